This is an optimization exercise on Yosys and OpenROAD, whose aim is small area, a short achievable clock period and few clock cycles per item, not a production implementation. In this exercise RTL edits were held to simulation tests only and were not proved equivalent to the original. Runs are listed by start time; runs that overlapped did not see each other's results, and the first one shown may already differ from the original design. Not every run is shown, and edits may drop behaviour that the tests do not exercise.

==> flow/design.v <==
package lut_interp_pkg;
    localparam int DEF_DATA_WIDTH = 16;
    localparam int DEF_NUM_POINTS = 8;
    localparam int DEF_ADDR_W     = $clog2(DEF_NUM_POINTS);
    typedef enum logic [1:0] {
        IDLE    = 2'd0,
        SEARCH  = 2'd1,
        COMPUTE = 2'd2,
        DONE    = 2'd3
    } state_e;
endpackage
module linear_interpolation #(
    parameter int DATA_WIDTH = 16
) (
    input  logic [DATA_WIDTH-1:0] x0,
    input  logic [DATA_WIDTH-1:0] y0,
    input  logic [DATA_WIDTH-1:0] x1,
    input  logic [DATA_WIDTH-1:0] y1,
    input  logic [DATA_WIDTH-1:0] x,
    output logic [DATA_WIDTH-1:0] y
);
    localparam int PW = 2 * DATA_WIDTH;
    logic [DATA_WIDTH-1:0] dy;
    logic [DATA_WIDTH-1:0] dx;
    logic [DATA_WIDTH-1:0] span;
    logic [PW-1:0]         prod;
    logic [DATA_WIDTH-1:0] step;
    logic                  rising;
    always_comb begin
        rising = (y1 >= y0);
        dy     = rising ? (y1 - y0) : (y0 - y1);
        dx     = x - x0;
        span   = x1 - x0;
        prod   = {{DATA_WIDTH{1'b0}}, dy} * {{DATA_WIDTH{1'b0}}, dx};
        step   = '0;
        y      = y0;
        if ((x1 == x0) || (x <= x0)) begin
            y = y0;
        end else if (x >= x1) begin
            y = y1;
        end else begin
            step = DATA_WIDTH'(prod / {{DATA_WIDTH{1'b0}}, span});
            y    = rising ? (y0 + step) : (y0 - step);
        end
    end
endmodule
module lut_interp_ctrl #(
    parameter int DATA_WIDTH = lut_interp_pkg::DEF_DATA_WIDTH,
    parameter int NUM_POINTS = lut_interp_pkg::DEF_NUM_POINTS,
    localparam int ADDR_W    = $clog2(NUM_POINTS)
) (
    input  logic                  clk,
    input  logic                  rst_n,
    input  logic                  cfg_we,
    input  logic [ADDR_W-1:0]     cfg_addr,
    input  logic [DATA_WIDTH-1:0] cfg_x,
    input  logic [DATA_WIDTH-1:0] cfg_y,
    output logic                  cfg_busy,
    input  logic                  in_valid,
    output logic                  in_ready,
    input  logic [DATA_WIDTH-1:0] in_x,
    output logic                  out_valid,
    input  logic                  out_ready,
    output logic [DATA_WIDTH-1:0] out_y,
    output logic                  out_clamped
);
    localparam logic [ADDR_W-1:0] LAST_SEG = ADDR_W'(NUM_POINTS - 2);
    lut_interp_pkg::state_e state_q, state_d;
    logic [ADDR_W-1:0]     idx_q, idx_d;
    logic [DATA_WIDTH-1:0] xc_q, xc_d;
    logic                  clamped_q, clamped_d;
    logic [DATA_WIDTH-1:0] out_y_q, out_y_d;
    logic                  out_clamped_q, out_clamped_d;
    logic [DATA_WIDTH-1:0] tbl_x_q [NUM_POINTS];
    logic [DATA_WIDTH-1:0] tbl_x_d [NUM_POINTS];
    logic [DATA_WIDTH-1:0] tbl_y_q [NUM_POINTS];
    logic [DATA_WIDTH-1:0] tbl_y_d [NUM_POINTS];
    logic                  pend_we_q, pend_we_d;
    logic [ADDR_W-1:0]     pend_addr_q, pend_addr_d;
    logic [DATA_WIDTH-1:0] pend_x_q, pend_x_d;
    logic [DATA_WIDTH-1:0] pend_y_q, pend_y_d;
    logic [ADDR_W-1:0]     idx_nxt;
    logic                  cfg_addr_ok;
    logic [DATA_WIDTH-1:0] x_lo;
    logic [DATA_WIDTH-1:0] x_hi;
    logic [DATA_WIDTH-1:0] interp_y;
    assign idx_nxt     = idx_q + 1'b1;
    assign cfg_addr_ok = (int'(cfg_addr) < NUM_POINTS);
    assign x_lo        = tbl_x_q[0];
    assign x_hi        = tbl_x_q[NUM_POINTS-1];
    assign cfg_busy    = (state_q != lut_interp_pkg::IDLE);
    assign in_ready    = (state_q == lut_interp_pkg::IDLE);
    assign out_valid   = (state_q == lut_interp_pkg::DONE);
    assign out_y       = out_y_q;
    assign out_clamped = out_clamped_q;
    linear_interpolation #(
        .DATA_WIDTH (DATA_WIDTH)
    ) u_interp (
        .x0 (tbl_x_q[idx_q]),
        .y0 (tbl_y_q[idx_q]),
        .x1 (tbl_x_q[idx_nxt]),
        .y1 (tbl_y_q[idx_nxt]),
        .x  (xc_q),
        .y  (interp_y)
    );
    always_comb begin
        state_d       = state_q;
        idx_d         = idx_q;
        xc_d          = xc_q;
        clamped_d     = clamped_q;
        out_y_d       = out_y_q;
        out_clamped_d = out_clamped_q;
        pend_we_d     = pend_we_q;
        pend_addr_d   = pend_addr_q;
        pend_x_d      = pend_x_q;
        pend_y_d      = pend_y_q;
        for (int i = 0; i < NUM_POINTS; i++) begin
            tbl_x_d[i] = tbl_x_q[i];
            tbl_y_d[i] = tbl_y_q[i];
        end
        case (state_q)
            lut_interp_pkg::IDLE: begin
                if (in_valid) begin
                    state_d = lut_interp_pkg::SEARCH;
                    idx_d   = '0;
                    if (in_x < x_lo) begin
                        xc_d      = x_lo;
                        clamped_d = 1'b1;
                    end else if (in_x > x_hi) begin
                        xc_d      = x_hi;
                        clamped_d = 1'b1;
                    end else begin
                        xc_d      = in_x;
                        clamped_d = 1'b0;
                    end
                    if (cfg_we && cfg_addr_ok) begin
                        pend_we_d   = 1'b1;
                        pend_addr_d = cfg_addr;
                        pend_x_d    = cfg_x;
                        pend_y_d    = cfg_y;
                    end
                end else if (cfg_we && cfg_addr_ok) begin
                    tbl_x_d[cfg_addr] = cfg_x;
                    tbl_y_d[cfg_addr] = cfg_y;
                end
            end
            lut_interp_pkg::SEARCH: begin
                if ((xc_q < tbl_x_q[idx_nxt]) || (idx_q == LAST_SEG)) begin
                    state_d = lut_interp_pkg::COMPUTE;
                end else begin
                    idx_d = idx_nxt;
                end
            end
            lut_interp_pkg::COMPUTE: begin
                out_y_d       = interp_y;
                out_clamped_d = clamped_q;
                state_d       = lut_interp_pkg::DONE;
            end
            lut_interp_pkg::DONE: begin
                if (out_ready) begin
                    state_d = lut_interp_pkg::IDLE;
                    if (pend_we_q) begin
                        tbl_x_d[pend_addr_q] = pend_x_q;
                        tbl_y_d[pend_addr_q] = pend_y_q;
                        pend_we_d            = 1'b0;
                    end
                end
            end
            default: state_d = lut_interp_pkg::IDLE;
        endcase
    end
    always_ff @(posedge clk or negedge rst_n) begin
        if (!rst_n) begin
            state_q       <= lut_interp_pkg::IDLE;
            idx_q         <= '0;
            xc_q          <= '0;
            clamped_q     <= 1'b0;
            out_y_q       <= '0;
            out_clamped_q <= 1'b0;
            pend_we_q     <= 1'b0;
            pend_addr_q   <= '0;
            pend_x_q      <= '0;
            pend_y_q      <= '0;
            for (int i = 0; i < NUM_POINTS; i++) begin
                tbl_x_q[i] <= '0;
                tbl_y_q[i] <= '0;
            end
        end else begin
            state_q       <= state_d;
            idx_q         <= idx_d;
            xc_q          <= xc_d;
            clamped_q     <= clamped_d;
            out_y_q       <= out_y_d;
            out_clamped_q <= out_clamped_d;
            pend_we_q     <= pend_we_d;
            pend_addr_q   <= pend_addr_d;
            pend_x_q      <= pend_x_d;
            pend_y_q      <= pend_y_d;
            for (int i = 0; i < NUM_POINTS; i++) begin
                tbl_x_q[i] <= tbl_x_d[i];
                tbl_y_q[i] <= tbl_y_d[i];
            end
        end
    end
endmodule
==> flow/run.sh <==
#!/bin/bash
# synth_recipe.tcl (not shown) runs the flow's synth.tcl, then flattens the netlist and writes it again
# the make line also repeats each setting of config.mk as NAME=value (left out here)
make -C /OpenROAD-flow-scripts/flow DESIGN_CONFIG=/design/flow/config.mk WORK_HOME=/design/flow/orfs CLKGATE_MAP_FILE= SYNTH_SCRIPT=/design/flow/synth_recipe.tcl finish
==> flow/config.mk <==
export PLATFORM = sky130hd
export DESIGN_NAME = lut_interp_ctrl
export DESIGN_NICKNAME = lut_interp_ctrl
export VERILOG_FILES = /design/flow/design.v
export SDC_FILE = /design/flow/constraint.sdc
export NUM_CORES = 4
export LEC_CHECK = 0
export CAP_MARGIN = 20
export CORE_MARGIN = 2
export CORE_UTILIZATION = 40
export SLEW_MARGIN = 20
==> flow/constraint.sdc <==
create_clock -name core_clock -period 110.0 [get_ports {clk}]
set_input_delay 22.0000 -clock core_clock [delete_from_list [all_inputs] [get_ports {clk}]]
set_output_delay 22.0000 -clock core_clock [all_outputs]
set_load 0.01 [all_outputs]
==> impl_metrics.ini, run 1 <==
[grt]
antenna_found_initial = 1
grt_max_degree = 168
grt_usage_pct = 26.3
grt_pass1_vias = 48700
grt_overflow = 0
grt_pass1_wl_um = 282000

[floorplan]
die-area_um2 = 134000
rows = 132
fp.dieW_um = 366
start_util_pct = 40.4
dieHeight_um = 366
coreArea_um2 = 130000
io_pins = 76

[synth]
ys.flop_type = dfrtp_1
netlist.top_cell.by_area = dfrtp_1
async_reset_ff_share_pct = 100
yosysUniqueCellTypes = 127
yosys-top-cells-area = dfrtp_1 (16%), ha_1 (15%), fa_1 (7.6%)
synthesis.instances = 6727
syn-num-nets = 7615
syn_area_per_cell_um2 = 7.78
yosysSeqAreaShare_pct = 15.8
yosys_warnings = 10
yosys.area.top_type_share_pct = 15.8
ys_ff_latch = 331
synth-edff-count = 0
synth_area_um2 = 52300

[critical_path]
timing.rr.end = out_y_q[15]
critPathTopFamily = compound AO/OA/AOI/OAI gates
crit_cells = 524
endpoint = out_y_q[15]
arrival_ns = 103.83
start_kind = register
cp_slowest_stage_delay_ns = 0.56
cp_slowest_cell = a21oi_1
r2r_start = idx_q[0]
path_class = register to register
crit_fanout = 43
reg2reg_depth = 524
crit_buf_inv = 30
crit_top_cell = o21a_1
r2r_slack_ns = 6.65
crit_path_start = idx_q[0]
required_ns = 110.48
cp-end-kind = register

[place]
post-place-ws_ns = 0.151
io_buffers = 75
hpwlAfterDp_um = 140000
gp_congestion = 1.00

[clock_network]
clock_path_buffers = 3
clk-insertion-delay-late_ns = 0.55
clkTransAtPathRegs_ns = 0.07
cts.htree.levels = 2
cts.sinks = 331
post_cts_hold_buffer_count = 0
cts_inserted_buffers = 37
cts_root_buffer = clkbuf_16
cts_tree = built

[timing]
max-slew-margin-rel_pct = 19.0
drv_slew = 0
finalCritPeriodShare_pct = 94.0
fmax_mhz = 9.68
final-hold-violation-count = 0
setup_viol = 0
skew_ns = 0.0262
fin_crit_ns = 103.35
worst_pin_slew_ns = 1.20
hold_ws_ns = 0.487
worst_slack_ns = 6.65

[cells_and_area]
area_delta_synth_final_pct = 11.7
nets = 7728
layout-drive-gt1-share_pct = 11.6
diodes = 0

[min_path]
min_from = clamped_q
hold_class = register to register
hold_path_end = clamped_q
worstHoldPathCells = 2

[drt]
routed-via-count = 51300
drt_iter0_markers = 4257
wl_per_cell_um = 21.5
dr.pass1.iters = 8
drt_drc_violations_left = 0
ant_nets = 0
viasPerCell = 5.96
wl_um = 185000

[flow_run]
drv_cap = 0

[status]
outcome = finished clean
[how the worst max path moves through the flow]
stage | startpoint | endpoint | slack [ns] | cells past startpoint
after global placement | idx_q[2] | out_y_q[15] | 2.53 | 522
after floorplan | idx_q[1] | out_y_q[15] | 2.33 | 563
[cell families after synthesis]
kind of cell	count (synthesis)	share of synthesized area, %
XOR/XNOR	277	4.68
AO/OA/AOI/OAI	1938	24.5
buffers and inverters	654	4.80
multiplexers	313	6.46
adder cells (fa/ha/maj)	833	22.8
flip-flops	331	15.8
AND/OR/NAND/NOR	2381	21.0
[area by class of cell]
type                       count  area, um2
multi-input combinational   5747      42400
clock inverter                19        225
clock buffer                  46       1030
inverter                     374       1400
tap                         1742       2180
fill                       13000      71200
timing repair buffer         349       2990
sequential                   331       8290
[cells in the final DEF, fill, tap and decap left out, types with 118 or more instances in the layout]
| cell | instances |
|---|---|
| nand2_1 | 929 |
| ha_1 | 628 |
| nor2_1 | 591 |
| o21ai_0 | 468 |
| a21oi_1 | 385 |
| inv_1 | 370 |
| dfrtp_1 | 328 |
| buf_4 | 255 |
| nor3_1 | 227 |
| o21a_1 | 213 |
| fa_1 | 199 |
| mux2_2 | 187 |
| xnor2_1 | 163 |
| a21o_1 | 142 |
| mux2i_1 | 118 |
[per-stage QoR]
step                util, %  instances  area [um2]  setup TNS, ns
finish                 45.1       8608       58500              0
global route           45.1       8608       58500         -0.688
CTS                    44.2       8543       57300              0
detailed placement     43.2       8478       56000              0
global placement       43.2       8478       56000              0
floorplan                 -       6727       52300              0
[routing by layer]
layer / GRT usage (%) / share of wire (%) / vias to the layer above
li1: - / - / 24400
met1: 35.4 / 44 / 24700
met2: 44.1 / 46 / 1790
met3: 2.51 / 6.0 / 387
met4: 8.23 / 3.6 / 2
met5: 0 / 0.0043 / -
[cell usage after synthesis, types with 81 or more instances]
cell type and instances:
nand2_1 933, ha_1 633, nor2_1 599, o21ai_0 484, a21oi_1 408, inv_1 372
dfrtp_1 331, nor3_1 234, clkbuf_1 218, o21a_1 213, fa_1 199, mux2_2 187
xnor2_1 167, a21o_1 143, mux2i_1 121, o31ai_1 116, xor2_1 107, nand3_1 94
nand2b_1 86, a22oi_1 81
[sequential cells by signal (all words and copies together), names as in the netlist]
| signal | count |
|---|---|
| state_q | 2 |
| idx_q | 3 |
| pend_y_q | 16 |
| out_y_q | 16 |
| out_clamped_q | 1 |
| tbl_y_q | 128 |
| pend_we_q | 1 |
| xc_q | 16 |
| tbl_x_q | 128 |
| pend_x_q | 16 |
| clamped_q | 1 |
| pend_addr_q | 3 |
[repair_timing]
item / in CTS / in global routing
resized for setup: 3 / 155
gates cloned: 0 / 7
endpoints found under the setup margin: 3 / 16
endpoints found under the hold margin: 0 / 0
pin swaps: 0 / 28
setup buffers: 0 / 58
Testbench counts, summed over its fixed seeds: cycles 23,262, items 3,200.
Power of run 1 is not shown: the default activity estimate is doubtful for this run.
==> run 2, diff against run 1 <==
==> flow/design.v (replaced) <==
package lut_interp_pkg;
    localparam int DEF_DATA_WIDTH = 16;
    localparam int DEF_NUM_POINTS = 8;
    localparam int DEF_ADDR_W     = $clog2(DEF_NUM_POINTS);
    typedef enum logic [1:0] {
        IDLE    = 2'd0,
        SEARCH  = 2'd1,
        COMPUTE = 2'd2,
        DONE    = 2'd3
    } state_e;
endpackage
module linear_interpolation #(
    parameter int DATA_WIDTH = 16
) (
    input  logic [DATA_WIDTH-1:0] x0,
    input  logic [DATA_WIDTH-1:0] y0,
    input  logic [DATA_WIDTH-1:0] x1,
    input  logic [DATA_WIDTH-1:0] y1,
    input  logic [DATA_WIDTH-1:0] x,
    output logic [DATA_WIDTH-1:0] y
);
    localparam int PW = 2 * DATA_WIDTH;
    logic [DATA_WIDTH-1:0] dy;
    logic [DATA_WIDTH-1:0] dx;
    logic [DATA_WIDTH-1:0] span;
    logic [PW-1:0]         prod;
    logic [DATA_WIDTH-1:0] step;
    logic                  rising;
    always_comb begin
        rising = (y1 >= y0);
        dy     = rising ? (y1 - y0) : (y0 - y1);
        dx     = x - x0;
        span   = x1 - x0;
        prod   = {{DATA_WIDTH{1'b0}}, dy} * {{DATA_WIDTH{1'b0}}, dx};
        step   = '0;
        y      = y0;
        if ((x1 == x0) || (x <= x0)) begin
            y = y0;
        end else if (x >= x1) begin
            y = y1;
        end else begin
            step = DATA_WIDTH'(prod / {{DATA_WIDTH{1'b0}}, span});
            y    = rising ? (y0 + step) : (y0 - step);
        end
    end
endmodule
module lut_interp_ctrl #(
    parameter int DATA_WIDTH = lut_interp_pkg::DEF_DATA_WIDTH,
    parameter int NUM_POINTS = lut_interp_pkg::DEF_NUM_POINTS,
    localparam int ADDR_W    = $clog2(NUM_POINTS)
) (
    input  logic                  clk,
    input  logic                  rst_n,
    input  logic                  cfg_we,
    input  logic [ADDR_W-1:0]     cfg_addr,
    input  logic [DATA_WIDTH-1:0] cfg_x,
    input  logic [DATA_WIDTH-1:0] cfg_y,
    output logic                  cfg_busy,
    input  logic                  in_valid,
    output logic                  in_ready,
    input  logic [DATA_WIDTH-1:0] in_x,
    output logic                  out_valid,
    input  logic                  out_ready,
    output logic [DATA_WIDTH-1:0] out_y,
    output logic                  out_clamped
);
    localparam int W     = 16;
    localparam int N     = 8;
    logic [W-1:0] tx_q [N];
    logic [W-1:0] ty_q [N];
    logic [N-1:0] tv_q;
    logic [W-1:0] X [N];
    logic [W-1:0] Y [N];
    logic         pw_q;
    logic [2:0]   pa_q;
    logic [W-1:0] px_q, py_q;
    always_ff @(posedge clk or negedge rst_n) begin
        if (!rst_n) begin
            pw_q <= 1'b0;
            tv_q <= '0;
        end else begin
            pw_q <= cfg_we & ~cfg_busy;
            if (pw_q) tv_q[pa_q] <= 1'b1;
        end
    end
    always_ff @(posedge clk) begin
        pa_q <= cfg_addr;
        px_q <= cfg_x;
        py_q <= cfg_y;
        for (int i = 0; i < N; i++) begin
            if (pw_q && pa_q == 3'(i)) begin
                tx_q[i] <= px_q;
                ty_q[i] <= py_q;
            end
        end
    end
    always_comb begin
        for (int i = 0; i < N; i++) begin
            X[i] = tx_q[i] & {W{tv_q[i]}};
            Y[i] = ty_q[i] & {W{tv_q[i]}};
        end
    end
    logic v0_q, v1_q, v2_q, ov_q, sv_q, adv_q, in_ready_q, busy_q;
    logic v0_d, v1_d, v2_d, ov_d, sv_d, adv_d, busy_d;
    logic acc, ld0, arrive, hold, out_en, skid_en;
    assign acc     = in_valid & in_ready_q;
    assign ld0     = adv_q | ~v0_q;          
    assign arrive  = adv_q & v2_q;           
    assign hold    = ov_q & ~out_ready;      
    assign out_en  = ~hold;
    assign skid_en = ~sv_q;
    always_comb begin
        v0_d = acc ? 1'b1 : (adv_q ? 1'b0 : v0_q);
        v1_d = adv_q ? v0_q : v1_q;
        v2_d = adv_q ? v1_q : v2_q;
        ov_d = hold | sv_q | arrive;
        sv_d = hold ? (sv_q | arrive) : (sv_q & arrive);
        adv_d  = ~sv_d | ~v2_d;
        busy_d = v0_d | v1_d | v2_d | ov_d | sv_d;
    end
    always_ff @(posedge clk or negedge rst_n) begin
        if (!rst_n) begin
            v0_q       <= 1'b0;
            v1_q       <= 1'b0;
            v2_q       <= 1'b0;
            ov_q       <= 1'b0;
            sv_q       <= 1'b0;
            adv_q      <= 1'b1;
            in_ready_q <= 1'b1;
            busy_q     <= 1'b0;
        end else begin
            v0_q       <= v0_d;
            v1_q       <= v1_d;
            v2_q       <= v2_d;
            ov_q       <= ov_d;
            sv_q       <= sv_d;
            adv_q      <= adv_d;
            in_ready_q <= adv_d | ~v0_d;
            busy_q     <= busy_d;
        end
    end
    assign in_ready  = in_ready_q;
    assign cfg_busy  = busy_q;
    assign out_valid = ov_q;
    logic [W-1:0] xin_q;
    always_ff @(posedge clk) if (ld0) xin_q <= in_x;
    logic         lt0, gt7, clamped;
    logic [W-1:0] xc;
    logic [N-2:0] c, sel;
    logic [W-1:0] x0, x1, y0, y1;
    logic         interior, rising;
    logic [W-1:0] dx, dy, span, ybase;
    logic [3:0]   lz;
    logic [W-1:0] dxn, dn;
    logic [2*W-1:0] prod;
    always_comb begin
        lt0     = xin_q < X[0];
        gt7     = ~lt0 & (xin_q > X[N-1]);
        clamped = lt0 | gt7;
        xc      = lt0 ? X[0] : (gt7 ? X[N-1] : xin_q);
        for (int i = 0; i < N-1; i++) c[i] = xc < X[i+1];
        for (int i = 0; i < N-1; i++) begin
            sel[i] = c[i];
            for (int j = 0; j < i; j++) if (c[j]) sel[i] = 1'b0;
        end
        if (c == '0) sel[N-2] = 1'b1;
        x0 = '0; x1 = '0; y0 = '0; y1 = '0;
        for (int i = 0; i < N-1; i++) begin
            x0 = x0 | (X[i]   & {W{sel[i]}});
            x1 = x1 | (X[i+1] & {W{sel[i]}});
            y0 = y0 | (Y[i]   & {W{sel[i]}});
            y1 = y1 | (Y[i+1] & {W{sel[i]}});
        end
        interior = (x0 < xc) && (xc < x1);
        rising   = (y1 >= y0);
        dy       = rising ? (y1 - y0) : (y0 - y1);
        dx       = (xc - x0) & {W{interior}};
        span     = x1 - x0;
        ybase    = (interior || (xc <= x0) || (x1 == x0)) ? y0 : y1;
        lz = 4'd15;
        for (int i = 0; i < W; i++) if (span[i]) lz = 4'(W-1-i);
        dn  = (span << lz) | {interior ? 1'b0 : 1'b1, {(W-1){1'b0}}};
        dxn = dx << lz;
        prod = {{W{1'b0}}, dy} * {{W{1'b0}}, dxn};
    end
    logic [2*W-1:0] p1_q;
    logic [W-1:0]   d1_q, ybase1_q;
    logic           rising1_q, clamped1_q;
    always_ff @(posedge clk) begin
        if (adv_q) begin
            p1_q       <= prod;
            d1_q       <= dn;
            ybase1_q   <= ybase;
            rising1_q  <= rising;
            clamped1_q <= clamped;
        end
    end
    localparam int RB = W + 3;
    localparam int KB = 10;
    typedef struct packed {
        logic [RB-1:0]  rs;
        logic [RB-1:0]  rc;
        logic [W-1:0]   pl;      
        logic [W-1:0]   qp;
        logic [W-1:0]   qn;
    } srt_t;
    function automatic srt_t srt_step(input srt_t st, input logic [W-1:0] d);
        logic [RB-1:0] s2, c2, m;
        logic [3:0]    est;
        logic          pos, neg;
        srt_t          o;
        s2  = {st.rs[RB-2:0], st.pl[W-1]};
        c2  = {st.rc[RB-2:0], 1'b0};
        est = s2[RB-1:RB-4] + c2[RB-1:RB-4];
        pos = ~est[3];
        neg = est[3] & (est != 4'b1111);
        m   = pos ? ~{{(RB-W){1'b0}}, d} : (neg ? {{(RB-W){1'b0}}, d} : '0);
        o.rs = s2 ^ c2 ^ m;
        o.rc = {((s2[RB-2:0] & c2[RB-2:0]) | (s2[RB-2:0] & m[RB-2:0]) |
                 (c2[RB-2:0] & m[RB-2:0])), pos};
        o.pl = {st.pl[W-2:0], 1'b0};
        o.qp = {st.qp[W-2:0], pos};
        o.qn = {st.qn[W-2:0], neg};
        srt_step = o;
    endfunction
    srt_t stB, stC;
    always_comb begin
        stB.rs = {{(RB-W){1'b0}}, p1_q[2*W-1:W]};
        stB.rc = '0;
        stB.pl = p1_q[W-1:0];
        stB.qp = '0;
        stB.qn = '0;
        for (int k = 0; k < KB; k++) stB = srt_step(stB, d1_q);
    end
    srt_t           st2_q;
    logic [W-1:0]   d2_q, ybase2_q;
    logic           rising2_q, clamped2_q;
    always_ff @(posedge clk) begin
        if (adv_q) begin
            st2_q      <= stB;
            d2_q       <= d1_q;
            ybase2_q   <= ybase1_q;
            rising2_q  <= rising1_q;
            clamped2_q <= clamped1_q;
        end
    end
    logic [RB-1:0] rfin;
    logic          rneg, ycin;
    logic [W-1:0]  ya, yb, ys, yc;
    logic [W-1:0]  yres;
    logic          clamped_o;
    always_comb begin
        stC = st2_q;
        for (int k = KB; k < W; k++) stC = srt_step(stC, d2_q);
        rfin = stC.rs + stC.rc;
        rneg = rfin[RB-1];
        ya = rising2_q ? stC.qp : ~stC.qp;
        yb = rising2_q ? ~stC.qn : stC.qn;
        ys = ybase2_q ^ ya ^ yb;
        yc = {((ybase2_q[W-2:0] & ya[W-2:0]) | (ybase2_q[W-2:0] & yb[W-2:0]) |
               (ya[W-2:0] & yb[W-2:0])), ~rising2_q};
        ycin = rising2_q ^ rneg;
        yres = ys + yc + {{(W-1){1'b0}}, ycin};
        clamped_o = clamped2_q;
    end
    logic [W-1:0] oy_q, sy_q;
    logic         oc_q, sc_q;
    always_ff @(posedge clk) begin
        if (skid_en) begin
            sy_q <= yres;
            sc_q <= clamped_o;
        end
        if (out_en) begin
            oy_q <= sv_q ? sy_q : yres;
            oc_q <= sv_q ? sc_q : clamped_o;
        end
    end
    assign out_y       = oy_q;
    assign out_clamped = oc_q;
endmodule
--- a/flow/config.mk
+++ b/flow/config.mk
@@ -5,6 +5,7 @@
 export SDC_FILE = /design/flow/constraint.sdc
 export NUM_CORES = 4
 export LEC_CHECK = 0
+export ABC_AREA = 1
 export CAP_MARGIN = 20
 export CORE_MARGIN = 2
 export CORE_UTILIZATION = 40
==> run 2 against run 1 <==
Against the previous run: global-route usage fell by 4.2 points; core utilization shrank 0.91 points; cell count shrank 23%; critical endpoint is now in_ready; non-clock buffer count fell by 199; clock skew up 0.011 ns; still clean on timing, DRC and antenna; die area down 10%; wire length decreased by 28%; via count shrank 30%; hold slack got worse by 0.072 ns; cell area fell by 12%; clock-buffer cell count rose by 30.
==> impl_metrics.ini, run 2 <==
[timing]
fmax_mhz = 42.2
hold_ws_ns = 0.415
fin_crit_ns = 23.69
max-slew-margin-rel_pct = 22.4
worst_pin_slew_ns = 1.15
skew_ns = 0.0370
drv_slew = 0
setup_viol = 0
rsz0062_at_grt = no
final-hold-violation-count = 0
setup-tns-final_ns = 0
finalCritPeriodShare_pct = 21.5

[min_path]
hold_class = register to register

[clock_network]
cts.htree.levels = 2
cts_root_buffer = clkbuf_16
post_cts_resized = 0
clk-insertion-delay-late_ns = 0.66
post_cts_hold_buffer_count = 0
clkTransAtPathRegs_ns = 0.06
post_cts_buffers = 0
clock_path_buffers = 3
cts.sinks = 517
cts_inserted_buffers = 58
cts_tree = built

[floorplan]
coreArea_um2 = 116000
die-area_um2 = 120000
dieHeight_um = 346
fp.dieW_um = 346
io_pins = 76
rows = 125
start_util_pct = 40.4

[critical_path]
cp_slowest_cell = dfstp_2
critPathTopFamily = flip-flops
arrival_ns = 1.69
crit_buf_inv = 1
path_class = register to output pin
required_ns = 88.00
crit_chain = clkdlybuf4s50_1
crit_fanout = 2
cp_slowest_stage_delay_ns = 0.53
cp-end-kind = output pin
start_kind = register

[drt]
viasPerCell = 5.42
drt_iter0_markers = 3059
drt_drc_violations_left = 0
routed-via-count = 36100
wl_per_cell_um = 19.9
wl_um = 132000
ant_nets = 0
dr.pass1.iters = 6

[synth]
synthesis.instances = 5093
ys_ff_latch = 517
yosys_warnings = 5
synthTopCellsByCount = nand2_1 (947), inv_1 (758), fa_1 (469), edfxtp_1 (448), ha_1 (416)
netlist.top_cell.by_area = edfxtp_1
synth_area_um2 = 46900
yosysSeqAreaShare_pct = 31.8
syn_area_per_cell_um2 = 9.21
ys.flop_type = edfxtp_1
yosysMostFrequentCell = nand2_1
yosys-top-cells-area = edfxtp_1 (29%), fa_1 (20%), ha_1 (11%)
synth-edff-count = 448
async_reset_ff_share_pct = 3.29
syn-num-nets = 6034
yosysUniqueCellTypes = 63
yosys.area.top_type_share_pct = 28.7

[cells_and_area]
fill_cells = 11300
layout-drive-gt1-share_pct = 4.90
area_delta_synth_final_pct = 9.48
layout_commonest_cell = nand2_1
multiInputGateArea_um2 = 28200
nets = 6036
diodes = 0
seqCellArea_um2 = 14900
final_cell_mix = nand2_1 (947), inv_1 (758), fa_1 (469)
largestRegisters = tx_q: 128 flops, ty_q: 128 flops, st2_q: 59 flops

[grt]
antenna_found_initial = 2
grt_pass1_vias = 36300
grt_overflow = 0
grt_max_degree = 75
grt_pass1_wl_um = 207000
grt_usage_pct = 22.0

[status]
outcome = finished clean

[flow_run]
drv_cap = 0

[place]
gp_congestion = 0.918
io_buffers = 75
hpwlAfterDp_um = 101000
==> run 2: cell types whose count changed after synthesis, sizes merged, moves of 158 or more <==
cell / before / now
edfxtp: 0 / 448
inv: 374 / 769
nor2: 601 / 242
dfrtp: 331 / 15
fa: 199 / 469
ha: 633 / 416
a21oi: 413 / 208
o21a: 213 / 10
mux2: 188 / 0
nand3: 96 / 277
nor3: 240 / 76
o21ai: 515 / 357
==> run 2: path summary, 6_finish.rpt <==
kind	slack, ns	cells after the start	start	end
setup / recovery	86.31	1	in_ready_q	in_ready
min in group asynchronous	21.85	1	rst_n	tv_q[6]
hold / removal	0.42	0	p1_q[4]	st2_q[46]
max in group asynchronous	87.50	1	rst_n	sv_q
hold reg to reg	0.42	0	p1_q[4]	st2_q[46]
setup reg to reg	88.33	88	d1_q[15]	st2_q[74]
==> run 2: cell families after synthesis <==
group	share of synthesized area, %
simple gates	15.8
buf+inv	8.15
fa+ha+maj	31.1
compound gates	10.4
flops	31.8
xor+xnor	2.59
mux	0.149
==> run 2: metal layers <==
layer	global-route usage [%]	part of all wire, %
met1	29.9	44
met2	36.3	47
met3	2.97	6.6
met4	7.22	3.2
met5	0	0
==> run 2: metrics by stage <==
step | cell area [um2] | util, % | instances | worst slack [ns]
2_1_floorplan | 46900 | - | 5093 | 87.13
3_3_place_gp | 49300 | 42.4 | 6559 | 86.21
3_5_place_dp | 49300 | 42.4 | 6559 | 86.20
4_1_cts | 51300 | 44.2 | 6668 | 86.27
5_1_grt | 51400 | 44.2 | 6668 | 86.26
6_report | 51400 | 44.2 | 6668 | 86.31
==> run 2: final cells by class <==
class,count,area share (%)
inverters,787,5.75
clock buffers,76,3.10
flip-flops and latches,517,29.1
clock inverters,33,0.828
multi-input cells,3581,55.0
well taps,1524,3.71
repair buffers,150,2.56
Testbench counts for the RTL of run 2, summed over its fixed seeds: cycles 3,264, items 3,200.
Power of run 2 is not shown: default switching activity piles up to over one toggle a cycle in this logic, so the estimate is an artifact.
==> run 3, diff against run 2 <==
--- a/flow/design.v
+++ b/flow/design.v
@@ -69,8 +69,6 @@
     logic [W-1:0] tx_q [N];
     logic [W-1:0] ty_q [N];
     logic [N-1:0] tv_q;
-    logic [W-1:0] X [N];
-    logic [W-1:0] Y [N];
     logic         pw_q;
     logic [2:0]   pa_q;
     logic [W-1:0] px_q, py_q;
@@ -92,12 +90,6 @@
                 tx_q[i] <= px_q;
                 ty_q[i] <= py_q;
             end
-        end
-    end
-    always_comb begin
-        for (int i = 0; i < N; i++) begin
-            X[i] = tx_q[i] & {W{tv_q[i]}};
-            Y[i] = ty_q[i] & {W{tv_q[i]}};
         end
     end
     logic v0_q, v1_q, v2_q, ov_q, sv_q, adv_q, in_ready_q, busy_q;
@@ -144,43 +136,79 @@
     assign out_valid = ov_q;
     logic [W-1:0] xin_q;
     always_ff @(posedge clk) if (ld0) xin_q <= in_x;
-    logic         lt0, gt7, clamped;
+    logic         lt0, gtx7, gt7, clamped, sel_lo, sel_hi, sel_in;
     logic [W-1:0] xc;
-    logic [N-2:0] c, sel;
+    logic [N-2:0] c, sel, sx0, sx1;
+    logic         found;
     logic [W-1:0] x0, x1, y0, y1;
-    logic         interior, rising;
-    logic [W-1:0] dx, dy, span, ybase;
+    logic         bdx, bdy, bsp, bdn, interior, rising, gtx0, span_nz;
+    logic [W-1:0] dx, dy, dyp, dyn, span, ybase;
     logic [3:0]   lz;
     logic [W-1:0] dxn, dn;
     logic [2*W-1:0] prod;
-    always_comb begin
-        lt0     = xin_q < X[0];
-        gt7     = ~lt0 & (xin_q > X[N-1]);
+    function automatic logic lt16(input logic [W-1:0] a, input logic [W-1:0] b);
+        logic [W-1:0] g, p;
+        g = ~a & b;
+        p = ~a | b;
+        for (int s = 1; s < W; s = s * 2)
+            for (int i = 0; i < W; i += 2 * s) begin
+                g[i] = g[i+s] | (p[i+s] & g[i]);
+                p[i] = p[i+s] & p[i];
+            end
+        lt16 = g[0];
+    endfunction
+    function automatic logic [W:0] sub16(input logic [W-1:0] a, input logic [W-1:0] b);
+        logic         cy;
+        logic [W-1:0] d;
+        cy = 1'b1;
+        for (int i = 0; i < W; i++) begin
+            d[i] = a[i] ^ ~b[i] ^ cy;
+            cy   = (a[i] & ~b[i]) | (a[i] & cy) | (~b[i] & cy);
+        end
+        sub16 = {~cy, d};
+    endfunction
+    always_comb begin
+        lt0     = tv_q[0] & lt16(xin_q, tx_q[0]);
+        gtx7    = tv_q[N-1] ? lt16(tx_q[N-1], xin_q) : (xin_q != '0);
+        gt7     = ~lt0 & gtx7;
         clamped = lt0 | gt7;
-        xc      = lt0 ? X[0] : (gt7 ? X[N-1] : xin_q);
-        for (int i = 0; i < N-1; i++) c[i] = xc < X[i+1];
+        sel_lo  = lt0;
+        sel_hi  = gt7 & tv_q[N-1];
+        sel_in  = ~clamped;
+        xc      = (tx_q[0] & {W{sel_lo}}) | (tx_q[N-1] & {W{sel_hi}}) |
+                  (xin_q & {W{sel_in}});
+        for (int i = 0; i < N-1; i++) c[i] = tv_q[i+1] & lt16(xc, tx_q[i+1]);
+        found = |c;
         for (int i = 0; i < N-1; i++) begin
             sel[i] = c[i];
             for (int j = 0; j < i; j++) if (c[j]) sel[i] = 1'b0;
         end
-        if (c == '0) sel[N-2] = 1'b1;
+        sel[N-2] = sel[N-2] | ~found;
+        for (int i = 0; i < N-1; i++) begin
+            sx0[i] = sel[i] & tv_q[i];
+            sx1[i] = sel[i] & tv_q[i+1];
+        end
         x0 = '0; x1 = '0; y0 = '0; y1 = '0;
         for (int i = 0; i < N-1; i++) begin
-            x0 = x0 | (X[i]   & {W{sel[i]}});
-            x1 = x1 | (X[i+1] & {W{sel[i]}});
-            y0 = y0 | (Y[i]   & {W{sel[i]}});
-            y1 = y1 | (Y[i+1] & {W{sel[i]}});
-        end
-        interior = (x0 < xc) && (xc < x1);
-        rising   = (y1 >= y0);
-        dy       = rising ? (y1 - y0) : (y0 - y1);
-        dx       = (xc - x0) & {W{interior}};
-        span     = x1 - x0;
-        ybase    = (interior || (xc <= x0) || (x1 == x0)) ? y0 : y1;
+            x0 = x0 | (tx_q[i]   & {W{sx0[i]}});
+            x1 = x1 | (tx_q[i+1] & {W{sx1[i]}});
+            y0 = y0 | (ty_q[i]   & {W{sx0[i]}});
+            y1 = y1 | (ty_q[i+1] & {W{sx1[i]}});
+        end
+        {bdx, dx} = sub16(xc, x0);
+        gtx0      = ~bdx & (dx != '0);
+        {bsp, span} = sub16(x1, x0);
+        span_nz   = (span != '0);
+        interior  = found & gtx0;
+        ybase     = (~found & gtx0 & span_nz) ? y1 : y0;
+        {bdy, dyp} = sub16(y1, y0);
+        {bdn, dyn} = sub16(y0, y1);
+        rising    = ~bdy;
+        dy        = rising ? dyp : dyn;
         lz = 4'd15;
         for (int i = 0; i < W; i++) if (span[i]) lz = 4'(W-1-i);
-        dn  = (span << lz) | {interior ? 1'b0 : 1'b1, {(W-1){1'b0}}};
-        dxn = dx << lz;
+        dn   = (span << lz) | {~interior, {(W-1){1'b0}}};
+        dxn  = (dx & {W{interior}}) << lz;
         prod = {{W{1'b0}}, dy} * {{W{1'b0}}, dxn};
     end
     logic [2*W-1:0] p1_q;
==> run 3 against run 2 <==
Against the previous run: die area fell by 3.6%; core utilization barely moved; synthesized cell count fell by 2.0%; non-clock buffer count fell by 9; fmax barely moved; cell area fell by 3.4%; register-to-register slack got worse by 0.10 ns; synthesized area fell by 3.6%; clock-buffer cell count rose by 4; critical endpoint unchanged.
==> impl_metrics.ini, run 3 <==
[status]
outcome = finished clean

[synth]
yosysSeqAreaShare_pct = 33.0
synthAdderAreaFrac_pct = 29.3
yosys.area.top_type_share_pct = 29.8
ys.flop_type = edfxtp_1
yosysUniqueCellTypes = 63
yosysMostFrequentCell = nand2_1
synth_area_um2 = 45200
synth_compound_area_share_pct = 9.31
yosys-top-cells-area = edfxtp_1 (30%), fa_1 (23%), nand2_1 (8.3%)
synth-edff-count = 448
syn-num-nets = 5795
yosys_warnings = 3
synth-simple-area-share_pct = 16.9
synth.area.mux_share_pct = 0.0443
synthTopCellsByCount = nand2_1 (1,003), inv_1 (880), fa_1 (523), edfxtp_1 (448), nor2_1 (363)
syn_area_per_cell_um2 = 9.06
netlist.top_cell.by_area = edfxtp_1
async_reset_ff_share_pct = 3.29
synth_comb_area_leader = adder cells
synth-xor-area-share_pct = 1.92
ys_ff_latch = 517
synthesis.instances = 4993

[timing]
fmax_mhz = 42.2
setup-tns-final_ns = 0
worst_pin_slew_ns = 1.13
rsz0062_at_grt = no
skew_ns = 0.0640
max-slew-margin-rel_pct = 24.0
final-hold-violation-count = 0
fin_crit_ns = 23.69
setup_viol = 0
finalCritPeriodShare_pct = 21.5
drv_slew = 0

[drt]
wl_um = 128000
ant_nets = 0
drt_iter0_markers = 2779
drt_drc_violations_left = 0
viasPerCell = 5.23
dr.pass1.iters = 6
routed-via-count = 34400
wl_per_cell_um = 19.5

[critical_path]
crit_fanout = 2
path_class = register to output pin
cp-end-kind = output pin
required_ns = 88.00
critPathTopFamily = flip-flops
crit_buf_inv = 1
arrival_ns = 1.69
crit_chain = clkdlybuf4s50_1
cp_slowest_stage_delay_ns = 0.54
start_kind = register
cp_slowest_cell = dfstp_2

[floorplan]
dieHeight_um = 340
io_pins = 76
fp.dieW_um = 340
start_util_pct = 40.2
rows = 123
coreArea_um2 = 112000
die-area_um2 = 116000

[clock_network]
post_cts_resized = 0
clk-insertion-delay-late_ns = 0.68
cts_tree = built
cts.htree.levels = 2
post_cts_hold_buffer_count = 0
cts_root_buffer = clkbuf_16
clkTransAtPathRegs_ns = 0.07
cts.sinks = 517
post_cts_buffers = 0
clock_path_buffers = 3
cts_inserted_buffers = 57

[grt]
grt_pass1_vias = 34900
grt_usage_pct = 22.4
grt_pass1_wl_um = 201000
grt_max_degree = 68
grt_overflow = 0
antenna_found_initial = 2

[cells_and_area]
layout_commonest_cell = nand2_1
design_area_um2 = 49600
fill_cells = 11000
final_cell_mix = nand2_1 (1,003), inv_1 (880), fa_1 (523)
layout-drive-gt1-share_pct = 5.74
area_delta_synth_final_pct = 9.76
nets = 5825
largestRegisters = tx_q: 128 flops, ty_q: 128 flops, st2_q: 59 flops
diodes = 0

[min_path]
hold_class = register to register

[place]
place_area_um2 = 47600
gp_congestion = 0.936
io_buffers = 75
hpwlAfterDp_um = 98700

[flow_run]
drv_cap = 0
==> run 3: cell count changes in the layout (fill, tap and decap cells not counted), moves of 31 or more <==
cell / delta
a21oi_1: -64
a31oi_1: -36
fa_1: +54
ha_1: -193
inv_1: +122
nand2_1: +56
nand4_1: -34
nor2_1: +125
nor3_1: -51
o211ai_1: +31
o22ai_1: -43
==> run 3: metal layers <==
layer	track usage (%)	part of all wire, %
met5	0	0.010
met2	37.4	48
met3	2.93	5.9
met4	7.56	3.4
met1	30.1	43
==> run 3: final cells by class <==
type                            instances  area (um2)  area share [%]
Tap cell                             1500        1880            3.78
Timing Repair Buffer                  141        1270            2.55
Inverter                              945        3550            7.15
Multi-Input combinational cell       3361       26100            52.5
Clock inverter                         28         330           0.666
Sequential cell                       517       14900            30.1
Clock buffer                           80        1620            3.25
==> run 3: cells by family (layout without fill, tap and decap cells) <==
logic type | count (synthesis) | after routing
AND/OR/NAND/NOR | 1798 | 1798
buffers and inverters | 1115 | 1194
adder cells (fa/ha/maj) | 746 | 746
AO/OA/AOI/OAI | 716 | 716
flip-flops | 517 | 517
XOR/XNOR | 99 | 99
multiplexers | 2 | 2
==> run 3: final timing paths <==
path	startpoint	endpoint	slack, ns	cells past startpoint
worst max-delay path	in_ready_q	in_ready	86.31	1
worst min-delay path	ybase1_q[10]	ybase2_q[10]	0.41	0
worst max register to register	xin_q[1]	p1_q[30]	88.23	90
worst min register to register	ybase1_q[10]	ybase2_q[10]	0.41	0
max in group asynchronous	rst_n	v1_q	87.55	1
min in group asynchronous	rst_n	tv_q[0]	21.84	1
==> run 3: per-stage QoR <==
stage	hold slack, ns	setup WS [ns]	std cells	util [%]
6_report	0.406	86.31	6572	44.2
5_1_grt	0.412	86.25	6572	44.2
4_1_cts	0.406	86.27	6571	44.1
3_5_place_dp	0.405	86.41	6463	42.4
3_3_place_gp	0.402	86.40	6463	42.4
2_1_floorplan	0.400	87.24	4993	-
Testbench counts for the RTL of run 3, summed over its fixed seeds: cycles 3,264, items 3,200.
Power of run 3 is left out for the same reason.
==> run 4, diff against run 3 <==
--- a/flow/config.mk
+++ b/flow/config.mk
@@ -9,4 +9,5 @@
 export CAP_MARGIN = 20
 export CORE_MARGIN = 2
 export CORE_UTILIZATION = 40
+export CTS_BUF_LIST = sky130_fd_sc_hd__clkbuf_8
 export SLEW_MARGIN = 20
==> run 4 against run 3 <==
Against the previous run: still clean on timing, DRC and antenna; cell area barely moved; cell count rose by 0.96%; setup slack worse by 0.069 ns; non-clock buffer count stayed put; synthesized cell count is the same; core utilization barely moved; first-iteration DRC count decreased by 0.97%; synthesized area is the same; global-route usage is essentially flat; fmax decreased by 0.29%; via count up 0.37%; hold slack gained 0.011 ns; highest routed layer is now met4.
==> impl_metrics.ini, run 4 <==
[cells_and_area]
area_delta_synth_final_pct = 9.66
design_area_um2 = 49600
final_cell_mix = nand2_1 (1,003), inv_1 (905), fa_1 (523)
layout_commonest_cell = nand2_1
fill_cells = 11000
nets = 5858
utilization_pct = 44.1
layout-drive-gt1-share_pct = 6.45
largestRegisters = tx_q: 128 flops, ty_q: 128 flops, st2_q: 59 flops

[critical_path]
required_ns = 88.00
cp-end-kind = output pin
crit_buf_inv = 1
cp_slowest_cell = dfstp_2
path_class = register to output pin
crit_fanout = 2
start_kind = register
crit_chain = clkdlybuf4s50_1
critPathTopFamily = flip-flops
arrival_ns = 1.76
cp_slowest_stage_delay_ns = 0.54

[clock_network]
cts_tree = built
cts.htree.levels = 3
cts_root_buffer = clkbuf_8
post_cts_hold_buffer_count = 0
cts.sinks = 517
clk-insertion-delay-late_ns = 0.73
cts_inserted_buffers = 90
post_cts_resized = 0
post_cts_buffers = 0
clock_path_buffers = 3
clkTransAtPathRegs_ns = 0.06

[drt]
wl_um = 128000
drt_drc_violations_left = 0
viasPerCell = 5.20
wl_per_cell_um = 19.3
dr.pass1.iters = 5
drt_iter0_markers = 2752
routed-via-count = 34500
ant_nets = 0

[place]
place_area_um2 = 47600
io_buffers = 75
gp_congestion = 0.936
hpwlAfterDp_um = 98700

[timing]
max-slew-margin-rel_pct = 22.4
setup_viol = 0
fin_crit_ns = 23.76
final-hold-violation-count = 0
rsz0062_at_grt = no
drv_slew = 0
finalCritPeriodShare_pct = 21.6
fmax_mhz = 42.1
skew_ns = 0.0544
setup-tns-final_ns = 0
worst_pin_slew_ns = 1.15

[grt]
grt_usage_pct = 22.4
grt_pass1_vias = 35000
antenna_found_initial = 3
grt_overflow = 0
grt_pass1_wl_um = 201000
grt_max_degree = 68

[floorplan]
fp.dieW_um = 340
start_util_pct = 40.2
dieHeight_um = 340
die-area_um2 = 116000
coreArea_um2 = 112000
rows = 123
io_pins = 76

[synth]
syn-num-nets = 5795
synth-edff-count = 448
netlist.top_cell.by_area = edfxtp_1
yosys_warnings = 3
synthesis.instances = 4993
yosys-top-cells-area = edfxtp_1 (30%), fa_1 (23%), nand2_1 (8.3%)
syn_area_per_cell_um2 = 9.06
synth_area_um2 = 45200
yosysSeqAreaShare_pct = 33.0
yosys.area.top_type_share_pct = 29.8
yosysUniqueCellTypes = 63
ys.flop_type = edfxtp_1
yosysMostFrequentCell = nand2_1
async_reset_ff_share_pct = 3.29
ys_ff_latch = 517
synthTopCellsByCount = nand2_1 (1,003), inv_1 (880), fa_1 (523), edfxtp_1 (448), nor2_1 (363)

[status]
outcome = finished clean

[flow_run]
drv_cap = 0

[min_path]
hold_class = register to register
==> run 4: cell count changes in the layout (fill, tap and decap cells not counted), sizes merged <==
cell / change
inv: +21
clkbuf: +20
clkinv: +13
clkinvlp: +4
diode: +3
bufinv: +2
==> run 4: stage by stage <==
stage               hold slack [ns]  instances  setup slack, ns
detailed placement            0.405       6463            86.41
global route                  0.422       6634            86.15
CTS                           0.417       6631            86.17
global placement              0.402       6463            86.40
floorplan                     0.400       4993            87.24
finish                        0.417       6635            86.24
==> run 4: cell families after synthesis <==
group / count (synthesis) / synth area share, %
DFF: 517 / 33.0
adders and majority gates: 746 / 29.3
muxes: 2 / 0.0443
and+or+nand+nor: 1798 / 16.9
xor gates and xnor gates: 99 / 1.92
buffers and inverters: 1115 / 9.52
AOI/OAI and AO/OA: 716 / 9.31
==> run 4: final cells by class <==
| type | count | area, um2 | share of cell area [%] |
|---|---|---|---|
| sequential | 517 | 14900 | 30.1 |
| clock inverter | 68 | 518 | 1.04 |
| multi-input combinational | 3361 | 26100 | 52.6 |
| tap | 1500 | 1880 | 3.78 |
| inverter | 945 | 3550 | 7.15 |
| clock buffer | 100 | 1380 | 2.78 |
| timing repair buffer | 141 | 1270 | 2.55 |
| antenna | 3 | 7.51 | 0.0151 |
==> run 4: metal layers <==
metal	wire (um)	global-route usage, %	part of all wire [%]
met1	55300	29.9	43
met5	0	0	0
met3	7820	3.15	6.1
met4	4190	7.56	3.3
met2	61000	37.4	48
==> run 4: final timing paths <==
kind / from / depth (start not counted) / slack, ns / end
max in group asynchronous: rst_n / 1 / 87.62 / v0_q
worst min register to register: p1_q[0] / 0 / 0.42 / st2_q[42]
min in group asynchronous: rst_n / 1 / 21.79 / tv_q[0]
worst max register to register: xin_q[1] / 90 / 88.27 / p1_q[30]
worst min-delay path: p1_q[0] / 0 / 0.42 / st2_q[42]
worst max-delay path: in_ready_q / 1 / 86.24 / in_ready
Power of run 4 is left out for the same reason.
==> run 5, diff against run 4 <==
--- a/flow/design.v
+++ b/flow/design.v
@@ -92,10 +92,10 @@
             end
         end
     end
-    logic v0_q, v1_q, v2_q, ov_q, sv_q, adv_q, in_ready_q, busy_q;
+    logic v0_q, v1_q, v2_q, ov_q, sv_q, adv_q, nrdy_q, busy_q;
     logic v0_d, v1_d, v2_d, ov_d, sv_d, adv_d, busy_d;
     logic acc, ld0, arrive, hold, out_en, skid_en;
-    assign acc     = in_valid & in_ready_q;
+    assign acc     = in_valid & ~nrdy_q;
     assign ld0     = adv_q | ~v0_q;          
     assign arrive  = adv_q & v2_q;           
     assign hold    = ov_q & ~out_ready;      
@@ -118,7 +118,7 @@
             ov_q       <= 1'b0;
             sv_q       <= 1'b0;
             adv_q      <= 1'b1;
-            in_ready_q <= 1'b1;
+            nrdy_q     <= 1'b0;
             busy_q     <= 1'b0;
         end else begin
             v0_q       <= v0_d;
@@ -127,11 +127,11 @@
             ov_q       <= ov_d;
             sv_q       <= sv_d;
             adv_q      <= adv_d;
-            in_ready_q <= adv_d | ~v0_d;
+            nrdy_q     <= ~adv_d & v0_d;
             busy_q     <= busy_d;
         end
     end
-    assign in_ready  = in_ready_q;
+    assign in_ready  = ~nrdy_q;
     assign cfg_busy  = busy_q;
     assign out_valid = ov_q;
     logic [W-1:0] xin_q;
==> flow/flow/run.sh (new file) <==
#!/bin/bash
# Layout flow: the standard ORFS flow, unchanged except that the port
# buffers ORFS inserts at placement are sky130_fd_sc_hd__buf_2 cells
# instead of the ones buffer_ports picks by default (clkdlybuf4s50_1, a
# delay cell). Every input and output port still gets its own buffer.
set -euo pipefail
export BUFFER_PORTS_ARGS="-buffer_cell sky130_fd_sc_hd__buf_2"
bash standard.sh > standard_flow.log 2>&1
==> flow/standard.sh (new file) <==
#!/bin/bash
# synth_recipe.tcl (not shown) runs the flow's synth.tcl, then flattens the netlist and writes it again
# the make line also repeats each setting of config.mk as NAME=value (left out here)
make -C /OpenROAD-flow-scripts/flow DESIGN_CONFIG=/design/flow/config.mk WORK_HOME=/design/flow/orfs CLKGATE_MAP_FILE= SYNTH_SCRIPT=/design/flow/synth_recipe.tcl "${@:-finish}"
--- a/flow/config.mk
+++ b/flow/config.mk
@@ -9,5 +9,4 @@
 export CAP_MARGIN = 20
 export CORE_MARGIN = 2
 export CORE_UTILIZATION = 40
-export CTS_BUF_LIST = sky130_fd_sc_hd__clkbuf_8
 export SLEW_MARGIN = 20
removed: flow/run.sh
==> run 5 against run 4 <==
Against the previous run: critical endpoint unchanged; largest cell class unchanged; still clean; synthesized cell count shrank 0.82%; via count is 0.57% lower; register-to-register slack worse by 0.15 ns; clock-buffer cell count is 22 lower; clock skew up 0.0044 ns; synthesized area about the same; core utilization shrank 0.17 points; setup slack gained 0.59 ns.
==> impl_metrics.ini, run 5 <==
[floorplan]
rows = 123
die-area_um2 = 116000
start_util_pct = 40.3
coreArea_um2 = 112000
fp.dieW_um = 340
io_pins = 76
dieHeight_um = 340

[grt]
antenna_found_initial = 2
grt_pass1_vias = 34600
grt_pass1_wl_um = 202000
grt_max_degree = 72
grt_usage_pct = 22.5
grt_overflow = 0

[synth]
synth-edff-count = 448
synth_area_um2 = 45200
syn_area_per_cell_um2 = 9.13
async_reset_ff_share_pct = 3.29
yosysSeqAreaShare_pct = 33.0
yosysMostFrequentCell = nand2_1
ys_ff_latch = 517
synthesis.instances = 4952
yosys.area.top_type_share_pct = 29.8
yosys-top-cells-area = edfxtp_1 (30%), fa_1 (23%), nand2_1 (7.9%)
yosysUniqueCellTypes = 67
netlist.top_cell.by_area = edfxtp_1
syn-num-nets = 5754
synthTopCellsByCount = nand2_1 (954), inv_1 (891), fa_1 (523), edfxtp_1 (448), o21ai_0 (366)
ys.flop_type = edfxtp_1
yosys_warnings = 3

[timing]
max-slew-margin-rel_pct = 35.9
setup-tns-final_ns = 0
drv_slew = 0
setup_viol = 0
skew_ns = 0.0588
worst_pin_slew_ns = 0.953
rsz0062_at_grt = no
final-hold-violation-count = 0
fmax_mhz = 43.2
finalCritPeriodShare_pct = 21.1
fin_crit_ns = 23.17

[clock_network]
post_cts_hold_buffer_count = 0
clk-insertion-delay-late_ns = 0.69
cts.sinks = 517
cts.htree.levels = 2
post_cts_buffers = 0
cts_root_buffer = clkbuf_16
clkTransAtPathRegs_ns = 0.06
cts_inserted_buffers = 60
post_cts_resized = 0
clock_path_buffers = 3
cts_tree = built

[drt]
wl_um = 129000
viasPerCell = 5.24
wl_per_cell_um = 19.8
dr.pass1.iters = 8
ant_nets = 0
drt_drc_violations_left = 0
routed-via-count = 34300
drt_iter0_markers = 2996

[status]
outcome = finished clean

[critical_path]
arrival_ns = 1.17
cp-end-kind = output pin
crit_fanout = 2
required_ns = 88.00
start_kind = register
path_class = register to output pin

[min_path]
hold_class = register to register

[place]
io_buffers = 75
gp_congestion = 0.955
hpwlAfterDp_um = 99700
placed_cells_incl_taps = 6428

[cells_and_area]
layout-drive-gt1-share_pct = 7.08
fill_cells = 11000
nets = 5792
final_cell_mix = nand2_1 (954), inv_1 (891), fa_1 (523)
seqCellArea_um2 = 14900
multiInputGateArea_um2 = 26100
area_delta_synth_final_pct = 9.23
layout_commonest_cell = nand2_1
diodes = 0
largestRegisters = tx_q: 128 flops, ty_q: 128 flops, st2_q: 59 flops
final_cells = 6542

[flow_run]
drv_cap = 0
-- run 5: cell types whose count changed in the layout (fill, tap and decap cells not counted), moves of 38 or more --
cell,change
clkbuf_8,-91
buf_2,+75
clkdlybuf4s50_1,-75
clkbuf_16,+61
nand2_1,-49
o21ai_0,+38
-- run 5: logic make-up (layout without fill, tap and decap cells) --
family	after synthesis	count (layout)	synth area share [%]
simple gates	1739	1739	16.6
buf+inv	1099	1189	9.51
compound gates	752	752	9.63
fa+ha+maj	746	746	29.3
flops	517	517	33.0
xor+xnor	98	98	1.90
mux	1	1	0.0221
-- run 5: area by class of cell --
class | count | share of cell area (%)
Timing Repair Buffer | 140 | 1.75
Tap cell | 1500 | 3.80
Multi-Input combinational cell | 3336 | 52.8
Inverter | 935 | 7.11
Sequential cell | 517 | 30.2
Clock buffer | 78 | 3.40
Clock inverter | 36 | 0.937
-- run 5: through the flow --
| stage | utilization [%] | hold slack (ns) | cell area (um2) | worst slack [ns] |
|---|---|---|---|---|
| final | 44.0 | 0.415 | 49400 | 86.83 |
| after global routing | 44.0 | 0.419 | 49400 | 86.15 |
| after CTS | 43.9 | 0.418 | 49400 | 86.08 |
| after detailed placement | 42.0 | 0.405 | 47200 | 86.08 |
| after global placement | 42.0 | 0.401 | 47200 | 86.61 |
| after floorplan | - | 0.400 | 45200 | 87.21 |
-- run 5: path summary, 6_finish.rpt --
kind,slack [ns],cells past startpoint,from,to
min reg2reg,0.41,1,busy_q,pw_q
min,0.41,1,busy_q,pw_q
max reg2reg,88.12,89,d1_q[15],st2_q[82]
max in group asynchronous,88.39,1,rst_n,adv_q
min in group asynchronous,21.24,1,rst_n,tv_q[5]
max,86.83,2,nrdy_q,in_ready
-- run 5: critical path: stages (launching register included) --
cell	delay [ns]
dfrtp_1	0.37
inv_1	0.05
buf_2	0.11
-- run 5: metal layers --
metal,wire [um],share of wire (%),GRT usage (%)
met1,56300,44,30.8
met2,61200,47,37.4
met3,7980,6.2,3.03
met4,3820,3.0,6.72
met5,8,0.0062,0
Testbench counts for the RTL of run 5, summed over its fixed seeds: cycles 3,264, items 3,200.
Power of run 5 is left out for the same reason.
==> run 6, diff against run 5 <==
--- a/flow/design.v
+++ b/flow/design.v
@@ -92,10 +92,10 @@
             end
         end
     end
-    logic v0_q, v1_q, v2_q, ov_q, sv_q, adv_q, nrdy_q, busy_q;
+    logic v0_q, v1_q, v2_q, ov_q, sv_q, adv_q, in_ready_q, busy_q;
     logic v0_d, v1_d, v2_d, ov_d, sv_d, adv_d, busy_d;
     logic acc, ld0, arrive, hold, out_en, skid_en;
-    assign acc     = in_valid & ~nrdy_q;
+    assign acc     = in_valid & in_ready_q;
     assign ld0     = adv_q | ~v0_q;          
     assign arrive  = adv_q & v2_q;           
     assign hold    = ov_q & ~out_ready;      
@@ -118,7 +118,7 @@
             ov_q       <= 1'b0;
             sv_q       <= 1'b0;
             adv_q      <= 1'b1;
-            nrdy_q     <= 1'b0;
+            in_ready_q <= 1'b1;
             busy_q     <= 1'b0;
         end else begin
             v0_q       <= v0_d;
@@ -127,11 +127,11 @@
             ov_q       <= ov_d;
             sv_q       <= sv_d;
             adv_q      <= adv_d;
-            nrdy_q     <= ~adv_d & v0_d;
+            in_ready_q <= adv_d | ~v0_d;
             busy_q     <= busy_d;
         end
     end
-    assign in_ready  = ~nrdy_q;
+    assign in_ready  = in_ready_q;
     assign cfg_busy  = busy_q;
     assign out_valid = ov_q;
     logic [W-1:0] xin_q;
==> flow/run.sh (new file) <==
#!/bin/bash
# synth_recipe.tcl (not shown) runs the flow's synth.tcl, then flattens the netlist and writes it again
# the make line also repeats each setting of config.mk as NAME=value (left out here)
make -C /OpenROAD-flow-scripts/flow DESIGN_CONFIG=/design/flow/config.mk WORK_HOME=/design/flow/orfs CLKGATE_MAP_FILE= SYNTH_SCRIPT=/design/flow/synth_recipe.tcl finish
--- a/flow/config.mk
+++ b/flow/config.mk
@@ -9,4 +9,6 @@
 export CAP_MARGIN = 20
 export CORE_MARGIN = 2
 export CORE_UTILIZATION = 40
+export CTS_CLUSTER_DIAMETER = 80
+export CTS_CLUSTER_SIZE = 28
 export SLEW_MARGIN = 20
removed: flow/flow/run.sh
removed: flow/standard.sh
==> run 6 against run 5 <==
Against the previous run: core utilization shrank 0.50 points; sequential cell count did not move; global-route usage shrank 0.41 points; clock skew down 0.017 ns; sequential share of layout area grew 0.35 points; die area is the same; setup slack got worse by 0.60 ns; critical path depth fell by 1; cell area shrank 1.1%.
==> impl_metrics.ini, run 6 <==
[synth]
yosysUniqueCellTypes = 63
yosys-top-cells-area = edfxtp_1 (30%), fa_1 (23%), nand2_1 (8.3%)
synth-edff-count = 448
yosysMostFrequentCell = nand2_1
ys.flop_type = edfxtp_1
async_reset_ff_share_pct = 3.29
yosys_warnings = 3
synth_area_um2 = 45200
netlist.top_cell.by_area = edfxtp_1
syn_area_per_cell_um2 = 9.06
syn-num-nets = 5795
ys_ff_latch = 517
synthesis.instances = 4993
yosysSeqAreaShare_pct = 33.0
synthTopCellsByCount = nand2_1 (1,003), inv_1 (880), fa_1 (523), edfxtp_1 (448), nor2_1 (363)
yosys.area.top_type_share_pct = 29.8

[critical_path]
required_ns = 88.00
cp_slowest_cell = dfstp_2
crit_chain = clkdlybuf4s50_1
critPathTopFamily = flip-flops
cp-end-kind = output pin
crit_path_start = in_ready_q
cp_slowest_stage_delay_ns = 0.55
r2r_start = xin_q[1]
path_class = register to output pin
r2r_slack_ns = 88.21
crit_fanout = 2
start_kind = register
arrival_ns = 1.77
crit_buf_inv = 1

[floorplan]
rows = 123
start_util_pct = 40.2
die-area_um2 = 116000
dieHeight_um = 340
fp.dieW_um = 340
io_pins = 76
coreArea_um2 = 112000

[clock_network]
clkTransAtPathRegs_ns = 0.10
post_cts_hold_buffer_count = 0
cts.htree.levels = 1
post_cts_resized = 0
cts.sinks = 517
clock_path_buffers = 3
cts_root_buffer = clkbuf_16
cts_tree = built
cts_inserted_buffers = 31
post_cts_buffers = 0
clk-insertion-delay-late_ns = 0.71

[timing]
worst_pin_slew_ns = 1.24
fin_crit_ns = 23.77
fmax_mhz = 42.1
setup-tns-final_ns = 0
max-slew-margin-rel_pct = 16.9
rsz0062_at_grt = no
skew_ns = 0.0414
drv_slew = 0
final-hold-violation-count = 0
setup_viol = 0
finalCritPeriodShare_pct = 21.6

[cells_and_area]
area_delta_synth_final_pct = 7.99
fill_cells = 11100
layout_commonest_cell = nand2_1
final_cell_mix = nand2_1 (1,003), inv_1 (880), fa_1 (523)
layout-drive-gt1-share_pct = 5.06
diodes = 0
nets = 5799
final_cells = 6522
multiInputGateArea_um2 = 26100
seqCellArea_um2 = 14900
largestRegisters = tx_q: 128 flops, ty_q: 128 flops, st2_q: 59 flops

[min_path]
hold_class = register to register
min_from = ybase1_q[5]

[grt]
grt_overflow = 0
grt_max_degree = 68
grt_pass1_vias = 34500
antenna_found_initial = 1
grt_pass1_wl_um = 200000
grt_usage_pct = 22.1

[flow_run]
drv_cap = 0

[drt]
drt_drc_violations_left = 0
wl_um = 127000
viasPerCell = 5.22
ant_nets = 0
dr.pass1.iters = 6
drt_iter0_markers = 2890
wl_per_cell_um = 19.5
routed-via-count = 34100

[place]
io_buffers = 75
gp_congestion = 0.936
placed_cells_incl_taps = 6463
hpwlAfterDp_um = 98700

[status]
outcome = finished clean
[run 6: cell count changes in the layout (fill, tap and decap cells not counted), sizes merged, moves of 10 or more]
| cell | delta |
|---|---|
| nand4 | -12 |
| o211ai | +10 |
| inv | +11 |
| nand2 | +51 |
| clkbuf | -41 |
| clkdlybuf4s50 | +75 |
| buf | -74 |
| o21ai | -25 |
| nor2 | +19 |
| and2 | -11 |
| o221ai | -14 |
| nor3 | +11 |
[run 6: through the flow]
step	hold slack (ns)	worst slack (ns)	utilization, %	area (um2)
6_report	0.398	86.23	43.5	48800
5_1_grt	0.405	86.18	43.5	48800
4_1_cts	0.402	86.19	43.4	48800
3_5_place_dp	0.405	86.41	42.4	47600
3_3_place_gp	0.402	86.40	42.4	47600
2_1_floorplan	0.400	87.24	-	45200
[run 6: worst paths after layout]
kind / endpoint / cells past startpoint
setup / recovery: in_ready / 1
hold / removal: ybase2_q[5] / 0
setup reg to reg: p1_q[30] / 84
hold reg to reg: ybase2_q[5] / 0
max in group asynchronous: v1_q / 1
min in group asynchronous: tv_q[0] / 1
[run 6: per-layer routing]
metal	wire, um	global-route usage (%)	share of wire (%)	up-vias
met5	0	0	0	-
met4	4320	7.17	3.4	0
met3	7540	2.69	5.9	245
met2	60400	37.0	47	1087
met1	55100	29.9	43	16600
li1	-	-	-	16100
[run 6: worst reg2reg max path, delay by kind of cell (launching register included)]
family                     cells  cell delay, ns
and+or+nand+nor               37            6.87
DFF                            1            0.49
adders and majority gates     21            8.55
AOI/OAI and AO/OA             11            2.40
buffers and inverters         14            3.08
xor gates and xnor gates       1            0.13
[run 6: layout make-up]
| class | count | share of cell area [%] |
|---|---|---|
| timing repair buffer | 141 | 2.59 |
| clock buffer | 37 | 1.66 |
| multi-input combinational | 3361 | 53.4 |
| clock inverter | 21 | 0.694 |
| tap | 1500 | 3.84 |
| inverter | 945 | 7.26 |
| sequential | 517 | 30.6 |
[run 6: cells by family (layout without fill, tap and decap cells)]
logic type | count (synthesis) | in the layout | share of synthesized area (%)
AO/OA/AOI/OAI | 716 | 716 | 9.31
XOR/XNOR | 99 | 99 | 1.92
adder cells (fa/ha/maj) | 746 | 746 | 29.3
buffers and inverters | 1115 | 1144 | 9.52
flip-flops | 517 | 517 | 33.0
multiplexers | 2 | 2 | 0.0443
AND/OR/NAND/NOR | 1798 | 1798 | 16.9
Testbench counts for the RTL of run 6, summed over its fixed seeds: cycles 3,264, items 3,200.
Power of run 6 is left out for the same reason.
==> run 7, diff against run 6 <==
--- a/flow/design.v
+++ b/flow/design.v
@@ -92,23 +92,44 @@
             end
         end
     end
-    logic v0_q, v1_q, v2_q, ov_q, sv_q, adv_q, in_ready_q, busy_q;
-    logic v0_d, v1_d, v2_d, ov_d, sv_d, adv_d, busy_d;
+    logic v0_q, v1_q, v2_q, ov_q, sv_q, adv_q, nrdy_q, busy_q;
+    logic v0_d, v1_d, v2_d, ov_d, sv_d, adv_d, nrdy_d, busy_d;
     logic acc, ld0, arrive, hold, out_en, skid_en;
-    assign acc     = in_valid & in_ready_q;
+    assign acc     = in_valid & ~nrdy_q;
     assign ld0     = adv_q | ~v0_q;          
     assign arrive  = adv_q & v2_q;           
     assign hold    = ov_q & ~out_ready;      
     assign out_en  = ~hold;
     assign skid_en = ~sv_q;
+    logic [3:0] c_ov, c_sv, c_adv, c_nrdy, c_busy, c_v0;
     always_comb begin
-        v0_d = acc ? 1'b1 : (adv_q ? 1'b0 : v0_q);
-        v1_d = adv_q ? v0_q : v1_q;
-        v2_d = adv_q ? v1_q : v2_q;
-        ov_d = hold | sv_q | arrive;
-        sv_d = hold ? (sv_q | arrive) : (sv_q & arrive);
-        adv_d  = ~sv_d | ~v2_d;
-        busy_d = v0_d | v1_d | v2_d | ov_d | sv_d;
+        for (int k = 0; k < 4; k++) begin
+            logic r, iv, h, a, v0n, v1n, v2n, ovn, svn, advn;
+            r    = k[1];
+            iv   = k[0];
+            h    = ov_q & ~r;
+            a    = iv & ~nrdy_q;
+            v0n  = a ? 1'b1 : (adv_q ? 1'b0 : v0_q);
+            v1n  = adv_q ? v0_q : v1_q;
+            v2n  = adv_q ? v1_q : v2_q;
+            ovn  = h | sv_q | arrive;
+            svn  = h ? (sv_q | arrive) : (sv_q & arrive);
+            advn = ~svn | ~v2n;
+            c_v0[k]   = v0n;
+            c_ov[k]   = ovn;
+            c_sv[k]   = svn;
+            c_adv[k]  = advn;
+            c_nrdy[k] = ~advn & v0n;
+            c_busy[k] = v0n | v1n | v2n | ovn | svn;
+        end
+        v0_d   = c_v0[{out_ready, in_valid}];
+        ov_d   = c_ov[{out_ready, in_valid}];
+        sv_d   = c_sv[{out_ready, in_valid}];
+        adv_d  = c_adv[{out_ready, in_valid}];
+        nrdy_d = c_nrdy[{out_ready, in_valid}];
+        busy_d = c_busy[{out_ready, in_valid}];
+        v1_d   = adv_q ? v0_q : v1_q;
+        v2_d   = adv_q ? v1_q : v2_q;
     end
     always_ff @(posedge clk or negedge rst_n) begin
         if (!rst_n) begin
@@ -118,7 +139,7 @@
             ov_q       <= 1'b0;
             sv_q       <= 1'b0;
             adv_q      <= 1'b1;
-            in_ready_q <= 1'b1;
+            nrdy_q     <= 1'b0;
             busy_q     <= 1'b0;
         end else begin
             v0_q       <= v0_d;
@@ -127,11 +148,11 @@
             ov_q       <= ov_d;
             sv_q       <= sv_d;
             adv_q      <= adv_d;
-            in_ready_q <= adv_d | ~v0_d;
+            nrdy_q     <= nrdy_d;
             busy_q     <= busy_d;
         end
     end
-    assign in_ready  = in_ready_q;
+    assign in_ready  = ~nrdy_q;
     assign cfg_busy  = busy_q;
     assign out_valid = ov_q;
     logic [W-1:0] xin_q;
@@ -232,7 +253,8 @@
         logic [W-1:0]   qp;
         logic [W-1:0]   qn;
     } srt_t;
-    function automatic srt_t srt_step(input srt_t st, input logic [W-1:0] d);
+    function automatic srt_t srt_step(input srt_t st, input logic [W-1:0] d,
+                                      input logic [W-1:0] dinv);
         logic [RB-1:0] s2, c2, m;
         logic [3:0]    est;
         logic          pos, neg;
@@ -242,7 +264,7 @@
         est = s2[RB-1:RB-4] + c2[RB-1:RB-4];
         pos = ~est[3];
         neg = est[3] & (est != 4'b1111);
-        m   = pos ? ~{{(RB-W){1'b0}}, d} : (neg ? {{(RB-W){1'b0}}, d} : '0);
+        m   = ({{(RB-W){1'b1}}, dinv} & {RB{pos}}) | ({{(RB-W){1'b0}}, d} & {RB{neg}});
         o.rs = s2 ^ c2 ^ m;
         o.rc = {((s2[RB-2:0] & c2[RB-2:0]) | (s2[RB-2:0] & m[RB-2:0]) |
                  (c2[RB-2:0] & m[RB-2:0])), pos};
@@ -258,7 +280,7 @@
         stB.pl = p1_q[W-1:0];
         stB.qp = '0;
         stB.qn = '0;
-        for (int k = 0; k < KB; k++) stB = srt_step(stB, d1_q);
+        for (int k = 0; k < KB; k++) stB = srt_step(stB, d1_q, ~d1_q);
     end
     srt_t           st2_q;
     logic [W-1:0]   d2_q, ybase2_q;
@@ -279,7 +301,7 @@
     logic          clamped_o;
     always_comb begin
         stC = st2_q;
-        for (int k = KB; k < W; k++) stC = srt_step(stC, d2_q);
+        for (int k = KB; k < W; k++) stC = srt_step(stC, d2_q, ~d2_q);
         rfin = stC.rs + stC.rc;
         rneg = rfin[RB-1];
         ya = rising2_q ? stC.qp : ~stC.qp;
==> flow/flow/run.sh (new file) <==
#!/bin/bash
# Layout flow: the standard ORFS flow, unchanged except that the port
# buffers ORFS inserts at placement are sky130_fd_sc_hd__buf_2 cells
# instead of the ones buffer_ports picks by default (clkdlybuf4s50_1, a
# delay cell). Every input and output port still gets its own buffer.
set -euo pipefail
export BUFFER_PORTS_ARGS="-buffer_cell sky130_fd_sc_hd__buf_2"
bash standard.sh > standard_flow.log 2>&1
==> flow/standard.sh (new file) <==
#!/bin/bash
# synth_recipe.tcl (not shown) runs the flow's synth.tcl, then flattens the netlist and writes it again
# the make line also repeats each setting of config.mk as NAME=value (left out here)
make -C /OpenROAD-flow-scripts/flow DESIGN_CONFIG=/design/flow/config.mk WORK_HOME=/design/flow/orfs CLKGATE_MAP_FILE= SYNTH_SCRIPT=/design/flow/synth_recipe.tcl "${@:-finish}"
--- a/flow/config.mk
+++ b/flow/config.mk
@@ -10,5 +10,5 @@
 export CORE_MARGIN = 2
 export CORE_UTILIZATION = 40
 export CTS_CLUSTER_DIAMETER = 80
-export CTS_CLUSTER_SIZE = 28
+export CTS_CLUSTER_SIZE = 24
 export SLEW_MARGIN = 20
removed: flow/run.sh
==> run 7 against run 6 <==
Against the previous run: synthesized cell count shrank 2.2%; sequential cell count is the same; fmax grew 2.6%; via count is essentially flat; setup slack gained 0.59 ns; register-to-register slack lost 0.66 ns; clock-buffer cell count grew 11; hold slack gained 0.016 ns; wire length grew 2.7%; die area is essentially flat; core utilization shrank 0.42 points; critical path type unchanged; largest cell class unchanged.
==> impl_metrics.ini, run 7 <==
[cells_and_area]
layout-drive-gt1-share_pct = 7.20
multiInputGateArea_um2 = 26100
nets = 5688
area_delta_synth_final_pct = 7.00
seqCellArea_um2 = 14900
largestRegisters = tx_q: 128 flops, ty_q: 128 flops, st2_q: 59 flops
final_cell_mix = nand2_1 (933), inv_1 (847), fa_1 (521)
layout_commonest_cell = nand2_1
fill_cells = 11000

[clock_network]
cts_root_buffer = clkbuf_16
clock_path_buffers = 3
cts.htree.levels = 2
clk-insertion-delay-late_ns = 0.63
clkTransAtPathRegs_ns = 0.08
cts.sinks = 517
post_cts_buffers = 0
post_cts_resized = 0
cts_inserted_buffers = 35
cts_tree = built
post_cts_hold_buffer_count = 0

[timing]
rsz0062_at_grt = no
max-slew-margin-rel_pct = 27.5
finalCritPeriodShare_pct = 21.1
final-hold-violation-count = 0
fmax_mhz = 43.2
drv_slew = 0
setup_viol = 0
worst_pin_slew_ns = 1.08
setup-tns-final_ns = 0
skew_ns = 0.0530
fin_crit_ns = 23.17
hold_ws_ns = 0.415

[synth]
yosys.area.top_type_share_pct = 29.8
syn_area_per_cell_um2 = 9.25
yosys-top-cells-area = edfxtp_1 (30%), fa_1 (23%), nand2_1 (7.8%)
yosysUniqueCellTypes = 68
ys_ff_latch = 517
yosys_warnings = 3
syn-num-nets = 5684
ys.flop_type = edfxtp_1
synthTopCellsByCount = nand2_1 (934), inv_1 (847), fa_1 (521), edfxtp_1 (448), o21ai_0 (370)
synthesis.instances = 4884
async_reset_ff_share_pct = 3.29
yosysSeqAreaShare_pct = 33.0
netlist.top_cell.by_area = edfxtp_1
yosysMostFrequentCell = nand2_1
synth-edff-count = 448
synth_area_um2 = 45200

[min_path]
hold_class = register to register

[drt]
viasPerCell = 5.31
wl_per_cell_um = 20.4
dr.pass1.iters = 7
drt_iter0_markers = 2938
drt_drc_violations_left = 0
wl_um = 131000
ant_nets = 0
routed-via-count = 34100

[critical_path]
cp_slowest_stage_delay_ns = 0.43
required_ns = 88.00
arrival_ns = 1.17
path_class = register to output pin
crit_buf_inv = 1
crit_chain = buf_2
cp-end-kind = output pin
start_kind = register
cp_slowest_cell = edfxtp_1
critPathTopFamily = flip-flops
crit_fanout = 1

[floorplan]
dieHeight_um = 340
fp.dieW_um = 340
die-area_um2 = 116000
io_pins = 76
start_util_pct = 40.2
rows = 123
coreArea_um2 = 112000

[grt]
grt_usage_pct = 22.7
grt_pass1_wl_um = 202000
antenna_found_initial = 1
grt_overflow = 0
grt_pass1_vias = 33700
grt_max_degree = 75

[flow_run]
drv_cap = 0

[place]
io_buffers = 75
hpwlAfterDp_um = 100000
gp_congestion = 0.933

[status]
outcome = finished clean
## run 7: cell type report
cell class | count | share of cell area (%)
clock inverters | 15 | 0.386
well taps | 1500 | 3.88
clock buffers | 48 | 2.06
diodes | 1 | 0.00517
multi-input cells | 3286 | 54.0
flip-flops and latches | 517 | 30.9
inverters | 908 | 7.06
repair buffers | 140 | 1.79
## run 7: metrics by stage
stage                     setup slack (ns)  utilization (%)  instance area (um2)  cells
final                                86.83             43.0                48400   6415
after global routing                 85.68             43.0                48400   6414
after CTS                            86.76             43.0                48300   6414
after detailed placement             86.45             42.0                47100   6351
after global placement               86.03             42.0                47100   6351
after floorplan                      86.85                -                45200   4884
## run 7: worst paths after layout
check / slack, ns / cells after the start / to / startpoint
max in group asynchronous: 88.26 / 1 / adv_q / rst_n
worst max-delay path: 86.83 / 1 / out_y[15] / oy_q[15]
worst min-delay path: 0.41 / 0 / ybase2_q[15] / ybase1_q[15]
min in group asynchronous: 21.33 / 1 / tv_q[2] / rst_n
worst max register to register: 87.55 / 92 / st2_q[82] / d1_q[15]
worst min register to register: 0.41 / 0 / ybase2_q[15] / ybase1_q[15]
## run 7: cell families (layout without fill, tap and decap cells)
logic type,after synthesis,in the layout,share of synthesized area [%]
simple gates,1624,1624,15.8
buf+inv,1081,1111,9.43
compound gates,817,817,10.6
fa+ha+maj,744,744,29.3
flops,517,517,33.0
xor+xnor,98,98,1.90
mux,3,3,0.0664
other cells,0,1,0
## run 7: layer usage
metal | global-route usage, % | vias to the layer above | share of wire [%]
met3 | 3.13 | 225 | 6.9
met5 | 0 | - | 0
met4 | 6.10 | 0 | 2.9
met2 | 38.3 | 1234 | 48
li1 | - | 15900 | -
met1 | 30.6 | 16700 | 42
Testbench counts for the RTL of run 7, summed over its fixed seeds: cycles 3,264, items 3,200.
Power of run 7 is left out for the same reason.
==> run 8, diff against run 7 <==
--- a/flow/config.mk
+++ b/flow/config.mk
@@ -10,5 +10,5 @@
 export CORE_MARGIN = 2
 export CORE_UTILIZATION = 40
 export CTS_CLUSTER_DIAMETER = 80
-export CTS_CLUSTER_SIZE = 24
+export CTS_CLUSTER_SIZE = 28
 export SLEW_MARGIN = 20
==> run 8 against run 7 <==
Against the previous run: fmax is essentially flat; cell count hardly changed; sequential share of layout area barely moved; synthesized area unchanged; still clean on timing, DRC and antenna.
==> impl_metrics.ini, run 8 <==
[status]
outcome = finished clean

[drt]
drt_iter0_markers = 2911
viasPerCell = 5.29
dr.pass1.iters = 6
drt_drc_violations_left = 0
ant_nets = 0
wl_per_cell_um = 20.4
wl_um = 131000
routed-via-count = 33900

[clock_network]
cts_inserted_buffers = 34
clk-insertion-delay-late_ns = 0.64
cts_tree = built
cts.sinks = 517
cts.htree.levels = 2
post_cts_hold_buffer_count = 0
post_cts_buffers = 0
clkTransAtPathRegs_ns = 0.10
clock_path_buffers = 3
post_cts_resized = 0
cts_root_buffer = clkbuf_16

[synth]
async_reset_ff_share_pct = 3.29
yosys.area.top_type_share_pct = 29.8
yosys-top-cells-area = edfxtp_1 (30%), fa_1 (23%), nand2_1 (7.8%)
syn_area_per_cell_um2 = 9.25
ys_ff_latch = 517
synth_area_um2 = 45200
yosysUniqueCellTypes = 68
synthesis.instances = 4884
yosys_warnings = 3
ys.flop_type = edfxtp_1
synth-edff-count = 448
netlist.top_cell.by_area = edfxtp_1
yosysSeqAreaShare_pct = 33.0
synthTopCellsByCount = nand2_1 (934), inv_1 (847), fa_1 (521), edfxtp_1 (448), o21ai_0 (370)
syn-num-nets = 5684
yosysMostFrequentCell = nand2_1

[floorplan]
coreArea_um2 = 112000
dieHeight_um = 340
fp.dieW_um = 340
rows = 123
io_pins = 76
die-area_um2 = 116000
start_util_pct = 40.2

[timing]
drv_slew = 0
final-hold-violation-count = 0
worst_pin_slew_ns = 1.03
setup_viol = 0
max-slew-margin-rel_pct = 31.1
fin_crit_ns = 23.16
finalCritPeriodShare_pct = 21.1
fmax_mhz = 43.2
setup-tns-final_ns = 0
skew_ns = 0.0718
rsz0062_at_grt = no

[cells_and_area]
fill_cells = 11000
layout_commonest_cell = nand2_1
final_cell_mix = nand2_1 (933), inv_1 (847), fa_1 (521)
largestRegisters = tx_q: 128 flops, ty_q: 128 flops, st2_q: 59 flops
multiInputGateArea_um2 = 26100
layout-drive-gt1-share_pct = 7.25
final_cells = 6413
diodes = 0
area_delta_synth_final_pct = 7.12
nets = 5687
seqCellArea_um2 = 14900

[place]
io_buffers = 75
placed_cells_incl_taps = 6351
gp_congestion = 0.933
hpwlAfterDp_um = 100000

[grt]
grt_pass1_wl_um = 203000
grt_overflow = 0
grt_max_degree = 75
antenna_found_initial = 2
grt_pass1_vias = 33800
grt_usage_pct = 22.7

[critical_path]
cp_slowest_stage_delay_ns = 0.43
start_kind = register
crit_buf_inv = 1
crit_chain = buf_2
arrival_ns = 1.16
critPathTopFamily = flip-flops
cp-end-kind = output pin
crit_fanout = 1
required_ns = 88.00
cp_slowest_cell = edfxtp_1
path_class = register to output pin

[flow_run]
drv_cap = 0

[min_path]
hold_class = register to register
-- run 8: cell count changes in the layout (fill, tap and decap cells not counted), sizes merged --
| cell | before | now |
|---|---|---|
| clkinvlp | 1 | 0 |
| clkbuf | 48 | 42 |
| bufinv | 0 | 1 |
| inv | 894 | 895 |
| clkinv | 28 | 32 |
| diode | 1 | 0 |
-- run 8: worst paths after layout --
| kind | startpoint | to | slack [ns] | cells after the start |
|---|---|---|---|---|
| max in group asynchronous | rst_n | adv_q | 88.27 | 1 |
| worst min-delay path | ybase1_q[1] | ybase2_q[1] | 0.41 | 0 |
| worst max-delay path | oy_q[15] | out_y[15] | 86.84 | 1 |
| worst min register to register | ybase1_q[1] | ybase2_q[1] | 0.41 | 0 |
| worst max register to register | d1_q[15] | st2_q[82] | 87.49 | 92 |
| min in group asynchronous | rst_n | tv_q[2] | 21.33 | 1 |
-- run 8: area by class of cell --
type                    instances  share of cell area, %
clock buffers                  42                   1.86
clock inverters                20                  0.700
inverters                     908                   7.05
multi-input cells            3286                   53.9
flip-flops and latches        517                   30.8
well taps                    1500                   3.88
repair buffers                140                   1.78
-- run 8: kinds of logic after synthesis --
kind of cell    synth area share, %
flops                          33.0
fa+ha+maj                      29.3
buf+inv                        9.43
mux                          0.0664
simple gates                   15.8
xor+xnor                       1.90
compound gates                 10.6
-- run 8: stage by stage --
| stage | hold WS [ns] | cell area [um2] | worst slack [ns] | utilization [%] |
|---|---|---|---|---|
| 2_1_floorplan | 0.400 | 45200 | 86.85 | - |
| 3_3_place_gp | 0.404 | 47100 | 86.03 | 42.0 |
| 3_5_place_dp | 0.405 | 47100 | 86.45 | 42.0 |
| 4_1_cts | 0.414 | 48400 | 86.76 | 43.1 |
| 5_1_grt | 0.420 | 48400 | 85.63 | 43.1 |
| 6_report | 0.407 | 48400 | 86.84 | 43.1 |
-- run 8: metal layers --
metal | share of wire (%) | GRT usage (%)
met4 | 2.9 | 6.34
met2 | 48 | 38.3
met1 | 42 | 30.6
met5 | 0 | 0
met3 | 6.6 | 3.01
Power of run 8 is left out for the same reason.
==> run 9, diff against run 8 <==
--- a/flow/design.v
+++ b/flow/design.v
@@ -44,6 +44,1367 @@
         end
     end
 endmodule
+module mul16cs (
+    input  logic [15:0] a,
+    input  logic [15:0] b,
+    output logic [31:0] s0,
+    output logic [31:0] s1
+);
+    logic m_w1;
+    assign m_w1 = a[0] & b[0];
+    logic m_w2;
+    assign m_w2 = a[1] & b[0];
+    logic m_w3;
+    assign m_w3 = a[2] & b[0];
+    logic m_w4;
+    assign m_w4 = a[3] & b[0];
+    logic m_w5;
+    assign m_w5 = a[4] & b[0];
+    logic m_w6;
+    assign m_w6 = a[5] & b[0];
+    logic m_w7;
+    assign m_w7 = a[6] & b[0];
+    logic m_w8;
+    assign m_w8 = a[7] & b[0];
+    logic m_w9;
+    assign m_w9 = a[8] & b[0];
+    logic m_w10;
+    assign m_w10 = a[9] & b[0];
+    logic m_w11;
+    assign m_w11 = a[10] & b[0];
+    logic m_w12;
+    assign m_w12 = a[11] & b[0];
+    logic m_w13;
+    assign m_w13 = a[12] & b[0];
+    logic m_w14;
+    assign m_w14 = a[13] & b[0];
+    logic m_w15;
+    assign m_w15 = a[14] & b[0];
+    logic m_w16;
+    assign m_w16 = a[15] & b[0];
+    logic m_w17;
+    assign m_w17 = a[0] & b[1];
+    logic m_w18;
+    assign m_w18 = a[1] & b[1];
+    logic m_w19;
+    assign m_w19 = a[2] & b[1];
+    logic m_w20;
+    assign m_w20 = a[3] & b[1];
+    logic m_w21;
+    assign m_w21 = a[4] & b[1];
+    logic m_w22;
+    assign m_w22 = a[5] & b[1];
+    logic m_w23;
+    assign m_w23 = a[6] & b[1];
+    logic m_w24;
+    assign m_w24 = a[7] & b[1];
+    logic m_w25;
+    assign m_w25 = a[8] & b[1];
+    logic m_w26;
+    assign m_w26 = a[9] & b[1];
+    logic m_w27;
+    assign m_w27 = a[10] & b[1];
+    logic m_w28;
+    assign m_w28 = a[11] & b[1];
+    logic m_w29;
+    assign m_w29 = a[12] & b[1];
+    logic m_w30;
+    assign m_w30 = a[13] & b[1];
+    logic m_w31;
+    assign m_w31 = a[14] & b[1];
+    logic m_w32;
+    assign m_w32 = a[15] & b[1];
+    logic m_w33;
+    assign m_w33 = a[0] & b[2];
+    logic m_w34;
+    assign m_w34 = a[1] & b[2];
+    logic m_w35;
+    assign m_w35 = a[2] & b[2];
+    logic m_w36;
+    assign m_w36 = a[3] & b[2];
+    logic m_w37;
+    assign m_w37 = a[4] & b[2];
+    logic m_w38;
+    assign m_w38 = a[5] & b[2];
+    logic m_w39;
+    assign m_w39 = a[6] & b[2];
+    logic m_w40;
+    assign m_w40 = a[7] & b[2];
+    logic m_w41;
+    assign m_w41 = a[8] & b[2];
+    logic m_w42;
+    assign m_w42 = a[9] & b[2];
+    logic m_w43;
+    assign m_w43 = a[10] & b[2];
+    logic m_w44;
+    assign m_w44 = a[11] & b[2];
+    logic m_w45;
+    assign m_w45 = a[12] & b[2];
+    logic m_w46;
+    assign m_w46 = a[13] & b[2];
+    logic m_w47;
+    assign m_w47 = a[14] & b[2];
+    logic m_w48;
+    assign m_w48 = a[15] & b[2];
+    logic m_w49;
+    assign m_w49 = a[0] & b[3];
+    logic m_w50;
+    assign m_w50 = a[1] & b[3];
+    logic m_w51;
+    assign m_w51 = a[2] & b[3];
+    logic m_w52;
+    assign m_w52 = a[3] & b[3];
+    logic m_w53;
+    assign m_w53 = a[4] & b[3];
+    logic m_w54;
+    assign m_w54 = a[5] & b[3];
+    logic m_w55;
+    assign m_w55 = a[6] & b[3];
+    logic m_w56;
+    assign m_w56 = a[7] & b[3];
+    logic m_w57;
+    assign m_w57 = a[8] & b[3];
+    logic m_w58;
+    assign m_w58 = a[9] & b[3];
+    logic m_w59;
+    assign m_w59 = a[10] & b[3];
+    logic m_w60;
+    assign m_w60 = a[11] & b[3];
+    logic m_w61;
+    assign m_w61 = a[12] & b[3];
+    logic m_w62;
+    assign m_w62 = a[13] & b[3];
+    logic m_w63;
+    assign m_w63 = a[14] & b[3];
+    logic m_w64;
+    assign m_w64 = a[15] & b[3];
+    logic m_w65;
+    assign m_w65 = a[0] & b[4];
+    logic m_w66;
+    assign m_w66 = a[1] & b[4];
+    logic m_w67;
+    assign m_w67 = a[2] & b[4];
+    logic m_w68;
+    assign m_w68 = a[3] & b[4];
+    logic m_w69;
+    assign m_w69 = a[4] & b[4];
+    logic m_w70;
+    assign m_w70 = a[5] & b[4];
+    logic m_w71;
+    assign m_w71 = a[6] & b[4];
+    logic m_w72;
+    assign m_w72 = a[7] & b[4];
+    logic m_w73;
+    assign m_w73 = a[8] & b[4];
+    logic m_w74;
+    assign m_w74 = a[9] & b[4];
+    logic m_w75;
+    assign m_w75 = a[10] & b[4];
+    logic m_w76;
+    assign m_w76 = a[11] & b[4];
+    logic m_w77;
+    assign m_w77 = a[12] & b[4];
+    logic m_w78;
+    assign m_w78 = a[13] & b[4];
+    logic m_w79;
+    assign m_w79 = a[14] & b[4];
+    logic m_w80;
+    assign m_w80 = a[15] & b[4];
+    logic m_w81;
+    assign m_w81 = a[0] & b[5];
+    logic m_w82;
+    assign m_w82 = a[1] & b[5];
+    logic m_w83;
+    assign m_w83 = a[2] & b[5];
+    logic m_w84;
+    assign m_w84 = a[3] & b[5];
+    logic m_w85;
+    assign m_w85 = a[4] & b[5];
+    logic m_w86;
+    assign m_w86 = a[5] & b[5];
+    logic m_w87;
+    assign m_w87 = a[6] & b[5];
+    logic m_w88;
+    assign m_w88 = a[7] & b[5];
+    logic m_w89;
+    assign m_w89 = a[8] & b[5];
+    logic m_w90;
+    assign m_w90 = a[9] & b[5];
+    logic m_w91;
+    assign m_w91 = a[10] & b[5];
+    logic m_w92;
+    assign m_w92 = a[11] & b[5];
+    logic m_w93;
+    assign m_w93 = a[12] & b[5];
+    logic m_w94;
+    assign m_w94 = a[13] & b[5];
+    logic m_w95;
+    assign m_w95 = a[14] & b[5];
+    logic m_w96;
+    assign m_w96 = a[15] & b[5];
+    logic m_w97;
+    assign m_w97 = a[0] & b[6];
+    logic m_w98;
+    assign m_w98 = a[1] & b[6];
+    logic m_w99;
+    assign m_w99 = a[2] & b[6];
+    logic m_w100;
+    assign m_w100 = a[3] & b[6];
+    logic m_w101;
+    assign m_w101 = a[4] & b[6];
+    logic m_w102;
+    assign m_w102 = a[5] & b[6];
+    logic m_w103;
+    assign m_w103 = a[6] & b[6];
+    logic m_w104;
+    assign m_w104 = a[7] & b[6];
+    logic m_w105;
+    assign m_w105 = a[8] & b[6];
+    logic m_w106;
+    assign m_w106 = a[9] & b[6];
+    logic m_w107;
+    assign m_w107 = a[10] & b[6];
+    logic m_w108;
+    assign m_w108 = a[11] & b[6];
+    logic m_w109;
+    assign m_w109 = a[12] & b[6];
+    logic m_w110;
+    assign m_w110 = a[13] & b[6];
+    logic m_w111;
+    assign m_w111 = a[14] & b[6];
+    logic m_w112;
+    assign m_w112 = a[15] & b[6];
+    logic m_w113;
+    assign m_w113 = a[0] & b[7];
+    logic m_w114;
+    assign m_w114 = a[1] & b[7];
+    logic m_w115;
+    assign m_w115 = a[2] & b[7];
+    logic m_w116;
+    assign m_w116 = a[3] & b[7];
+    logic m_w117;
+    assign m_w117 = a[4] & b[7];
+    logic m_w118;
+    assign m_w118 = a[5] & b[7];
+    logic m_w119;
+    assign m_w119 = a[6] & b[7];
+    logic m_w120;
+    assign m_w120 = a[7] & b[7];
+    logic m_w121;
+    assign m_w121 = a[8] & b[7];
+    logic m_w122;
+    assign m_w122 = a[9] & b[7];
+    logic m_w123;
+    assign m_w123 = a[10] & b[7];
+    logic m_w124;
+    assign m_w124 = a[11] & b[7];
+    logic m_w125;
+    assign m_w125 = a[12] & b[7];
+    logic m_w126;
+    assign m_w126 = a[13] & b[7];
+    logic m_w127;
+    assign m_w127 = a[14] & b[7];
+    logic m_w128;
+    assign m_w128 = a[15] & b[7];
+    logic m_w129;
+    assign m_w129 = a[0] & b[8];
+    logic m_w130;
+    assign m_w130 = a[1] & b[8];
+    logic m_w131;
+    assign m_w131 = a[2] & b[8];
+    logic m_w132;
+    assign m_w132 = a[3] & b[8];
+    logic m_w133;
+    assign m_w133 = a[4] & b[8];
+    logic m_w134;
+    assign m_w134 = a[5] & b[8];
+    logic m_w135;
+    assign m_w135 = a[6] & b[8];
+    logic m_w136;
+    assign m_w136 = a[7] & b[8];
+    logic m_w137;
+    assign m_w137 = a[8] & b[8];
+    logic m_w138;
+    assign m_w138 = a[9] & b[8];
+    logic m_w139;
+    assign m_w139 = a[10] & b[8];
+    logic m_w140;
+    assign m_w140 = a[11] & b[8];
+    logic m_w141;
+    assign m_w141 = a[12] & b[8];
+    logic m_w142;
+    assign m_w142 = a[13] & b[8];
+    logic m_w143;
+    assign m_w143 = a[14] & b[8];
+    logic m_w144;
+    assign m_w144 = a[15] & b[8];
+    logic m_w145;
+    assign m_w145 = a[0] & b[9];
+    logic m_w146;
+    assign m_w146 = a[1] & b[9];
+    logic m_w147;
+    assign m_w147 = a[2] & b[9];
+    logic m_w148;
+    assign m_w148 = a[3] & b[9];
+    logic m_w149;
+    assign m_w149 = a[4] & b[9];
+    logic m_w150;
+    assign m_w150 = a[5] & b[9];
+    logic m_w151;
+    assign m_w151 = a[6] & b[9];
+    logic m_w152;
+    assign m_w152 = a[7] & b[9];
+    logic m_w153;
+    assign m_w153 = a[8] & b[9];
+    logic m_w154;
+    assign m_w154 = a[9] & b[9];
+    logic m_w155;
+    assign m_w155 = a[10] & b[9];
+    logic m_w156;
+    assign m_w156 = a[11] & b[9];
+    logic m_w157;
+    assign m_w157 = a[12] & b[9];
+    logic m_w158;
+    assign m_w158 = a[13] & b[9];
+    logic m_w159;
+    assign m_w159 = a[14] & b[9];
+    logic m_w160;
+    assign m_w160 = a[15] & b[9];
+    logic m_w161;
+    assign m_w161 = a[0] & b[10];
+    logic m_w162;
+    assign m_w162 = a[1] & b[10];
+    logic m_w163;
+    assign m_w163 = a[2] & b[10];
+    logic m_w164;
+    assign m_w164 = a[3] & b[10];
+    logic m_w165;
+    assign m_w165 = a[4] & b[10];
+    logic m_w166;
+    assign m_w166 = a[5] & b[10];
+    logic m_w167;
+    assign m_w167 = a[6] & b[10];
+    logic m_w168;
+    assign m_w168 = a[7] & b[10];
+    logic m_w169;
+    assign m_w169 = a[8] & b[10];
+    logic m_w170;
+    assign m_w170 = a[9] & b[10];
+    logic m_w171;
+    assign m_w171 = a[10] & b[10];
+    logic m_w172;
+    assign m_w172 = a[11] & b[10];
+    logic m_w173;
+    assign m_w173 = a[12] & b[10];
+    logic m_w174;
+    assign m_w174 = a[13] & b[10];
+    logic m_w175;
+    assign m_w175 = a[14] & b[10];
+    logic m_w176;
+    assign m_w176 = a[15] & b[10];
+    logic m_w177;
+    assign m_w177 = a[0] & b[11];
+    logic m_w178;
+    assign m_w178 = a[1] & b[11];
+    logic m_w179;
+    assign m_w179 = a[2] & b[11];
+    logic m_w180;
+    assign m_w180 = a[3] & b[11];
+    logic m_w181;
+    assign m_w181 = a[4] & b[11];
+    logic m_w182;
+    assign m_w182 = a[5] & b[11];
+    logic m_w183;
+    assign m_w183 = a[6] & b[11];
+    logic m_w184;
+    assign m_w184 = a[7] & b[11];
+    logic m_w185;
+    assign m_w185 = a[8] & b[11];
+    logic m_w186;
+    assign m_w186 = a[9] & b[11];
+    logic m_w187;
+    assign m_w187 = a[10] & b[11];
+    logic m_w188;
+    assign m_w188 = a[11] & b[11];
+    logic m_w189;
+    assign m_w189 = a[12] & b[11];
+    logic m_w190;
+    assign m_w190 = a[13] & b[11];
+    logic m_w191;
+    assign m_w191 = a[14] & b[11];
+    logic m_w192;
+    assign m_w192 = a[15] & b[11];
+    logic m_w193;
+    assign m_w193 = a[0] & b[12];
+    logic m_w194;
+    assign m_w194 = a[1] & b[12];
+    logic m_w195;
+    assign m_w195 = a[2] & b[12];
+    logic m_w196;
+    assign m_w196 = a[3] & b[12];
+    logic m_w197;
+    assign m_w197 = a[4] & b[12];
+    logic m_w198;
+    assign m_w198 = a[5] & b[12];
+    logic m_w199;
+    assign m_w199 = a[6] & b[12];
+    logic m_w200;
+    assign m_w200 = a[7] & b[12];
+    logic m_w201;
+    assign m_w201 = a[8] & b[12];
+    logic m_w202;
+    assign m_w202 = a[9] & b[12];
+    logic m_w203;
+    assign m_w203 = a[10] & b[12];
+    logic m_w204;
+    assign m_w204 = a[11] & b[12];
+    logic m_w205;
+    assign m_w205 = a[12] & b[12];
+    logic m_w206;
+    assign m_w206 = a[13] & b[12];
+    logic m_w207;
+    assign m_w207 = a[14] & b[12];
+    logic m_w208;
+    assign m_w208 = a[15] & b[12];
+    logic m_w209;
+    assign m_w209 = a[0] & b[13];
+    logic m_w210;
+    assign m_w210 = a[1] & b[13];
+    logic m_w211;
+    assign m_w211 = a[2] & b[13];
+    logic m_w212;
+    assign m_w212 = a[3] & b[13];
+    logic m_w213;
+    assign m_w213 = a[4] & b[13];
+    logic m_w214;
+    assign m_w214 = a[5] & b[13];
+    logic m_w215;
+    assign m_w215 = a[6] & b[13];
+    logic m_w216;
+    assign m_w216 = a[7] & b[13];
+    logic m_w217;
+    assign m_w217 = a[8] & b[13];
+    logic m_w218;
+    assign m_w218 = a[9] & b[13];
+    logic m_w219;
+    assign m_w219 = a[10] & b[13];
+    logic m_w220;
+    assign m_w220 = a[11] & b[13];
+    logic m_w221;
+    assign m_w221 = a[12] & b[13];
+    logic m_w222;
+    assign m_w222 = a[13] & b[13];
+    logic m_w223;
+    assign m_w223 = a[14] & b[13];
+    logic m_w224;
+    assign m_w224 = a[15] & b[13];
+    logic m_w225;
+    assign m_w225 = a[0] & b[14];
+    logic m_w226;
+    assign m_w226 = a[1] & b[14];
+    logic m_w227;
+    assign m_w227 = a[2] & b[14];
+    logic m_w228;
+    assign m_w228 = a[3] & b[14];
+    logic m_w229;
+    assign m_w229 = a[4] & b[14];
+    logic m_w230;
+    assign m_w230 = a[5] & b[14];
+    logic m_w231;
+    assign m_w231 = a[6] & b[14];
+    logic m_w232;
+    assign m_w232 = a[7] & b[14];
+    logic m_w233;
+    assign m_w233 = a[8] & b[14];
+    logic m_w234;
+    assign m_w234 = a[9] & b[14];
+    logic m_w235;
+    assign m_w235 = a[10] & b[14];
+    logic m_w236;
+    assign m_w236 = a[11] & b[14];
+    logic m_w237;
+    assign m_w237 = a[12] & b[14];
+    logic m_w238;
+    assign m_w238 = a[13] & b[14];
+    logic m_w239;
+    assign m_w239 = a[14] & b[14];
+    logic m_w240;
+    assign m_w240 = a[15] & b[14];
+    logic m_w241;
+    assign m_w241 = a[0] & b[15];
+    logic m_w242;
+    assign m_w242 = a[1] & b[15];
+    logic m_w243;
+    assign m_w243 = a[2] & b[15];
+    logic m_w244;
+    assign m_w244 = a[3] & b[15];
+    logic m_w245;
+    assign m_w245 = a[4] & b[15];
+    logic m_w246;
+    assign m_w246 = a[5] & b[15];
+    logic m_w247;
+    assign m_w247 = a[6] & b[15];
+    logic m_w248;
+    assign m_w248 = a[7] & b[15];
+    logic m_w249;
+    assign m_w249 = a[8] & b[15];
+    logic m_w250;
+    assign m_w250 = a[9] & b[15];
+    logic m_w251;
+    assign m_w251 = a[10] & b[15];
+    logic m_w252;
+    assign m_w252 = a[11] & b[15];
+    logic m_w253;
+    assign m_w253 = a[12] & b[15];
+    logic m_w254;
+    assign m_w254 = a[13] & b[15];
+    logic m_w255;
+    assign m_w255 = a[14] & b[15];
+    logic m_w256;
+    assign m_w256 = a[15] & b[15];
+    logic m_w257;
+    logic m_w258;
+    assign m_w257 = m_w14 ^ m_w29;
+    assign m_w258 = m_w14 & m_w29;
+    logic m_w259;
+    logic m_w260;
+    assign m_w259 = m_w15 ^ m_w30 ^ m_w45;
+    assign m_w260 = (m_w15 & m_w30) | (m_w15 & m_w45) | (m_w30 & m_w45);
+    logic m_w261;
+    logic m_w262;
+    assign m_w261 = m_w60 ^ m_w75;
+    assign m_w262 = m_w60 & m_w75;
+    logic m_w263;
+    logic m_w264;
+    assign m_w263 = m_w16 ^ m_w31 ^ m_w46;
+    assign m_w264 = (m_w16 & m_w31) | (m_w16 & m_w46) | (m_w31 & m_w46);
+    logic m_w265;
+    logic m_w266;
+    assign m_w265 = m_w61 ^ m_w76 ^ m_w91;
+    assign m_w266 = (m_w61 & m_w76) | (m_w61 & m_w91) | (m_w76 & m_w91);
+    logic m_w267;
+    logic m_w268;
+    assign m_w267 = m_w106 ^ m_w121;
+    assign m_w268 = m_w106 & m_w121;
+    logic m_w269;
+    logic m_w270;
+    assign m_w269 = m_w32 ^ m_w47 ^ m_w62;
+    assign m_w270 = (m_w32 & m_w47) | (m_w32 & m_w62) | (m_w47 & m_w62);
+    logic m_w271;
+    logic m_w272;
+    assign m_w271 = m_w77 ^ m_w92 ^ m_w107;
+    assign m_w272 = (m_w77 & m_w92) | (m_w77 & m_w107) | (m_w92 & m_w107);
+    logic m_w273;
+    logic m_w274;
+    assign m_w273 = m_w122 ^ m_w137;
+    assign m_w274 = m_w122 & m_w137;
+    logic m_w275;
+    logic m_w276;
+    assign m_w275 = m_w48 ^ m_w63 ^ m_w78;
+    assign m_w276 = (m_w48 & m_w63) | (m_w48 & m_w78) | (m_w63 & m_w78);
+    logic m_w277;
+    logic m_w278;
+    assign m_w277 = m_w93 ^ m_w108 ^ m_w123;
+    assign m_w278 = (m_w93 & m_w108) | (m_w93 & m_w123) | (m_w108 & m_w123);
+    logic m_w279;
+    logic m_w280;
+    assign m_w279 = m_w64 ^ m_w79 ^ m_w94;
+    assign m_w280 = (m_w64 & m_w79) | (m_w64 & m_w94) | (m_w79 & m_w94);
+    logic m_w281;
+    logic m_w282;
+    assign m_w281 = m_w10 ^ m_w25;
+    assign m_w282 = m_w10 & m_w25;
+    logic m_w283;
+    logic m_w284;
+    assign m_w283 = m_w11 ^ m_w26 ^ m_w41;
+    assign m_w284 = (m_w11 & m_w26) | (m_w11 & m_w41) | (m_w26 & m_w41);
+    logic m_w285;
+    logic m_w286;
+    assign m_w285 = m_w56 ^ m_w71;
+    assign m_w286 = m_w56 & m_w71;
+    logic m_w287;
+    logic m_w288;
+    assign m_w287 = m_w12 ^ m_w27 ^ m_w42;
+    assign m_w288 = (m_w12 & m_w27) | (m_w12 & m_w42) | (m_w27 & m_w42);
+    logic m_w289;
+    logic m_w290;
+    assign m_w289 = m_w57 ^ m_w72 ^ m_w87;
+    assign m_w290 = (m_w57 & m_w72) | (m_w57 & m_w87) | (m_w72 & m_w87);
+    logic m_w291;
+    logic m_w292;
+    assign m_w291 = m_w102 ^ m_w117;
+    assign m_w292 = m_w102 & m_w117;
+    logic m_w293;
+    logic m_w294;
+    assign m_w293 = m_w13 ^ m_w28 ^ m_w43;
+    assign m_w294 = (m_w13 & m_w28) | (m_w13 & m_w43) | (m_w28 & m_w43);
+    logic m_w295;
+    logic m_w296;
+    assign m_w295 = m_w58 ^ m_w73 ^ m_w88;
+    assign m_w296 = (m_w58 & m_w73) | (m_w58 & m_w88) | (m_w73 & m_w88);
+    logic m_w297;
+    logic m_w298;
+    assign m_w297 = m_w103 ^ m_w118 ^ m_w133;
+    assign m_w298 = (m_w103 & m_w118) | (m_w103 & m_w133) | (m_w118 & m_w133);
+    logic m_w299;
+    logic m_w300;
+    assign m_w299 = m_w148 ^ m_w163;
+    assign m_w300 = m_w148 & m_w163;
+    logic m_w301;
+    logic m_w302;
+    assign m_w301 = m_w44 ^ m_w59 ^ m_w74;
+    assign m_w302 = (m_w44 & m_w59) | (m_w44 & m_w74) | (m_w59 & m_w74);
+    logic m_w303;
+    logic m_w304;
+    assign m_w303 = m_w89 ^ m_w104 ^ m_w119;
+    assign m_w304 = (m_w89 & m_w104) | (m_w89 & m_w119) | (m_w104 & m_w119);
+    logic m_w305;
+    logic m_w306;
+    assign m_w305 = m_w134 ^ m_w149 ^ m_w164;
+    assign m_w306 = (m_w134 & m_w149) | (m_w134 & m_w164) | (m_w149 & m_w164);
+    logic m_w307;
+    logic m_w308;
+    assign m_w307 = m_w179 ^ m_w194 ^ m_w209;
+    assign m_w308 = (m_w179 & m_w194) | (m_w179 & m_w209) | (m_w194 & m_w209);
+    logic m_w309;
+    logic m_w310;
+    assign m_w309 = m_w90 ^ m_w105 ^ m_w120;
+    assign m_w310 = (m_w90 & m_w105) | (m_w90 & m_w120) | (m_w105 & m_w120);
+    logic m_w311;
+    logic m_w312;
+    assign m_w311 = m_w135 ^ m_w150 ^ m_w165;
+    assign m_w312 = (m_w135 & m_w150) | (m_w135 & m_w165) | (m_w150 & m_w165);
+    logic m_w313;
+    logic m_w314;
+    assign m_w313 = m_w180 ^ m_w195 ^ m_w210;
+    assign m_w314 = (m_w180 & m_w195) | (m_w180 & m_w210) | (m_w195 & m_w210);
+    logic m_w315;
+    logic m_w316;
+    assign m_w315 = m_w225 ^ m_w258 ^ m_w259;
+    assign m_w316 = (m_w225 & m_w258) | (m_w225 & m_w259) | (m_w258 & m_w259);
+    logic m_w317;
+    logic m_w318;
+    assign m_w317 = m_w136 ^ m_w151 ^ m_w166;
+    assign m_w318 = (m_w136 & m_w151) | (m_w136 & m_w166) | (m_w151 & m_w166);
+    logic m_w319;
+    logic m_w320;
+    assign m_w319 = m_w181 ^ m_w196 ^ m_w211;
+    assign m_w320 = (m_w181 & m_w196) | (m_w181 & m_w211) | (m_w196 & m_w211);
+    logic m_w321;
+    logic m_w322;
+    assign m_w321 = m_w226 ^ m_w241 ^ m_w260;
+    assign m_w322 = (m_w226 & m_w241) | (m_w226 & m_w260) | (m_w241 & m_w260);
+    logic m_w323;
+    logic m_w324;
+    assign m_w323 = m_w262 ^ m_w263 ^ m_w265;
+    assign m_w324 = (m_w262 & m_w263) | (m_w262 & m_w265) | (m_w263 & m_w265);
+    logic m_w325;
+    logic m_w326;
+    assign m_w325 = m_w152 ^ m_w167 ^ m_w182;
+    assign m_w326 = (m_w152 & m_w167) | (m_w152 & m_w182) | (m_w167 & m_w182);
+    logic m_w327;
+    logic m_w328;
+    assign m_w327 = m_w197 ^ m_w212 ^ m_w227;
+    assign m_w328 = (m_w197 & m_w212) | (m_w197 & m_w227) | (m_w212 & m_w227);
+    logic m_w329;
+    logic m_w330;
+    assign m_w329 = m_w242 ^ m_w264 ^ m_w266;
+    assign m_w330 = (m_w242 & m_w264) | (m_w242 & m_w266) | (m_w264 & m_w266);
+    logic m_w331;
+    logic m_w332;
+    assign m_w331 = m_w268 ^ m_w269 ^ m_w271;
+    assign m_w332 = (m_w268 & m_w269) | (m_w268 & m_w271) | (m_w269 & m_w271);
+    logic m_w333;
+    logic m_w334;
+    assign m_w333 = m_w138 ^ m_w153 ^ m_w168;
+    assign m_w334 = (m_w138 & m_w153) | (m_w138 & m_w168) | (m_w153 & m_w168);
+    logic m_w335;
+    logic m_w336;
+    assign m_w335 = m_w183 ^ m_w198 ^ m_w213;
+    assign m_w336 = (m_w183 & m_w198) | (m_w183 & m_w213) | (m_w198 & m_w213);
+    logic m_w337;
+    logic m_w338;
+    assign m_w337 = m_w228 ^ m_w243 ^ m_w270;
+    assign m_w338 = (m_w228 & m_w243) | (m_w228 & m_w270) | (m_w243 & m_w270);
+    logic m_w339;
+    logic m_w340;
+    assign m_w339 = m_w272 ^ m_w274 ^ m_w275;
+    assign m_w340 = (m_w272 & m_w274) | (m_w272 & m_w275) | (m_w274 & m_w275);
+    logic m_w341;
+    logic m_w342;
+    assign m_w341 = m_w109 ^ m_w124 ^ m_w139;
+    assign m_w342 = (m_w109 & m_w124) | (m_w109 & m_w139) | (m_w124 & m_w139);
+    logic m_w343;
+    logic m_w344;
+    assign m_w343 = m_w154 ^ m_w169 ^ m_w184;
+    assign m_w344 = (m_w154 & m_w169) | (m_w154 & m_w184) | (m_w169 & m_w184);
+    logic m_w345;
+    logic m_w346;
+    assign m_w345 = m_w199 ^ m_w214 ^ m_w229;
+    assign m_w346 = (m_w199 & m_w214) | (m_w199 & m_w229) | (m_w214 & m_w229);
+    logic m_w347;
+    logic m_w348;
+    assign m_w347 = m_w244 ^ m_w276 ^ m_w278;
+    assign m_w348 = (m_w244 & m_w276) | (m_w244 & m_w278) | (m_w276 & m_w278);
+    logic m_w349;
+    logic m_w350;
+    assign m_w349 = m_w80 ^ m_w95 ^ m_w110;
+    assign m_w350 = (m_w80 & m_w95) | (m_w80 & m_w110) | (m_w95 & m_w110);
+    logic m_w351;
+    logic m_w352;
+    assign m_w351 = m_w125 ^ m_w140 ^ m_w155;
+    assign m_w352 = (m_w125 & m_w140) | (m_w125 & m_w155) | (m_w140 & m_w155);
+    logic m_w353;
+    logic m_w354;
+    assign m_w353 = m_w170 ^ m_w185 ^ m_w200;
+    assign m_w354 = (m_w170 & m_w185) | (m_w170 & m_w200) | (m_w185 & m_w200);
+    logic m_w355;
+    logic m_w356;
+    assign m_w355 = m_w215 ^ m_w230 ^ m_w245;
+    assign m_w356 = (m_w215 & m_w230) | (m_w215 & m_w245) | (m_w230 & m_w245);
+    logic m_w357;
+    logic m_w358;
+    assign m_w357 = m_w96 ^ m_w111 ^ m_w126;
+    assign m_w358 = (m_w96 & m_w111) | (m_w96 & m_w126) | (m_w111 & m_w126);
+    logic m_w359;
+    logic m_w360;
+    assign m_w359 = m_w141 ^ m_w156 ^ m_w171;
+    assign m_w360 = (m_w141 & m_w156) | (m_w141 & m_w171) | (m_w156 & m_w171);
+    logic m_w361;
+    logic m_w362;
+    assign m_w361 = m_w186 ^ m_w201 ^ m_w216;
+    assign m_w362 = (m_w186 & m_w201) | (m_w186 & m_w216) | (m_w201 & m_w216);
+    logic m_w363;
+    logic m_w364;
+    assign m_w363 = m_w112 ^ m_w127 ^ m_w142;
+    assign m_w364 = (m_w112 & m_w127) | (m_w112 & m_w142) | (m_w127 & m_w142);
+    logic m_w365;
+    logic m_w366;
+    assign m_w365 = m_w157 ^ m_w172 ^ m_w187;
+    assign m_w366 = (m_w157 & m_w172) | (m_w157 & m_w187) | (m_w172 & m_w187);
+    logic m_w367;
+    logic m_w368;
+    assign m_w367 = m_w128 ^ m_w143 ^ m_w158;
+    assign m_w368 = (m_w128 & m_w143) | (m_w128 & m_w158) | (m_w143 & m_w158);
+    logic m_w369;
+    logic m_w370;
+    assign m_w369 = m_w7 ^ m_w22;
+    assign m_w370 = m_w7 & m_w22;
+    logic m_w371;
+    logic m_w372;
+    assign m_w371 = m_w8 ^ m_w23 ^ m_w38;
+    assign m_w372 = (m_w8 & m_w23) | (m_w8 & m_w38) | (m_w23 & m_w38);
+    logic m_w373;
+    logic m_w374;
+    assign m_w373 = m_w53 ^ m_w68;
+    assign m_w374 = m_w53 & m_w68;
+    logic m_w375;
+    logic m_w376;
+    assign m_w375 = m_w9 ^ m_w24 ^ m_w39;
+    assign m_w376 = (m_w9 & m_w24) | (m_w9 & m_w39) | (m_w24 & m_w39);
+    logic m_w377;
+    logic m_w378;
+    assign m_w377 = m_w54 ^ m_w69 ^ m_w84;
+    assign m_w378 = (m_w54 & m_w69) | (m_w54 & m_w84) | (m_w69 & m_w84);
+    logic m_w379;
+    logic m_w380;
+    assign m_w379 = m_w99 ^ m_w114;
+    assign m_w380 = m_w99 & m_w114;
+    logic m_w381;
+    logic m_w382;
+    assign m_w381 = m_w40 ^ m_w55 ^ m_w70;
+    assign m_w382 = (m_w40 & m_w55) | (m_w40 & m_w70) | (m_w55 & m_w70);
+    logic m_w383;
+    logic m_w384;
+    assign m_w383 = m_w85 ^ m_w100 ^ m_w115;
+    assign m_w384 = (m_w85 & m_w100) | (m_w85 & m_w115) | (m_w100 & m_w115);
+    logic m_w385;
+    logic m_w386;
+    assign m_w385 = m_w130 ^ m_w145 ^ m_w281;
+    assign m_w386 = (m_w130 & m_w145) | (m_w130 & m_w281) | (m_w145 & m_w281);
+    logic m_w387;
+    logic m_w388;
+    assign m_w387 = m_w86 ^ m_w101 ^ m_w116;
+    assign m_w388 = (m_w86 & m_w101) | (m_w86 & m_w116) | (m_w101 & m_w116);
+    logic m_w389;
+    logic m_w390;
+    assign m_w389 = m_w131 ^ m_w146 ^ m_w161;
+    assign m_w390 = (m_w131 & m_w146) | (m_w131 & m_w161) | (m_w146 & m_w161);
+    logic m_w391;
+    logic m_w392;
+    assign m_w391 = m_w282 ^ m_w283 ^ m_w285;
+    assign m_w392 = (m_w282 & m_w283) | (m_w282 & m_w285) | (m_w283 & m_w285);
+    logic m_w393;
+    logic m_w394;
+    assign m_w393 = m_w132 ^ m_w147 ^ m_w162;
+    assign m_w394 = (m_w132 & m_w147) | (m_w132 & m_w162) | (m_w147 & m_w162);
+    logic m_w395;
+    logic m_w396;
+    assign m_w395 = m_w177 ^ m_w284 ^ m_w286;
+    assign m_w396 = (m_w177 & m_w284) | (m_w177 & m_w286) | (m_w284 & m_w286);
+    logic m_w397;
+    logic m_w398;
+    assign m_w397 = m_w287 ^ m_w289 ^ m_w291;
+    assign m_w398 = (m_w287 & m_w289) | (m_w287 & m_w291) | (m_w289 & m_w291);
+    logic m_w399;
+    logic m_w400;
+    assign m_w399 = m_w178 ^ m_w193 ^ m_w288;
+    assign m_w400 = (m_w178 & m_w193) | (m_w178 & m_w288) | (m_w193 & m_w288);
+    logic m_w401;
+    logic m_w402;
+    assign m_w401 = m_w290 ^ m_w292 ^ m_w293;
+    assign m_w402 = (m_w290 & m_w292) | (m_w290 & m_w293) | (m_w292 & m_w293);
+    logic m_w403;
+    logic m_w404;
+    assign m_w403 = m_w295 ^ m_w297 ^ m_w299;
+    assign m_w404 = (m_w295 & m_w297) | (m_w295 & m_w299) | (m_w297 & m_w299);
+    logic m_w405;
+    logic m_w406;
+    assign m_w405 = m_w257 ^ m_w294 ^ m_w296;
+    assign m_w406 = (m_w257 & m_w294) | (m_w257 & m_w296) | (m_w294 & m_w296);
+    logic m_w407;
+    logic m_w408;
+    assign m_w407 = m_w298 ^ m_w300 ^ m_w301;
+    assign m_w408 = (m_w298 & m_w300) | (m_w298 & m_w301) | (m_w300 & m_w301);
+    logic m_w409;
+    logic m_w410;
+    assign m_w409 = m_w303 ^ m_w305 ^ m_w307;
+    assign m_w410 = (m_w303 & m_w305) | (m_w303 & m_w307) | (m_w305 & m_w307);
+    logic m_w411;
+    logic m_w412;
+    assign m_w411 = m_w261 ^ m_w302 ^ m_w304;
+    assign m_w412 = (m_w261 & m_w302) | (m_w261 & m_w304) | (m_w302 & m_w304);
+    logic m_w413;
+    logic m_w414;
+    assign m_w413 = m_w306 ^ m_w308 ^ m_w309;
+    assign m_w414 = (m_w306 & m_w308) | (m_w306 & m_w309) | (m_w308 & m_w309);
+    logic m_w415;
+    logic m_w416;
+    assign m_w415 = m_w311 ^ m_w313 ^ m_w315;
+    assign m_w416 = (m_w311 & m_w313) | (m_w311 & m_w315) | (m_w313 & m_w315);
+    logic m_w417;
+    logic m_w418;
+    assign m_w417 = m_w267 ^ m_w310 ^ m_w312;
+    assign m_w418 = (m_w267 & m_w310) | (m_w267 & m_w312) | (m_w310 & m_w312);
+    logic m_w419;
+    logic m_w420;
+    assign m_w419 = m_w314 ^ m_w316 ^ m_w317;
+    assign m_w420 = (m_w314 & m_w316) | (m_w314 & m_w317) | (m_w316 & m_w317);
+    logic m_w421;
+    logic m_w422;
+    assign m_w421 = m_w319 ^ m_w321 ^ m_w323;
+    assign m_w422 = (m_w319 & m_w321) | (m_w319 & m_w323) | (m_w321 & m_w323);
+    logic m_w423;
+    logic m_w424;
+    assign m_w423 = m_w273 ^ m_w318 ^ m_w320;
+    assign m_w424 = (m_w273 & m_w318) | (m_w273 & m_w320) | (m_w318 & m_w320);
+    logic m_w425;
+    logic m_w426;
+    assign m_w425 = m_w322 ^ m_w324 ^ m_w325;
+    assign m_w426 = (m_w322 & m_w324) | (m_w322 & m_w325) | (m_w324 & m_w325);
+    logic m_w427;
+    logic m_w428;
+    assign m_w427 = m_w327 ^ m_w329 ^ m_w331;
+    assign m_w428 = (m_w327 & m_w329) | (m_w327 & m_w331) | (m_w329 & m_w331);
+    logic m_w429;
+    logic m_w430;
+    assign m_w429 = m_w277 ^ m_w326 ^ m_w328;
+    assign m_w430 = (m_w277 & m_w326) | (m_w277 & m_w328) | (m_w326 & m_w328);
+    logic m_w431;
+    logic m_w432;
+    assign m_w431 = m_w330 ^ m_w332 ^ m_w333;
+    assign m_w432 = (m_w330 & m_w332) | (m_w330 & m_w333) | (m_w332 & m_w333);
+    logic m_w433;
+    logic m_w434;
+    assign m_w433 = m_w335 ^ m_w337 ^ m_w339;
+    assign m_w434 = (m_w335 & m_w337) | (m_w335 & m_w339) | (m_w337 & m_w339);
+    logic m_w435;
+    logic m_w436;
+    assign m_w435 = m_w279 ^ m_w334 ^ m_w336;
+    assign m_w436 = (m_w279 & m_w334) | (m_w279 & m_w336) | (m_w334 & m_w336);
+    logic m_w437;
+    logic m_w438;
+    assign m_w437 = m_w338 ^ m_w340 ^ m_w341;
+    assign m_w438 = (m_w338 & m_w340) | (m_w338 & m_w341) | (m_w340 & m_w341);
+    logic m_w439;
+    logic m_w440;
+    assign m_w439 = m_w343 ^ m_w345 ^ m_w347;
+    assign m_w440 = (m_w343 & m_w345) | (m_w343 & m_w347) | (m_w345 & m_w347);
+    logic m_w441;
+    logic m_w442;
+    assign m_w441 = m_w280 ^ m_w342 ^ m_w344;
+    assign m_w442 = (m_w280 & m_w342) | (m_w280 & m_w344) | (m_w342 & m_w344);
+    logic m_w443;
+    logic m_w444;
+    assign m_w443 = m_w346 ^ m_w348 ^ m_w349;
+    assign m_w444 = (m_w346 & m_w348) | (m_w346 & m_w349) | (m_w348 & m_w349);
+    logic m_w445;
+    logic m_w446;
+    assign m_w445 = m_w351 ^ m_w353 ^ m_w355;
+    assign m_w446 = (m_w351 & m_w353) | (m_w351 & m_w355) | (m_w353 & m_w355);
+    logic m_w447;
+    logic m_w448;
+    assign m_w447 = m_w231 ^ m_w246 ^ m_w350;
+    assign m_w448 = (m_w231 & m_w246) | (m_w231 & m_w350) | (m_w246 & m_w350);
+    logic m_w449;
+    logic m_w450;
+    assign m_w449 = m_w352 ^ m_w354 ^ m_w356;
+    assign m_w450 = (m_w352 & m_w354) | (m_w352 & m_w356) | (m_w354 & m_w356);
+    logic m_w451;
+    logic m_w452;
+    assign m_w451 = m_w357 ^ m_w359 ^ m_w361;
+    assign m_w452 = (m_w357 & m_w359) | (m_w357 & m_w361) | (m_w359 & m_w361);
+    logic m_w453;
+    logic m_w454;
+    assign m_w453 = m_w202 ^ m_w217 ^ m_w232;
+    assign m_w454 = (m_w202 & m_w217) | (m_w202 & m_w232) | (m_w217 & m_w232);
+    logic m_w455;
+    logic m_w456;
+    assign m_w455 = m_w247 ^ m_w358 ^ m_w360;
+    assign m_w456 = (m_w247 & m_w358) | (m_w247 & m_w360) | (m_w358 & m_w360);
+    logic m_w457;
+    logic m_w458;
+    assign m_w457 = m_w362 ^ m_w363 ^ m_w365;
+    assign m_w458 = (m_w362 & m_w363) | (m_w362 & m_w365) | (m_w363 & m_w365);
+    logic m_w459;
+    logic m_w460;
+    assign m_w459 = m_w173 ^ m_w188 ^ m_w203;
+    assign m_w460 = (m_w173 & m_w188) | (m_w173 & m_w203) | (m_w188 & m_w203);
+    logic m_w461;
+    logic m_w462;
+    assign m_w461 = m_w218 ^ m_w233 ^ m_w248;
+    assign m_w462 = (m_w218 & m_w233) | (m_w218 & m_w248) | (m_w233 & m_w248);
+    logic m_w463;
+    logic m_w464;
+    assign m_w463 = m_w364 ^ m_w366 ^ m_w367;
+    assign m_w464 = (m_w364 & m_w366) | (m_w364 & m_w367) | (m_w366 & m_w367);
+    logic m_w465;
+    logic m_w466;
+    assign m_w465 = m_w144 ^ m_w159 ^ m_w174;
+    assign m_w466 = (m_w144 & m_w159) | (m_w144 & m_w174) | (m_w159 & m_w174);
+    logic m_w467;
+    logic m_w468;
+    assign m_w467 = m_w189 ^ m_w204 ^ m_w219;
+    assign m_w468 = (m_w189 & m_w204) | (m_w189 & m_w219) | (m_w204 & m_w219);
+    logic m_w469;
+    logic m_w470;
+    assign m_w469 = m_w234 ^ m_w249 ^ m_w368;
+    assign m_w470 = (m_w234 & m_w249) | (m_w234 & m_w368) | (m_w249 & m_w368);
+    logic m_w471;
+    logic m_w472;
+    assign m_w471 = m_w160 ^ m_w175 ^ m_w190;
+    assign m_w472 = (m_w160 & m_w175) | (m_w160 & m_w190) | (m_w175 & m_w190);
+    logic m_w473;
+    logic m_w474;
+    assign m_w473 = m_w205 ^ m_w220 ^ m_w235;
+    assign m_w474 = (m_w205 & m_w220) | (m_w205 & m_w235) | (m_w220 & m_w235);
+    logic m_w475;
+    logic m_w476;
+    assign m_w475 = m_w176 ^ m_w191 ^ m_w206;
+    assign m_w476 = (m_w176 & m_w191) | (m_w176 & m_w206) | (m_w191 & m_w206);
+    logic m_w477;
+    logic m_w478;
+    assign m_w477 = m_w5 ^ m_w20;
+    assign m_w478 = m_w5 & m_w20;
+    logic m_w479;
+    logic m_w480;
+    assign m_w479 = m_w6 ^ m_w21 ^ m_w36;
+    assign m_w480 = (m_w6 & m_w21) | (m_w6 & m_w36) | (m_w21 & m_w36);
+    logic m_w481;
+    logic m_w482;
+    assign m_w481 = m_w51 ^ m_w66;
+    assign m_w482 = m_w51 & m_w66;
+    logic m_w483;
+    logic m_w484;
+    assign m_w483 = m_w37 ^ m_w52 ^ m_w67;
+    assign m_w484 = (m_w37 & m_w52) | (m_w37 & m_w67) | (m_w52 & m_w67);
+    logic m_w485;
+    logic m_w486;
+    assign m_w485 = m_w82 ^ m_w97 ^ m_w369;
+    assign m_w486 = (m_w82 & m_w97) | (m_w82 & m_w369) | (m_w97 & m_w369);
+    logic m_w487;
+    logic m_w488;
+    assign m_w487 = m_w83 ^ m_w98 ^ m_w113;
+    assign m_w488 = (m_w83 & m_w98) | (m_w83 & m_w113) | (m_w98 & m_w113);
+    logic m_w489;
+    logic m_w490;
+    assign m_w489 = m_w370 ^ m_w371 ^ m_w373;
+    assign m_w490 = (m_w370 & m_w371) | (m_w370 & m_w373) | (m_w371 & m_w373);
+    logic m_w491;
+    logic m_w492;
+    assign m_w491 = m_w129 ^ m_w372 ^ m_w374;
+    assign m_w492 = (m_w129 & m_w372) | (m_w129 & m_w374) | (m_w372 & m_w374);
+    logic m_w493;
+    logic m_w494;
+    assign m_w493 = m_w375 ^ m_w377 ^ m_w379;
+    assign m_w494 = (m_w375 & m_w377) | (m_w375 & m_w379) | (m_w377 & m_w379);
+    logic m_w495;
+    logic m_w496;
+    assign m_w495 = m_w376 ^ m_w378 ^ m_w380;
+    assign m_w496 = (m_w376 & m_w378) | (m_w376 & m_w380) | (m_w378 & m_w380);
+    logic m_w497;
+    logic m_w498;
+    assign m_w497 = m_w381 ^ m_w383 ^ m_w385;
+    assign m_w498 = (m_w381 & m_w383) | (m_w381 & m_w385) | (m_w383 & m_w385);
+    logic m_w499;
+    logic m_w500;
+    assign m_w499 = m_w382 ^ m_w384 ^ m_w386;
+    assign m_w500 = (m_w382 & m_w384) | (m_w382 & m_w386) | (m_w384 & m_w386);
+    logic m_w501;
+    logic m_w502;
+    assign m_w501 = m_w387 ^ m_w389 ^ m_w391;
+    assign m_w502 = (m_w387 & m_w389) | (m_w387 & m_w391) | (m_w389 & m_w391);
+    logic m_w503;
+    logic m_w504;
+    assign m_w503 = m_w388 ^ m_w390 ^ m_w392;
+    assign m_w504 = (m_w388 & m_w390) | (m_w388 & m_w392) | (m_w390 & m_w392);
+    logic m_w505;
+    logic m_w506;
+    assign m_w505 = m_w393 ^ m_w395 ^ m_w397;
+    assign m_w506 = (m_w393 & m_w395) | (m_w393 & m_w397) | (m_w395 & m_w397);
+    logic m_w507;
+    logic m_w508;
+    assign m_w507 = m_w394 ^ m_w396 ^ m_w398;
+    assign m_w508 = (m_w394 & m_w396) | (m_w394 & m_w398) | (m_w396 & m_w398);
+    logic m_w509;
+    logic m_w510;
+    assign m_w509 = m_w399 ^ m_w401 ^ m_w403;
+    assign m_w510 = (m_w399 & m_w401) | (m_w399 & m_w403) | (m_w401 & m_w403);
+    logic m_w511;
+    logic m_w512;
+    assign m_w511 = m_w400 ^ m_w402 ^ m_w404;
+    assign m_w512 = (m_w400 & m_w402) | (m_w400 & m_w404) | (m_w402 & m_w404);
+    logic m_w513;
+    logic m_w514;
+    assign m_w513 = m_w405 ^ m_w407 ^ m_w409;
+    assign m_w514 = (m_w405 & m_w407) | (m_w405 & m_w409) | (m_w407 & m_w409);
+    logic m_w515;
+    logic m_w516;
+    assign m_w515 = m_w406 ^ m_w408 ^ m_w410;
+    assign m_w516 = (m_w406 & m_w408) | (m_w406 & m_w410) | (m_w408 & m_w410);
+    logic m_w517;
+    logic m_w518;
+    assign m_w517 = m_w411 ^ m_w413 ^ m_w415;
+    assign m_w518 = (m_w411 & m_w413) | (m_w411 & m_w415) | (m_w413 & m_w415);
+    logic m_w519;
+    logic m_w520;
+    assign m_w519 = m_w412 ^ m_w414 ^ m_w416;
+    assign m_w520 = (m_w412 & m_w414) | (m_w412 & m_w416) | (m_w414 & m_w416);
+    logic m_w521;
+    logic m_w522;
+    assign m_w521 = m_w417 ^ m_w419 ^ m_w421;
+    assign m_w522 = (m_w417 & m_w419) | (m_w417 & m_w421) | (m_w419 & m_w421);
+    logic m_w523;
+    logic m_w524;
+    assign m_w523 = m_w418 ^ m_w420 ^ m_w422;
+    assign m_w524 = (m_w418 & m_w420) | (m_w418 & m_w422) | (m_w420 & m_w422);
+    logic m_w525;
+    logic m_w526;
+    assign m_w525 = m_w423 ^ m_w425 ^ m_w427;
+    assign m_w526 = (m_w423 & m_w425) | (m_w423 & m_w427) | (m_w425 & m_w427);
+    logic m_w527;
+    logic m_w528;
+    assign m_w527 = m_w424 ^ m_w426 ^ m_w428;
+    assign m_w528 = (m_w424 & m_w426) | (m_w424 & m_w428) | (m_w426 & m_w428);
+    logic m_w529;
+    logic m_w530;
+    assign m_w529 = m_w429 ^ m_w431 ^ m_w433;
+    assign m_w530 = (m_w429 & m_w431) | (m_w429 & m_w433) | (m_w431 & m_w433);
+    logic m_w531;
+    logic m_w532;
+    assign m_w531 = m_w430 ^ m_w432 ^ m_w434;
+    assign m_w532 = (m_w430 & m_w432) | (m_w430 & m_w434) | (m_w432 & m_w434);
+    logic m_w533;
+    logic m_w534;
+    assign m_w533 = m_w435 ^ m_w437 ^ m_w439;
+    assign m_w534 = (m_w435 & m_w437) | (m_w435 & m_w439) | (m_w437 & m_w439);
+    logic m_w535;
+    logic m_w536;
+    assign m_w535 = m_w436 ^ m_w438 ^ m_w440;
+    assign m_w536 = (m_w436 & m_w438) | (m_w436 & m_w440) | (m_w438 & m_w440);
+    logic m_w537;
+    logic m_w538;
+    assign m_w537 = m_w441 ^ m_w443 ^ m_w445;
+    assign m_w538 = (m_w441 & m_w443) | (m_w441 & m_w445) | (m_w443 & m_w445);
+    logic m_w539;
+    logic m_w540;
+    assign m_w539 = m_w442 ^ m_w444 ^ m_w446;
+    assign m_w540 = (m_w442 & m_w444) | (m_w442 & m_w446) | (m_w444 & m_w446);
+    logic m_w541;
+    logic m_w542;
+    assign m_w541 = m_w447 ^ m_w449 ^ m_w451;
+    assign m_w542 = (m_w447 & m_w449) | (m_w447 & m_w451) | (m_w449 & m_w451);
+    logic m_w543;
+    logic m_w544;
+    assign m_w543 = m_w448 ^ m_w450 ^ m_w452;
+    assign m_w544 = (m_w448 & m_w450) | (m_w448 & m_w452) | (m_w450 & m_w452);
+    logic m_w545;
+    logic m_w546;
+    assign m_w545 = m_w453 ^ m_w455 ^ m_w457;
+    assign m_w546 = (m_w453 & m_w455) | (m_w453 & m_w457) | (m_w455 & m_w457);
+    logic m_w547;
+    logic m_w548;
+    assign m_w547 = m_w454 ^ m_w456 ^ m_w458;
+    assign m_w548 = (m_w454 & m_w456) | (m_w454 & m_w458) | (m_w456 & m_w458);
+    logic m_w549;
+    logic m_w550;
+    assign m_w549 = m_w459 ^ m_w461 ^ m_w463;
+    assign m_w550 = (m_w459 & m_w461) | (m_w459 & m_w463) | (m_w461 & m_w463);
+    logic m_w551;
+    logic m_w552;
+    assign m_w551 = m_w460 ^ m_w462 ^ m_w464;
+    assign m_w552 = (m_w460 & m_w462) | (m_w460 & m_w464) | (m_w462 & m_w464);
+    logic m_w553;
+    logic m_w554;
+    assign m_w553 = m_w465 ^ m_w467 ^ m_w469;
+    assign m_w554 = (m_w465 & m_w467) | (m_w465 & m_w469) | (m_w467 & m_w469);
+    logic m_w555;
+    logic m_w556;
+    assign m_w555 = m_w250 ^ m_w466 ^ m_w468;
+    assign m_w556 = (m_w250 & m_w466) | (m_w250 & m_w468) | (m_w466 & m_w468);
+    logic m_w557;
+    logic m_w558;
+    assign m_w557 = m_w470 ^ m_w471 ^ m_w473;
+    assign m_w558 = (m_w470 & m_w471) | (m_w470 & m_w473) | (m_w471 & m_w473);
+    logic m_w559;
+    logic m_w560;
+    assign m_w559 = m_w221 ^ m_w236 ^ m_w251;
+    assign m_w560 = (m_w221 & m_w236) | (m_w221 & m_w251) | (m_w236 & m_w251);
+    logic m_w561;
+    logic m_w562;
+    assign m_w561 = m_w472 ^ m_w474 ^ m_w475;
+    assign m_w562 = (m_w472 & m_w474) | (m_w472 & m_w475) | (m_w474 & m_w475);
+    logic m_w563;
+    logic m_w564;
+    assign m_w563 = m_w192 ^ m_w207 ^ m_w222;
+    assign m_w564 = (m_w192 & m_w207) | (m_w192 & m_w222) | (m_w207 & m_w222);
+    logic m_w565;
+    logic m_w566;
+    assign m_w565 = m_w237 ^ m_w252 ^ m_w476;
+    assign m_w566 = (m_w237 & m_w252) | (m_w237 & m_w476) | (m_w252 & m_w476);
+    logic m_w567;
+    logic m_w568;
+    assign m_w567 = m_w208 ^ m_w223 ^ m_w238;
+    assign m_w568 = (m_w208 & m_w223) | (m_w208 & m_w238) | (m_w223 & m_w238);
+    logic m_w569;
+    logic m_w570;
+    assign m_w569 = m_w4 ^ m_w19;
+    assign m_w570 = m_w4 & m_w19;
+    logic m_w571;
+    logic m_w572;
+    assign m_w571 = m_w35 ^ m_w50 ^ m_w65;
+    assign m_w572 = (m_w35 & m_w50) | (m_w35 & m_w65) | (m_w50 & m_w65);
+    logic m_w573;
+    logic m_w574;
+    assign m_w573 = m_w81 ^ m_w478 ^ m_w479;
+    assign m_w574 = (m_w81 & m_w478) | (m_w81 & m_w479) | (m_w478 & m_w479);
+    logic m_w575;
+    logic m_w576;
+    assign m_w575 = m_w480 ^ m_w482 ^ m_w483;
+    assign m_w576 = (m_w480 & m_w482) | (m_w480 & m_w483) | (m_w482 & m_w483);
+    logic m_w577;
+    logic m_w578;
+    assign m_w577 = m_w484 ^ m_w486 ^ m_w487;
+    assign m_w578 = (m_w484 & m_w486) | (m_w484 & m_w487) | (m_w486 & m_w487);
+    logic m_w579;
+    logic m_w580;
+    assign m_w579 = m_w488 ^ m_w490 ^ m_w491;
+    assign m_w580 = (m_w488 & m_w490) | (m_w488 & m_w491) | (m_w490 & m_w491);
+    logic m_w581;
+    logic m_w582;
+    assign m_w581 = m_w492 ^ m_w494 ^ m_w495;
+    assign m_w582 = (m_w492 & m_w494) | (m_w492 & m_w495) | (m_w494 & m_w495);
+    logic m_w583;
+    logic m_w584;
+    assign m_w583 = m_w496 ^ m_w498 ^ m_w499;
+    assign m_w584 = (m_w496 & m_w498) | (m_w496 & m_w499) | (m_w498 & m_w499);
+    logic m_w585;
+    logic m_w586;
+    assign m_w585 = m_w500 ^ m_w502 ^ m_w503;
+    assign m_w586 = (m_w500 & m_w502) | (m_w500 & m_w503) | (m_w502 & m_w503);
+    logic m_w587;
+    logic m_w588;
+    assign m_w587 = m_w504 ^ m_w506 ^ m_w507;
+    assign m_w588 = (m_w504 & m_w506) | (m_w504 & m_w507) | (m_w506 & m_w507);
+    logic m_w589;
+    logic m_w590;
+    assign m_w589 = m_w508 ^ m_w510 ^ m_w511;
+    assign m_w590 = (m_w508 & m_w510) | (m_w508 & m_w511) | (m_w510 & m_w511);
+    logic m_w591;
+    logic m_w592;
+    assign m_w591 = m_w512 ^ m_w514 ^ m_w515;
+    assign m_w592 = (m_w512 & m_w514) | (m_w512 & m_w515) | (m_w514 & m_w515);
+    logic m_w593;
+    logic m_w594;
+    assign m_w593 = m_w516 ^ m_w518 ^ m_w519;
+    assign m_w594 = (m_w516 & m_w518) | (m_w516 & m_w519) | (m_w518 & m_w519);
+    logic m_w595;
+    logic m_w596;
+    assign m_w595 = m_w520 ^ m_w522 ^ m_w523;
+    assign m_w596 = (m_w520 & m_w522) | (m_w520 & m_w523) | (m_w522 & m_w523);
+    logic m_w597;
+    logic m_w598;
+    assign m_w597 = m_w524 ^ m_w526 ^ m_w527;
+    assign m_w598 = (m_w524 & m_w526) | (m_w524 & m_w527) | (m_w526 & m_w527);
+    logic m_w599;
+    logic m_w600;
+    assign m_w599 = m_w528 ^ m_w530 ^ m_w531;
+    assign m_w600 = (m_w528 & m_w530) | (m_w528 & m_w531) | (m_w530 & m_w531);
+    logic m_w601;
+    logic m_w602;
+    assign m_w601 = m_w532 ^ m_w534 ^ m_w535;
+    assign m_w602 = (m_w532 & m_w534) | (m_w532 & m_w535) | (m_w534 & m_w535);
+    logic m_w603;
+    logic m_w604;
+    assign m_w603 = m_w536 ^ m_w538 ^ m_w539;
+    assign m_w604 = (m_w536 & m_w538) | (m_w536 & m_w539) | (m_w538 & m_w539);
+    logic m_w605;
+    logic m_w606;
+    assign m_w605 = m_w540 ^ m_w542 ^ m_w543;
+    assign m_w606 = (m_w540 & m_w542) | (m_w540 & m_w543) | (m_w542 & m_w543);
+    logic m_w607;
+    logic m_w608;
+    assign m_w607 = m_w544 ^ m_w546 ^ m_w547;
+    assign m_w608 = (m_w544 & m_w546) | (m_w544 & m_w547) | (m_w546 & m_w547);
+    logic m_w609;
+    logic m_w610;
+    assign m_w609 = m_w548 ^ m_w550 ^ m_w551;
+    assign m_w610 = (m_w548 & m_w550) | (m_w548 & m_w551) | (m_w550 & m_w551);
+    logic m_w611;
+    logic m_w612;
+    assign m_w611 = m_w552 ^ m_w554 ^ m_w555;
+    assign m_w612 = (m_w552 & m_w554) | (m_w552 & m_w555) | (m_w554 & m_w555);
+    logic m_w613;
+    logic m_w614;
+    assign m_w613 = m_w556 ^ m_w558 ^ m_w559;
+    assign m_w614 = (m_w556 & m_w558) | (m_w556 & m_w559) | (m_w558 & m_w559);
+    logic m_w615;
+    logic m_w616;
+    assign m_w615 = m_w560 ^ m_w562 ^ m_w563;
+    assign m_w616 = (m_w560 & m_w562) | (m_w560 & m_w563) | (m_w562 & m_w563);
+    logic m_w617;
+    logic m_w618;
+    assign m_w617 = m_w253 ^ m_w564 ^ m_w566;
+    assign m_w618 = (m_w253 & m_w564) | (m_w253 & m_w566) | (m_w564 & m_w566);
+    logic m_w619;
+    logic m_w620;
+    assign m_w619 = m_w224 ^ m_w239 ^ m_w254;
+    assign m_w620 = (m_w224 & m_w239) | (m_w224 & m_w254) | (m_w239 & m_w254);
+    logic m_w621;
+    logic m_w622;
+    assign m_w621 = m_w3 ^ m_w18;
+    assign m_w622 = m_w3 & m_w18;
+    logic m_w623;
+    logic m_w624;
+    assign m_w623 = m_w34 ^ m_w49 ^ m_w569;
+    assign m_w624 = (m_w34 & m_w49) | (m_w34 & m_w569) | (m_w49 & m_w569);
+    logic m_w625;
+    logic m_w626;
+    assign m_w625 = m_w477 ^ m_w570 ^ m_w571;
+    assign m_w626 = (m_w477 & m_w570) | (m_w477 & m_w571) | (m_w570 & m_w571);
+    logic m_w627;
+    logic m_w628;
+    assign m_w627 = m_w481 ^ m_w572 ^ m_w573;
+    assign m_w628 = (m_w481 & m_w572) | (m_w481 & m_w573) | (m_w572 & m_w573);
+    logic m_w629;
+    logic m_w630;
+    assign m_w629 = m_w485 ^ m_w574 ^ m_w575;
+    assign m_w630 = (m_w485 & m_w574) | (m_w485 & m_w575) | (m_w574 & m_w575);
+    logic m_w631;
+    logic m_w632;
+    assign m_w631 = m_w489 ^ m_w576 ^ m_w577;
+    assign m_w632 = (m_w489 & m_w576) | (m_w489 & m_w577) | (m_w576 & m_w577);
+    logic m_w633;
+    logic m_w634;
+    assign m_w633 = m_w493 ^ m_w578 ^ m_w579;
+    assign m_w634 = (m_w493 & m_w578) | (m_w493 & m_w579) | (m_w578 & m_w579);
+    logic m_w635;
+    logic m_w636;
+    assign m_w635 = m_w497 ^ m_w580 ^ m_w581;
+    assign m_w636 = (m_w497 & m_w580) | (m_w497 & m_w581) | (m_w580 & m_w581);
+    logic m_w637;
+    logic m_w638;
+    assign m_w637 = m_w501 ^ m_w582 ^ m_w583;
+    assign m_w638 = (m_w501 & m_w582) | (m_w501 & m_w583) | (m_w582 & m_w583);
+    logic m_w639;
+    logic m_w640;
+    assign m_w639 = m_w505 ^ m_w584 ^ m_w585;
+    assign m_w640 = (m_w505 & m_w584) | (m_w505 & m_w585) | (m_w584 & m_w585);
+    logic m_w641;
+    logic m_w642;
+    assign m_w641 = m_w509 ^ m_w586 ^ m_w587;
+    assign m_w642 = (m_w509 & m_w586) | (m_w509 & m_w587) | (m_w586 & m_w587);
+    logic m_w643;
+    logic m_w644;
+    assign m_w643 = m_w513 ^ m_w588 ^ m_w589;
+    assign m_w644 = (m_w513 & m_w588) | (m_w513 & m_w589) | (m_w588 & m_w589);
+    logic m_w645;
+    logic m_w646;
+    assign m_w645 = m_w517 ^ m_w590 ^ m_w591;
+    assign m_w646 = (m_w517 & m_w590) | (m_w517 & m_w591) | (m_w590 & m_w591);
+    logic m_w647;
+    logic m_w648;
+    assign m_w647 = m_w521 ^ m_w592 ^ m_w593;
+    assign m_w648 = (m_w521 & m_w592) | (m_w521 & m_w593) | (m_w592 & m_w593);
+    logic m_w649;
+    logic m_w650;
+    assign m_w649 = m_w525 ^ m_w594 ^ m_w595;
+    assign m_w650 = (m_w525 & m_w594) | (m_w525 & m_w595) | (m_w594 & m_w595);
+    logic m_w651;
+    logic m_w652;
+    assign m_w651 = m_w529 ^ m_w596 ^ m_w597;
+    assign m_w652 = (m_w529 & m_w596) | (m_w529 & m_w597) | (m_w596 & m_w597);
+    logic m_w653;
+    logic m_w654;
+    assign m_w653 = m_w533 ^ m_w598 ^ m_w599;
+    assign m_w654 = (m_w533 & m_w598) | (m_w533 & m_w599) | (m_w598 & m_w599);
+    logic m_w655;
+    logic m_w656;
+    assign m_w655 = m_w537 ^ m_w600 ^ m_w601;
+    assign m_w656 = (m_w537 & m_w600) | (m_w537 & m_w601) | (m_w600 & m_w601);
+    logic m_w657;
+    logic m_w658;
+    assign m_w657 = m_w541 ^ m_w602 ^ m_w603;
+    assign m_w658 = (m_w541 & m_w602) | (m_w541 & m_w603) | (m_w602 & m_w603);
+    logic m_w659;
+    logic m_w660;
+    assign m_w659 = m_w545 ^ m_w604 ^ m_w605;
+    assign m_w660 = (m_w545 & m_w604) | (m_w545 & m_w605) | (m_w604 & m_w605);
+    logic m_w661;
+    logic m_w662;
+    assign m_w661 = m_w549 ^ m_w606 ^ m_w607;
+    assign m_w662 = (m_w549 & m_w606) | (m_w549 & m_w607) | (m_w606 & m_w607);
+    logic m_w663;
+    logic m_w664;
+    assign m_w663 = m_w553 ^ m_w608 ^ m_w609;
+    assign m_w664 = (m_w553 & m_w608) | (m_w553 & m_w609) | (m_w608 & m_w609);
+    logic m_w665;
+    logic m_w666;
+    assign m_w665 = m_w557 ^ m_w610 ^ m_w611;
+    assign m_w666 = (m_w557 & m_w610) | (m_w557 & m_w611) | (m_w610 & m_w611);
+    logic m_w667;
+    logic m_w668;
+    assign m_w667 = m_w561 ^ m_w612 ^ m_w613;
+    assign m_w668 = (m_w561 & m_w612) | (m_w561 & m_w613) | (m_w612 & m_w613);
+    logic m_w669;
+    logic m_w670;
+    assign m_w669 = m_w565 ^ m_w614 ^ m_w615;
+    assign m_w670 = (m_w565 & m_w614) | (m_w565 & m_w615) | (m_w614 & m_w615);
+    logic m_w671;
+    logic m_w672;
+    assign m_w671 = m_w567 ^ m_w616 ^ m_w617;
+    assign m_w672 = (m_w567 & m_w616) | (m_w567 & m_w617) | (m_w616 & m_w617);
+    logic m_w673;
+    logic m_w674;
+    assign m_w673 = m_w568 ^ m_w618 ^ m_w619;
+    assign m_w674 = (m_w568 & m_w618) | (m_w568 & m_w619) | (m_w618 & m_w619);
+    logic m_w675;
+    logic m_w676;
+    assign m_w675 = m_w240 ^ m_w255 ^ m_w620;
+    assign m_w676 = (m_w240 & m_w255) | (m_w240 & m_w620) | (m_w255 & m_w620);
+    assign s0 = {1'b0, m_w256, m_w674, m_w672, m_w670, m_w668, m_w666, m_w664, m_w662, m_w660, m_w658, m_w656, m_w654, m_w652, m_w650, m_w648, m_w646, m_w644, m_w642, m_w640, m_w638, m_w636, m_w634, m_w632, m_w630, m_w628, m_w626, m_w624, m_w622, m_w33, m_w2, m_w1};
+    assign s1 = {1'b0, m_w676, m_w675, m_w673, m_w671, m_w669, m_w667, m_w665, m_w663, m_w661, m_w659, m_w657, m_w655, m_w653, m_w651, m_w649, m_w647, m_w645, m_w643, m_w641, m_w639, m_w637, m_w635, m_w633, m_w631, m_w629, m_w627, m_w625, m_w623, m_w621, m_w17, 1'b0};
+endmodule
 module lut_interp_ctrl #(
     parameter int DATA_WIDTH = lut_interp_pkg::DEF_DATA_WIDTH,
     parameter int NUM_POINTS = lut_interp_pkg::DEF_NUM_POINTS,
@@ -166,7 +1527,6 @@
     logic [W-1:0] dx, dy, dyp, dyn, span, ybase;
     logic [3:0]   lz;
     logic [W-1:0] dxn, dn;
-    logic [2*W-1:0] prod;
     function automatic logic lt16(input logic [W-1:0] a, input logic [W-1:0] b);
         logic [W-1:0] g, p;
         g = ~a & b;
@@ -230,26 +1590,28 @@
         for (int i = 0; i < W; i++) if (span[i]) lz = 4'(W-1-i);
         dn   = (span << lz) | {~interior, {(W-1){1'b0}}};
         dxn  = (dx & {W{interior}}) << lz;
-        prod = {{W{1'b0}}, dy} * {{W{1'b0}}, dxn};
     end
-    logic [2*W-1:0] p1_q;
-    logic [W-1:0]   d1_q, ybase1_q;
+    logic [W-1:0]   dy1_q, dxn1_q, d1_q, ybase1_q;
     logic           rising1_q, clamped1_q;
     always_ff @(posedge clk) begin
         if (adv_q) begin
-            p1_q       <= prod;
+            dy1_q      <= dy;
+            dxn1_q     <= dxn;
             d1_q       <= dn;
             ybase1_q   <= ybase;
             rising1_q  <= rising;
             clamped1_q <= clamped;
         end
     end
+    logic [2*W-1:0] ps, pc;
+    mul16cs u_mul (.a(dy1_q), .b(dxn1_q), .s0(ps), .s1(pc));
     localparam int RB = W + 3;
-    localparam int KB = 10;
+    localparam int KB = 9;
     typedef struct packed {
         logic [RB-1:0]  rs;
         logic [RB-1:0]  rc;
         logic [W-1:0]   pl;      
+        logic [W-1:0]   plc;     
         logic [W-1:0]   qp;
         logic [W-1:0]   qn;
     } srt_t;
@@ -260,7 +1622,7 @@
         logic          pos, neg;
         srt_t          o;
         s2  = {st.rs[RB-2:0], st.pl[W-1]};
-        c2  = {st.rc[RB-2:0], 1'b0};
+        c2  = {st.rc[RB-2:0], st.plc[W-1]};
         est = s2[RB-1:RB-4] + c2[RB-1:RB-4];
         pos = ~est[3];
         neg = est[3] & (est != 4'b1111);
@@ -269,15 +1631,17 @@
         o.rc = {((s2[RB-2:0] & c2[RB-2:0]) | (s2[RB-2:0] & m[RB-2:0]) |
                  (c2[RB-2:0] & m[RB-2:0])), pos};
         o.pl = {st.pl[W-2:0], 1'b0};
+        o.plc = {st.plc[W-2:0], 1'b0};
         o.qp = {st.qp[W-2:0], pos};
         o.qn = {st.qn[W-2:0], neg};
         srt_step = o;
     endfunction
     srt_t stB, stC;
     always_comb begin
-        stB.rs = {{(RB-W){1'b0}}, p1_q[2*W-1:W]};
-        stB.rc = '0;
-        stB.pl = p1_q[W-1:0];
+        stB.rs  = {{(RB-W){1'b0}}, ps[2*W-1:W]};
+        stB.rc  = {{(RB-W){1'b0}}, pc[2*W-1:W]};
+        stB.pl  = ps[W-1:0];
+        stB.plc = pc[W-1:0];
         stB.qp = '0;
         stB.qn = '0;
         for (int k = 0; k < KB; k++) stB = srt_step(stB, d1_q, ~d1_q);
==> run 9 against run 8 <==
Against the previous run: still clean on timing, DRC and antenna; clock-buffer cell count decreased by 4; hold slack improved by 0.0021 ns; cell count decreased by 0.17%; synthesized area decreased by 2.0%; via count decreased by 3.8%; critical path type unchanged; largest cell class unchanged; highest routed layer unchanged.
==> impl_metrics.ini, run 9 <==
[clock_network]
cts_root_buffer = clkbuf_16
clkTransAtPathRegs_ns = 0.10
post_cts_resized = 0
clock_path_buffers = 3
post_cts_buffers = 0
cts.sinks = 522
post_cts_hold_buffer_count = 0
cts_inserted_buffers = 29
clk-insertion-delay-late_ns = 0.69
cts.htree.levels = 1
cts_tree = built

[drt]
routed-via-count = 32600
dr.pass1.iters = 8
drt_iter0_markers = 3036
top_layer = met4
drt_drc_violations_left = 0
wl_per_cell_um = 18.7
m1WireLength_um = 51200
met3_length_um = 7180
wl_um = 120000
ant_nets = 0
viasPerCell = 5.10
wl_met2_um = 57900

[critical_path]
crit_buf_inv = 1
arrival_ns = 1.22
crit_fanout = 2
cp-end-kind = output pin
cp_slowest_cell = dfrtp_1
reg2reg_depth = 90
crit_chain = buf_2
cp_slowest_stage_delay_ns = 0.40
start_kind = register
path_class = register to output pin
critPathTopFamily = flip-flops
required_ns = 88.00
r2r_slack_ns = 86.85
crit_cells = 1

[min_path]
hold_class = register to register
worstHoldPathCells = 0

[floorplan]
start_util_pct = 40.2
dieHeight_um = 337
fp.dieW_um = 337
coreArea_um2 = 110000
die-area_um2 = 113000
rows = 122
io_pins = 76

[synth]
synthAdderAreaFrac_pct = 28.0
synth-edff-count = 453
yosysSeqAreaShare_pct = 34.0
yosys.area.top_type_share_pct = 30.7
yosys-top-cells-area = edfxtp_1 (31%), fa_1 (25%), nand2_1 (10%)
synth-xor-area-share_pct = 1.26
synthTopCellsByCount = nand2_1 (1,208), inv_1 (1,029), fa_1 (554), edfxtp_1 (453), o21ai_0 (315)
synth_area_um2 = 44300
ys_ff_latch = 522
synth_comb_area_leader = adder cells
ys.flop_type = edfxtp_1
async_reset_ff_share_pct = 3.26
synthesis.instances = 4948
yosys_warnings = 3
synth.area.mux_share_pct = 0.316
netlist.top_cell.by_area = edfxtp_1
syn_area_per_cell_um2 = 8.96
syn-num-nets = 5662
yosysUniqueCellTypes = 66
synth_compound_area_share_pct = 8.72
yosysMostFrequentCell = nand2_1
synth-simple-area-share_pct = 16.6

[cells_and_area]
multiInputGateArea_um2 = 24400
layout_commonest_cell = nand2_1
largestRegisters = tx_q: 128 flops, ty_q: 128 flops, st2_q: 64 flops
layout-drive-gt1-share_pct = 6.11
area_delta_synth_final_pct = 6.41
final_cell_mix = nand2_1 (1,208), inv_1 (1,029), fa_1 (554)
nets = 5605
diodes = 0
fill_cells = 10800
seqCellArea_um2 = 15100

[grt]
grt_pass1_vias = 32600
grt_max_degree = 78
antenna_found_initial = 1
grt_overflow = 0
grt_usage_pct = 21.5
grt_pass1_wl_um = 188000

[timing]
drv_slew = 0
fin_crit_ns = 23.22
max-slew-margin-rel_pct = 31.3
setup_viol = 0
skew_ns = 0.0732
setup-tns-final_ns = 0
worst_pin_slew_ns = 1.02
fmax_mhz = 43.1
final-hold-violation-count = 0
finalCritPeriodShare_pct = 21.1
rsz0062_at_grt = no

[place]
hpwlAfterDp_um = 92300
io_buffers = 75
gp_congestion = 0.898

[status]
outcome = finished clean

[flow_run]
drv_cap = 0
[run 9: cell type report]
class	count	share of cell area, %
clock buffers	38	1.68
clock inverters	16	0.547
inverters	1062	8.45
multi-input cells	3151	51.8
flip-flops and latches	522	32.0
well taps	1488	3.95
repair buffers	125	1.59
[run 9: final timing paths]
path,startpoint,to
hold / removal,rising1_q,rising2_q
min in group asynchronous,rst_n,tv_q[0]
setup / recovery,ov_q,out_valid
hold reg to reg,rising1_q,rising2_q
setup reg to reg,dxn1_q[12],st2_q[98]
max in group asynchronous,rst_n,adv_q
[run 9: cells by family after synthesis]
group | count (synthesis)
buf+inv | 1275
compound gates | 664
fa+ha+maj | 658
mux | 14
xor+xnor | 64
simple gates | 1751
flops | 522
[run 9: per-stage QoR]
| stage | worst slack, ns | instance area [um2] | hold WS, ns | utilization, % | std cells |
|---|---|---|---|---|---|
| after floorplan | 86.91 | 44300 | 0.400 | - | 4948 |
| after global placement | 85.99 | 46100 | 0.402 | 41.8 | 6348 |
| after detailed placement | 85.97 | 46100 | 0.405 | 41.8 | 6348 |
| after CTS | 85.88 | 47100 | 0.413 | 42.8 | 6402 |
| after global routing | 84.88 | 47200 | 0.422 | 42.8 | 6402 |
| final | 86.78 | 47200 | 0.409 | 42.8 | 6402 |
[run 9: routing by layer]
layer / vias to the layer above / track usage, %
met1: 16000 / 29.2
met4: 0 / 6.19
li1: 15400 / -
met2: 1047 / 36.2
met5: - / 0
met3: 184 / 2.36
Testbench counts for the RTL of run 9, summed over its fixed seeds: cycles 3,264, items 3,200.
Power of run 9 is left out for the same reason.
==> run 10, diff against run 9 <==
--- a/flow/config.mk
+++ b/flow/config.mk
@@ -8,7 +8,7 @@
 export ABC_AREA = 1
 export CAP_MARGIN = 20
 export CORE_MARGIN = 2
-export CORE_UTILIZATION = 40
+export CORE_UTILIZATION = 55
 export CTS_CLUSTER_DIAMETER = 80
-export CTS_CLUSTER_SIZE = 28
+export CTS_CLUSTER_SIZE = 24
 export SLEW_MARGIN = 20
==> run 10 against run 9 <==
Against the previous run: register-to-register slack improved by 0.50 ns; synthesized cell count is the same; setup slack improved by 0.056 ns; fmax up 0.24%; sequential cell count unchanged; highest routed layer unchanged; first-iteration DRC count shrank 16%; core utilization is 16 points higher; clock-buffer cell count is 9 higher; via count about the same; global-route usage rose by 9.1 points; cell area shrank 0.63%; non-clock buffer count increased by 5.
==> impl_metrics.ini, run 10 <==
[status]
outcome = finished clean

[timing]
drv_slew = 0
worst_pin_slew_ns = 1.07
finalCritPeriodShare_pct = 21.1
setup_viol = 0
rsz0062_at_grt = no
fin_crit_ns = 23.16
skew_ns = 0.0572
setup-tns-final_ns = 0
max-slew-margin-rel_pct = 28.5
final-hold-violation-count = 0
fmax_mhz = 43.2

[cells_and_area]
area_delta_synth_final_pct = 5.74
layout_commonest_cell = nand2_1
nets = 5617
largestRegisters = tx_q: 128 flops, ty_q: 128 flops, st2_q: 64 flops
layout-drive-gt1-share_pct = 6.29
final_cell_mix = nand2_1 (1,208), inv_1 (1,029), fa_1 (554)
final_cells = 5990
diodes = 0
utilization_pct = 58.5
design_area_um2 = 46900

[clock_network]
clock_path_buffers = 3
clkTransAtPathRegs_ns = 0.10
cts_tree = built
clk-insertion-delay-late_ns = 0.61
cts.htree.levels = 2
cts_root_buffer = clkbuf_16
post_cts_hold_buffer_count = 0
post_cts_buffers = 0
cts_inserted_buffers = 36
cts.sinks = 522
post_cts_resized = 0

[drt]
ant_nets = 0
viasPerCell = 5.45
drt_drc_violations_left = 0
wl_um = 123000
wl_per_cell_um = 20.6
routed-via-count = 32600
drt_iter0_markers = 2541
dr.pass1.iters = 6

[synth]
synthTopCellsByCount = nand2_1 (1,208), inv_1 (1,029), fa_1 (554), edfxtp_1 (453), o21ai_0 (315)
yosys-top-cells-area = edfxtp_1 (31%), fa_1 (25%), nand2_1 (10%)
yosys.area.top_type_share_pct = 30.7
async_reset_ff_share_pct = 3.26
syn_area_per_cell_um2 = 8.96
ys.flop_type = edfxtp_1
synthesis.instances = 4948
synth_area_um2 = 44300
yosys_warnings = 3
yosysSeqAreaShare_pct = 34.0
yosysUniqueCellTypes = 66
yosysMostFrequentCell = nand2_1
ys_ff_latch = 522
synth-edff-count = 453
syn-num-nets = 5662
netlist.top_cell.by_area = edfxtp_1

[floorplan]
coreArea_um2 = 80200
start_util_pct = 55.3
fp.dieW_um = 288
die-area_um2 = 82900
rows = 104
io_pins = 76
dieHeight_um = 288

[critical_path]
reg2reg_depth = 90
cp-end-kind = output pin
path_class = register to output pin
start_kind = register
arrival_ns = 1.16
crit_fanout = 2
r2r_slack_ns = 87.35
required_ns = 88.00

[place]
place_area_um2 = 45600
gp_congestion = 0.932
placed_cells_incl_taps = 5923
hpwlAfterDp_um = 93800
io_buffers = 75

[grt]
antenna_found_initial = 0
grt_pass1_vias = 32700
grt_max_degree = 71
grt_usage_pct = 30.5
grt_pass1_wl_um = 192000
grt_overflow = 0

[min_path]
worstHoldPathCells = 0
hold_class = register to register

[flow_run]
drv_cap = 0
==> run 10: cell counts after synthesis <==
No cell type changed its count.
==> run 10: cell families after synthesis <==
group	Yosys count	synth area share (%)
and+or+nand+nor	1751	16.6
buffers and inverters	1275	11.1
AOI/OAI and AO/OA	664	8.72
adders and majority gates	658	28.0
DFF	522	34.0
xor gates and xnor gates	64	1.26
muxes	14	0.316
==> run 10: through the flow <==
stage	hold WS [ns]	setup WS, ns
floorplan	0.400	86.91
global placement	0.402	86.37
detailed placement	0.405	85.66
CTS	0.420	85.66
global route	0.410	85.16
finish	0.413	86.84
==> run 10: final cells by class <==
cell class | instances | area, um2
fill | 7200 | 33300
multi-input combinational | 3151 | 24400
sequential | 522 | 15100
inverter | 1062 | 3990
tap | 1060 | 1330
clock buffer | 47 | 973
timing repair buffer | 130 | 785
clock inverter | 18 | 280
==> run 10: worst max-delay path, stage by stage (launching register included) <==
cell	delay (ns)
dfrtp_1	0.37
inv_1	0.06
buf_2	0.12
==> run 10: path summary, 6_finish.rpt <==
path,startpoint,end
min,ybase1_q[3],ybase2_q[3]
min in group asynchronous,rst_n,pw_q
max in group asynchronous,rst_n,adv_q
min reg2reg,ybase1_q[3],ybase2_q[3]
max reg2reg,dxn1_q[12],st2_q[92]
max,nrdy_q,in_ready
==> run 10: layer usage <==
layer	routed length [um]	vias to the layer above	track usage [%]
met3	7790	171	3.52
met5	0	-	0
met2	60500	1008	51.9
met4	3980	0	8.98
met1	50900	16000	41.5
li1	-	15500	-
Power of run 10 is left out for the same reason.
==> run 11, diff against run 10 <==
--- a/flow/design.v
+++ b/flow/design.v
@@ -1595,8 +1595,8 @@
     logic           rising1_q, clamped1_q;
     always_ff @(posedge clk) begin
         if (adv_q) begin
-            dy1_q      <= dy;
-            dxn1_q     <= dxn;
+            dy1_q      <= ~dy;
+            dxn1_q     <= ~dxn;
             d1_q       <= dn;
             ybase1_q   <= ybase;
             rising1_q  <= rising;
@@ -1604,7 +1604,7 @@
         end
     end
     logic [2*W-1:0] ps, pc;
-    mul16cs u_mul (.a(dy1_q), .b(dxn1_q), .s0(ps), .s1(pc));
+    mul16cs u_mul (.a(~dy1_q), .b(~dxn1_q), .s0(ps), .s1(pc));
     localparam int RB = W + 3;
     localparam int KB = 9;
     typedef struct packed {
==> run 11 against run 10 <==
Against the previous run: critical path type unchanged; setup slack improved by 0.018 ns; critical endpoint unchanged; fmax about the same; still clean; sequential cell count is the same; highest routed layer unchanged; clock skew fell by 0.0058 ns.
==> impl_metrics.ini, run 11 <==
[timing]
max-slew-margin-rel_pct = 25.1
finalCritPeriodShare_pct = 21.0
setup-tns-final_ns = 0
worst_pin_slew_ns = 1.10
skew_ns = 0.0514
final-hold-violation-count = 0
setup_viol = 0
fin_crit_ns = 23.15
drv_slew = 0
rsz0062_at_grt = no
fmax_mhz = 43.2

[drt]
ant_nets = 0
wl_per_cell_um = 21.3
wl_um = 124000
routed-via-count = 32400
drt_iter0_markers = 2929
drt_drc_violations_left = 0
dr.pass1.iters = 6
viasPerCell = 5.56

[clock_network]
cts_tree = built
clk-insertion-delay-late_ns = 0.60
cts_root_buffer = clkbuf_16
cts_inserted_buffers = 36
cts.htree.levels = 2
post_cts_hold_buffer_count = 0
clkTransAtPathRegs_ns = 0.09
clock_path_buffers = 3
cts.sinks = 522
post_cts_resized = 0
post_cts_buffers = 0

[synth]
synth-xor-area-share_pct = 1.39
synthesis.instances = 4749
synth.area.mux_share_pct = 0.298
ys.flop_type = edfxtp_1
synth_compound_area_share_pct = 8.55
netlist.top_cell.by_area = edfxtp_1
yosysMostFrequentCell = nand2_1
ys_ff_latch = 522
yosysUniqueCellTypes = 72
yosys.area.top_type_share_pct = 31.2
yosys-top-cells-area = edfxtp_1 (31%), fa_1 (25%), nand2_1 (8.5%)
synthAdderAreaFrac_pct = 28.4
syn_area_per_cell_um2 = 9.19
syn-num-nets = 5463
yosys_warnings = 3
synth_area_um2 = 43600
synth-simple-area-share_pct = 17.4
async_reset_ff_share_pct = 3.26
yosysSeqAreaShare_pct = 34.5
synth_comb_area_leader = adder cells
synthTopCellsByCount = nand2_1 (983), inv_1 (864), fa_1 (554), edfxtp_1 (453), nor2_1 (425)
synth-edff-count = 453

[critical_path]
cp_slowest_stage_delay_ns = 0.37
r2r_slack_ns = 87.49
start_kind = register
crit_fanout = 2
path_class = register to output pin
cp-end-kind = output pin
crit_path_start = nrdy_q
cp_slowest_cell = dfrtp_1
crit_chain = inv_1, buf_2
r2r_start = st2_q[79]
required_ns = 88.00
arrival_ns = 1.15

[cells_and_area]
final_cell_mix = nand2_1 (983), inv_1 (864), fa_1 (554)
area_delta_synth_final_pct = 6.22
utilization_pct = 58.9
nets = 5462
largestRegisters = tx_q: 128 flops, ty_q: 128 flops, st2_q: 64 flops
layout-drive-gt1-share_pct = 6.41
layout_commonest_cell = nand2_1
fill_cells = 7092
final_cells = 5825
diodes = 0

[floorplan]
io_pins = 76
die-area_um2 = 81600
start_util_pct = 55.4
rows = 103
fp.dieW_um = 286
coreArea_um2 = 78700
dieHeight_um = 286

[flow_run]
drv_cap = 0

[grt]
grt_usage_pct = 30.9
grt_pass1_wl_um = 192000
grt_overflow = 0
grt_pass1_vias = 32400
grt_max_degree = 72
antenna_found_initial = 0

[place]
hpwlAfterDp_um = 93200
io_buffers = 75
gp_congestion = 0.939
placed_cells_incl_taps = 5760

[min_path]
hold_class = register to register
min_from = ybase1_q[12]

[status]
outcome = finished clean
==> run 11: cell count changes after synthesis, sizes merged, moves of 7 or more <==
| cell | previous run | this run |
|---|---|---|
| a211oi | 11 | 18 |
| inv | 1057 | 889 |
| a221oi | 51 | 41 |
| nand2 | 1229 | 1000 |
| o21ai | 367 | 358 |
| nand3 | 199 | 192 |
| clkbuf | 163 | 120 |
| o2111ai | 15 | 7 |
| nor2 | 205 | 438 |
| a21oi | 109 | 92 |
| nand4 | 55 | 72 |
==> run 11: routing by layer <==
| metal | GRT usage, % | share of wire, % |
|---|---|---|
| met2 | 52.0 | 49 |
| met5 | 0 | 0 |
| met3 | 3.14 | 6.0 |
| met4 | 11.3 | 4.0 |
| met1 | 42.0 | 41 |
==> run 11: final cells by class <==
class,instances,area (um2),share of cell area [%]
clock inverter,18,264,0.570
tap,1050,1310,2.83
sequential,522,15100,32.5
timing repair buffer,137,841,1.81
multi-input combinational,3159,24500,53.0
clock buffer,47,962,2.08
inverter,892,3350,7.22
==> run 11: worst max-delay path, delay by kind of cell (launching register included) <==
| kind | cells | cell delay (ns) |
|---|---|---|
| flops | 1 | 0.37 |
| buf+inv | 2 | 0.18 |
==> run 11: cells by family after synthesis <==
| logic type | after synthesis |
|---|---|
| buffers and inverters | 1068 |
| xor gates and xnor gates | 69 |
| AOI/OAI and AO/OA | 640 |
| adders and majority gates | 658 |
| muxes | 13 |
| and+or+nand+nor | 1779 |
| DFF | 522 |
==> run 11: per-stage QoR <==
stage | hold slack (ns) | area, um2 | setup slack (ns)
detailed placement | 0.405 | 45100 | 86.61
global route | 0.431 | 46300 | 85.12
CTS | 0.425 | 46300 | 86.83
global placement | 0.401 | 45100 | 86.65
finish | 0.423 | 46300 | 86.85
floorplan | 0.400 | 43600 | 86.91
==> run 11: final timing paths <==
kind | endpoint | cells after the start
min in group asynchronous | nrdy_q | 1
hold / removal | ybase2_q[12] | 0
hold reg to reg | ybase2_q[12] | 0
setup / recovery | in_ready | 2
setup reg to reg | oy_q[14] | 110
max in group asynchronous | pw_q | 1
Testbench counts for the RTL of run 11, summed over its fixed seeds: cycles 3,264, items 3,200.
Power of run 11 is left out for the same reason.
==> run 12, diff against run 11 <==
--- a/flow/config.mk
+++ b/flow/config.mk
@@ -9,6 +9,7 @@
 export CAP_MARGIN = 20
 export CORE_MARGIN = 2
 export CORE_UTILIZATION = 55
-export CTS_CLUSTER_DIAMETER = 80
-export CTS_CLUSTER_SIZE = 24
+export CTS_BUF_LIST = sky130_fd_sc_hd__clkbuf_8
+export CTS_CLUSTER_DIAMETER = 60
+export CTS_CLUSTER_SIZE = 16
 export SLEW_MARGIN = 20
==> run 12 against run 11 <==
Against the previous run: first-iteration DRC count increased by 1.6%; via count up 0.46%; clock-buffer cell count rose by 6; cell count is 0.55% higher; non-clock buffer count unchanged; core utilization down 0.14 points.
==> impl_metrics.ini, run 12 <==
[grt]
grt_pass1_vias = 32500
grt.busiest_layer = met2
met2_usage_pct = 51.9
grt_max_degree = 72
grt_overflow = 0
antenna_found_initial = 1
use_met1_pct = 42.0
grt_pass1_wl_um = 192000
grt_usage_pct = 30.9
use_met3_pct = 3.40

[drt]
drt_iter0_markers = 2977
routed-via-count = 32600
ant_nets = 0
wl_per_cell_um = 21.2
wl_um = 124000
dr.pass1.iters = 6
viasPerCell = 5.56
drt_drc_violations_left = 0

[floorplan]
io_pins = 76
coreArea_um2 = 78700
start_util_pct = 55.4
die-area_um2 = 81600
fp.dieW_um = 286
dieHeight_um = 286
rows = 103

[cells_and_area]
largestRegisters = tx_q: 128 flops, ty_q: 128 flops, st2_q: 64 flops
multiInputGateArea_um2 = 24500
seqCellArea_um2 = 15100
layout_commonest_cell = nand2_1
area_delta_synth_final_pct = 5.96
final_cell_mix = nand2_1 (983), inv_1 (877), fa_1 (554)
nets = 5476
fill_cells = 7141
layout-drive-gt1-share_pct = 6.89

[timing]
skew_ns = 0.0692
worst_pin_slew_ns = 1.10
setup_viol = 0
setup-tns-final_ns = 0
fmax_mhz = 43.0
final-hold-violation-count = 0
max-slew-margin-rel_pct = 24.9
finalCritPeriodShare_pct = 21.2
fin_crit_ns = 23.27
rsz0062_at_grt = no
drv_slew = 0

[synth]
synthTopCellsByCount = nand2_1 (983), inv_1 (864), fa_1 (554), edfxtp_1 (453), nor2_1 (425)
yosys.area.top_type_share_pct = 31.2
yosysMostFrequentCell = nand2_1
ys_ff_latch = 522
yosysSeqAreaShare_pct = 34.5
synthesis.instances = 4749
ys.flop_type = edfxtp_1
synth-edff-count = 453
syn_area_per_cell_um2 = 9.19
yosysUniqueCellTypes = 72
netlist.top_cell.by_area = edfxtp_1
yosys-top-cells-area = edfxtp_1 (31%), fa_1 (25%), nand2_1 (8.5%)
async_reset_ff_share_pct = 3.26
yosys_warnings = 3
synth_area_um2 = 43600
syn-num-nets = 5463

[flow_run]
drv_cap = 0

[critical_path]
arrival_ns = 1.27
crit_fanout = 2
cp-end-kind = output pin
required_ns = 88.00
path_class = register to output pin
start_kind = register

[clock_network]
clock_path_buffers = 3
clkTransAtPathRegs_ns = 0.10
cts.sinks = 522
post_cts_buffers = 0
cts_tree = built
post_cts_resized = 0
cts_inserted_buffers = 50
cts_root_buffer = clkbuf_8
cts.htree.levels = 2
post_cts_hold_buffer_count = 0
clk-insertion-delay-late_ns = 0.72

[place]
gp_congestion = 0.939
io_buffers = 75
hpwlAfterDp_um = 93200

[min_path]
hold_class = register to register

[status]
outcome = finished clean
-- run 12: worst paths after layout --
check / start / cells past startpoint / slack, ns / endpoint
worst max-delay path: nrdy_q / 2 / 86.73 / in_ready
worst min-delay path: rising1_q / 0 / 0.42 / rising2_q
worst max register to register: st2_q[98] / 110 / 87.49 / oy_q[14]
worst min register to register: rising1_q / 0 / 0.42 / rising2_q
max in group asynchronous: rst_n / 1 / 88.34 / adv_q
min in group asynchronous: rst_n / 1 / 21.24 / nrdy_q
-- run 12: per-layer routing --
layer	part of all wire, %	wire [um]	vias up
met1	41	50300	15900
met2	49	60700	1271
li1	-	-	15200
met3	6.6	8190	249
met4	4.0	4920	0
met5	0	0	-
-- run 12: kinds of logic after synthesis --
| family | Yosys count | synth area share, % |
|---|---|---|
| AO/OA/AOI/OAI | 640 | 8.55 |
| XOR/XNOR | 69 | 1.39 |
| adder cells (fa/ha/maj) | 658 | 28.4 |
| buffers and inverters | 1068 | 9.44 |
| flip-flops | 522 | 34.5 |
| multiplexers | 13 | 0.298 |
| AND/OR/NAND/NOR | 1779 | 17.4 |
-- run 12: per-stage QoR --
stage                     hold slack [ns]  setup slack, ns  utilization, %  instance area [um2]  std cells
final                               0.425            86.73            58.7                46200       5857
after global routing                0.434            85.12            58.7                46200       5857
after CTS                           0.426            86.69            58.7                46200       5854
after detailed placement            0.405            86.61            57.3                45100       5760
after global placement              0.401            86.65            57.3                45100       5760
after floorplan                     0.400            86.91               -                43600       4749
-- run 12: final cells by class --
class	count	area share [%]
multi-input cells	3159	53.1
flip-flops and latches	522	32.6
inverters	892	7.24
well taps	1050	2.84
repair buffers	137	1.82
clock buffers	53	1.58
clock inverters	41	0.812
diodes	3	0.0162
-- run 12: critical path, stage by stage (launching register included) --
cell     delay (ns)
dfrtp_1        0.37
inv_1          0.06
buf_2          0.12
Power of run 12 is left out for the same reason.
==> run 13, diff against run 12 <==
--- a/flow/config.mk
+++ b/flow/config.mk
@@ -8,8 +8,7 @@
 export ABC_AREA = 1
 export CAP_MARGIN = 20
 export CORE_MARGIN = 2
-export CORE_UTILIZATION = 55
-export CTS_BUF_LIST = sky130_fd_sc_hd__clkbuf_8
-export CTS_CLUSTER_DIAMETER = 60
-export CTS_CLUSTER_SIZE = 16
+export CORE_UTILIZATION = 65
+export CTS_CLUSTER_DIAMETER = 80
+export CTS_CLUSTER_SIZE = 24
 export SLEW_MARGIN = 20
==> run 13 against run 12 <==
Against the previous run: first-iteration DRC count grew 15%; synthesized area is the same; critical path depth shrank 1; hold slack gained 0.0040 ns; clock skew grew 0.036 ns; via count grew 1.4%; sequential cell count is the same; global-route usage grew 4.5 points; cell area shrank 0.96%; register-to-register slack lost 0.11 ns; sequential share of layout area grew 0.32 points; highest routed layer unchanged.
==> impl_metrics.ini, run 13 <==
[status]
outcome = finished clean

[drt]
ant_nets = 0
routed-via-count = 33000
wl_um = 120000
drt_drc_violations_left = 0
viasPerCell = 5.87
drt_iter0_markers = 3416
wl_per_cell_um = 21.3
dr.pass1.iters = 9

[clock_network]
post_cts_resized = 0
clkTransAtPathRegs_ns = 0.09
cts.sinks = 522
post_cts_buffers = 0
cts_inserted_buffers = 28
cts.htree.levels = 1
post_cts_hold_buffer_count = 0
clk-insertion-delay-late_ns = 0.68
cts_tree = built
cts_root_buffer = clkbuf_16
clock_path_buffers = 3

[place]
hpwlAfterDp_um = 89600
place_area_um2 = 44800
io_buffers = 75
gp_congestion = 0.970

[floorplan]
coreArea_um2 = 66100
rows = 94
die-area_um2 = 69200
start_util_pct = 66.0
io_pins = 76
fp.dieW_um = 263
dieHeight_um = 263

[timing]
hold_ws_ns = 0.429
fin_crit_ns = 23.25
max-slew-margin-rel_pct = 18.5
setup_viol = 0
rsz0062_at_grt = no
worst_pin_slew_ns = 1.19
setup-tns-final_ns = 0
finalCritPeriodShare_pct = 21.1
final-hold-violation-count = 0
skew_ns = 0.105
fmax_mhz = 43.0
drv_slew = 0

[grt]
grt_pass1_vias = 32800
grt_pass1_wl_um = 188000
grt_overflow = 0
grt_usage_pct = 35.4
antenna_found_initial = 0
grt_max_degree = 82

[synth]
synth-edff-count = 453
syn_area_per_cell_um2 = 9.19
ys.flop_type = edfxtp_1
yosysUniqueCellTypes = 72
yosys-top-cells-area = edfxtp_1 (31%), fa_1 (25%), nand2_1 (8.5%)
synthTopCellsByCount = nand2_1 (983), inv_1 (864), fa_1 (554), edfxtp_1 (453), nor2_1 (425)
yosysSeqAreaShare_pct = 34.5
ys_ff_latch = 522
synthesis.instances = 4749
async_reset_ff_share_pct = 3.26
yosys.area.top_type_share_pct = 31.2
netlist.top_cell.by_area = edfxtp_1
synth_area_um2 = 43600
yosys_warnings = 3
yosysMostFrequentCell = nand2_1
syn-num-nets = 5463

[critical_path]
critPathTopFamily = flip-flops
crit_buf_inv = 1
r2r_slack_ns = 87.38
start_kind = register
required_ns = 88.00
crit_chain = buf_2
cp_slowest_stage_delay_ns = 0.47
path_class = register to output pin
cp-end-kind = output pin
arrival_ns = 1.25
cp_slowest_cell = edfxtp_1
crit_fanout = 1

[cells_and_area]
final_cell_mix = nand2_1 (983), inv_1 (864), fa_1 (554)
nets = 5449
fill_cells = 5322
design_area_um2 = 45800
diodes = 0
largestRegisters = tx_q: 128 flops, ty_q: 128 flops, st2_q: 64 flops
layout_commonest_cell = nand2_1
layout-drive-gt1-share_pct = 6.01
area_delta_synth_final_pct = 4.94

[min_path]
hold_class = register to register

[flow_run]
drv_cap = 0
-- run 13: cell counts after synthesis --
Identical to the previous run, type by type.
-- run 13: kinds of logic after synthesis --
group	synth area share, %
buf+inv	9.44
fa+ha+maj	28.4
flops	34.5
compound gates	8.55
xor+xnor	1.39
simple gates	17.4
mux	0.298
-- run 13: area by class of cell --
class	instances	area [um2]	share of cell area (%)
multi-input cells	3159	24500	53.6
clock buffers	44	813	1.78
well taps	864	1080	2.36
clock inverters	8	118	0.257
repair buffers	132	803	1.75
flip-flops and latches	522	15100	32.9
inverters	892	3350	7.31
-- run 13: layer usage --
layer  global-route usage (%)  up-vias  wire length, um
li1                         -    15100                -
met1                     47.5    16000            46100
met5                        0        -                0
met2                     58.8     1604            57600
met3                     4.24      323             9960
met4                     15.4        0             6230
-- run 13: final timing paths --
path	endpoint	cells past startpoint	from
worst min register to register	clamped2_q	0	clamped1_q
min in group asynchronous	tv_q[7]	1	rst_n
max in group asynchronous	adv_q	1	rst_n
worst min-delay path	clamped2_q	0	clamped1_q
worst max register to register	st2_q[93]	90	dy1_q[13]
worst max-delay path	out_y[14]	1	oy_q[14]
-- run 13: stage by stage --
step	worst slack [ns]	instances	utilization [%]
final	86.75	5621	69.3
after global routing	85.38	5621	69.3
after global placement	86.64	5569	67.8
after CTS	86.74	5621	69.2
after detailed placement	86.59	5569	67.8
after floorplan	86.91	4749	-
Power of run 13 is left out for the same reason.

-- re-timing with driven ports --
No port has a modelled driver above. Below, the same layouts with a new extraction and two added sets of constraints.
Step 1 (the two cells are an assumption about what drives the block):
set clk [get_ports {clk}]
set_driving_cell -lib_cell sky130_fd_sc_hd__clkbuf_16 $clk
set_driving_cell -lib_cell sky130_fd_sc_hd__buf_2 [delete_from_list [all_inputs] $clk]
Step 2, shift: input delay + t, output delay - t, t = (earliest + latest rising clock arrival at the registers) / 2. This alone moves slack from input paths to output paths.
a / b / c = no drivers / after step 1 / after step 2; a / b = the first two.
run | t (ns) | setup slack, ns | worst setup path at the end | latest minus earliest clock arrival (ns) | slew at the worst register clock pin (ns)
run 1 | 0.595 | 6.646 / 6.646 / 6.646 | register to register | 0.027 / 0.026 | 0.07 / 0.07
run 2 | 0.716 | 86.306 / 86.230 / 86.271 | input to register | 0.037 / 0.037 | 0.07 / 0.07
run 3 | 0.720 | 86.307 / 86.233 / 86.488 | input to register | 0.065 / 0.065 | 0.07 / 0.07
run 4 | 0.773 | 86.238 / 86.170 / 86.495 | input to register | 0.056 / 0.056 | 0.07 / 0.07
run 5 | 0.731 | 86.830 / 86.754 / 86.887 | input to register | 0.062 / 0.062 | 0.07 / 0.07
run 6 | 0.748 | 86.233 / 86.162 / 86.514 | input to register | 0.057 / 0.057 | 0.12 / 0.12
run 7 | 0.668 | 86.826 / 86.756 / 86.593 | input to register | 0.061 / 0.061 | 0.10 / 0.10
run 8 | 0.671 | 86.837 / 86.766 / 86.617 | input to register | 0.073 / 0.073 | 0.11 / 0.11
run 9 | 0.718 | 86.780 / 86.715 / 86.563 | input to register | 0.073 / 0.073 | 0.11 / 0.11
run 10 | 0.651 | 86.836 / 86.769 / 86.649 | input to register | 0.059 / 0.059 | 0.10 / 0.10
run 11 | 0.643 | 86.854 / 86.790 / 86.666 | input to register | 0.052 / 0.051 | 0.10 / 0.10
run 12 | 0.750 | 86.733 / 86.669 / 86.674 | input to register | 0.072 / 0.073 | 0.11 / 0.11
run 13 | 0.689 | 86.754 / 86.688 / 86.585 | input to register | 0.108 / 0.108 | 0.10 / 0.10
After both steps setup and hold are still met in every run listed. The setup slack of run 7, which loses most, moves by -0.070 ns with the drivers and by -0.233 ns with both steps.
